Source: an optimization exercise on an open RTL-to-GDS flow (aim: small area, a short achievable clock period and few clock cycles per item). Production flows keep margins and buffers that such runs may drop. RTL that was checked went through simulation tests only; none was proved equivalent to the original. The runs stand in the order in which they began. Some may have run side by side, so a run need not build on the results above it, and the first need not be the original design. Some runs may be left out. An edit can pass the tests and still lose a function that they never use. Only the layout flow was run in run 1; the RTL was not checked for function there. Power figures rest on the tool's default switching activity, not on a simulated workload.

### flow/design.v
module gmrd_ram #(
    parameter int unsigned WIDTH = 31,
    parameter int unsigned DEPTH = 16
) (
    input  logic                                            i_clk,
    input  logic                                            i_we,
    input  logic [((DEPTH > 1) ? $clog2(DEPTH) : 1)-1:0]    i_waddr,
    input  logic [WIDTH-1:0]                                i_wdata,
    input  logic [((DEPTH > 1) ? $clog2(DEPTH) : 1)-1:0]    i_raddr,
    output logic [WIDTH-1:0]                                o_rdata
);
    logic [WIDTH-1:0] r_mem [DEPTH];
    logic [WIDTH-1:0] r_rdata;
    always_ff @(posedge i_clk) begin
        if (i_we) begin
            r_mem[i_waddr] <= i_wdata;
        end
        r_rdata <= r_mem[i_raddr];
    end
    assign o_rdata = r_rdata;
endmodule
module gmrd_modunit (
    input  logic          i_clk,
    input  logic          i_rst_n,
    input  logic          i_start,
    input  logic          i_is_mul,
    input  logic [62:0]   i_a,
    input  logic [30:0]   i_b,
    input  logic [30:0]   i_m,
    output logic          o_done,
    output logic [30:0]   o_result
);
    localparam int unsigned W  = 31;
    localparam int unsigned PW = 2 * W + 1;
    localparam int unsigned CW = $clog2(PW + 1);
    localparam logic [2:0] S_IDLE = 3'b001;
    localparam logic [2:0] S_MUL  = 3'b010;
    localparam logic [2:0] S_RED  = 3'b100;
    logic [2:0]     r_state, n_state;
    logic [PW-1:0]  r_acc, n_acc;
    logic [PW-1:0]  r_mcand, n_mcand;
    logic [W-1:0]   r_mplier, n_mplier;
    logic [W-1:0]   r_m, n_m;
    logic [W:0]     r_rem, n_rem;
    logic [CW-1:0]  r_cnt, n_cnt;
    logic           r_done, n_done;
    logic [W+1:0]   w_trial;
    always_comb begin
        n_state  = r_state;
        n_acc    = r_acc;
        n_mcand  = r_mcand;
        n_mplier = r_mplier;
        n_m      = r_m;
        n_rem    = r_rem;
        n_cnt    = r_cnt;
        n_done   = 1'b0;
        w_trial  = {r_rem, r_acc[PW-1]} - {2'b00, r_m};
        case (r_state)
            S_IDLE: begin
                if (i_start) begin
                    n_m   = i_m;
                    n_rem = '0;
                    if (i_is_mul) begin
                        n_acc    = '0;
                        n_mcand  = i_a;
                        n_mplier = i_b;
                        n_cnt    = W;
                        n_state  = S_MUL;
                    end else begin
                        n_acc   = i_a;
                        n_cnt   = PW;
                        n_state = S_RED;
                    end
                end
            end
            S_MUL: begin
                if (r_mplier[0]) begin
                    n_acc = r_acc + r_mcand;
                end
                n_mcand  = r_mcand << 1;
                n_mplier = r_mplier >> 1;
                n_cnt    = r_cnt - 1'b1;
                if (r_cnt == 1) begin
                    n_cnt   = PW;
                    n_state = S_RED;
                end
            end
            S_RED: begin
                if (!w_trial[W+1] && r_m != '0) begin
                    n_rem = w_trial[W:0];
                end else begin
                    n_rem = {r_rem[W-1:0], r_acc[PW-1]};
                end
                n_acc = r_acc << 1;
                n_cnt = r_cnt - 1'b1;
                if (r_cnt == 1) begin
                    n_done  = 1'b1;
                    n_state = S_IDLE;
                end
            end
            default: n_state = S_IDLE;
        endcase
    end
    always_ff @(posedge i_clk) begin
        if (!i_rst_n) begin
            r_state <= S_IDLE;
            r_done  <= 1'b0;
            r_cnt   <= '0;
        end else begin
            r_state <= n_state;
            r_done  <= n_done;
            r_cnt   <= n_cnt;
        end
        r_acc    <= n_acc;
        r_mcand  <= n_mcand;
        r_mplier <= n_mplier;
        r_m      <= n_m;
        r_rem    <= n_rem;
    end
    assign o_done   = r_done;
    assign o_result = r_rem[W-1:0];
endmodule
module garner_mixed_radix_digits_unit #(
    parameter int unsigned MAX_MODULI = 16
) (
    input  logic          i_clk,
    input  logic          i_rst_n,
    input  logic          i_valid,
    output logic          o_ready,
    input  logic [63:0]   i_data,
    output logic          o_valid,
    input  logic          i_ready,
    output logic [32:0]   o_data
);
    localparam int unsigned W  = 31;
    localparam int unsigned AW = (MAX_MODULI > 1) ? $clog2(MAX_MODULI) : 1;
    localparam int unsigned NW = $clog2(MAX_MODULI + 1);
    localparam int unsigned PW = 2 * W + 1;
    localparam int unsigned EW = $clog2(W + 1);
    localparam logic [9:0] S_IDLE = 10'b0000000001;
    localparam logic [9:0] S_RED  = 10'b0000000010;
    localparam logic [9:0] S_RD   = 10'b0000000100;
    localparam logic [9:0] S_XJ   = 10'b0000001000;
    localparam logic [9:0] S_PJ   = 10'b0000010000;
    localparam logic [9:0] S_EXP  = 10'b0000100000;
    localparam logic [9:0] S_SQR  = 10'b0001000000;
    localparam logic [9:0] S_DIFF = 10'b0010000000;
    localparam logic [9:0] S_FOLD = 10'b0100000000;
    localparam logic [9:0] S_OUT  = 10'b1000000000;
    logic [31:0]         i_residue;
    logic [W-1:0]        i_modulus;
    logic                i_eos;
    logic [9:0]          r_state, n_state;
    logic [NW-1:0]       r_count, n_count;
    logic [NW-1:0]       r_j, n_j;
    logic [W-1:0]        r_m, n_m;
    logic [W-1:0]        r_exp, n_exp;
    logic [EW-1:0]       r_bit, n_bit;
    logic [W-1:0]        r_d, n_d;
    logic [W-1:0]        r_acc, n_acc;
    logic [W-1:0]        r_base, n_base;
    logic [W-1:0]        r_xj, n_xj;
    logic                r_last, n_last;
    logic                r_wait, n_wait;
    logic                r_ovalid, n_ovalid;
    logic [32:0]         r_out, n_out;
    logic                w_start, w_is_mul;
    logic [PW-1:0]       w_a;
    logic [W-1:0]        w_b, w_cm;
    logic                w_done;
    logic [W-1:0]        w_res;
    logic [W-1:0]        w_mod_rd, w_dig_rd;
    logic                w_we;
    logic [AW-1:0]       w_raddr, w_waddr;
    logic [PW-1:0]       w_shift_res;
    logic [W:0]          w_sum;
    assign i_residue = i_data[63:32];
    assign i_modulus = i_data[31:1];
    assign i_eos     = i_data[0];
    gmrd_modunit u_mu (
        .i_clk    (i_clk),
        .i_rst_n  (i_rst_n),
        .i_start  (w_start),
        .i_is_mul (w_is_mul),
        .i_a      (w_a),
        .i_b      (w_b),
        .i_m      (w_cm),
        .o_done   (w_done),
        .o_result (w_res)
    );
    gmrd_ram #(.WIDTH(W), .DEPTH(MAX_MODULI)) u_mod_ram (
        .i_clk(i_clk), .i_we(w_we), .i_waddr(w_waddr), .i_wdata(r_m),
        .i_raddr(w_raddr), .o_rdata(w_mod_rd)
    );
    gmrd_ram #(.WIDTH(W), .DEPTH(MAX_MODULI)) u_dig_ram (
        .i_clk(i_clk), .i_we(w_we), .i_waddr(w_waddr), .i_wdata(r_d),
        .i_raddr(w_raddr), .o_rdata(w_dig_rd)
    );
    assign w_raddr = r_j[AW-1:0];
    assign w_waddr = r_count[AW-1:0];
    assign o_ready = (r_state == S_IDLE) && !r_ovalid;
    assign o_valid = r_ovalid;
    assign o_data  = r_out;
    assign w_shift_res = i_residue[W]
        ? {{(PW-32){i_residue[31]}}, i_residue} + ({{(PW-W){1'b0}}, i_modulus} << (W + 1))
        : {{(PW-32){1'b0}}, i_residue};
    assign w_sum = {1'b0, r_d} + {1'b0, r_m} - {1'b0, r_xj};
    always_comb begin
        n_state  = r_state;
        n_count  = r_count;
        n_j      = r_j;
        n_m      = r_m;
        n_exp    = r_exp;
        n_bit    = r_bit;
        n_d      = r_d;
        n_acc    = r_acc;
        n_base   = r_base;
        n_xj     = r_xj;
        n_last   = r_last;
        n_wait   = r_wait;
        n_ovalid = r_ovalid;
        n_out    = r_out;
        w_we     = 1'b0;
        w_start  = 1'b0;
        w_is_mul = 1'b0;
        w_a      = '0;
        w_b      = '0;
        w_cm     = r_m;
        if (r_ovalid && i_ready) begin
            n_ovalid = 1'b0;
        end
        case (r_state)
            S_IDLE: begin
                if (i_valid && o_ready) begin
                    n_m    = i_modulus;
                    n_last = i_eos;
                    n_exp  = (i_modulus >= 2) ? i_modulus - 2 : '0;
                    n_j    = '0;
                    if (r_count >= MAX_MODULI) begin
                        n_out    = {{W{1'b0}}, i_eos, 1'b1};
                        n_ovalid = 1'b1;
                        if (i_eos) begin
                            n_count = '0;
                        end
                    end else begin
                        w_start = 1'b1;
                        w_a     = w_shift_res;
                        w_cm    = i_modulus;
                        n_state = S_RED;
                    end
                end
            end
            S_RED: begin
                if (w_done) begin
                    n_d     = (r_m == '0) ? '0 : w_res;
                    n_state = (r_j == r_count) ? S_OUT : S_RD;
                end
            end
            S_RD: begin
                n_state = S_XJ;
            end
            S_XJ: begin
                w_start = 1'b1;
                w_a     = {{(PW-W){1'b0}}, w_dig_rd};
                n_base  = w_mod_rd;
                n_wait  = 1'b1;
                if (w_done) begin
                    n_xj = w_res;
                end
                n_state = S_PJ;
            end
            S_PJ: begin
                if (w_done && r_wait) begin
                    n_xj    = w_res;
                    n_wait  = 1'b0;
                    w_start = 1'b1;
                    w_a     = {{(PW-W){1'b0}}, r_base};
                end else if (w_done) begin
                    n_base  = w_res;
                    n_acc   = (r_m == 1) ? '0 : 1;
                    n_bit   = '0;
                    n_state = S_EXP;
                end
            end
            S_EXP: begin
                if (!r_wait) begin
                    if (r_exp[r_bit]) begin
                        w_start  = 1'b1;
                        w_is_mul = 1'b1;
                        w_a      = {{(PW-W){1'b0}}, r_acc};
                        w_b      = r_base;
                        n_wait   = 1'b1;
                    end else begin
                        n_state = S_SQR;
                    end
                end else if (w_done) begin
                    n_acc   = w_res;
                    n_wait  = 1'b0;
                    n_state = S_SQR;
                end
            end
            S_SQR: begin
                if (!r_wait) begin
                    if (r_bit == W - 1) begin
                        n_state = S_DIFF;
                    end else begin
                        w_start  = 1'b1;
                        w_is_mul = 1'b1;
                        w_a      = {{(PW-W){1'b0}}, r_base};
                        w_b      = r_base;
                        n_wait   = 1'b1;
                    end
                end else if (w_done) begin
                    n_base  = w_res;
                    n_wait  = 1'b0;
                    n_bit   = r_bit + 1'b1;
                    n_state = S_EXP;
                end
            end
            S_DIFF: begin
                n_d = (w_sum >= {1'b0, r_m}) ? (w_sum[W-1:0] - r_m) : w_sum[W-1:0];
                w_start  = 1'b1;
                w_is_mul = 1'b1;
                w_a      = {{(PW-W){1'b0}}, r_acc};
                w_b      = n_d;
                n_state  = S_FOLD;
            end
            S_FOLD: begin
                if (w_done) begin
                    n_d     = (r_m == '0) ? '0 : w_res;
                    n_j     = r_j + 1'b1;
                    n_state = (r_j + 1'b1 == r_count) ? S_OUT : S_RD;
                end
            end
            S_OUT: begin
                if (!r_ovalid) begin
                    w_we     = 1'b1;
                    n_out    = {r_d, r_last, 1'b0};
                    n_ovalid = 1'b1;
                    n_count  = r_last ? '0 : r_count + 1'b1;
                    n_state  = S_IDLE;
                end
            end
            default: n_state = S_IDLE;
        endcase
    end
    always_ff @(posedge i_clk) begin
        if (!i_rst_n) begin
            r_state  <= S_IDLE;
            r_count  <= '0;
            r_ovalid <= 1'b0;
            r_wait   <= 1'b0;
        end else begin
            r_state  <= n_state;
            r_count  <= n_count;
            r_ovalid <= n_ovalid;
            r_wait   <= n_wait;
        end
        r_j    <= n_j;
        r_m    <= n_m;
        r_exp  <= n_exp;
        r_bit  <= n_bit;
        r_d    <= n_d;
        r_acc  <= n_acc;
        r_base <= n_base;
        r_xj   <= n_xj;
        r_last <= n_last;
        r_out  <= n_out;
    end
endmodule
### flow/run.sh
#!/bin/bash
# synth_recipe.tcl (not shown) runs the flow's synth.tcl, then flattens the netlist and writes it again
# the make line also repeats each setting of config.mk as NAME=value (left out here)
make -C /OpenROAD-flow-scripts/flow DESIGN_CONFIG=/design/flow/config.mk WORK_HOME=/design/flow/orfs CLKGATE_MAP_FILE= SYNTH_SCRIPT=/design/flow/synth_recipe.tcl finish
### flow/config.mk
export PLATFORM = sky130hd
export DESIGN_NAME = garner_mixed_radix_digits_unit
export DESIGN_NICKNAME = garner_mixed_radix_digits_unit
export VERILOG_FILES = /design/flow/design.v
export SDC_FILE = /design/flow/constraint.sdc
export NUM_CORES = 4
export LEC_CHECK = 0
export CAP_MARGIN = 20
export CORE_MARGIN = 2
export CORE_UTILIZATION = 40
export SLEW_MARGIN = 20
### flow/constraint.sdc
create_clock -name core_clock -period 10.0 [get_ports {i_clk}]
set_input_delay 2.0000 -clock core_clock [delete_from_list [all_inputs] [get_ports {i_clk}]]
set_output_delay 2.0000 -clock core_clock [all_outputs]
set_load 0.01 [all_outputs]
==> results of run 1 <==
[cells in the mapped netlist, drive strengths merged (37+ instances only)]
library cell | instances | area share, %
edfxtp | 1442 | 62
mux4 | 319 | 10
nand2 | 302 | 1.6
nor2 | 287 | 1.5
a21oi | 286 | 2.0
o21ai | 262 | 1.9
inv | 209 | 1.1
ha | 195 | 3.5
clkbuf | 186 | 0.99
xnor2 | 116 | 1.4
a21o | 89 | 0.95
dfxtp | 89 | 2.5
xor2 | 81 | 1.0
a22oi | 69 | 0.74
nand3 | 58 | 0.41
and2 | 48 | 0.43
mux2i | 40 | 0.57
nor3 | 39 | 0.28
a31oi | 38 | 0.34
buf | 37 | 0.22
nand4 | 37 | 0.33
[worst max-delay path: cells and delay by family (launching register included)]
family | cells | cell delay [ns]
adders and majority gates | 3 | 1.27
AOI/OAI and AO/OA | 16 | 3.64
DFF | 1 | 0.88
and+or+nand+nor | 1 | 0.11
buffers and inverters | 4 | 1.09
xor gates and xnor gates | 1 | 0.17
[power by group]
part           total, uW  internal (uW)  switching (uW)  leakage (uW)
clock               6180           3520            2650       0.00269
combinational       2890           1190            1690        0.0108
sequential          7570           7300             275        0.0138
total              16600          12000            4620        0.0273
[area by class of cell]
class                      instances  area, um2  share of cell area [%]
clock inverter                    94       1110                    1.39
timing repair buffer             203       1830                    2.29
antenna                            3       7.51                 0.00939
inverter                         209        785                   0.981
tap                             2325       2910                    3.64
multi-input combinational       2770      23900                    29.8
clock buffer                     207       4400                    5.50
sequential                      1531      45100                    56.4
[registers in the layout, indices dropped and copies added (netlist names), 6 cells and up]
register,cells
u_dig_ram.r_mem,496
u_mod_ram.r_mem,496
u_mu.r_acc,63
u_mu.r_mcand,63
r_out,33
u_mu.r_rem,32
r_acc,31
r_base,31
r_d,31
r_exp,31
r_m,31
r_xj,31
u_dig_ram.r_rdata,31
u_mod_ram.r_rdata,31
u_mu.r_m,31
u_mu.r_mplier,31
r_state,10
u_mu.r_cnt,6
[layer usage]
metal / GRT usage, % / up-vias
met3: 3.57 / 327
met2: 37.3 / 1868
li1: - / 18757
met4: 8.86 / 4
met1: 32.9 / 22506
met5: 0 / -
[kinds of logic after synthesis]
| family | after synthesis | share of synthesized area (%) |
|---|---|---|
| XOR/XNOR | 197 | 2.45 |
| adder cells (fa/ha/maj) | 230 | 4.47 |
| buffers and inverters | 432 | 2.33 |
| multiplexers | 395 | 11.4 |
| AO/OA/AOI/OAI | 989 | 8.88 |
| AND/OR/NAND/NOR | 959 | 6.39 |
| flip-flops | 1531 | 64.1 |
[metrics by stage]
step	area, um2	hold slack, ns
final	80000	0.482
after global routing	80000	0.511
after CTS	80000	0.482
after detailed placement	74500	0.473
after global placement	74500	0.468
after floorplan	70300	0.448
[worst paths after layout]
path	startpoint	end	slack, ns
worst max-delay path	r_m[1]	r_d[27]	2.53
worst min-delay path	u_mu.r_cnt[2]	u_mu.r_cnt[2]	0.48
worst max register to register	r_m[1]	r_d[27]	2.53
worst min register to register	u_mu.r_cnt[2]	u_mu.r_cnt[2]	0.48
==> impl_metrics.json, run 1 <==
{
  "async_reset_ff_share_pct": 0,
  "critPathLaunchType": "flip-flop",
  "grt_overflow": 0,
  "drtIter0Drc": 5702,
  "clock-sinks": 1531,
  "gp_congestion": 0.951,
  "dp_hpwl_mm": 138,
  "power_uw": 16600,
  "min_path_type": "flip-flop to flip-flop",
  "grt_util_all_layers_pct": 23.6,
  "crit_top_cell": "a21oi_1",
  "grt_max_degree": 116,
  "worstSetupPathType": "flip-flop to flip-flop",
  "final_cell_mix": "1442 x edfxtp_1, 319 x mux4_2, 302 x nand2_1",
  "clock_latency_ns": 0.85,
  "wl_met1_mm": 90.0,
  "ys_ff_latch": 1531,
  "wl_per_cell_um": 29.1,
  "slew_headroom_pct": 23.7,
  "slowest_stage": "edfxtp_1",
  "io_pins": 103,
  "drc": 0,
  "syn_inst": 4733,
  "cap_violations": 0,
  "ys_types": 82,
  "hold_viol_final": 0,
  "holdPathStages": 2,
  "core_area_um2": 174000,
  "dieArea_um2": 179000,
  "worst_slack_ns": 2.53,
  "worst-path-max-fanout": 47,
  "min_period_ns": 7.47,
  "cp-end-kind": "flip-flop",
  "synth_warnings": 3,
  "fill_cells": 15138,
  "utilization_pct": 45.9,
  "final.setup.tns_ns": 0,
  "synth-main-ff-cell": "edfxtp_1",
  "ys_seq_area_share_pct": 64.1,
  "max_freq_ghz": 0.134,
  "leakage_uw": 0.0273,
  "drive_above_1_share_pct": 15.3,
  "final_max_slew_viol_count": 0,
  "htree_levels": 4,
  "r2r_cells": 25,
  "top_layer": "met5",
  "io_buffers": 102,
  "cts.clk_slew.worst_paths_ns": 0.06,
  "grt_pass1_wl_mm": 305,
  "synth_area_per_cell_um2": 14.9,
  "dp.cells": 7038,
  "drt-vias-per-instance": 5.92,
  "post-place-ws_ns": 2.81,
  "drtAntennaViolNets": 0,
  "num_vias": 43462,
  "rsz0062_at_grt": "false",
  "rows": 153,
  "layout_commonest_cell": "edfxtp_1",
  "syn-num-nets": 5031,
  "drt_wl_total_mm": 214,
  "die-height_um": 423,
  "first_pass_iters": 6,
  "nNetsFinal": 5174,
  "status": "timing/DRC/antenna clean",
  "max-vdd-ir-drop_v": 0.000156,
  "area_growth_pct": 13.8,
  "stdcell_count": 7342,
  "dr_wl_met3_mm": 15.2,
  "met2_length_mm": 100,
  "cts_root_buffer": "clkbuf_16",
  "numCtsBuffers": 161,
  "arrival_ns": 8.01,
  "worst_pin_slew_ns": 1.14,
  "fp.dieW_um": 423,
  "finalSetupViolCount": 0,
  "syn-cell-area_um2": 70300,
  "cts_tree": "done",
  "antenna_found_initial": 14,
  "start_util_pct": 40.4,
  "synth_edf_count": 1442,
  "min_period_over_period_pct": 74.7,
  "required_ns": 10.54,
  "critPathMaxStageDelay_ns": 0.88,
  "cts_setup_buffers": 0,
  "cts.path.max_buffers": 3,
  "cts-resized-gates": 0,
  "cts_hold_buf": 0,
  "first_global_vias": 41939,
  "power.density_nw_per_um2": 208,
  "skew_ns": 0.0771
}
==> inputs of run 2 (changes only) <==
==> flow/design.v (replaced) <==
module gmrd_ram #(
    parameter int unsigned WIDTH = 62,
    parameter int unsigned DEPTH = 16
) (
    input  logic              i_clk,
    input  logic              i_we,
    input  logic [WIDTH-1:0]  i_wdata,
    output logic [WIDTH-1:0]  o_head
);
    logic [WIDTH-1:0] r_mem [DEPTH];
    always_ff @(posedge i_clk) begin
        for (int i = 0; i < DEPTH - 1; i++) begin
            r_mem[i] <= r_mem[i+1];
        end
        r_mem[DEPTH-1] <= i_we ? i_wdata : r_mem[0];
    end
    assign o_head = r_mem[0];
endmodule
module gmrd_modunit (
    input  logic          i_clk,
    input  logic [30:0]   i_a,
    input  logic [30:0]   i_b,
    input  logic [30:0]   i_mp,
    input  logic [31:0]   i_mu,
    output logic [32:0]   o_r
);
    logic [61:0] r_x;
    logic [31:0] r_q3;
    logic [32:0] r_xl;
    logic [32:0] r_r;
    logic [63:0] w_q2;
    logic [32:0] w_qm;
    assign w_q2 = r_x[61:30] * i_mu;
    assign w_qm = r_q3 * i_mp;
    always_ff @(posedge i_clk) begin
        r_x  <= i_a * i_b;
        r_q3 <= w_q2[63:32];
        r_xl <= r_x[32:0];
        r_r  <= r_xl - w_qm;
    end
    assign o_r = r_r;
endmodule
module garner_mixed_radix_digits_unit #(
    parameter int unsigned MAX_MODULI = 16
) (
    input  logic          i_clk,
    input  logic          i_rst_n,
    input  logic          i_valid,
    output logic          o_ready,
    input  logic [63:0]   i_data,
    output logic          o_valid,
    input  logic          i_ready,
    output logic [32:0]   o_data
);
    localparam int unsigned W = 31;
    localparam logic [2:0] I_IDLE = 3'd0;
    localparam logic [2:0] I_NORM = 3'd1;
    localparam logic [2:0] I_DIV  = 3'd2;
    localparam logic [2:0] I_RED  = 3'd3;
    localparam logic [2:0] I_GRP  = 3'd4;
    localparam logic [2:0] I_FIN  = 3'd5;
    localparam logic [2:0] I_OUT  = 3'd6;
    localparam logic [2:0] I_OVF  = 3'd7;
    localparam logic [1:0] G_ALIGN = 2'd0;
    localparam logic [1:0] G_EXP   = 2'd1;
    localparam logic [1:0] G_HORN  = 2'd2;
    localparam logic [3:0] P_IDLE    = 4'd0;
    localparam logic [3:0] P_RED     = 4'd1;
    localparam logic [3:0] P_CONV    = 4'd2;
    localparam logic [3:0] P_MUL     = 4'd3;
    localparam logic [3:0] P_SQR     = 4'd4;
    localparam logic [3:0] P_SQRCOPY = 4'd5;
    localparam logic [3:0] P_CONVX   = 4'd6;
    localparam logic [3:0] P_HORN    = 4'd7;
    localparam logic [1:0] WB_NONE = 2'd0;
    localparam logic [1:0] WB_F0   = 2'd1;    
    localparam logic [1:0] WB_F1   = 2'd2;    
    localparam logic [1:0] WB_D    = 2'd3;    
    logic [3:0]    r_ph;           
    logic [1:0]    w_slot;
    logic [2:0]    r_ist;
    logic [4:0]    r_count;        
    logic [4:0]    r_n;            
    logic [31:0]   r_res;
    logic [W-1:0]  r_m;
    logic          r_eos;
    logic [4:0]    r_s;
    logic [W-1:0]  r_mp;
    logic [W-1:0]  r_one;
    logic [W-1:0]  r_e;
    logic [31:0]   r_mu;
    logic [W-1:0]  r_rm;
    logic [W-1:0]  r_dvr;
    logic [5:0]    r_dvt;
    logic          r_dvq32;
    logic [W-1:0]  r_d;            
    logic          r_dpend;
    logic [1:0]    r_gst;
    logic [1:0]    r_g;
    logic [W-1:0]  r_esh;
    logic          r_first;
    logic          r_mdone;
    logic [1:0]    r_hp;
    logic [3:0]    r_pt;           
    logic          r_stp;          
    logic [3:0]    r_sti;
    logic [W-1:0]  r_stm;
    logic [W-1:0]  r_std;
    logic          r_ovalid;
    logic [32:0]   r_out;
    logic [W-1:0]  r_a0, r_b0;
    logic [W-1:0]  r_p0, r_p1, r_p2, r_p3;
    logic [W-1:0]  r_f0, r_f1, r_f2, r_f3;    
    logic [1:0]    r_wb0, r_wb1, r_wb2, r_wb3;
    logic [32:0]   w_r3;
    logic [2*W-1:0] w_head;
    logic [W-1:0]  w_hm, w_hd;
    assign w_slot = r_ph[1:0];
    gmrd_ram #(.WIDTH(2*W), .DEPTH(MAX_MODULI)) u_store (
        .i_clk   (i_clk),
        .i_we    (r_stp && (r_ph == r_sti)),
        .i_wdata ({r_stm, r_std}),
        .o_head  (w_head)
    );
    assign w_hm = w_head[2*W-1:W];
    assign w_hd = w_head[W-1:0];
    gmrd_modunit u_mm (
        .i_clk (i_clk),
        .i_a   (r_a0),
        .i_b   (r_b0),
        .i_mp  (r_mp),
        .i_mu  (r_mu),
        .o_r   (w_r3)
    );
    logic [33:0] w_t1, w_t2;
    logic [W-1:0] w_z;
    logic [W-1:0] w_F0, w_F1;
    logic [W:0]   w_redd;
    logic [W-1:0] w_dnew;
    assign w_t1 = {1'b0, w_r3} - {3'b0, r_mp};
    assign w_t2 = {1'b0, w_r3} - {2'b0, r_mp, 1'b0};
    assign w_z  = !w_t2[33] ? w_t2[W-1:0] : (!w_t1[33] ? w_t1[W-1:0] : w_r3[W-1:0]);
    assign w_F0 = (r_wb3 == WB_F0) ? w_z : r_p3;
    assign w_F1 = (r_wb3 == WB_F0) ? r_p3 : w_z;
    assign w_redd = {1'b0, w_z} - {1'b0, r_p3};
    assign w_dnew = w_redd[W] ? (w_redd[W-1:0] + r_mp) : w_redd[W-1:0];
    logic [W:0]   w_hsub;
    logic [W-1:0] w_hdiff;
    logic [W-1:0] w_shin, w_shout;
    logic         w_raw;
    logic [W-1:0] w_rawv;
    logic [W-1:0] w_b, w_p, w_f;
    logic [1:0]   w_wb;
    logic         w_hact;
    assign w_hsub  = {1'b0, r_d} - {1'b0, w_F1};
    assign w_hdiff = w_hsub[W] ? (w_hsub[W-1:0] + r_mp) : w_hsub[W-1:0];
    assign w_hact  = (r_pt == P_HORN) && (w_slot == r_hp);
    assign w_shout = w_shin >> r_s;
    always_comb begin
        w_shin = r_d;
        w_raw  = 1'b0;
        w_rawv = w_hm;
        w_b    = r_one;
        w_p    = w_F0;
        w_f    = r_f3;
        w_wb   = WB_NONE;
        case (r_pt)
            P_RED: begin
                if (w_slot == 2'd0) begin
                    w_raw  = 1'b1;
                    w_rawv = r_res[W-1:0];
                    w_p    = r_res[31] ? r_rm : '0;
                    w_wb   = WB_D;
                end
            end
            P_CONV: begin
                w_raw  = 1'b1;
                w_rawv = w_hm;
                w_p    = r_one;
                w_f    = w_hd;
                w_wb   = WB_F1;
            end
            P_MUL: begin
                w_shin = w_F0;
                w_b    = w_F1;
                w_p    = w_F1;
                w_wb   = WB_F0;
            end
            P_SQR: begin
                w_shin = w_F1;
                w_b    = w_F1;
                w_p    = w_F0;
                w_wb   = WB_F1;
            end
            P_SQRCOPY: begin
                w_shin = w_F1;
                w_b    = w_F1;
                w_p    = w_F1;
                w_wb   = WB_F1;
            end
            P_CONVX: begin
                w_raw  = 1'b1;
                w_rawv = r_f3;
                w_p    = w_F0;
                w_wb   = WB_F1;
            end
            P_HORN: begin
                if (w_hact) begin
                    w_shin = w_hdiff;
                    w_b    = w_F0;
                    w_p    = '0;
                    w_wb   = WB_D;
                end else begin
                    w_shin = w_F1;
                    w_b    = r_one;
                    w_p    = w_F0;
                    w_wb   = WB_F1;
                end
            end
            default: ;
        endcase
    end
    logic [2:0]    n_ist;
    logic [3:0]    n_pt;
    logic [1:0]    n_gst, n_g, n_hp;
    logic [W-1:0]  n_esh;
    logic          n_first, n_mdone;
    logic [4:0]    w_last;         
    logic [4:0]    w_rem;
    assign w_rem  = r_n - {1'b0, r_g, 2'b00};
    assign w_last = (w_rem > 5'd4) ? 5'd3 : (w_rem - 5'd1);
    always_comb begin
        n_ist   = r_ist;
        n_pt    = r_pt;
        n_gst   = r_gst;
        n_g     = r_g;
        n_hp    = r_hp;
        n_esh   = r_esh;
        n_first = r_first;
        n_mdone = r_mdone;
        if (w_slot == 2'd3) begin
            n_pt = P_IDLE;
            case (r_ist)
                I_RED: begin
                    n_pt  = P_RED;
                    n_g   = 2'd0;
                    n_gst = G_ALIGN;
                    n_ist = (r_n == 5'd0) ? I_FIN : I_GRP;
                end
                I_GRP: begin
                    case (r_gst)
                        G_ALIGN: begin
                            if (!r_stp && (r_ph[3:2] + 2'd1 == r_g)) begin
                                n_pt    = P_CONV;
                                n_gst   = G_EXP;
                                n_esh   = r_e;
                                n_first = 1'b1;
                                n_mdone = 1'b0;
                            end
                        end
                        G_EXP: begin
                            if (r_esh == '0) begin
                                n_pt  = P_CONVX;
                                n_gst = G_HORN;
                                n_hp  = 2'd0;
                            end else if (r_esh[0] && !r_mdone) begin
                                if (r_first && (r_esh != 1)) begin
                                    n_pt    = P_SQRCOPY;
                                    n_esh   = r_esh >> 1;
                                    n_first = 1'b0;
                                end else begin
                                    n_pt    = P_MUL;
                                    n_first = 1'b0;
                                    if (r_esh == 1) begin
                                        n_esh = '0;
                                    end else begin
                                        n_mdone = 1'b1;
                                    end
                                end
                            end else begin
                                n_pt    = P_SQR;
                                n_esh   = r_esh >> 1;
                                n_mdone = 1'b0;
                            end
                        end
                        default: begin   
                            n_pt = P_HORN;
                            n_hp = r_hp + (r_pt == P_HORN ? 2'd1 : 2'd0);
                            if ({3'b0, n_hp} == w_last) begin
                                if (w_rem > 5'd4) begin
                                    n_g   = r_g + 2'd1;
                                    n_gst = G_ALIGN;
                                end else begin
                                    n_ist = I_FIN;
                                end
                            end
                        end
                    endcase
                end
                default: ;
            endcase
        end
    end
    logic [4:0]   w_s;
    always_comb begin
        w_s = 5'd0;
        for (int i = 0; i < W; i++) begin
            if (r_m[i]) w_s = 5'(W - 1 - i);
        end
    end
    logic [W:0]   w_dv2;
    logic [W+1:0] w_dvsub;
    assign w_dv2   = {r_dvr, 1'b0};
    assign w_dvsub = {1'b0, w_dv2} - {2'b0, r_mp};
    assign o_ready = (r_ist == I_IDLE);
    assign o_valid = r_ovalid;
    assign o_data  = r_out;
    logic w_outfree;
    assign w_outfree = !r_ovalid || i_ready;
    always_ff @(posedge i_clk) begin
        r_ph  <= r_ph + 4'd1;
        r_a0  <= w_raw ? w_rawv : w_shout;
        r_b0  <= w_b;
        r_p0  <= w_p;
        r_f0  <= w_f;
        r_p1  <= r_p0;  r_p2 <= r_p1;  r_p3 <= r_p2;
        r_f1  <= r_f0;  r_f2 <= r_f1;  r_f3 <= r_f2;
        r_wb0 <= w_wb;
        r_wb1 <= r_wb0; r_wb2 <= r_wb1; r_wb3 <= r_wb2;
        r_pt    <= n_pt;
        r_gst   <= n_gst;
        r_g     <= n_g;
        r_hp    <= n_hp;
        r_esh   <= n_esh;
        r_first <= n_first;
        r_mdone <= n_mdone;
        r_ist   <= n_ist;
        if (r_wb3 == WB_D) begin
            r_d     <= w_dnew;
            r_dpend <= 1'b0;
        end
        if (w_wb == WB_D) begin
            r_dpend <= 1'b1;
        end
        if (r_ovalid && i_ready) begin
            r_ovalid <= 1'b0;
        end
        if (r_stp && (r_ph == r_sti)) begin
            r_stp <= 1'b0;
        end
        case (r_ist)
            I_IDLE: begin
                if (i_valid) begin
                    r_res <= i_data[63:32];
                    r_m   <= i_data[31:1];
                    r_eos <= i_data[0];
                    r_n   <= r_count;
                    if (r_count >= 5'(MAX_MODULI)) begin
                        r_ist <= I_OVF;
                    end else if (i_data[31:1] == '0) begin
                        r_d     <= '0;
                        r_s     <= 5'd0;
                        r_dpend <= 1'b0;
                        r_ist   <= I_FIN;
                    end else begin
                        r_ist <= I_NORM;
                    end
                end
            end
            I_NORM: begin
                r_s     <= w_s;
                r_mp    <= r_m << w_s;
                r_one   <= (r_m == 31'd1) ? '0 : (31'd1 << w_s);
                r_e     <= (r_m >= 31'd2) ? r_m - 31'd2 : '0;
                r_dvt   <= 6'd0;
                r_ist   <= I_DIV;
            end
            I_DIV: begin
                if (r_dvt == 6'd0) begin
                    r_dvq32 <= (r_mp == 31'h4000_0000);
                    r_dvr   <= (r_mp == 31'h4000_0000) ? '0 : 31'h4000_0000;
                    r_dvt   <= 6'd1;
                end else begin
                    if (!w_dvsub[W+1]) begin
                        r_dvr <= w_dvsub[W-1:0];
                        r_mu  <= {r_mu[30:0], 1'b1};
                    end else begin
                        r_dvr <= w_dv2[W-1:0];
                        r_mu  <= {r_mu[30:0], 1'b0};
                    end
                    if (r_dvt - 6'd1 == {1'b0, r_s}) begin
                        r_rm <= !w_dvsub[W+1] ? w_dvsub[W-1:0] : w_dv2[W-1:0];
                    end
                    r_dvt <= r_dvt + 6'd1;
                    if (r_dvt == 6'd32) begin
                        r_ist <= I_RED;
                    end
                end
            end
            I_RED: begin
                if (r_dvq32) begin
                    r_mu <= 32'hFFFF_FFFF;
                end
            end
            I_FIN: begin
                if (!r_dpend && (w_wb != WB_D) && (r_pt == P_IDLE)) begin
                    r_ist <= I_OUT;
                end
            end
            I_OUT: begin
                if (w_outfree && !r_stp) begin
                    r_out    <= {r_a0, r_eos, 1'b0};
                    r_ovalid <= 1'b1;
                    r_stp    <= 1'b1;
                    r_sti    <= r_n[3:0];
                    r_stm    <= r_m;
                    r_std    <= r_a0;
                    r_count  <= r_eos ? 5'd0 : r_n + 5'd1;
                    r_ist    <= I_IDLE;
                end
            end
            I_OVF: begin
                if (w_outfree) begin
                    r_out    <= {{W{1'b0}}, r_eos, 1'b1};
                    r_ovalid <= 1'b1;
                    if (r_eos) begin
                        r_count <= 5'd0;
                    end
                    r_ist <= I_IDLE;
                end
            end
            default: ;
        endcase
        if (!i_rst_n) begin
            r_ph     <= 4'd0;
            r_ist    <= I_IDLE;
            r_pt     <= P_IDLE;
            r_count  <= 5'd0;
            r_ovalid <= 1'b0;
            r_stp    <= 1'b0;
            r_dpend  <= 1'b0;
            r_wb0    <= WB_NONE;
            r_wb1    <= WB_NONE;
            r_wb2    <= WB_NONE;
            r_wb3    <= WB_NONE;
        end
    end
endmodule
==> run 2 against run 1 <==
Against the previous run: still clean; non-clock buffer count is 596 higher; area after synthesis grew 110%; global-route usage is 0.99 points higher; register-to-register slack lost 2.1 ns; design area increased by 100%; hold slack got worse by 0.24 ns.
==> impl_metrics.json, run 2 <==
{
  "skew_ns": 0.129,
  "ys_types": 114,
  "holdPathStages": 0,
  "gp_congestion": 0.972,
  "drive_above_1_share_pct": 8.65,
  "cts.clk_slew.worst_paths_ns": 0.06,
  "antenna_found_initial": 60,
  "io_pins": 103,
  "crit_top_cell": "fa_1",
  "syn_inst": 14598,
  "cts_tree": "done",
  "cap_violations": 0,
  "cts_root_buffer": "clkbuf_16",
  "fill_cells": 34482,
  "ys_ff_latch": 1925,
  "slowest_stage": "dfxtp_2",
  "ys_seq_area_share_pct": 29.2,
  "core_area_um2": 363000,
  "yosysMostFrequentCell": "inv_1",
  "grt_overflow": 0,
  "top_register": "u_store.r_mem",
  "r2r_cells": 34,
  "die-height_um": 608,
  "first_pass_iters": 8,
  "drtIter0Drc": 8920,
  "synth_area_per_cell_um2": 10.0,
  "final.setup.tns_ns": 0,
  "drc": 0,
  "grt_util_all_layers_pct": 24.5,
  "critPathMaxStageDelay_ns": 0.90,
  "utilization_pct": 44.9,
  "grt_max_degree": 64,
  "r2r-end": "u_mm.r_x[52]",
  "area_growth_pct": 11.7,
  "grt_pass1_wl_mm": 682,
  "rows": 221,
  "worst-path-max-fanout": 20,
  "min_period_ns": 9.54,
  "numCtsBuffers": 195,
  "min_to": "r_f3[8]",
  "synth_top_area_cell": "fa_1",
  "slew_headroom_pct": 21.4,
  "synth_edf_count": 406,
  "start_util_pct": 40.2,
  "hold_path_startpoint": "r_f2[8]",
  "drt_wl_total_mm": 454,
  "dp_hpwl_mm": 364,
  "wl_per_cell_um": 22.8,
  "io_buffers": 102,
  "status": "timing/DRC/antenna clean",
  "drtAntennaViolNets": 0,
  "first_global_vias": 106177,
  "clock_latency_ns": 0.93,
  "synth_top_area_share_pct": 30.3,
  "cp-end-kind": "flip-flop",
  "hold_viol_final": 0,
  "cts_hold_buf": 0,
  "nNetsFinal": 18045,
  "clock-sinks": 1925,
  "r2r_setup_slack_ns": 0.46,
  "finalSetupViolCount": 0,
  "syn-cell-area_um2": 146000,
  "arrival_ns": 10.25,
  "synth_warnings": 4,
  "drt-vias-per-instance": 5.19,
  "largest_register_ffs": 992,
  "syn-num-nets": 17744,
  "num_vias": 103240,
  "worstReg2RegStart": "r_a0[1]",
  "dieArea_um2": 370000,
  "rsz0062_at_grt": "false",
  "layout_commonest_cell": "inv_1",
  "fp.dieW_um": 608,
  "critPathLaunchType": "flip-flop",
  "top_regs": "u_store.r_mem: 992 flops, u_mm.r_x: 62 flops",
  "worstSetupPathType": "flip-flop to flip-flop",
  "min_path_type": "flip-flop to flip-flop",
  "final_cell_mix": "2486 x inv_1, 2214 x fa_1, 2117 x nand2_1",
  "worst_pin_slew_ns": 1.17,
  "final_max_slew_viol_count": 0,
  "ys_top_cells_by_count": "2489 x inv_1, 2214 x fa_1, 2119 x nand2_1, 1519 x dfxtp_1, 974 x and2_1",
  "hold_slack_ns": 0.240,
  "synth_area_leaders": "fa_1 30%, dfxtp_1 21%, edfxtp_1 8.3%",
  "cts.path.max_buffers": 4,
  "min_period_over_period_pct": 95.4,
  "htree_levels": 4,
  "async_reset_ff_share_pct": 0,
  "max_freq_ghz": 0.105,
  "synth-main-ff-cell": "dfxtp_1",
  "required_ns": 10.71
}
[run 2: changes by cell type in the layout (fill, tap and decap cells not counted), moves of 248 or more]
cell,delta
inv_1,+2278
fa_1,+2179
nand2_1,+1815
dfxtp_1,+1394
edfxtp_1,-1036
and2_1,+927
ha_1,+669
buf_4,+559
mux4_2,-299
nor2_1,+248
[run 2: metal layers]
metal,vias up,GRT usage (%),share of wire (%)
met1,52854,33.1,43
met3,781,4.14,7.4
li1,46150,-,-
met4,14,9.44,4.4
met2,3441,39.5,45
met5,-,0,0.019
[run 2: layout make-up]
cell class                 count  area (um2)  area share [%]
antenna                       21        52.6          0.0322
clock buffer                 277        5730            3.51
clock inverter                80         905           0.554
inverter                    2493        9360            5.74
multi-input combinational   9485       91700            56.2
sequential                  1925       42700            26.2
tap                         4794        6000            3.68
timing repair buffer         799        6730            4.12
[run 2: worst max-delay path: cells and delay by family (launching register included)]
kind / cells / cell delay [ns]
compound gates: 13 / 3.07
xor+xnor: 1 / 0.33
fa+ha+maj: 9 / 3.47
buf+inv: 7 / 0.67
flops: 1 / 0.90
simple gates: 4 / 0.88
[run 2: how the worst max path moves through the flow]
stage	start	slack, ns	to
6_report	r_a0[1]	0.46	u_mm.r_x[52]
5_1_grt	r_b0[4]	0.007	u_mm.r_x[52]
4_1_cts	r_mu[2]	0.08	u_mm.r_q3[31]
3_5_place_dp	u_mm.r_x[45]	0.02	u_mm.r_q3[31]
3_3_place_gp	u_mm.r_x[50]	0.08	u_mm.r_q3[31]
2_1_floorplan	r_mp[6]	0.92	r_a0[5]
[run 2: kinds of logic (layout without fill, tap and decap cells)]
family,Yosys count,after routing,share of synthesized area (%)
AO/OA/AOI/OAI,1557,1557,7.20
XOR/XNOR,373,373,2.24
adder cells (fa/ha/maj),3083,3083,37.8
buffers and inverters,3188,3649,8.21
flip-flops,1925,1925,29.2
multiplexers,258,258,2.04
other,1,22,0.00257
AND/OR/NAND/NOR,4213,4213,13.4
[run 2: stage by stage]
step / cell area [um2] / instances / worst slack, ns
floorplan: 146000 / 14598 / 0.921
global placement: 156000 / 19486 / 0.0812
detailed placement: 156000 / 19486 / 0.0210
CTS: 163000 / 19845 / 0.0835
global route: 163000 / 19854 / 0.00703
finish: 163000 / 19874 / 0.460
[run 2: what timing repair did]
action                     CTS  global route
setup buffers                2             6
cloned                       0             0
pin swaps                    0             3
setup endpoints to repair    2            22
gates resized for setup      4            25
Testbench counts for the RTL of run 2, summed over its fixed seeds: cycles 91,112, items 239.
Power of run 2 is left out: the tool's default activity adds up to more than one toggle a clock period on the data nets, which glitch-free logic cannot reach.
==> inputs of run 3 (changes only) <==
--- a/flow/design.v
+++ b/flow/design.v
@@ -62,7 +62,12 @@
     localparam logic [2:0] I_OUT  = 3'd6;
     localparam logic [2:0] I_OVF  = 3'd7;
-    localparam logic [1:0] G_ALIGN = 2'd0;
-    localparam logic [1:0] G_EXP   = 2'd1;
-    localparam logic [1:0] G_HORN  = 2'd2;
+    localparam logic [2:0] G_ALIGN = 3'd0;
+    localparam logic [2:0] G_EXP   = 3'd1;
+    localparam logic [2:0] G_HORN  = 3'd2;
+    localparam logic [2:0] F_ALIGN = 3'd3;
+    localparam logic [2:0] F_CHAIN = 3'd4;
+    localparam logic [2:0] F_TERM  = 3'd5;
+    localparam logic [2:0] F_INIT  = 3'd6;
+    localparam logic [2:0] F_EXP   = 3'd7;
     localparam logic [3:0] P_IDLE    = 4'd0;
     localparam logic [3:0] P_RED     = 4'd1;
@@ -73,8 +78,18 @@
     localparam logic [3:0] P_CONVX   = 4'd6;
     localparam logic [3:0] P_HORN    = 4'd7;
-    localparam logic [1:0] WB_NONE = 2'd0;
-    localparam logic [1:0] WB_F0   = 2'd1;    
-    localparam logic [1:0] WB_F1   = 2'd2;    
-    localparam logic [1:0] WB_D    = 2'd3;    
+    localparam logic [3:0] P_FLOAD   = 4'd8;
+    localparam logic [3:0] P_FCHAIN  = 4'd9;
+    localparam logic [3:0] P_FTERM   = 4'd10;
+    localparam logic [3:0] P_EINIT   = 4'd11;
+    localparam logic [3:0] P_ESQR    = 4'd12;
+    localparam logic [3:0] P_EMUL    = 4'd13;
+    localparam logic [3:0] P_FINAL   = 4'd14;
+    localparam logic [2:0] WB_NONE = 3'd0;    
+    localparam logic [2:0] WB_F0   = 3'd1;    
+    localparam logic [2:0] WB_F1   = 3'd2;    
+    localparam logic [2:0] WB_BOTH = 3'd3;    
+    localparam logic [2:0] WB_D    = 3'd4;    
+    localparam logic [2:0] WB_S    = 3'd5;    
+    localparam logic [2:0] WB_P    = 3'd6;    
     logic [3:0]    r_ph;           
     logic [1:0]    w_slot;
@@ -85,7 +100,10 @@
     logic [W-1:0]  r_m;
     logic          r_eos;
+    logic          r_slow;
     logic [4:0]    r_s;
+    logic [4:0]    r_t;            
     logic [W-1:0]  r_mp;
     logic [W-1:0]  r_one;
+    logic [W-1:0]  r_mone;         
     logic [W-1:0]  r_e;
     logic [31:0]   r_mu;
@@ -95,6 +113,8 @@
     logic          r_dvq32;
     logic [W-1:0]  r_d;            
+    logic [W-1:0]  r_pp;           
     logic          r_dpend;
-    logic [1:0]    r_gst;
+    logic [3:1]    r_ok;           
+    logic [2:0]    r_gst;
     logic [1:0]    r_g;
     logic [W-1:0]  r_esh;
@@ -102,4 +122,5 @@
     logic          r_mdone;
     logic [1:0]    r_hp;
+    logic [4:0]    r_pos;
     logic [3:0]    r_pt;           
     logic          r_stp;          
@@ -112,5 +133,5 @@
     logic [W-1:0]  r_p0, r_p1, r_p2, r_p3;
     logic [W-1:0]  r_f0, r_f1, r_f2, r_f3;    
-    logic [1:0]    r_wb0, r_wb1, r_wb2, r_wb3;
+    logic [2:0]    r_wb0, r_wb1, r_wb2, r_wb3;
     logic [32:0]   w_r3;
     logic [2*W-1:0] w_head;
@@ -136,4 +157,5 @@
     logic [W-1:0] w_z;
     logic [W-1:0] w_F0, w_F1;
+    logic [W-1:0] w_sx, w_sy;
     logic [W:0]   w_redd;
     logic [W-1:0] w_dnew;
@@ -141,7 +163,9 @@
     assign w_t2 = {1'b0, w_r3} - {2'b0, r_mp, 1'b0};
     assign w_z  = !w_t2[33] ? w_t2[W-1:0] : (!w_t1[33] ? w_t1[W-1:0] : w_r3[W-1:0]);
-    assign w_F0 = (r_wb3 == WB_F0) ? w_z : r_p3;
-    assign w_F1 = (r_wb3 == WB_F0) ? r_p3 : w_z;
-    assign w_redd = {1'b0, w_z} - {1'b0, r_p3};
+    assign w_F0 = (r_wb3 == WB_F0 || r_wb3 == WB_BOTH) ? w_z : r_p3;
+    assign w_F1 = (r_wb3 == WB_F1 || r_wb3 == WB_BOTH) ? w_z : r_p3;
+    assign w_sx   = (r_wb3 == WB_S) ? r_d : w_z;
+    assign w_sy   = (r_wb3 == WB_S) ? w_z : r_p3;
+    assign w_redd = {1'b0, w_sx} - {1'b0, w_sy};
     assign w_dnew = w_redd[W] ? (w_redd[W-1:0] + r_mp) : w_redd[W-1:0];
     logic [W:0]   w_hsub;
@@ -151,10 +175,20 @@
     logic [W-1:0] w_rawv;
     logic [W-1:0] w_b, w_p, w_f;
-    logic [1:0]   w_wb;
+    logic [2:0]   w_wb;
     logic         w_hact;
+    logic [4:0]   w_last;          
+    logic [4:0]   w_rem;
+    logic         w_e0b, w_e1b, w_ebit;
+    logic         w_e0top;
+    assign w_rem  = r_n - {1'b0, r_g, 2'b00};
+    assign w_last = (w_rem > 5'd4) ? 5'd3 : (w_rem - 5'd1);
     assign w_hsub  = {1'b0, r_d} - {1'b0, w_F1};
     assign w_hdiff = w_hsub[W] ? (w_hsub[W-1:0] + r_mp) : w_hsub[W-1:0];
-    assign w_hact  = (r_pt == P_HORN) && (w_slot == r_hp);
+    assign w_hact  = (w_slot == r_hp);
     assign w_shout = w_shin >> r_s;
+    assign w_e0b   = r_e[r_pos];
+    assign w_e1b   = (r_pos != 5'd0) && r_m[r_pos];
+    assign w_ebit  = w_e0b || w_e1b;
+    assign w_e0top = r_e[5'd30 - r_s];
     always_comb begin
         w_shin = r_d;
@@ -218,4 +252,61 @@
                 end
             end
+            P_FLOAD: begin
+                w_raw  = 1'b1;
+                w_rawv = r_f3;
+                w_b    = w_F1;
+                w_p    = w_hm;
+                w_f    = w_hd;
+                w_wb   = (r_g != 2'd0) ? WB_S : WB_NONE;
+            end
+            P_FCHAIN: begin
+                if (w_hact) begin
+                    w_raw  = 1'b1;
+                    w_rawv = w_F1;
+                    w_b    = r_pp;
+                    w_p    = r_pp;
+                    w_wb   = WB_P;
+                end else begin
+                    w_p    = w_F1;
+                    w_wb   = WB_NONE;
+                end
+            end
+            P_FTERM: begin
+                w_raw  = 1'b1;
+                w_rawv = r_f3;
+                w_b    = w_F1;
+                w_wb   = ({3'b0, w_slot} <= w_last) ? WB_S : WB_NONE;
+            end
+            P_EINIT: begin
+                if (w_slot == 2'd0) begin
+                    w_shin = r_pp;
+                    w_p    = r_one;
+                    w_wb   = w_e0top ? WB_BOTH : WB_F1;
+                end else begin
+                    w_raw  = 1'b1;
+                    w_rawv = (w_slot == 2'd1) ? 31'd2 : ((w_slot == 2'd2) ? 31'd7 : 31'd61);
+                    w_wb   = WB_BOTH;
+                end
+            end
+            P_ESQR: begin
+                w_shin = w_F0;
+                w_b    = w_F0;
+                w_p    = w_F1;
+                w_wb   = WB_F0;
+            end
+            P_EMUL: begin
+                w_shin = w_F0;
+                w_b    = ((w_slot == 2'd0) ? w_e0b : w_e1b) ? w_F1 : r_one;
+                w_p    = w_F1;
+                w_wb   = WB_F0;
+            end
+            P_FINAL: begin
+                if (w_slot == 2'd0) begin
+                    w_shin = r_d;
+                    w_b    = w_F0;
+                    w_p    = '0;
+                    w_wb   = WB_D;
+                end
+            end
             default: ;
         endcase
@@ -223,11 +314,14 @@
     logic [2:0]    n_ist;
     logic [3:0]    n_pt;
-    logic [1:0]    n_gst, n_g, n_hp;
+    logic [2:0]    n_gst;
+    logic [1:0]    n_g, n_hp;
     logic [W-1:0]  n_esh;
     logic          n_first, n_mdone;
-    logic [4:0]    w_last;         
-    logic [4:0]    w_rem;
-    assign w_rem  = r_n - {1'b0, r_g, 2'b00};
-    assign w_last = (w_rem > 5'd4) ? 5'd3 : (w_rem - 5'd1);
+    logic [4:0]    n_pos;
+    logic          n_slow;
+    logic          w_fast;
+    logic          w_aligned;
+    assign w_fast    = !r_slow && (r_n >= 5'd5) && r_m[0] && (r_m != 31'd1);
+    assign w_aligned = !r_stp && (r_ph[3:2] + 2'd1 == r_g);
     always_comb begin
         n_ist   = r_ist;
@@ -239,4 +333,6 @@
         n_first = r_first;
         n_mdone = r_mdone;
+        n_pos   = r_pos;
+        n_slow  = r_slow;
         if (w_slot == 2'd3) begin
             n_pt = P_IDLE;
@@ -245,5 +341,5 @@
                     n_pt  = P_RED;
                     n_g   = 2'd0;
-                    n_gst = G_ALIGN;
+                    n_gst = w_fast ? F_ALIGN : G_ALIGN;
                     n_ist = (r_n == 5'd0) ? I_FIN : I_GRP;
                 end
@@ -251,5 +347,5 @@
                     case (r_gst)
                         G_ALIGN: begin
-                            if (!r_stp && (r_ph[3:2] + 2'd1 == r_g)) begin
+                            if (w_aligned) begin
                                 n_pt    = P_CONV;
                                 n_gst   = G_EXP;
@@ -284,5 +380,5 @@
                             end
                         end
-                        default: begin   
+                        G_HORN: begin
                             n_pt = P_HORN;
                             n_hp = r_hp + (r_pt == P_HORN ? 2'd1 : 2'd0);
@@ -296,4 +392,48 @@
                             end
                         end
+                        F_ALIGN: begin
+                            if (w_aligned) begin
+                                n_pt  = P_FLOAD;
+                                n_gst = F_CHAIN;
+                                n_hp  = 2'd0;
+                            end
+                        end
+                        F_CHAIN: begin
+                            n_pt = P_FCHAIN;
+                            n_hp = r_hp + (r_pt == P_FCHAIN ? 2'd1 : 2'd0);
+                            if ({3'b0, n_hp} == w_last) begin
+                                if (w_rem > 5'd4) begin
+                                    n_g   = r_g + 2'd1;
+                                    n_gst = F_ALIGN;
+                                end else begin
+                                    n_gst = F_TERM;
+                                end
+                            end
+                        end
+                        F_TERM: begin
+                            n_pt  = P_FTERM;
+                            n_gst = F_INIT;
+                        end
+                        F_INIT: begin
+                            n_pt  = P_EINIT;
+                            n_gst = F_EXP;
+                        end
+                        default: begin   
+                            if (r_pt == P_EINIT) begin
+                                n_pt  = P_ESQR;
+                                n_pos = 5'd29 - r_s;
+                            end else if (r_pt == P_ESQR && w_ebit) begin
+                                n_pt  = P_EMUL;
+                            end else if (r_pos != 5'd0) begin
+                                n_pt  = P_ESQR;
+                                n_pos = r_pos - 5'd1;
+                            end else if ((r_ok == 3'b111) && (r_pp != '0)) begin
+                                n_pt  = P_FINAL;
+                                n_ist = I_FIN;
+                            end else begin
+                                n_slow = 1'b1;
+                                n_ist  = I_RED;
+                            end
+                        end
                     endcase
                 end
@@ -302,5 +442,5 @@
         end
     end
-    logic [4:0]   w_s;
+    logic [4:0]   w_s, w_t;
     always_comb begin
         w_s = 5'd0;
@@ -308,4 +448,8 @@
             if (r_m[i]) w_s = 5'(W - 1 - i);
         end
+        w_t = 5'd0;
+        for (int i = W - 1; i >= 1; i--) begin
+            if (r_m[i]) w_t = 5'(i);
+        end
     end
     logic [W:0]   w_dv2;
@@ -335,7 +479,11 @@
         r_first <= n_first;
         r_mdone <= n_mdone;
+        r_pos   <= n_pos;
+        r_slow  <= n_slow;
         r_ist   <= n_ist;
+        if (r_wb3 == WB_D || r_wb3 == WB_S) begin
+            r_d <= w_dnew;
+        end
         if (r_wb3 == WB_D) begin
-            r_d     <= w_dnew;
             r_dpend <= 1'b0;
         end
@@ -343,4 +491,12 @@
             r_dpend <= 1'b1;
         end
+        if (r_wb3 == WB_P) begin
+            r_pp <= w_z;
+        end
+        if (r_pt == P_ESQR && w_slot != 2'd0 && r_pos < r_t) begin
+            if ((w_F0 == r_mone) || ((r_pos + 5'd1 == r_t) && (w_F0 == r_one))) begin
+                r_ok[w_slot] <= 1'b1;
+            end
+        end
         if (r_ovalid && i_ready) begin
             r_ovalid <= 1'b0;
@@ -352,8 +508,9 @@
             I_IDLE: begin
                 if (i_valid) begin
-                    r_res <= i_data[63:32];
-                    r_m   <= i_data[31:1];
-                    r_eos <= i_data[0];
-                    r_n   <= r_count;
+                    r_res  <= i_data[63:32];
+                    r_m    <= i_data[31:1];
+                    r_eos  <= i_data[0];
+                    r_n    <= r_count;
+                    r_slow <= 1'b0;
                     if (r_count >= 5'(MAX_MODULI)) begin
                         r_ist <= I_OVF;
@@ -370,6 +527,8 @@
             I_NORM: begin
                 r_s     <= w_s;
+                r_t     <= w_t;
                 r_mp    <= r_m << w_s;
                 r_one   <= (r_m == 31'd1) ? '0 : (31'd1 << w_s);
+                r_mone  <= (r_m - 31'd1) << w_s;
                 r_e     <= (r_m >= 31'd2) ? r_m - 31'd2 : '0;
                 r_dvt   <= 6'd0;
@@ -402,4 +561,6 @@
                     r_mu <= 32'hFFFF_FFFF;
                 end
+                r_pp <= r_one;
+                r_ok <= 3'b000;
             end
             I_FIN: begin
==> run 3 against run 2 <==
Against the previous run: still clean; clock-buffer cell count up 4; wire length up 52%; sequential cell count up 82; design area up 12%; register-to-register slack worse by 0.15 ns; critical path depth up 9; die area up 9.0%; area after synthesis up 9.1%; critical path type unchanged.
==> impl_metrics.json, run 3 <==
{
  "status": "timing/DRC/antenna clean",
  "drt-vias-per-instance": 5.54,
  "synth_comb_area_leader": "adder cells",
  "wl_per_cell_um": 30.3,
  "multi_input_area_um2": 102000,
  "io_buffers": 102,
  "grt_util_all_layers_pct": 33.8,
  "synth-compound-area-share_pct": 9.95,
  "required_ns": 10.88,
  "numCtsBuffers": 219,
  "syn-cell-area_um2": 159000,
  "dpl_cell_area_um2": 174000,
  "synth_edf_count": 479,
  "cts.path.max_buffers": 4,
  "clock-sinks": 2007,
  "final_cell_mix": "2482 x inv_1, 2244 x nand2_1, 2215 x fa_1",
  "yosys.area_share.simple_pct": 13.6,
  "min_path_type": "flip-flop to flip-flop",
  "ys_top_cells_by_count": "2483 x inv_1, 2249 x nand2_1, 2215 x fa_1, 1528 x dfxtp_1, 942 x and2_1",
  "largest_register_ffs": 992,
  "top_register": "u_store.r_mem",
  "cts_root_buffer": "clkbuf_16",
  "cts_tree": "done",
  "skew_ns": 0.115,
  "synth_area_leaders": "fa_1 28%, dfxtp_1 19%, edfxtp_1 9.0%",
  "layout_commonest_cell": "inv_1",
  "drc": 0,
  "first_pass_iters": 10,
  "synth-main-ff-cell": "dfxtp_1",
  "rows": 231,
  "hold_viol_final": 0,
  "dieArea_um2": 403000,
  "synth_warnings": 4,
  "hold_slack_ns": 0.274,
  "worst_slack_ns": 0.305,
  "worst-path-max-fanout": 18,
  "cp-end-kind": "flip-flop",
  "yosysMostFrequentCell": "inv_1",
  "min_period_over_period_pct": 96.9,
  "top_regs": "u_store.r_mem: 992 flops, u_mm.r_x: 62 flops",
  "synthMuxAreaShare_pct": 2.68,
  "max_freq_ghz": 0.103,
  "die-height_um": 635,
  "ys_types": 115,
  "first_global_vias": 127018,
  "drt_wl_total_mm": 687,
  "fill_cells": 37806,
  "clock_latency_ns": 0.99,
  "cts-resized-gates": 1,
  "grt_max_degree": 63,
  "crit_top_cell": "buf_4",
  "cts.clk_slew.worst_paths_ns": 0.08,
  "ys_ff_latch": 2007,
  "worst_pin_slew_ns": 1.43,
  "drive_above_1_share_pct": 12.0,
  "slowest_stage": "o41a_1",
  "synth_area_per_cell_um2": 9.72,
  "synthAdderAreaFrac_pct": 34.8,
  "core_area_um2": 396000,
  "critPathLaunchType": "flip-flop",
  "final_area_um2": 182000,
  "worstSetupPathType": "flip-flop to flip-flop",
  "min_period_ns": 9.69,
  "fp.dieW_um": 635,
  "critPathMaxStageDelay_ns": 0.45,
  "grt_pass1_wl_mm": 968,
  "syn-num-nets": 19575,
  "synth_xor_area_share_pct": 2.80,
  "io_pins": 103,
  "cap_violations": 0,
  "htree_levels": 4,
  "nNetsFinal": 20343,
  "dp_hpwl_mm": 551,
  "num_vias": 125747,
  "cts_hold_buf": 0,
  "drtAntennaViolNets": 0,
  "drtIter0Drc": 12192,
  "regArea_um2": 45000,
  "final_max_slew_viol_count": 0,
  "area_growth_pct": 14.4,
  "cts_setup_buffers": 0,
  "ys_seq_area_share_pct": 28.2,
  "syn_inst": 16400,
  "gp_congestion": 1.11,
  "synth_top_area_cell": "fa_1",
  "start_util_pct": 40.2,
  "rsz0062_at_grt": "false",
  "slew_headroom_pct": 3.98,
  "finalSetupViolCount": 0,
  "grt_overflow": 0,
  "synth_top_area_share_pct": 27.8,
  "async_reset_ff_share_pct": 0,
  "antenna_found_initial": 113,
  "arrival_ns": 10.58,
  "post-place-ws_ns": -0.0289
}
-- run 3: critical path: cells and delay by family, from the launching register on --
kind / cells / cell delay, ns
compound gates: 17 / 3.98
buf+inv: 13 / 2.33
simple gates: 7 / 1.13
fa+ha+maj: 3 / 0.99
mux: 2 / 0.69
flops: 1 / 0.35
xor+xnor: 1 / 0.16
-- run 3: final cells by class --
class                           instances  share of cell area [%]
Antenna cell                          107                   0.147
Clock buffer                          281                    3.33
Clock inverter                        129                   0.783
Inverter                             2487                    5.12
Multi-Input combinational cell      11027                    56.1
Sequential cell                      2007                    24.7
Tap cell                             5242                    3.60
Timing Repair Buffer                 1426                    6.21
-- run 3: layer usage --
layer,up-vias,part of all wire [%],GRT usage [%]
met4,30,9.2,25.7
met2,5862,44,52.1
met5,-,0.027,0
met1,64092,39,42.1
li1,54180,-,-
met3,1583,7.8,6.33
-- run 3: worst paths after layout --
check	start	endpoint	slack [ns]	cells after the start
setup / recovery	r_mp[6]	r_a0[17]	0.31	43
hold / removal	u_store.r_mem[13][18]	u_store.r_mem[12][18]	0.27	0
setup reg to reg	r_mp[6]	r_a0[17]	0.31	43
hold reg to reg	u_store.r_mem[13][18]	u_store.r_mem[12][18]	0.27	0
-- run 3: kinds of logic (layout without fill, tap and decap cells) --
kind of cell	after synthesis	count (layout)
and+or+nand+nor	4670	4670
buffers and inverters	3366	4323
adders and majority gates	3107	3107
AOI/OAI and AO/OA	2366	2366
DFF	2007	2007
xor gates and xnor gates	510	510
muxes	373	373
other	1	108
-- run 3: stage by stage --
stage                     std cells  util [%]  setup TNS (ns)
after floorplan               16400         -               0
after global placement        22186      44.0          -0.528
after detailed placement      22188      44.0         -0.0399
after CTS                     22598      45.9               0
after global routing          22669      46.0               0
final                         22706      46.0               0
Testbench counts for the RTL of run 3, summed over its fixed seeds: cycles 54,961, items 239.
Power of run 3 is left out for the same reason.
==> inputs of run 4 (changes only) <==
--- a/flow/design.v
+++ b/flow/design.v
@@ -1,4 +1,5 @@
 module gmrd_ram #(
     parameter int unsigned WIDTH = 62,
+    parameter int unsigned DW    = 31,
     parameter int unsigned DEPTH = 16
 ) (
@@ -6,5 +7,7 @@
     input  logic              i_we,
     input  logic [WIDTH-1:0]  i_wdata,
-    output logic [WIDTH-1:0]  o_head
+    input  logic [1:0]        i_tsel,
+    output logic [WIDTH-1:0]  o_head,
+    output logic [DW-1:0]     o_tap
 );
     logic [WIDTH-1:0] r_mem [DEPTH];
@@ -16,4 +19,12 @@
     end
     assign o_head = r_mem[0];
+    always_comb begin
+        case (i_tsel)
+            2'd0:    o_tap = r_mem[0][DW-1:0];
+            2'd1:    o_tap = r_mem[4][DW-1:0];
+            2'd2:    o_tap = r_mem[8][DW-1:0];
+            default: o_tap = r_mem[12][DW-1:0];
+        endcase
+    end
 endmodule
 module gmrd_modunit (
@@ -25,17 +36,29 @@
     output logic [32:0]   o_r
 );
+    localparam int unsigned TC = 27;    
     logic [61:0] r_x;
     logic [31:0] r_q3;
     logic [32:0] r_xl;
     logic [32:0] r_r;
+    logic [31:0] w_q1;
     logic [63:0] w_q2;
-    logic [32:0] w_qm;
-    assign w_q2 = r_x[61:30] * i_mu;
-    assign w_qm = r_q3 * i_mp;
+    logic [32:0] w_nmp;
+    assign w_nmp = ~{2'b00, i_mp};
+    assign w_q1 = r_x[61:30];
+    always_comb begin
+        w_q2 = '0;
+        for (int j = 0; j < 32; j++) begin
+            logic [31:0] row;
+            for (int i = 0; i < 32; i++) begin
+                row[i] = (i + j >= TC) ? (w_q1[i] & i_mu[j]) : 1'b0;
+            end
+            w_q2 = w_q2 + ({32'b0, row} << j);
+        end
+    end
     always_ff @(posedge i_clk) begin
         r_x  <= i_a * i_b;
         r_q3 <= w_q2[63:32];
         r_xl <= r_x[32:0];
-        r_r  <= r_xl - w_qm;
+        r_r  <= r_xl + {1'b0, r_q3} + r_q3 * w_nmp;
     end
     assign o_r = r_r;
@@ -56,5 +79,4 @@
     localparam logic [2:0] I_IDLE = 3'd0;
     localparam logic [2:0] I_NORM = 3'd1;
-    localparam logic [2:0] I_DIV  = 3'd2;
     localparam logic [2:0] I_RED  = 3'd3;
     localparam logic [2:0] I_GRP  = 3'd4;
@@ -62,4 +84,8 @@
     localparam logic [2:0] I_OUT  = 3'd6;
     localparam logic [2:0] I_OVF  = 3'd7;
+    localparam logic [1:0] Q_IDLE  = 2'd0;
+    localparam logic [1:0] Q_NORM  = 2'd1;
+    localparam logic [1:0] Q_DIV   = 2'd2;
+    localparam logic [1:0] Q_READY = 2'd3;
     localparam logic [2:0] G_ALIGN = 3'd0;
     localparam logic [2:0] G_EXP   = 3'd1;
@@ -105,11 +131,18 @@
     logic [W-1:0]  r_mp;
     logic [W-1:0]  r_one;
-    logic [W-1:0]  r_mone;         
-    logic [W-1:0]  r_e;
     logic [31:0]   r_mu;
     logic [W-1:0]  r_rm;
     logic [W-1:0]  r_dvr;
     logic [5:0]    r_dvt;
-    logic          r_dvq32;
+    logic          r_qv;
+    logic [1:0]    r_qst;
+    logic [31:0]   r_qres;
+    logic [W-1:0]  r_qm;
+    logic          r_qeos;
+    logic [4:0]    r_qs;
+    logic [W-1:0]  r_qmp;
+    logic [31:0]   r_qmu;
+    logic [W-1:0]  r_qrm;
+    logic          r_qdvq32;
     logic [W-1:0]  r_d;            
     logic [W-1:0]  r_pp;           
@@ -118,5 +151,4 @@
     logic [2:0]    r_gst;
     logic [1:0]    r_g;
-    logic [W-1:0]  r_esh;
     logic          r_first;
     logic          r_mdone;
@@ -132,9 +164,10 @@
     logic [W-1:0]  r_a0, r_b0;
     logic [W-1:0]  r_p0, r_p1, r_p2, r_p3;
-    logic [W-1:0]  r_f0, r_f1, r_f2, r_f3;    
     logic [2:0]    r_wb0, r_wb1, r_wb2, r_wb3;
     logic [32:0]   w_r3;
     logic [2*W-1:0] w_head;
     logic [W-1:0]  w_hm, w_hd;
+    logic [W-1:0]  w_tap;          
+    logic [1:0]    w_tsel;
     assign w_slot = r_ph[1:0];
     gmrd_ram #(.WIDTH(2*W), .DEPTH(MAX_MODULI)) u_store (
@@ -142,5 +175,7 @@
         .i_we    (r_stp && (r_ph == r_sti)),
         .i_wdata ({r_stm, r_std}),
-        .o_head  (w_head)
+        .i_tsel  (w_tsel),
+        .o_head  (w_head),
+        .o_tap   (w_tap)
     );
     assign w_hm = w_head[2*W-1:W];
@@ -154,5 +189,5 @@
         .o_r   (w_r3)
     );
-    logic [33:0] w_t1, w_t2;
+    logic [33:0] w_t1, w_t2, w_t3;
     logic [W-1:0] w_z;
     logic [W-1:0] w_F0, w_F1;
@@ -162,5 +197,7 @@
     assign w_t1 = {1'b0, w_r3} - {3'b0, r_mp};
     assign w_t2 = {1'b0, w_r3} - {2'b0, r_mp, 1'b0};
-    assign w_z  = !w_t2[33] ? w_t2[W-1:0] : (!w_t1[33] ? w_t1[W-1:0] : w_r3[W-1:0]);
+    assign w_t3 = {1'b0, w_r3} - {3'b0, r_mp} - {2'b0, r_mp, 1'b0};
+    assign w_z  = !w_t3[33] ? w_t3[W-1:0] :
+                  (!w_t2[33] ? w_t2[W-1:0] : (!w_t1[33] ? w_t1[W-1:0] : w_r3[W-1:0]));
     assign w_F0 = (r_wb3 == WB_F0 || r_wb3 == WB_BOTH) ? w_z : r_p3;
     assign w_F1 = (r_wb3 == WB_F1 || r_wb3 == WB_BOTH) ? w_z : r_p3;
@@ -169,12 +206,12 @@
     assign w_redd = {1'b0, w_sx} - {1'b0, w_sy};
     assign w_dnew = w_redd[W] ? (w_redd[W-1:0] + r_mp) : w_redd[W-1:0];
-    logic [W:0]   w_hsub;
-    logic [W-1:0] w_hdiff;
     logic [W-1:0] w_shin, w_shout;
     logic         w_raw;
     logic [W-1:0] w_rawv;
-    logic [W-1:0] w_b, w_p, w_f;
+    logic [W-1:0] w_b, w_p;
     logic [2:0]   w_wb;
     logic         w_hact;
+    logic [W-1:0] w_e;             
+    logic [5:0]   w_eblen;         
     logic [4:0]   w_last;          
     logic [4:0]   w_rem;
@@ -183,12 +220,18 @@
     assign w_rem  = r_n - {1'b0, r_g, 2'b00};
     assign w_last = (w_rem > 5'd4) ? 5'd3 : (w_rem - 5'd1);
-    assign w_hsub  = {1'b0, r_d} - {1'b0, w_F1};
-    assign w_hdiff = w_hsub[W] ? (w_hsub[W-1:0] + r_mp) : w_hsub[W-1:0];
     assign w_hact  = (w_slot == r_hp);
     assign w_shout = w_shin >> r_s;
-    assign w_e0b   = r_e[r_pos];
+    assign w_e     = (r_m >= 31'd2) ? r_m - 31'd2 : '0;
+    always_comb begin
+        w_eblen = 6'd0;
+        for (int i = 0; i < W; i++) begin
+            if (w_e[i]) w_eblen = 6'(i + 1);
+        end
+    end
+    assign w_tsel  = (r_g - ((r_pt == P_FLOAD) ? 2'd1 : 2'd0)) - r_ph[3:2];
+    assign w_e0b   = (r_pos != 5'd31) && w_e[r_pos];
     assign w_e1b   = (r_pos != 5'd0) && r_m[r_pos];
     assign w_ebit  = w_e0b || w_e1b;
-    assign w_e0top = r_e[5'd30 - r_s];
+    assign w_e0top = w_e[5'd30 - r_s];
     always_comb begin
         w_shin = r_d;
@@ -197,5 +240,4 @@
         w_b    = r_one;
         w_p    = w_F0;
-        w_f    = r_f3;
         w_wb   = WB_NONE;
         case (r_pt)
@@ -212,5 +254,4 @@
                 w_rawv = w_hm;
                 w_p    = r_one;
-                w_f    = w_hd;
                 w_wb   = WB_F1;
             end
@@ -235,5 +276,6 @@
             P_CONVX: begin
                 w_raw  = 1'b1;
-                w_rawv = r_f3;
+                w_rawv = w_tap;
+                w_b    = w_F0;
                 w_p    = w_F0;
                 w_wb   = WB_F1;
@@ -241,21 +283,20 @@
             P_HORN: begin
                 if (w_hact) begin
-                    w_shin = w_hdiff;
+                    w_shin = r_d;
                     w_b    = w_F0;
-                    w_p    = '0;
+                    w_p    = w_F1;
                     w_wb   = WB_D;
                 end else begin
-                    w_shin = w_F1;
+                    w_shin = w_F0;
                     w_b    = r_one;
-                    w_p    = w_F0;
-                    w_wb   = WB_F1;
+                    w_p    = w_F1;
+                    w_wb   = WB_F0;
                 end
             end
             P_FLOAD: begin
                 w_raw  = 1'b1;
-                w_rawv = r_f3;
+                w_rawv = w_tap;
                 w_b    = w_F1;
                 w_p    = w_hm;
-                w_f    = w_hd;
                 w_wb   = (r_g != 2'd0) ? WB_S : WB_NONE;
             end
@@ -274,5 +315,5 @@
             P_FTERM: begin
                 w_raw  = 1'b1;
-                w_rawv = r_f3;
+                w_rawv = w_tap;
                 w_b    = w_F1;
                 w_wb   = ({3'b0, w_slot} <= w_last) ? WB_S : WB_NONE;
@@ -316,5 +357,4 @@
     logic [2:0]    n_gst;
     logic [1:0]    n_g, n_hp;
-    logic [W-1:0]  n_esh;
     logic          n_first, n_mdone;
     logic [4:0]    n_pos;
@@ -330,5 +370,4 @@
         n_g     = r_g;
         n_hp    = r_hp;
-        n_esh   = r_esh;
         n_first = r_first;
         n_mdone = r_mdone;
@@ -350,5 +389,5 @@
                                 n_pt    = P_CONV;
                                 n_gst   = G_EXP;
-                                n_esh   = r_e;
+                                n_pos   = 5'd0;
                                 n_first = 1'b1;
                                 n_mdone = 1'b0;
@@ -356,18 +395,18 @@
                         end
                         G_EXP: begin
-                            if (r_esh == '0) begin
+                            if ({1'b0, r_pos} >= w_eblen) begin
                                 n_pt  = P_CONVX;
                                 n_gst = G_HORN;
                                 n_hp  = 2'd0;
-                            end else if (r_esh[0] && !r_mdone) begin
-                                if (r_first && (r_esh != 1)) begin
+                            end else if (w_e0b && !r_mdone) begin
+                                if (r_first && ({1'b0, r_pos} + 6'd1 != w_eblen)) begin
                                     n_pt    = P_SQRCOPY;
-                                    n_esh   = r_esh >> 1;
+                                    n_pos   = r_pos + 5'd1;
                                     n_first = 1'b0;
                                 end else begin
                                     n_pt    = P_MUL;
                                     n_first = 1'b0;
-                                    if (r_esh == 1) begin
-                                        n_esh = '0;
+                                    if ({1'b0, r_pos} + 6'd1 == w_eblen) begin
+                                        n_pos = 5'd31;
                                     end else begin
                                         n_mdone = 1'b1;
@@ -376,5 +415,5 @@
                             end else begin
                                 n_pt    = P_SQR;
-                                n_esh   = r_esh >> 1;
+                                n_pos   = r_pos + 5'd1;
                                 n_mdone = 1'b0;
                             end
@@ -446,5 +485,5 @@
         w_s = 5'd0;
         for (int i = 0; i < W; i++) begin
-            if (r_m[i]) w_s = 5'(W - 1 - i);
+            if (r_qm[i]) w_s = 5'(W - 1 - i);
         end
         w_t = 5'd0;
@@ -456,6 +495,6 @@
     logic [W+1:0] w_dvsub;
     assign w_dv2   = {r_dvr, 1'b0};
-    assign w_dvsub = {1'b0, w_dv2} - {2'b0, r_mp};
-    assign o_ready = (r_ist == I_IDLE);
+    assign w_dvsub = {1'b0, w_dv2} - {2'b0, r_qmp};
+    assign o_ready = !r_qv;
     assign o_valid = r_ovalid;
     assign o_data  = r_out;
@@ -467,7 +506,5 @@
         r_b0  <= w_b;
         r_p0  <= w_p;
-        r_f0  <= w_f;
         r_p1  <= r_p0;  r_p2 <= r_p1;  r_p3 <= r_p2;
-        r_f1  <= r_f0;  r_f2 <= r_f1;  r_f3 <= r_f2;
         r_wb0 <= w_wb;
         r_wb1 <= r_wb0; r_wb2 <= r_wb1; r_wb3 <= r_wb2;
@@ -476,5 +513,4 @@
         r_g     <= n_g;
         r_hp    <= n_hp;
-        r_esh   <= n_esh;
         r_first <= n_first;
         r_mdone <= n_mdone;
@@ -495,5 +531,5 @@
         end
         if (r_pt == P_ESQR && w_slot != 2'd0 && r_pos < r_t) begin
-            if ((w_F0 == r_mone) || ((r_pos + 5'd1 == r_t) && (w_F0 == r_one))) begin
+            if (({1'b0, w_F0} + {1'b0, r_one} == {1'b0, r_mp}) || ((r_pos + 5'd1 == r_t) && (w_F0 == r_one))) begin
                 r_ok[w_slot] <= 1'b1;
             end
@@ -505,15 +541,59 @@
             r_stp <= 1'b0;
         end
+        case (r_qst)
+            Q_NORM: begin
+                r_qs  <= w_s;
+                r_qmp <= r_qm << w_s;
+                r_qst <= Q_DIV;
+                r_dvt <= 6'd0;
+            end
+            Q_DIV: begin
+                if (r_dvt == 6'd0) begin
+                    r_qdvq32 <= (r_qmp == 31'h4000_0000);
+                    r_dvr    <= (r_qmp == 31'h4000_0000) ? '0 : 31'h4000_0000;
+                    r_dvt    <= 6'd1;
+                end else begin
+                    if (!w_dvsub[W+1]) begin
+                        r_dvr <= w_dvsub[W-1:0];
+                        r_qmu <= {r_qmu[30:0], 1'b1};
+                    end else begin
+                        r_dvr <= w_dv2[W-1:0];
+                        r_qmu <= {r_qmu[30:0], 1'b0};
+                    end
+                    if (r_dvt - 6'd1 == {1'b0, r_qs}) begin
+                        r_qrm <= !w_dvsub[W+1] ? w_dvsub[W-1:0] : w_dv2[W-1:0];
+                    end
+                    r_dvt <= r_dvt + 6'd1;
+                    if (r_dvt == 6'd32) begin
+                        r_qst <= Q_READY;
+                    end
+                end
+            end
+            default: ;
+        endcase
+        if (i_valid && !r_qv) begin
+            r_qv   <= 1'b1;
+            r_qres <= i_data[63:32];
+            r_qm   <= i_data[31:1];
+            r_qeos <= i_data[0];
+            r_qst  <= Q_NORM;
+        end
         case (r_ist)
             I_IDLE: begin
-                if (i_valid) begin
-                    r_res  <= i_data[63:32];
-                    r_m    <= i_data[31:1];
-                    r_eos  <= i_data[0];
+                if (r_qv && ((r_qst == Q_READY) || (r_count >= 5'(MAX_MODULI)) || (r_qm == '0))) begin
+                    r_qv   <= 1'b0;
+                    r_qst  <= Q_IDLE;
+                    r_res  <= r_qres;
+                    r_m    <= r_qm;
+                    r_eos  <= r_qeos;
                     r_n    <= r_count;
                     r_slow <= 1'b0;
+                    r_s    <= r_qs;
+                    r_mp   <= r_qmp;
+                    r_mu   <= r_qdvq32 ? 32'hFFFF_FFFF : r_qmu;
+                    r_rm   <= r_qrm;
                     if (r_count >= 5'(MAX_MODULI)) begin
                         r_ist <= I_OVF;
-                    end else if (i_data[31:1] == '0) begin
+                    end else if (r_qm == '0) begin
                         r_d     <= '0;
                         r_s     <= 5'd0;
@@ -526,39 +606,9 @@
             end
             I_NORM: begin
-                r_s     <= w_s;
                 r_t     <= w_t;
-                r_mp    <= r_m << w_s;
-                r_one   <= (r_m == 31'd1) ? '0 : (31'd1 << w_s);
-                r_mone  <= (r_m - 31'd1) << w_s;
-                r_e     <= (r_m >= 31'd2) ? r_m - 31'd2 : '0;
-                r_dvt   <= 6'd0;
-                r_ist   <= I_DIV;
-            end
-            I_DIV: begin
-                if (r_dvt == 6'd0) begin
-                    r_dvq32 <= (r_mp == 31'h4000_0000);
-                    r_dvr   <= (r_mp == 31'h4000_0000) ? '0 : 31'h4000_0000;
-                    r_dvt   <= 6'd1;
-                end else begin
-                    if (!w_dvsub[W+1]) begin
-                        r_dvr <= w_dvsub[W-1:0];
-                        r_mu  <= {r_mu[30:0], 1'b1};
-                    end else begin
-                        r_dvr <= w_dv2[W-1:0];
-                        r_mu  <= {r_mu[30:0], 1'b0};
-                    end
-                    if (r_dvt - 6'd1 == {1'b0, r_s}) begin
-                        r_rm <= !w_dvsub[W+1] ? w_dvsub[W-1:0] : w_dv2[W-1:0];
-                    end
-                    r_dvt <= r_dvt + 6'd1;
-                    if (r_dvt == 6'd32) begin
-                        r_ist <= I_RED;
-                    end
-                end
+                r_one   <= (r_m == 31'd1) ? '0 : (31'd1 << r_s);
+                r_ist   <= I_RED;
             end
             I_RED: begin
-                if (r_dvq32) begin
-                    r_mu <= 32'hFFFF_FFFF;
-                end
                 r_pp <= r_one;
                 r_ok <= 3'b000;
@@ -605,4 +655,6 @@
             r_wb2    <= WB_NONE;
             r_wb3    <= WB_NONE;
+            r_qv     <= 1'b0;
+            r_qst    <= Q_IDLE;
         end
     end
==> run 4 against run 3 <==
Against the previous run: the layout now fails its checks (negative setup slack); hold slack got worse by 0.041 ns; die area down 10%; utilization decreased by 0.54 points; critical path type unchanged; highest routed layer unchanged; sequential share of layout area up 2.9 points; wire length shrank 28%; critical path depth up 7; sequential cell count shrank 51; final cell count decreased by 13%; first-iteration DRC count shrank 8.0%; global-route usage down 6.5 points; clock skew is 0.076 ns higher.
==> impl_metrics.json, run 4 <==
{
  "violatedChecks": "negative setup slack",
  "die-height_um": 602,
  "core_area_um2": 356000,
  "cts_root_buffer": "clkbuf_16",
  "min_to": "u_store.r_mem[4][20]",
  "holdPathStages": 0,
  "skew_ns": 0.191,
  "multi_input_area_um2": 88200,
  "grt_overflow": 0,
  "num_vias": 107480,
  "grt_util_all_layers_pct": 27.3,
  "top_regs": "u_store.r_mem: 992 flops, u_mm.r_x: 62 flops",
  "min_path_type": "flip-flop to flip-flop",
  "worst_slack_ns": -0.180,
  "r2r_cells": 50,
  "slowest_stage": "o211ai_1",
  "cts_tree": "done",
  "max_freq_ghz": 0.0982,
  "first_pass_iters": 10,
  "synth_warnings": 4,
  "numCtsBuffers": 205,
  "r2r_setup_slack_ns": -0.18,
  "synth_top_area_cell": "fa_1",
  "r2r-end": "r_d[30]",
  "drc": 0,
  "async_reset_ff_share_pct": 0,
  "area_growth_pct": 13.1,
  "drt_wl_total_mm": 496,
  "layout_commonest_cell": "inv_1",
  "cts.clk_slew.worst_paths_ns": 0.07,
  "status": "complete, but fails checks",
  "worst-path-max-fanout": 4,
  "syn_inst": 14317,
  "largest_register_ffs": 992,
  "rows": 219,
  "slew_headroom_pct": 12.2,
  "ys_seq_area_share_pct": 31.2,
  "cap_violations": 0,
  "hold_path_startpoint": "u_store.r_mem[5][20]",
  "dieArea_um2": 362000,
  "critPathLaunchType": "flip-flop",
  "hold_viol_final": 0,
  "synth_area_per_cell_um2": 9.99,
  "drtAntennaViolNets": 0,
  "first_global_vias": 108877,
  "synth_area_leaders": "fa_1 27%, dfxtp_1 20%, edfxtp_1 12%",
  "worstReg2RegStart": "r_mp[4]",
  "cp-end-kind": "flip-flop",
  "post-place-ws_ns": -1.14,
  "required_ns": 10.84,
  "final_cell_mix": "2175 x inv_1, 2137 x nand2_1, 1911 x fa_1",
  "dp_hpwl_mm": 388,
  "fp.dieW_um": 602,
  "io_buffers": 102,
  "yosysMostFrequentCell": "inv_1",
  "grt_max_degree": 94,
  "io_pins": 103,
  "synth_top_area_share_pct": 26.8,
  "nNetsFinal": 17598,
  "fill_cells": 33686,
  "antenna_found_initial": 57,
  "ys_types": 109,
  "grt_pass1_wl_mm": 733,
  "min_period_over_period_pct": 102,
  "final_max_slew_viol_count": 0,
  "syn-cell-area_um2": 143000,
  "dp.cells": 19325,
  "start_util_pct": 40.2,
  "min_period_ns": 10.18,
  "drtIter0Drc": 11218,
  "ys_ff_latch": 1956,
  "rsz0062_at_grt": "true",
  "worstSetupPathType": "flip-flop to flip-flop",
  "synth_edf_count": 549,
  "drt-vias-per-instance": 5.43,
  "syn-num-nets": 17104,
  "stdcell_count": 19777,
  "critPathMaxStageDelay_ns": 0.46,
  "cts.path.max_buffers": 4,
  "gp_congestion": 1.02,
  "clock-sinks": 1956,
  "top_register": "u_store.r_mem",
  "clock_latency_ns": 0.97,
  "wl_per_cell_um": 25.1,
  "worst_pin_slew_ns": 1.30,
  "crit_top_cell": "buf_4",
  "arrival_ns": 11.02,
  "synth-main-ff-cell": "dfxtp_1",
  "htree_levels": 4,
  "drive_above_1_share_pct": 10.8,
  "finalSetupViolCount": 1,
  "regArea_um2": 44700,
  "ys_top_cells_by_count": "2180 x inv_1, 2143 x nand2_1, 1913 x fa_1, 1407 x dfxtp_1, 806 x ha_1"
}
[run 4: cell count changes after synthesis, sizes merged, moves of 70 or more]
cell,delta
nor2b,+79
nand2,-105
dfxtp,-121
clkbuf,-171
mux2i,-96
inv,-301
a21oi,-137
ha,-86
and2,-478
edfxtp,+70
o21ai,-108
fa,-302
[run 4: per-layer routing]
layer,vias to the layer above,wire length (um),track usage (%),share of wire [%]
met1,53987,202000,36.4,41
met4,32,28100,13.2,5.7
met5,-,201,0,0.040
met2,5129,218000,41.9,44
met3,1229,47900,6.40,9.6
li1,47103,-,-,-
[run 4: worst max-delay path by stage]
stage	slack, ns	startpoint	endpoint	depth (start not counted)
CTS	-0.13	r_mp[0]	r_d[30]	50
floorplan	0.008	r_mp[1]	r_d[30]	51
global route	-0.65	r_mp[0]	r_d[30]	50
detailed placement	-1.14	u_mm.r_r[0]	r_d[30]	52
global placement	-1.21	u_mm.r_r[0]	r_d[30]	52
finish	-0.18	r_mp[4]	r_d[30]	50
[run 4: timing repair]
action | CTS | global route
hold buffers | 0 | 0
pin swaps | 60 | 40
setup buffers | 22 | 11
resized for setup | 73 | 50
setup endpoints to repair | 29 | 33
hold endpoints to repair | 0 | 0
[run 4: area by class of cell]
type                       count  area share (%)
inverter                    2201            5.11
sequential                  1956            27.6
tap                         4751            3.67
multi-input combinational   9477            54.5
antenna                       40          0.0619
timing repair buffer         970            4.76
clock buffer                 275            3.59
clock inverter               107           0.681
[run 4: worst max-delay path, delay by kind of cell, from the launching register on]
kind / cells / cell delay, ns
adders and majority gates: 4 / 1.10
muxes: 1 / 0.30
DFF: 1 / 0.38
buffers and inverters: 8 / 1.14
AOI/OAI and AO/OA: 26 / 5.45
and+or+nand+nor: 9 / 1.39
xor gates and xnor gates: 2 / 0.33
[run 4: cells by family after synthesis]
logic type | synth area share [%]
DFF | 31.2
AOI/OAI and AO/OA | 9.27
adders and majority gates | 33.8
muxes | 2.45
and+or+nand+nor | 12.9
xor gates and xnor gates | 2.73
buffers and inverters | 7.62
[run 4: per-stage QoR]
step	util [%]	hold WS [ns]	area, um2	setup TNS, ns
floorplan	-	0.310	143000	0
global placement	43.3	0.310	154000	-9.57
detailed placement	43.3	0.312	154000	-9.46
CTS	45.3	0.205	161000	-0.135
global route	45.4	0.219	162000	-2.32
finish	45.5	0.233	162000	-0.180
Testbench counts for the RTL of run 4, summed over its fixed seeds: cycles 48,609, items 239.
Power of run 4 is left out for the same reason.
==> inputs of run 5 (changes only) <==
==> flow/design.v (replaced) <==
module gmrd_ram #(
    parameter int unsigned WIDTH = 62,
    parameter int unsigned DEPTH = 16
) (
    input  logic              i_clk,
    input  logic              i_we,
    input  logic [WIDTH-1:0]  i_wdata,
    input  logic [1:0]        i_tsel,
    output logic [WIDTH-1:0]  o_head,
    output logic [WIDTH-1:0]  o_tap
);
    logic [WIDTH-1:0] r_mem [DEPTH];
    always_ff @(posedge i_clk) begin
        for (int i = 0; i < DEPTH - 1; i++) begin
            r_mem[i] <= r_mem[i+1];
        end
        r_mem[DEPTH-1] <= i_we ? i_wdata : r_mem[0];
    end
    assign o_head = r_mem[0];
    always_comb begin
        case (i_tsel)
            2'd0:    o_tap = r_mem[0];
            2'd1:    o_tap = r_mem[4];
            2'd2:    o_tap = r_mem[8];
            default: o_tap = r_mem[12];
        endcase
    end
endmodule
module gmrd_modunit (
    input  logic          i_clk,
    input  logic [30:0]   i_a,
    input  logic [30:0]   i_b,
    input  logic [30:0]   i_mp,
    input  logic [31:0]   i_mu,
    input  logic [33:0]   i_mu3,
    input  logic [32:0]   i_nmp3,
    output logic [32:0]   o_r
);
    localparam int unsigned TC = 28;    
    logic [61:0] r_x;
    logic [31:0] r_q3;
    logic [32:0] r_xl;
    logic [32:0] r_r;
    logic [61:0] w_x;
    logic [31:0] w_q1;
    logic [63:0] w_q2;
    logic [32:0] w_nmp;
    logic [32:0] w_r;
    always_comb begin
        logic [32:0] ae;           
        logic [61:0] negv;
        ae   = {1'b0, i_a, 1'b0};
        negv = '0;
        w_x  = '0;
        for (int k = 0; k < 16; k++) begin
            w_x = w_x - (62'd1 << (32 + 2 * k));
        end
        for (int k = 0; k < 16; k++) begin
            logic b0, b1, b2, neg, one, two;
            logic [31:0] sel, q;
            b0  = ae[2*k];
            b1  = ae[2*k+1];
            b2  = ae[2*k+2];
            neg = b2 & ~(b1 & b0);
            one = b1 ^ b0;
            two = (b2 & ~b1 & ~b0) | (~b2 & b1 & b0);
            sel = one ? {1'b0, i_b} : (two ? {i_b, 1'b0} : 32'd0);
            q   = neg ? ~sel : sel;
            negv[2*k] = neg;
            w_x = w_x + ({29'd0, ~neg, q} << (2 * k));
        end
        w_x = w_x + negv;
    end
    assign w_q1 = r_x[61:30];
    always_comb begin
        w_q2 = '0;
        for (int k = 0; k < 16; k++) begin
            logic [1:0]  d;
            logic [33:0] pp;
            logic [63:0] row;
            d = w_q1[2*k +: 2];
            case (d)
                2'd0:    pp = '0;
                2'd1:    pp = {2'b0, i_mu};
                2'd2:    pp = {1'b0, i_mu, 1'b0};
                default: pp = i_mu3;
            endcase
            row = {30'd0, pp} << (2 * k);
            for (int c = 0; c < 64; c++) begin
                if (c < TC) row[c] = 1'b0;
            end
            w_q2 = w_q2 + row;
        end
    end
    assign w_nmp = ~{2'b00, i_mp};
    always_comb begin
        w_r = r_xl + {1'b0, r_q3};
        for (int k = 0; k < 16; k++) begin
            logic [1:0]  d;
            logic [32:0] pp;
            d = r_q3[2*k +: 2];
            case (d)
                2'd0:    pp = '0;
                2'd1:    pp = w_nmp;
                2'd2:    pp = {w_nmp[31:0], 1'b0};
                default: pp = i_nmp3;
            endcase
            w_r = w_r + (pp << (2 * k));
        end
    end
    always_ff @(posedge i_clk) begin
        r_x  <= w_x;
        r_q3 <= w_q2[63:32];
        r_xl <= r_x[32:0];
        r_r  <= w_r;
    end
    assign o_r = r_r;
endmodule
module garner_mixed_radix_digits_unit #(
    parameter int unsigned MAX_MODULI = 16
) (
    input  logic          i_clk,
    input  logic          i_rst_n,
    input  logic          i_valid,
    output logic          o_ready,
    input  logic [63:0]   i_data,
    output logic          o_valid,
    input  logic          i_ready,
    output logic [32:0]   o_data
);
    localparam int unsigned W = 31;
    localparam logic [2:0] I_IDLE  = 3'd0;
    localparam logic [2:0] I_NORM  = 3'd1;
    localparam logic [2:0] I_START = 3'd3;
    localparam logic [2:0] I_GRP   = 3'd4;
    localparam logic [2:0] I_FIN   = 3'd5;
    localparam logic [2:0] I_OUT   = 3'd6;
    localparam logic [2:0] I_OVF   = 3'd7;
    localparam logic [2:0] Q_IDLE  = 3'd0;
    localparam logic [2:0] Q_NORM  = 3'd1;
    localparam logic [2:0] Q_DIV   = 3'd2;
    localparam logic [2:0] Q_READY = 3'd4;
    localparam logic [2:0] IV_IDLE  = 3'd0;
    localparam logic [2:0] IV_SHIFT = 3'd1;
    localparam logic [2:0] IV_RUN   = 3'd2;
    localparam logic [2:0] IV_FIX1  = 3'd3;
    localparam logic [2:0] IV_FIX2  = 3'd4;
    localparam logic [2:0] IV_DONE  = 3'd5;
    localparam logic [2:0] G_ALIGN = 3'd0;
    localparam logic [2:0] G_EXP   = 3'd1;
    localparam logic [2:0] G_HORN  = 3'd2;
    localparam logic [2:0] F_CHAIN = 3'd4;
    localparam logic [2:0] F_INIT  = 3'd6;
    localparam logic [2:0] F_EXP   = 3'd7;
    localparam logic [3:0] P_IDLE    = 4'd0;
    localparam logic [3:0] P_CONV    = 4'd2;
    localparam logic [3:0] P_MUL     = 4'd3;
    localparam logic [3:0] P_SQR     = 4'd4;
    localparam logic [3:0] P_SQRCOPY = 4'd5;
    localparam logic [3:0] P_CONVX   = 4'd6;
    localparam logic [3:0] P_HORN    = 4'd7;
    localparam logic [3:0] P_FCHAIN  = 4'd9;
    localparam logic [3:0] P_EINIT   = 4'd11;
    localparam logic [3:0] P_ESQR    = 4'd12;
    localparam logic [3:0] P_EMUL    = 4'd13;
    localparam logic [3:0] P_FINAL   = 4'd14;
    localparam logic [2:0] WB_NONE = 3'd0;    
    localparam logic [2:0] WB_F0   = 3'd1;    
    localparam logic [2:0] WB_F1   = 3'd2;    
    localparam logic [2:0] WB_D    = 3'd4;    
    localparam logic [2:0] WB_S    = 3'd5;    
    localparam logic [2:0] WB_P    = 3'd6;    
    logic [3:0]    r_ph;           
    logic [1:0]    w_slot;
    logic [2:0]    r_ist;
    logic [4:0]    r_count;        
    logic [4:0]    r_n;            
    logic [W-1:0]  r_m;
    logic          r_eos;
    logic          r_slow;
    logic [4:0]    r_s;
    logic [4:0]    r_t;            
    logic [W-1:0]  r_mp;
    logic [W-1:0]  r_one;
    logic [31:0]   r_mu;
    logic [33:0]   r_mu3;          
    logic [32:0]   r_nmp3;         
    logic [32:0]   r_mp3;          
    logic [W-1:0]  r_dvr;
    logic [W-1:0]  r_rsr;          
    logic [5:0]    r_dvt;
    logic          r_qv;
    logic [2:0]    r_qst;
    logic [31:0]   r_qres;
    logic [W-1:0]  r_qm;
    logic          r_qeos;
    logic [4:0]    r_qs;
    logic [W-1:0]  r_qmp;
    logic [31:0]   r_qmu;
    logic          r_qdvq32;
    logic [W-1:0]  r_d;            
    logic [W-1:0]  r_d0;           
    logic [W-1:0]  r_pp;           
    logic          r_dpend;
    logic [1:0]    r_dk;           
    logic [W-1:0]  r_dz, r_dp;     
    logic [3:0]    r_ok;           
    logic          r_pdone;        
    logic          r_wpend;        
    logic [1:0]    r_wrem;         
    logic [1:0]    r_ww;           
    logic          r_chk, r_chk0;  
    logic          r_ckv, r_ck0;   
    logic [1:0]    r_cks;
    logic          r_finf;         
    logic [2:0]    r_ivst;
    logic [4:0]    r_ivc;
    logic [W-1:0]  r_ku, r_kv;
    logic [W:0]    r_kr, r_ks;
    logic [2:0]    r_gst;
    logic [1:0]    r_g;
    logic          r_first;
    logic          r_mdone;
    logic [1:0]    r_hp;
    logic          r_hwait;        
    logic [3:0]    r_cj;           
    logic [4:0]    r_cnext;
    logic          r_cnoc;         
    logic          r_cwrap;        
    logic [4:0]    r_pos;
    logic [3:0]    r_pt;           
    logic          r_stp;          
    logic [3:0]    r_sti;
    logic [W-1:0]  r_stm;
    logic [W-1:0]  r_std;
    logic          r_ovalid;
    logic [32:0]   r_out;
    logic [W-1:0]  r_a0, r_b0;
    logic [W-1:0]  r_p0, r_p1, r_p2, r_p3;
    logic [2:0]    r_wb0, r_wb1, r_wb2, r_wb3;
    logic [32:0]   w_r3;
    logic [2*W-1:0] w_head, w_tap;
    logic [W-1:0]  w_hm;
    logic [W-1:0]  w_tm, w_td;     
    logic [1:0]    w_tsel;
    assign w_slot = r_ph[1:0];
    gmrd_ram #(.WIDTH(2*W), .DEPTH(MAX_MODULI)) u_store (
        .i_clk   (i_clk),
        .i_we    (r_stp && (r_ph == r_sti)),
        .i_wdata ({r_stm, r_std}),
        .i_tsel  (w_tsel),
        .o_head  (w_head),
        .o_tap   (w_tap)
    );
    assign w_hm = w_head[2*W-1:W];
    assign w_tm = w_tap[2*W-1:W];
    assign w_td = w_tap[W-1:0];
    gmrd_modunit u_mm (
        .i_clk (i_clk),
        .i_a   (r_a0),
        .i_b   (r_b0),
        .i_mp  (r_mp),
        .i_mu  (r_mu),
        .i_mu3 (r_mu3),
        .i_nmp3 (r_nmp3),
        .o_r   (w_r3)
    );
    logic [33:0] w_t1, w_t2, w_t3;
    logic [W-1:0] w_z;
    logic [W-1:0] w_F0, w_F1;
    logic [W-1:0] w_sx, w_sy;
    logic [W:0]   w_redd, w_redp;
    logic [W-1:0] w_dnew;
    assign w_t1 = {1'b0, w_r3} - {3'b0, r_mp};
    assign w_t2 = {1'b0, w_r3} - {2'b0, r_mp, 1'b0};
    assign w_t3 = {1'b0, w_r3} - {1'b0, r_mp3};
    assign w_z  = !w_t3[33] ? w_t3[W-1:0] :
                  (!w_t2[33] ? w_t2[W-1:0] : (!w_t1[33] ? w_t1[W-1:0] : w_r3[W-1:0]));
    assign w_F0 = (r_wb3 == WB_F0) ? w_z : r_p3;
    assign w_F1 = (r_wb3 == WB_F1) ? w_z : r_p3;
    assign w_sx   = (r_dk == 2'd2) ? r_d : r_dz;
    assign w_sy   = (r_dk == 2'd2) ? r_dz : r_dp;
    assign w_redd = {1'b0, w_sx} - {1'b0, w_sy};
    assign w_redp = {1'b0, w_sx} - {1'b0, w_sy} + {1'b0, r_mp};
    assign w_dnew = w_redd[W] ? w_redp[W-1:0] : w_redd[W-1:0];
    logic [W-1:0] w_shin, w_shout;
    logic         w_raw;
    logic [W-1:0] w_rawv;
    logic [W-1:0] w_b, w_p;
    logic [2:0]   w_wb;
    logic         w_hact;
    logic [W-1:0] w_e;             
    logic [5:0]   w_eblen;         
    logic [4:0]   w_last;          
    logic [4:0]   w_rem;
    logic         w_e0b;
    logic [4:0]   w_wpos;          
    logic         w_wb0, w_wb1, w_wb2;
    logic [1:0]   w_wlen, w_widx;
    logic [W-1:0] w_const;         
    logic         w_cact, w_tact;  
    logic [3:0]   w_cjm1;
    logic [3:0]   w_tent;          
    assign w_rem  = r_n - {1'b0, r_g, 2'b00};
    assign w_last = (w_rem > 5'd4) ? 5'd3 : (w_rem - 5'd1);
    assign w_hact  = (w_slot == r_hp) && !r_hwait;
    assign w_shout = w_shin >> r_s;
    assign w_e     = (r_m >= 31'd2) ? r_m - 31'd2 : '0;
    always_comb begin
        w_eblen = 6'd0;
        for (int i = 0; i < W; i++) begin
            if (w_e[i]) w_eblen = 6'(i + 1);
        end
    end
    assign w_e0b   = (r_pos != 5'd31) && w_e[r_pos];
    assign w_cjm1  = r_cj - 4'd1;
    assign w_cact  = (w_slot == r_cj[1:0]) && ({1'b0, r_cj} < r_n) && !r_cnoc;
    assign w_tact  = (w_slot == w_cjm1[1:0]) && (r_cj != 4'd0) && !r_cwrap;
    assign w_tent  = (r_pt == P_FCHAIN) ? ((w_slot == r_cj[1:0]) ? r_cj : w_cjm1)
                                        : {r_g, w_slot};
    assign w_tsel  = w_tent[3:2] - r_ph[3:2];
    assign w_wpos = (r_gst == F_INIT) ? (5'd30 - r_s) : r_pos;
    assign w_wb0  = (w_wpos != 5'd0) && r_m[w_wpos];
    assign w_wb1  = (w_wpos >= 5'd2) && r_m[w_wpos - 5'd1];
    assign w_wb2  = (w_wpos >= 5'd3) && r_m[w_wpos - 5'd2];
    assign w_wlen = w_wb2 ? 2'd2 : (w_wb1 ? 2'd1 : 2'd0);
    assign w_widx = w_wb2 ? {1'b1, w_wb1} : (w_wb1 ? 2'd1 : 2'd0);
    always_comb begin
        case ({w_slot, r_ww})
            4'b00_00: w_const = 31'd2;
            4'b00_01: w_const = 31'd8;
            4'b00_10: w_const = 31'd32;
            4'b00_11: w_const = 31'd128;
            4'b01_00: w_const = 31'd3;
            4'b01_01: w_const = 31'd27;
            4'b01_10: w_const = 31'd243;
            4'b01_11: w_const = 31'd2187;
            4'b10_00: w_const = 31'd5;
            4'b10_01: w_const = 31'd125;
            4'b10_10: w_const = 31'd3125;
            4'b10_11: w_const = 31'd78125;
            4'b11_00: w_const = 31'd7;
            4'b11_01: w_const = 31'd343;
            4'b11_10: w_const = 31'd16807;
            default:  w_const = 31'd823543;
        endcase
    end
    always_comb begin
        w_shin = r_d;
        w_raw  = 1'b0;
        w_rawv = w_hm;
        w_b    = r_one;
        w_p    = w_F0;
        w_wb   = WB_NONE;
        case (r_pt)
            P_CONV: begin
                w_raw  = 1'b1;
                w_rawv = w_hm;
                w_p    = r_one;
                w_wb   = WB_F1;
            end
            P_MUL: begin
                w_shin = w_F0;
                w_b    = w_F1;
                w_p    = w_F1;
                w_wb   = WB_F0;
            end
            P_SQR: begin
                w_shin = w_F1;
                w_b    = w_F1;
                w_p    = w_F0;
                w_wb   = WB_F1;
            end
            P_SQRCOPY: begin
                w_shin = w_F1;
                w_b    = w_F1;
                w_p    = w_F1;
                w_wb   = WB_F1;
            end
            P_CONVX: begin
                w_raw  = 1'b1;
                w_rawv = w_td;
                w_b    = w_F0;
                w_p    = w_F0;
                w_wb   = WB_F1;
            end
            P_HORN: begin
                if (w_hact) begin
                    w_shin = r_d;
                    w_b    = w_F0;
                    w_p    = w_F1;
                    w_wb   = WB_D;
                end else begin
                    w_shin = w_F0;
                    w_b    = r_one;
                    w_p    = w_F1;
                    w_wb   = WB_F0;
                end
            end
            P_FCHAIN: begin
                w_raw = 1'b1;
                if (w_cact) begin
                    w_rawv = w_tm;
                    w_b    = r_pp;
                    w_p    = r_pp;
                    w_wb   = WB_P;
                end else if (w_tact) begin
                    w_rawv = w_td;
                    w_b    = w_F1;
                    w_wb   = WB_S;
                end
            end
            P_EINIT: begin
                w_raw  = 1'b1;
                w_rawv = w_const;
                w_wb   = WB_F0;
            end
            P_ESQR: begin
                w_shin = w_F0;
                w_b    = w_F0;
                w_wb   = WB_F0;
            end
            P_EMUL: begin
                w_raw  = 1'b1;
                w_rawv = w_const;
                w_b    = w_F0;
                w_wb   = WB_F0;
            end
            P_FINAL: begin
                if (w_slot == 2'd0) begin
                    w_raw  = 1'b1;
                    w_rawv = r_kr[W-1:0];
                    w_b    = r_d;
                    w_p    = '0;
                    w_wb   = WB_D;
                end
            end
            default: ;
        endcase
    end
    logic [2:0]    n_ist;
    logic [3:0]    n_pt;
    logic [2:0]    n_gst;
    logic [1:0]    n_g, n_hp;
    logic          n_hwait;
    logic          n_first, n_mdone;
    logic [3:0]    n_cj;
    logic [4:0]    n_cnext;
    logic          n_cnoc, n_cwrap;
    logic [4:0]    n_pos;
    logic          n_pdone, n_wpend, n_chk, n_chk0;
    logic [1:0]    n_wrem, n_ww;
    logic          w_ivok;
    logic          w_chkhit;       
    logic          n_slow;
    logic          w_fast;
    logic          w_aligned;
    logic [4:0]    w_cj;           
    logic [2:0]    w_gst;
    assign w_fast    = !r_slow && r_m[0] && (r_m != 31'd1);
    assign w_chkhit  = r_ckv &&
                       (({1'b0, r_b0} + {1'b0, r_one} == {1'b0, r_mp}) || (r_ck0 && (r_b0 == r_one)));
    assign w_aligned = !r_stp && (r_ph[3:2] + 2'd1 == r_g);
    assign w_gst     = (r_ist == I_START) ? (w_fast ? F_CHAIN : G_ALIGN) : r_gst;
    assign w_cj      = (r_ist == I_START) ? 5'd0 : r_cnext;
    always_comb begin
        n_ist   = r_ist;
        n_pt    = r_pt;
        n_gst   = r_gst;
        n_g     = r_g;
        n_hp    = r_hp;
        n_hwait = r_hwait;
        n_first = r_first;
        n_mdone = r_mdone;
        n_cj    = r_cj;
        n_cnext = r_cnext;
        n_cnoc  = r_cnoc;
        n_cwrap = r_cwrap;
        n_pos   = r_pos;
        n_pdone = r_pdone;
        n_wpend = r_wpend;
        n_wrem  = r_wrem;
        n_ww    = r_ww;
        n_chk   = 1'b0;
        n_chk0  = 1'b0;
        n_slow  = r_slow;
        if (w_slot == 2'd3) begin
            n_pt = P_IDLE;
        end
        if (w_slot == 2'd3 && (r_ist == I_START || r_ist == I_GRP)) begin
            n_ist = I_GRP;
            n_gst = w_gst;
            if (r_ist == I_START) begin
                n_g     = 2'd0;
                n_cnext = 5'd0;
            end
            if (r_n == 5'd0) begin
                n_ist = I_FIN;
            end else begin
                case (w_gst)
                    G_ALIGN: begin
                        if (w_aligned && (r_ist == I_GRP)) begin
                            n_pt    = P_CONV;
                            n_gst   = G_EXP;
                            n_pos   = 5'd0;
                            n_first = 1'b1;
                            n_mdone = 1'b0;
                        end
                    end
                    G_EXP: begin
                        if ({1'b0, r_pos} >= w_eblen) begin
                            n_pt  = P_CONVX;
                            n_gst = G_HORN;
                            n_hp  = 2'd0;
                        end else if (w_e0b && !r_mdone) begin
                            if (r_first && ({1'b0, r_pos} + 6'd1 != w_eblen)) begin
                                n_pt    = P_SQRCOPY;
                                n_pos   = r_pos + 5'd1;
                                n_first = 1'b0;
                            end else begin
                                n_pt    = P_MUL;
                                n_first = 1'b0;
                                if ({1'b0, r_pos} + 6'd1 == w_eblen) begin
                                    n_pos = 5'd31;
                                end else begin
                                    n_mdone = 1'b1;
                                end
                            end
                        end else begin
                            n_pt    = P_SQR;
                            n_pos   = r_pos + 5'd1;
                            n_mdone = 1'b0;
                        end
                    end
                    G_HORN: begin
                        n_pt = P_HORN;
                        if (r_pt != P_HORN) begin
                            n_hp    = 2'd0;
                            n_hwait = 1'b0;
                        end else if (!r_hwait) begin
                            n_hwait = 1'b1;
                        end else begin
                            n_hp    = r_hp + 2'd1;
                            n_hwait = 1'b0;
                        end
                        if (!n_hwait && ({3'b0, n_hp} == w_last)) begin
                            if (w_rem > 5'd4) begin
                                n_g   = r_g + 2'd1;
                                n_gst = G_ALIGN;
                            end else begin
                                n_ist = I_FIN;
                            end
                        end
                    end
                    F_CHAIN: begin
                        if (!(r_stp && (w_cj + 5'd1 >= r_n))) begin
                            n_pt    = P_FCHAIN;
                            n_cj    = w_cj[3:0];
                            n_cnoc  = 1'b0;
                            n_cwrap = 1'b0;
                            if ((w_cj[1:0] == 2'd0) && (w_cj != 5'd0) && (w_cj != r_n) &&
                                !(r_cnoc && (r_ist == I_GRP))) begin
                                n_cnoc = 1'b1;
                            end else begin
                                n_cwrap = r_cnoc && (r_ist == I_GRP);
                                n_cnext = w_cj + 5'd1;
                                if (w_cj == r_n) begin
                                    n_gst = F_INIT;
                                end
                            end
                        end
                    end
                    F_INIT: begin
                        n_pt    = P_EINIT;
                        n_gst   = F_EXP;
                        n_ww    = w_widx;
                        n_wpend = 1'b0;
                        n_pdone = (w_wpos == {3'b0, w_wlen});
                        n_pos   = w_wpos - {3'b0, w_wlen} - 5'd1;
                    end
                    default: begin   
                        if (r_wpend) begin
                            if (r_wrem != 2'd0) begin
                                n_pt   = P_ESQR;
                                n_wrem = r_wrem - 2'd1;
                            end else begin
                                n_pt    = P_EMUL;
                                n_wpend = 1'b0;
                            end
                        end else if (!r_pdone) begin
                            n_pt    = P_ESQR;
                            n_pdone = (r_pos == 5'd0);
                            if (!w_wb0) begin
                                n_chk  = (r_pos < r_t);
                                n_chk0 = (r_pos + 5'd1 == r_t);
                                n_pos  = r_pos - 5'd1;
                            end else begin
                                n_wpend = 1'b1;
                                n_wrem  = w_wlen;
                                n_ww    = w_widx;
                                n_pdone = (r_pos == {3'b0, w_wlen});
                                n_pos   = r_pos - {3'b0, w_wlen} - 5'd1;
                            end
                        end else if ((r_pp == '0) || ((r_ivst == IV_DONE) && !w_ivok)) begin
                            n_slow = 1'b1;
                            n_ist  = I_START;
                        end else if (r_ivst == IV_DONE) begin
                            n_pt  = P_FINAL;
                            n_ist = I_FIN;
                        end
                    end
                endcase
            end
        end
    end
    logic [W:0]   w_kuv, w_kvu;        
    logic [W+1:0] w_krs;               
    logic [W+1:0] w_krm;               
    logic [W:0]   w_kmr;               
    logic [W:0]   w_dh;                
    assign w_ivok = (r_ku == 31'd1);
    assign w_kuv  = {1'b0, r_ku} - {1'b0, r_kv};
    assign w_kvu  = {1'b0, r_kv} - {1'b0, r_ku};
    assign w_krs  = {1'b0, r_kr} + {1'b0, r_ks};
    assign w_krm  = {1'b0, r_kr} - {2'b0, r_m};
    assign w_kmr  = {1'b0, r_m} - r_kr;
    assign w_dh   = {1'b0, r_d} + (((r_d & r_one) != '0) ? {1'b0, r_mp} : '0);
    logic [4:0]   w_s, w_t;
    always_comb begin
        w_s = 5'd0;
        for (int i = 0; i < W; i++) begin
            if (r_qm[i]) w_s = 5'(W - 1 - i);
        end
        w_t = 5'd0;
        for (int i = W - 1; i >= 1; i--) begin
            if (r_m[i]) w_t = 5'(i);
        end
    end
    logic [W-1:0] w_qone;
    logic [W:0]   w_dv2, w_rs2;
    logic [W+1:0] w_dvsub, w_rssub;
    assign w_qone  = (r_qm == 31'd1) ? '0 : (31'd1 << r_qs);
    assign w_dv2   = {r_dvr, 1'b0};
    assign w_dvsub = {1'b0, w_dv2} - {2'b0, r_qmp};
    assign w_rs2   = {r_rsr, 1'b0} | {1'b0, r_qres[6'd31 - r_dvt] ? w_qone : '0};
    assign w_rssub = {1'b0, w_rs2} - {2'b0, r_qmp};
    assign o_ready = !r_qv;
    assign o_valid = r_ovalid;
    assign o_data  = r_out;
    logic w_outfree;
    assign w_outfree = !r_ovalid || i_ready;
    always_ff @(posedge i_clk) begin
        r_ph  <= r_ph + 4'd1;
        r_a0  <= w_raw ? w_rawv : w_shout;
        r_b0  <= w_b;
        r_p0  <= w_p;
        r_p1  <= r_p0;  r_p2 <= r_p1;  r_p3 <= r_p2;
        r_wb0 <= w_wb;
        r_wb1 <= r_wb0; r_wb2 <= r_wb1; r_wb3 <= r_wb2;
        r_pt    <= n_pt;
        r_gst   <= n_gst;
        r_g     <= n_g;
        r_hp    <= n_hp;
        r_hwait <= n_hwait;
        r_first <= n_first;
        r_mdone <= n_mdone;
        r_cj    <= n_cj;
        r_cnext <= n_cnext;
        r_cnoc  <= n_cnoc;
        r_cwrap <= n_cwrap;
        r_pos   <= n_pos;
        r_pdone <= n_pdone;
        r_wpend <= n_wpend;
        r_wrem  <= n_wrem;
        r_ww    <= n_ww;
        if (w_slot == 2'd3) begin
            r_chk  <= n_chk;
            r_chk0 <= n_chk0;
        end
        r_slow  <= n_slow;
        r_ist   <= n_ist;
        r_dk <= (r_wb3 == WB_D) ? 2'd1 : ((r_wb3 == WB_S) ? 2'd2 : 2'd0);
        r_dz <= w_z;
        r_dp <= r_p3;
        if (r_dk != 2'd0) begin
            r_d <= w_dnew;
        end
        if (r_dk == 2'd1) begin
            r_dpend <= 1'b0;
        end
        if (w_wb == WB_D) begin
            r_dpend <= 1'b1;
        end
        if (r_wb3 == WB_P) begin
            r_pp <= w_z;
        end
        r_ckv <= (r_pt == P_ESQR) && r_chk;
        r_ck0 <= r_chk0;
        r_cks <= w_slot;
        if (w_chkhit) begin
            r_ok[r_cks] <= 1'b1;
        end
        if (n_pt == P_FINAL && w_slot == 2'd3) begin
            r_finf <= 1'b1;
        end
        case (r_ivst)
            IV_SHIFT: begin
                if (r_ivc == 5'd0) begin
                    r_ivst <= IV_RUN;
                end else begin
                    r_kv  <= r_kv >> 1;
                    r_ivc <= r_ivc - 5'd1;
                end
            end
            IV_RUN: begin
                if (r_kv == '0) begin
                    r_ivst <= IV_FIX1;
                end else begin
                    r_d <= w_dh[W:1];
                    if (!r_ku[0]) begin
                        r_ku <= r_ku >> 1;
                        r_ks <= r_ks << 1;
                    end else if (!r_kv[0]) begin
                        r_kv <= r_kv >> 1;
                        r_kr <= r_kr << 1;
                    end else if (!w_kvu[W]) begin
                        r_kv <= w_kvu[W:1];
                        r_ks <= w_krs[W:0];
                        r_kr <= r_kr << 1;
                    end else begin
                        r_ku <= w_kuv[W:1];
                        r_kr <= w_krs[W:0];
                        r_ks <= r_ks << 1;
                    end
                end
            end
            IV_FIX1: begin
                if (!w_krm[W+1]) begin
                    r_kr <= w_krm[W:0];
                end
                r_ivst <= IV_FIX2;
            end
            IV_FIX2: begin
                r_kr   <= w_kmr;
                r_ivst <= IV_DONE;
            end
            default: ;
        endcase
        if (r_pt == P_ESQR && w_slot == 2'd0 && r_ivst == IV_IDLE) begin
            r_ivst <= IV_SHIFT;
            r_ivc  <= r_s;
            r_ku   <= r_m;
            r_kv   <= r_pp;
            r_kr   <= '0;
            r_ks   <= 32'd1;
        end
        if (r_ovalid && i_ready) begin
            r_ovalid <= 1'b0;
        end
        if (r_stp && (r_ph == r_sti)) begin
            r_stp <= 1'b0;
        end
        case (r_qst)
            Q_NORM: begin
                r_qs  <= w_s;
                r_qmp <= r_qm << w_s;
                r_qst <= Q_DIV;
                r_dvt <= 6'd0;
            end
            Q_DIV: begin
                if (r_dvt == 6'd0) begin
                    r_qdvq32 <= (r_qmp == 31'h4000_0000);
                    r_dvr    <= (r_qmp == 31'h4000_0000) ? '0 : 31'h4000_0000;
                    r_rsr    <= (r_qres[31] && (r_qm != 31'd1)) ? (r_qmp - w_qone) : '0;
                    r_dvt    <= 6'd1;
                end else begin
                    if (!w_dvsub[W+1]) begin
                        r_dvr <= w_dvsub[W-1:0];
                        r_qmu <= {r_qmu[30:0], 1'b1};
                    end else begin
                        r_dvr <= w_dv2[W-1:0];
                        r_qmu <= {r_qmu[30:0], 1'b0};
                    end
                    if (r_dvt <= 6'd31) begin
                        r_rsr <= !w_rssub[W+1] ? w_rssub[W-1:0] : w_rs2[W-1:0];
                    end
                    r_dvt <= r_dvt + 6'd1;
                    if (r_dvt == 6'd32) begin
                        r_qst <= Q_READY;
                    end
                end
            end
            default: ;
        endcase
        if (i_valid && !r_qv) begin
            r_qv   <= 1'b1;
            r_qres <= i_data[63:32];
            r_qm   <= i_data[31:1];
            r_qeos <= i_data[0];
            r_qst  <= Q_NORM;
        end
        case (r_ist)
            I_IDLE: begin
                if (r_qv && ((r_qst == Q_READY) || (r_count >= 5'(MAX_MODULI)) || (r_qm == '0))) begin
                    r_qv   <= 1'b0;
                    r_qst  <= Q_IDLE;
                    r_m    <= r_qm;
                    r_eos  <= r_qeos;
                    r_n    <= r_count;
                    r_slow <= 1'b0;
                    r_s    <= r_qs;
                    r_mp   <= r_qmp;
                    r_mu   <= r_qdvq32 ? 32'hFFFF_FFFF : r_qmu;
                    r_d    <= r_rsr;
                    r_d0   <= r_rsr;
                    if (r_count >= 5'(MAX_MODULI)) begin
                        r_ist <= I_OVF;
                    end else if (r_qm == '0) begin
                        r_d     <= '0;
                        r_s     <= 5'd0;
                        r_dpend <= 1'b0;
                        r_ist   <= I_FIN;
                    end else begin
                        r_ist <= I_NORM;
                    end
                end
            end
            I_NORM: begin
                r_mu3   <= {2'b00, r_mu} + {1'b0, r_mu, 1'b0};
                r_nmp3  <= (~{2'b00, r_mp}) + {~{1'b0, r_mp}, 1'b0};
                r_mp3   <= {2'b00, r_mp} + {1'b0, r_mp, 1'b0};
                r_t     <= w_t;
                r_one   <= (r_m == 31'd1) ? '0 : (31'd1 << r_s);
                r_ist   <= I_START;
            end
            I_START: begin
                r_pp   <= r_one;
                r_ok   <= 4'b0000;
                r_ivst <= IV_IDLE;
                r_d    <= r_d0;
            end
            I_FIN: begin
                if (!r_dpend && (w_wb != WB_D) && (r_pt == P_IDLE)) begin
                    r_finf <= 1'b0;
                    if (r_finf && (r_ok != 4'b1111)) begin
                        r_slow <= 1'b1;
                        r_ist  <= I_START;
                    end else begin
                        r_ist <= I_OUT;
                    end
                end
            end
            I_OUT: begin
                if (w_outfree && !r_stp) begin
                    r_out    <= {r_a0, r_eos, 1'b0};
                    r_ovalid <= 1'b1;
                    r_stp    <= 1'b1;
                    r_sti    <= r_n[3:0];
                    r_stm    <= r_m;
                    r_std    <= r_a0;
                    r_count  <= r_eos ? 5'd0 : r_n + 5'd1;
                    r_ist    <= I_IDLE;
                end
            end
            I_OVF: begin
                if (w_outfree) begin
                    r_out    <= {{W{1'b0}}, r_eos, 1'b1};
                    r_ovalid <= 1'b1;
                    if (r_eos) begin
                        r_count <= 5'd0;
                    end
                    r_ist <= I_IDLE;
                end
            end
            default: ;
        endcase
        if (!i_rst_n) begin
            r_ph     <= 4'd0;
            r_ist    <= I_IDLE;
            r_pt     <= P_IDLE;
            r_count  <= 5'd0;
            r_ovalid <= 1'b0;
            r_stp    <= 1'b0;
            r_dpend  <= 1'b0;
            r_wb0    <= WB_NONE;
            r_wb1    <= WB_NONE;
            r_wb2    <= WB_NONE;
            r_wb3    <= WB_NONE;
            r_dk     <= 2'd0;
            r_ivst   <= IV_IDLE;
            r_finf   <= 1'b0;
            r_ckv    <= 1'b0;
            r_qv     <= 1'b0;
            r_qst    <= Q_IDLE;
        end
    end
endmodule
==> run 5 against run 4 <==
Against the previous run: now clean on timing, DRC and antenna; wire length increased by 15%; hold slack got worse by 0.022 ns; sequential cell count up 292; design area rose by 7.2%; worst setup slack improved by 0.74 ns; non-clock buffer count down 475.
==> impl_metrics.json, run 5 <==
{
  "final.setup.tns_ns": 0,
  "num_vias": 128859,
  "slew_headroom_pct": 13.5,
  "top_register": "u_store.r_mem",
  "clock_latency_ns": 0.97,
  "dr_wl_met3_mm": 57.0,
  "worst-path-max-fanout": 12,
  "nNetsFinal": 18408,
  "dieArea_um2": 401000,
  "cts.clk_slew.worst_paths_ns": 0.07,
  "first_global_vias": 122448,
  "finalSetupViolCount": 0,
  "slowest_stage": "dfxtp_1",
  "wl_per_cell_um": 26.1,
  "synth_top_area_cell": "dfxtp_1",
  "first_pass_iters": 9,
  "ys_ff_latch": 2248,
  "rows": 230,
  "drtAntennaViolNets": 0,
  "status": "timing/DRC/antenna clean",
  "synth-main-ff-cell": "dfxtp_1",
  "critPathMaxStageDelay_ns": 0.57,
  "largest_register_ffs": 992,
  "ys_seq_area_share_pct": 32.9,
  "critPathLaunchType": "flip-flop",
  "crit_top_cell": "fa_1",
  "antenna_found_initial": 38,
  "fp.dieW_um": 633,
  "worst_pin_slew_ns": 1.30,
  "layout_commonest_cell": "dfxtp_1",
  "post-place-ws_ns": 0.391,
  "grt_pass1_wl_mm": 835,
  "final_cell_mix": "1542 x dfxtp_1, 1275 x inv_1, 1245 x nand2_1",
  "min_period_ns": 9.44,
  "fill_cells": 38064,
  "start_util_pct": 40.3,
  "synth_top_area_share_pct": 19.5,
  "gp_congestion": 1.01,
  "area_growth_pct": 9.54,
  "ys_top_cells_by_count": "1545 x dfxtp_1, 1278 x inv_1, 1249 x nand2_1, 1182 x nor2_1, 1101 x a21oi_1",
  "drt-vias-per-instance": 5.92,
  "grt_overflow": 0,
  "numCtsBuffers": 229,
  "dp_hpwl_mm": 427,
  "drc": 0,
  "cts_hold_buf": 0,
  "synth_edf_count": 703,
  "hold_viol_final": 0,
  "cp-end-kind": "flip-flop",
  "syn-cell-area_um2": 158000,
  "cap_violations": 0,
  "drive_above_1_share_pct": 9.26,
  "cts_root_buffer": "clkbuf_16",
  "regArea_um2": 52000,
  "rsz0062_at_grt": "false",
  "wl_met1_mm": 241,
  "required_ns": 10.85,
  "synth_area_per_cell_um2": 9.49,
  "clock-sinks": 2248,
  "synth_area_leaders": "dfxtp_1 20%, edfxtp_1 13%, fa_1 12%",
  "final_max_slew_viol_count": 0,
  "io_pins": 103,
  "cts_tree": "done",
  "multi_input_area_um2": 97600,
  "top_layer": "met5",
  "top_regs": "u_store.r_mem: 992 flops, u_mm.r_x: 62 flops, r_mu3: 34 flops",
  "min_period_over_period_pct": 94.4,
  "syn_inst": 16671,
  "drt_wl_total_mm": 569,
  "grt_max_degree": 131,
  "io_buffers": 102,
  "drtIter0Drc": 14916,
  "grt_util_all_layers_pct": 27.7,
  "skew_ns": 0.118,
  "min_path_type": "flip-flop to flip-flop",
  "worst_slack_ns": 0.559,
  "syn-num-nets": 18749,
  "htree_levels": 4,
  "ys_types": 121,
  "max_freq_ghz": 0.106,
  "die-height_um": 633,
  "met2_length_mm": 243,
  "arrival_ns": 10.29,
  "synth_warnings": 4,
  "yosysMostFrequentCell": "dfxtp_1",
  "async_reset_ff_share_pct": 0,
  "worstSetupPathType": "flip-flop to flip-flop",
  "core_area_um2": 393000,
  "cts.path.max_buffers": 4
}
[run 5: worst max-delay path, delay by kind of cell, from the launching register on]
family | cells | cell delay, ns
buffers and inverters | 4 | 0.34
multiplexers | 1 | 0.39
AND/OR/NAND/NOR | 3 | 0.42
AO/OA/AOI/OAI | 14 | 3.43
adder cells (fa/ha/maj) | 9 | 3.68
XOR/XNOR | 2 | 0.56
flip-flops | 1 | 0.57
[run 5: final cells by class]
type	instances	share of cell area (%)
clock buffer	308	3.83
sequential	2248	30.0
antenna	35	0.0505
inverter	1297	2.81
tap	5220	3.77
clock inverter	121	0.880
multi-input combinational	12059	56.3
timing repair buffer	495	2.33
[run 5: timing repair]
item,CTS,global route
gates resized for setup,0,1
setup buffers,0,0
endpoints found under the setup margin,0,2
[run 5: final timing paths]
kind | startpoint | endpoint | slack (ns) | cells after the start
setup reg to reg | u_mm.r_x[32] | u_mm.r_q3[28] | 0.56 | 33
setup / recovery | u_mm.r_x[32] | u_mm.r_q3[28] | 0.56 | 33
hold / removal | u_store.r_mem[11][3] | u_store.r_mem[10][3] | 0.21 | 0
hold reg to reg | u_store.r_mem[11][3] | u_store.r_mem[10][3] | 0.21 | 0
[run 5: routing by layer]
| metal | global-route usage [%] | up-vias |
|---|---|---|
| met5 | 0 | - |
| met1 | 38.1 | 63064 |
| met3 | 6.07 | 1183 |
| met4 | 11.8 | 18 |
| li1 | - | 58108 |
| met2 | 41.7 | 6486 |
[run 5: through the flow]
| step | area [um2] | util, % | instances | hold WS (ns) |
|---|---|---|---|---|
| 4_1_cts | 173000 | 44.1 | 21745 | 0.210 |
| 6_report | 173000 | 44.1 | 21783 | 0.211 |
| 3_5_place_dp | 165000 | 42.0 | 21316 | 0.312 |
| 3_3_place_gp | 165000 | 42.0 | 21316 | 0.310 |
| 5_1_grt | 173000 | 44.1 | 21759 | 0.225 |
| 2_1_floorplan | 158000 | - | 16671 | 0.310 |
[run 5: cells by family (layout without fill, tap and decap cells)]
family | Yosys count | count (layout) | share of synthesized area (%)
flops | 2248 | 2248 | 32.9
xor+xnor | 1068 | 1068 | 5.91
buf+inv | 2364 | 2221 | 5.67
other cells | 0 | 35 | 0
mux | 736 | 736 | 5.77
compound gates | 4431 | 4431 | 18.3
simple gates | 3814 | 3814 | 11.1
fa+ha+maj | 2010 | 2010 | 20.4
Testbench counts for the RTL of run 5, summed over its fixed seeds: cycles 37,700, items 239.
Power of run 5 is left out for the same reason.
==> inputs of run 6 (changes only) <==
--- a/flow/design.v
+++ b/flow/design.v
@@ -165,4 +165,5 @@
     localparam logic [3:0] P_EMUL    = 4'd13;
     localparam logic [3:0] P_FINAL   = 4'd14;
+    localparam logic [3:0] P_ESQRF   = 4'd15;    
     localparam logic [2:0] WB_NONE = 3'd0;    
     localparam logic [2:0] WB_F0   = 3'd1;    
@@ -182,9 +183,9 @@
     logic [4:0]    r_t;            
     logic [W-1:0]  r_mp;
-    logic [W-1:0]  r_one;
+    logic          r_m1;           
+    logic [W-1:0]  w_one;          
     logic [31:0]   r_mu;
     logic [33:0]   r_mu3;          
     logic [32:0]   r_nmp3;         
-    logic [32:0]   r_mp3;          
     logic [W-1:0]  r_dvr;
     logic [W-1:0]  r_rsr;          
@@ -213,4 +214,5 @@
     logic          r_ckv, r_ck0;   
     logic [1:0]    r_cks;
+    logic [W-1:0]  r_ckx;          
     logic          r_finf;         
     logic [2:0]    r_ivst;
@@ -233,5 +235,4 @@
     logic [3:0]    r_sti;
     logic [W-1:0]  r_stm;
-    logic [W-1:0]  r_std;
     logic          r_ovalid;
     logic [32:0]   r_out;
@@ -245,8 +246,9 @@
     logic [1:0]    w_tsel;
     assign w_slot = r_ph[1:0];
+    assign w_one  = r_m1 ? '0 : (31'd1 << r_s);
     gmrd_ram #(.WIDTH(2*W), .DEPTH(MAX_MODULI)) u_store (
         .i_clk   (i_clk),
         .i_we    (r_stp && (r_ph == r_sti)),
-        .i_wdata ({r_stm, r_std}),
+        .i_wdata ({r_stm, r_out[32:2]}),
         .i_tsel  (w_tsel),
         .o_head  (w_head),
@@ -274,5 +276,5 @@
     assign w_t1 = {1'b0, w_r3} - {3'b0, r_mp};
     assign w_t2 = {1'b0, w_r3} - {2'b0, r_mp, 1'b0};
-    assign w_t3 = {1'b0, w_r3} - {1'b0, r_mp3};
+    assign w_t3 = {1'b0, w_r3} - {3'b0, r_mp} - {2'b0, r_mp, 1'b0};
     assign w_z  = !w_t3[33] ? w_t3[W-1:0] :
                   (!w_t2[33] ? w_t2[W-1:0] : (!w_t1[33] ? w_t1[W-1:0] : w_r3[W-1:0]));
@@ -300,4 +302,6 @@
     logic [W-1:0] w_const;         
     logic         w_cact, w_tact;  
+    logic         w_lact;          
+    logic         w_clast;         
     logic [3:0]   w_cjm1;
     logic [3:0]   w_tent;          
@@ -317,4 +321,6 @@
     assign w_cact  = (w_slot == r_cj[1:0]) && ({1'b0, r_cj} < r_n) && !r_cnoc;
     assign w_tact  = (w_slot == w_cjm1[1:0]) && (r_cj != 4'd0) && !r_cwrap;
+    assign w_clast = ({1'b0, r_cj} + 5'd1 == r_n) && !r_cnoc;
+    assign w_lact  = w_clast && (r_cj[1:0] != 2'd3) && (w_slot == r_cj[1:0] + 2'd1);
     assign w_tent  = (r_pt == P_FCHAIN) ? ((w_slot == r_cj[1:0]) ? r_cj : w_cjm1)
                                         : {r_g, w_slot};
@@ -347,8 +353,8 @@
     end
     always_comb begin
-        w_shin = r_d;
+        w_shin = (r_finf && (r_wb3 == WB_D)) ? w_z : ((r_dk == 2'd1) ? r_dz : r_d);
         w_raw  = 1'b0;
         w_rawv = w_hm;
-        w_b    = r_one;
+        w_b    = w_one;
         w_p    = w_F0;
         w_wb   = WB_NONE;
@@ -357,5 +363,5 @@
                 w_raw  = 1'b1;
                 w_rawv = w_hm;
-                w_p    = r_one;
+                w_p    = w_one;
                 w_wb   = WB_F1;
             end
@@ -393,5 +399,5 @@
                 end else begin
                     w_shin = w_F0;
-                    w_b    = r_one;
+                    w_b    = w_one;
                     w_p    = w_F1;
                     w_wb   = WB_F0;
@@ -401,10 +407,14 @@
                 w_raw = 1'b1;
                 if (w_cact) begin
-                    w_rawv = w_tm;
+                    w_rawv = w_clast ? r_stm : w_tm;
                     w_b    = r_pp;
                     w_p    = r_pp;
                     w_wb   = WB_P;
+                end else if (w_lact) begin
+                    w_rawv = r_out[32:2];
+                    w_b    = r_pp;
+                    w_wb   = WB_S;
                 end else if (w_tact) begin
-                    w_rawv = w_td;
+                    w_rawv = ({1'b0, r_cj} == r_n) ? r_out[32:2] : w_td;
                     w_b    = w_F1;
                     w_wb   = WB_S;
@@ -416,8 +426,16 @@
                 w_wb   = WB_F0;
             end
-            P_ESQR: begin
-                w_shin = w_F0;
-                w_b    = w_F0;
-                w_wb   = WB_F0;
+            P_ESQR, P_ESQRF: begin
+                if (r_pt == P_ESQRF && w_slot == 2'd0) begin
+                    w_raw  = 1'b1;
+                    w_rawv = r_kr[W-1:0];
+                    w_b    = r_d;
+                    w_p    = '0;
+                    w_wb   = WB_D;
+                end else begin
+                    w_shin = w_F0;
+                    w_b    = w_F0;
+                    w_wb   = WB_F0;
+                end
             end
             P_EMUL: begin
@@ -453,4 +471,5 @@
     logic          w_ivok;
     logic          w_chkhit;       
+    logic [3:0]    w_okeff;
     logic          n_slow;
     logic          w_fast;
@@ -460,5 +479,6 @@
     assign w_fast    = !r_slow && r_m[0] && (r_m != 31'd1);
     assign w_chkhit  = r_ckv &&
-                       (({1'b0, r_b0} + {1'b0, r_one} == {1'b0, r_mp}) || (r_ck0 && (r_b0 == r_one)));
+                       (({1'b0, r_ckx} + {1'b0, w_one} == {1'b0, r_mp}) || (r_ck0 && (r_ckx == w_one)));
+    assign w_okeff   = r_ok | (w_chkhit ? (4'd1 << r_cks) : 4'd0);
     assign w_aligned = !r_stp && (r_ph[3:2] + 2'd1 == r_g);
     assign w_gst     = (r_ist == I_START) ? (w_fast ? F_CHAIN : G_ALIGN) : r_gst;
@@ -554,18 +574,16 @@
                     end
                     F_CHAIN: begin
-                        if (!(r_stp && (w_cj + 5'd1 >= r_n))) begin
-                            n_pt    = P_FCHAIN;
-                            n_cj    = w_cj[3:0];
-                            n_cnoc  = 1'b0;
-                            n_cwrap = 1'b0;
-                            if ((w_cj[1:0] == 2'd0) && (w_cj != 5'd0) && (w_cj != r_n) &&
-                                !(r_cnoc && (r_ist == I_GRP))) begin
-                                n_cnoc = 1'b1;
-                            end else begin
-                                n_cwrap = r_cnoc && (r_ist == I_GRP);
-                                n_cnext = w_cj + 5'd1;
-                                if (w_cj == r_n) begin
-                                    n_gst = F_INIT;
-                                end
+                        n_pt    = P_FCHAIN;
+                        n_cj    = w_cj[3:0];
+                        n_cnoc  = 1'b0;
+                        n_cwrap = 1'b0;
+                        if ((w_cj[1:0] == 2'd0) && (w_cj != 5'd0) && (w_cj != r_n) &&
+                            !(r_cnoc && (r_ist == I_GRP))) begin
+                            n_cnoc = 1'b1;
+                        end else begin
+                            n_cwrap = r_cnoc && (r_ist == I_GRP);
+                            n_cnext = w_cj + 5'd1;
+                            if ((w_cj == r_n) || ((w_cj + 5'd1 == r_n) && (w_cj[1:0] != 2'd3))) begin
+                                n_gst = F_INIT;
                             end
                         end
@@ -595,4 +613,8 @@
                                 n_chk0 = (r_pos + 5'd1 == r_t);
                                 n_pos  = r_pos - 5'd1;
+                                if ((r_pos == 5'd0) && (r_ivst == IV_DONE) && w_ivok && (r_pp != '0)) begin
+                                    n_pt  = P_ESQRF;
+                                    n_ist = I_FIN;
+                                end
                             end else begin
                                 n_wpend = 1'b1;
@@ -625,5 +647,5 @@
     assign w_krm  = {1'b0, r_kr} - {2'b0, r_m};
     assign w_kmr  = {1'b0, r_m} - r_kr;
-    assign w_dh   = {1'b0, r_d} + (((r_d & r_one) != '0) ? {1'b0, r_mp} : '0);
+    assign w_dh   = {1'b0, r_d} + (((r_d & w_one) != '0) ? {1'b0, r_mp} : '0);
     logic [4:0]   w_s, w_t;
     always_comb begin
@@ -634,8 +656,10 @@
         w_t = 5'd0;
         for (int i = W - 1; i >= 1; i--) begin
-            if (r_m[i]) w_t = 5'(i);
+            if (r_qm[i]) w_t = 5'(i);
         end
     end
     logic [W-1:0] w_qone;
+    logic [31:0]  w_qmuc;
+    assign w_qmuc  = r_qdvq32 ? 32'hFFFF_FFFF : r_qmu;
     logic [W:0]   w_dv2, w_rs2;
     logic [W+1:0] w_dvsub, w_rssub;
@@ -695,11 +719,12 @@
             r_pp <= w_z;
         end
-        r_ckv <= (r_pt == P_ESQR) && r_chk;
+        r_ckv <= ((r_pt == P_ESQR) || (r_pt == P_ESQRF)) && r_chk;
         r_ck0 <= r_chk0;
         r_cks <= w_slot;
+        r_ckx <= w_F0;
         if (w_chkhit) begin
             r_ok[r_cks] <= 1'b1;
         end
-        if (n_pt == P_FINAL && w_slot == 2'd3) begin
+        if ((n_pt == P_FINAL || n_pt == P_ESQRF) && w_slot == 2'd3) begin
             r_finf <= 1'b1;
         end
@@ -811,7 +836,11 @@
                     r_s    <= r_qs;
                     r_mp   <= r_qmp;
-                    r_mu   <= r_qdvq32 ? 32'hFFFF_FFFF : r_qmu;
+                    r_mu   <= w_qmuc;
                     r_d    <= r_rsr;
                     r_d0   <= r_rsr;
+                    r_mu3  <= {2'b00, w_qmuc} + {1'b0, w_qmuc, 1'b0};
+                    r_nmp3 <= (~{2'b00, r_qmp}) + {~{1'b0, r_qmp}, 1'b0};
+                    r_t    <= w_t;
+                    r_m1   <= (r_qm == 31'd1);
                     if (r_count >= 5'(MAX_MODULI)) begin
                         r_ist <= I_OVF;
@@ -822,18 +851,10 @@
                         r_ist   <= I_FIN;
                     end else begin
-                        r_ist <= I_NORM;
+                        r_ist <= I_START;
                     end
                 end
             end
-            I_NORM: begin
-                r_mu3   <= {2'b00, r_mu} + {1'b0, r_mu, 1'b0};
-                r_nmp3  <= (~{2'b00, r_mp}) + {~{1'b0, r_mp}, 1'b0};
-                r_mp3   <= {2'b00, r_mp} + {1'b0, r_mp, 1'b0};
-                r_t     <= w_t;
-                r_one   <= (r_m == 31'd1) ? '0 : (31'd1 << r_s);
-                r_ist   <= I_START;
-            end
             I_START: begin
-                r_pp   <= r_one;
+                r_pp   <= w_one;
                 r_ok   <= 4'b0000;
                 r_ivst <= IV_IDLE;
@@ -841,12 +862,16 @@
             end
             I_FIN: begin
-                if (!r_dpend && (w_wb != WB_D) && (r_pt == P_IDLE)) begin
-                    r_finf <= 1'b0;
-                    if (r_finf && (r_ok != 4'b1111)) begin
-                        r_slow <= 1'b1;
-                        r_ist  <= I_START;
-                    end else begin
-                        r_ist <= I_OUT;
+                if (r_finf) begin
+                    if ((r_wb3 == WB_D) && (r_pt == P_IDLE)) begin
+                        r_finf <= 1'b0;
+                        if (w_okeff != 4'b1111) begin
+                            r_slow <= 1'b1;
+                            r_ist  <= I_START;
+                        end else begin
+                            r_ist <= I_OUT;
+                        end
                     end
+                end else if (!r_dpend && (w_wb != WB_D) && (r_pt == P_IDLE)) begin
+                    r_ist <= I_OUT;
                 end
             end
@@ -858,5 +883,4 @@
                     r_sti    <= r_n[3:0];
                     r_stm    <= r_m;
-                    r_std    <= r_a0;
                     r_count  <= r_eos ? 5'd0 : r_n + 5'd1;
                     r_ist    <= I_IDLE;
@@ -864,5 +888,5 @@
             end
             I_OVF: begin
-                if (w_outfree) begin
+                if (w_outfree && !r_stp) begin
                     r_out    <= {{W{1'b0}}, r_eos, 1'b1};
                     r_ovalid <= 1'b1;
==> run 6 against run 5 <==
Against the previous run: worst setup slack better by 0.17 ns; wire length increased by 6.1%; critical path type unchanged; largest cell class unchanged; hold slack worse by 0.026 ns.
==> impl_metrics.json, run 6 <==
{
  "cts_tree": "done",
  "async_reset_ff_share_pct": 0,
  "ys_ff_latch": 2185,
  "ys_types": 108,
  "dpl_cell_area_um2": 166000,
  "max_freq_ghz": 0.108,
  "drive_above_1_share_pct": 10.1,
  "first_pass_iters": 11,
  "hold_slack_ns": 0.185,
  "drtIter0Drc": 16892,
  "first_global_vias": 128080,
  "fill_cells": 37975,
  "start_util_pct": 40.1,
  "rsz0062_at_grt": "false",
  "dieArea_um2": 401000,
  "min_path_type": "flip-flop to flip-flop",
  "largest_register_ffs": 992,
  "cts_hold_buf": 0,
  "r2r_setup_slack_ns": 0.73,
  "cts_root_buffer": "clkbuf_16",
  "worst_slack_ns": 0.731,
  "drc": 0,
  "synth_top_area_share_pct": 19.9,
  "drtAntennaViolNets": 0,
  "ys_top_cells_by_count": "1576 x dfxtp_1, 1303 x nor2_1, 1299 x nand2_1, 1248 x inv_1, 1157 x a21oi_1",
  "cap_violations": 0,
  "crit_buf_inv": 4,
  "dp_hpwl_mm": 447,
  "critPathLaunchType": "flip-flop",
  "gp_congestion": 1.05,
  "io_buffers": 102,
  "grt_util_all_layers_pct": 29.4,
  "rows": 231,
  "synth_top_area_cell": "dfxtp_1",
  "worst_pin_slew_ns": 1.30,
  "area_growth_pct": 10.1,
  "skew_ns": 0.149,
  "crit_top_cell": "fa_1",
  "required_ns": 10.85,
  "ys_seq_area_share_pct": 31.5,
  "clock_latency_ns": 1.01,
  "num_vias": 134352,
  "synth_area_leaders": "dfxtp_1 20%, fa_1 12%, edfxtp_1 12%",
  "critPathMaxStageDelay_ns": 0.51,
  "worstSetupPathType": "flip-flop to flip-flop",
  "yosysMostFrequentCell": "dfxtp_1",
  "drt-vias-per-instance": 6.02,
  "syn-cell-area_um2": 158000,
  "layout_commonest_cell": "dfxtp_1",
  "arrival_ns": 10.12,
  "final_cell_mix": "1571 x dfxtp_1, 1296 x nand2_1, 1276 x nor2_1",
  "synth_edf_count": 609,
  "final_max_slew_viol_count": 0,
  "cts.clk_slew.worst_paths_ns": 0.07,
  "min_period_ns": 9.27,
  "synth-main-ff-cell": "dfxtp_1",
  "fp.dieW_um": 633,
  "final_area_um2": 174000,
  "io_pins": 103,
  "die-height_um": 633,
  "synth_warnings": 4,
  "grt_overflow": 0,
  "top_regs": "u_store.r_mem: 992 flops, u_mm.r_x: 62 flops",
  "cts.path.max_buffers": 4,
  "post-place-ws_ns": 0.457,
  "syn_inst": 17107,
  "numCtsBuffers": 230,
  "core_area_um2": 395000,
  "slowest_stage": "fa_1",
  "finalSetupViolCount": 0,
  "synth_area_per_cell_um2": 9.26,
  "clock-sinks": 2185,
  "drt_wl_total_mm": 603,
  "final.setup.tns_ns": 0,
  "min_period_over_period_pct": 92.7,
  "grt_max_degree": 97,
  "nNetsFinal": 18888,
  "syn-num-nets": 19147,
  "hold_viol_final": 0,
  "cp-end-kind": "flip-flop",
  "antenna_found_initial": 42,
  "htree_levels": 4,
  "critical_path.top_delay_family": "compound AO/OA/AOI/OAI gates",
  "status": "timing/DRC/antenna clean",
  "top_register": "u_store.r_mem",
  "worst-path-max-fanout": 4,
  "grt_pass1_wl_mm": 880,
  "wl_per_cell_um": 27.0,
  "slew_headroom_pct": 12.3
}
run 6: changes by cell type after synthesis, moves of 47 or more:
cell and delta:
a21oi_1 +56, clkbuf_1 +107, a31oi_1 +56, nor3_1 +51, nand2_1 +50, o21ai_0 -66, nor2_1 +121, o211ai_1 +49
edfxtp_1 -94, a21boi_0 -47
run 6: metal layers:
layer | wire length (um) | GRT usage, % | vias to the layer above
li1 | - | - | 59937
met1 | 240000 | 38.4 | 65113
met2 | 256000 | 44.3 | 7554
met3 | 65900 | 7.24 | 1712
met4 | 40500 | 16.3 | 36
met5 | 391 | 0.302 | -
run 6: what timing repair did:
| action | CTS | global route |
|---|---|---|
| setup buffers | 0 | 0 |
| endpoints found under the hold margin | 0 | 0 |
| endpoints found under the setup margin | 0 | 4 |
| gates resized for setup | 0 | 3 |
run 6: final timing paths:
path,startpoint,end,depth (start not counted)
min reg2reg,u_store.r_mem[7][27],u_store.r_mem[6][27],0
max,u_mm.r_x[30],u_mm.r_q3[31],39
max reg2reg,u_mm.r_x[30],u_mm.r_q3[31],39
min,u_store.r_mem[7][27],u_store.r_mem[6][27],0
run 6: cell families after synthesis:
kind of cell    count (synthesis)  share of synthesized area, %
fa+ha+maj                    1972                          20.1
simple gates                 4087                          11.8
compound gates               4571                          19.0
flops                        2185                          31.5
mux                           763                          5.80
xor+xnor                     1111                          6.15
buf+inv                      2418                          5.77
run 6: final cells by class:
type                            count  area, um2  share of cell area, %
Timing Repair Buffer              661       5330                   3.05
Clock inverter                    124       1260                  0.721
Inverter                         1266       4760                   2.73
Clock buffer                      308       6700                   3.84
Tap cell                         5242       6560                   3.76
Multi-Input combinational cell  12504      99800                   57.3
Sequential cell                  2185      49800                   28.6
Antenna cell                       18       45.0                 0.0258
run 6: metrics by stage:
step	cells	util, %
2_1_floorplan	17107	-
4_1_cts	22286	44.1
6_report	22308	44.1
3_3_place_gp	21854	42.1
3_5_place_dp	21854	42.1
5_1_grt	22292	44.1
Testbench counts for the RTL of run 6, summed over its fixed seeds: cycles 35,224, items 239.
Power of run 6 is left out for the same reason.
==> inputs of run 7 (changes only) <==
--- a/flow/config.mk
+++ b/flow/config.mk
@@ -8,4 +8,5 @@
 export CAP_MARGIN = 20
 export CORE_MARGIN = 2
-export CORE_UTILIZATION = 40
+export CORE_UTILIZATION = 55
+export PLACE_DENSITY = 0.7
 export SLEW_MARGIN = 20
==> run 7 against run 6 <==
Against the previous run: still clean on timing, DRC and antenna; die area fell by 27%; worst setup slack got worse by 0.19 ns; design area fell by 1.0%; synthesized cell count did not move; clock skew fell by 0.025 ns; via count rose by 1.6%; sequential cell count did not move; fmax fell by 2.0%; largest cell class unchanged; highest routed layer unchanged.
==> impl_metrics.json, run 7 <==
{
  "status": "timing/DRC/antenna clean",
  "final_cell_mix": "1570 x dfxtp_1, 1296 x nand2_1, 1275 x nor2_1",
  "slowest_stage": "fa_1",
  "cts.clk_slew.worst_paths_ns": 0.08,
  "async_reset_ff_share_pct": 0,
  "core_area_um2": 286000,
  "worst_slack_ns": 0.540,
  "arrival_ns": 10.26,
  "final.setup.tns_ns": 0,
  "cts.path.max_buffers": 4,
  "top_regs": "u_store.r_mem: 992 flops, u_mm.r_x: 62 flops",
  "hold_viol_final": 0,
  "die-height_um": 541,
  "drtAntennaViolNets": 0,
  "clock-sinks": 2185,
  "drt_wl_total_mm": 612,
  "utilization_pct": 60.4,
  "dieArea_um2": 292000,
  "post-place-ws_ns": 0.468,
  "htree_levels": 4,
  "syn-cell-area_um2": 158000,
  "fp.dieW_um": 541,
  "stdcell_count": 20864,
  "synth_area_leaders": "dfxtp_1 20%, fa_1 12%, edfxtp_1 12%",
  "synth_edf_count": 609,
  "min_period_over_period_pct": 94.6,
  "numCtsBuffers": 225,
  "io_buffers": 102,
  "largest_register_ffs": 992,
  "drtIter0Drc": 18121,
  "drt-vias-per-instance": 6.54,
  "worst-path-max-fanout": 10,
  "antenna_found_initial": 58,
  "drive_above_1_share_pct": 10.2,
  "drc": 0,
  "skew_ns": 0.124,
  "synth_warnings": 4,
  "rows": 196,
  "cts_setup_buffers": 0,
  "grt_max_degree": 111,
  "required_ns": 10.80,
  "worstSetupPathType": "flip-flop to flip-flop",
  "worst_pin_slew_ns": 1.24,
  "dp.cells": 20415,
  "slew_headroom_pct": 17.3,
  "ys_seq_area_share_pct": 31.5,
  "num_vias": 136544,
  "final_max_slew_viol_count": 0,
  "synth_top_area_cell": "dfxtp_1",
  "area_growth_pct": 8.95,
  "cts_tree": "done",
  "rsz0062_at_grt": "false",
  "grt_overflow": 0,
  "first_pass_iters": 9,
  "wl_per_cell_um": 29.3,
  "critPathLaunchType": "flip-flop",
  "nNetsFinal": 18922,
  "min_period_ns": 9.46,
  "io_pins": 103,
  "layout_commonest_cell": "dfxtp_1",
  "cts_root_buffer": "clkbuf_16",
  "synth_top_area_share_pct": 19.9,
  "dp_hpwl_mm": 455,
  "grt_util_all_layers_pct": 40.9,
  "gp_congestion": 1.04,
  "critPathMaxStageDelay_ns": 0.51,
  "start_util_pct": 55.4,
  "finalSetupViolCount": 0,
  "syn-num-nets": 19147,
  "grt_pass1_wl_mm": 886,
  "top_register": "u_store.r_mem",
  "cts_hold_buf": 0,
  "cp-end-kind": "flip-flop",
  "min_path_type": "flip-flop to flip-flop",
  "crit_top_cell": "fa_1",
  "cap_violations": 0,
  "clock_latency_ns": 0.98,
  "ys_top_cells_by_count": "1576 x dfxtp_1, 1303 x nor2_1, 1299 x nand2_1, 1248 x inv_1, 1157 x a21oi_1",
  "syn_inst": 17107,
  "synth_area_per_cell_um2": 9.26,
  "synth-main-ff-cell": "dfxtp_1",
  "ys_ff_latch": 2185,
  "yosysMostFrequentCell": "dfxtp_1",
  "ys_types": 108,
  "max_freq_ghz": 0.106,
  "first_global_vias": 129306
}
-- run 7: changes by cell type in the layout (fill, tap and decap cells not counted), sizes merged --
cell | before | now
inv | 1287 | 1285
clkinvlp | 11 | 17
diode | 18 | 31
bufinv | 11 | 12
clkbuf | 309 | 297
buf | 558 | 597
clkinv | 81 | 72
-- run 7: stage by stage --
stage          cell area (um2)  hold slack, ns
4_1_cts                 172000           0.213
3_5_place_dp            165000           0.312
2_1_floorplan           158000           0.310
3_3_place_gp            165000           0.310
6_report                172000           0.220
5_1_grt                 172000           0.224
-- run 7: worst paths after layout --
kind / endpoint / depth (start not counted) / slack (ns) / from
hold reg to reg: u_store.r_mem[8][27] / 0 / 0.22 / u_store.r_mem[9][27]
setup reg to reg: u_mm.r_q3[31] / 38 / 0.54 / u_mm.r_x[32]
hold / removal: u_store.r_mem[8][27] / 0 / 0.22 / u_store.r_mem[9][27]
setup / recovery: u_mm.r_q3[31] / 38 / 0.54 / u_mm.r_x[32]
-- run 7: cell families (layout without fill, tap and decap cells) --
kind of cell / count (synthesis) / count (layout) / synth area share [%]
buffers and inverters: 2418 / 2382 / 5.77
AND/OR/NAND/NOR: 4087 / 4087 / 11.8
adder cells (fa/ha/maj): 1972 / 1972 / 20.1
XOR/XNOR: 1111 / 1111 / 6.15
flip-flops: 2185 / 2185 / 31.5
other: 0 / 31 / 0
multiplexers: 763 / 763 / 5.80
AO/OA/AOI/OAI: 4571 / 4571 / 19.0
-- run 7: cell type report --
class                   count  area, um2
well taps                3762       4710
diodes                     31       77.6
flip-flops and latches   2185      49800
fillers                 24403     113000
repair buffers            700       5620
inverters                1266       4760
clock inverters           120       1260
multi-input cells       12504      99800
clock buffers             296       6420
-- run 7: critical path, delay by kind of cell, from the launching register on --
kind                     cells  cell delay (ns)
adder cells (fa/ha/maj)      8             3.44
AO/OA/AOI/OAI               18             3.40
AND/OR/NAND/NOR              5             0.94
buffers and inverters        4             0.54
flip-flops                   1             0.39
multiplexers                 1             0.35
XOR/XNOR                     2             0.27
-- run 7: what timing repair did --
item                                    4_1_cts  5_1_grt
hold endpoints to repair                      0        0
resized for setup                             0        4
endpoints found under the setup margin        0        4
-- run 7: per-layer routing --
layer	GRT usage, %	vias up	part of all wire [%]
li1	-	60007	-
met1	53.2	65841	38
met2	60.4	8727	42
met3	11.4	1939	13
met4	24.8	30	7.5
met5	0	-	0.033
Power of run 7 is left out for the same reason.
==> inputs of run 8 (changes only) <==
--- a/flow/config.mk
+++ b/flow/config.mk
@@ -10,3 +10,4 @@
 export CORE_UTILIZATION = 55
 export PLACE_DENSITY = 0.7
+export SETUP_SLACK_MARGIN = 1.0
 export SLEW_MARGIN = 20
==> run 8 against run 7 <==
Against the previous run: design area rose by 0.76%; critical path type unchanged; critical path depth fell by 1; hold slack improved by 0.011 ns; via count rose by 0.29%; first-iteration DRC count rose by 2.2%; clock skew rose by 0.0074 ns; largest cell class unchanged; register-to-register slack improved by 0.65 ns; utilization rose by 0.46 points; still clean on timing, DRC and antenna; worst setup slack improved by 0.65 ns; die area did not move; non-clock buffer count rose by 98; sequential share of layout area fell by 0.21 points.
==> impl_metrics.json, run 8 <==
{
  "cts.clk_slew.worst_paths_ns": 0.06,
  "grt_overflow": 0,
  "top_regs": "u_store.r_mem: 992 flops, u_mm.r_x: 62 flops",
  "largest_register_ffs": 992,
  "io_pins": 103,
  "htree_levels": 4,
  "antenna_found_initial": 54,
  "synth_top_area_share_pct": 19.9,
  "rows": 196,
  "slew_headroom_pct": 19.9,
  "grt_max_degree": 83,
  "syn-num-nets": 19147,
  "dp_hpwl_mm": 458,
  "ys_seq_area_share_pct": 31.5,
  "min_period_ns": 8.81,
  "yosysMostFrequentCell": "dfxtp_1",
  "nNetsFinal": 19020,
  "min_path_type": "flip-flop to flip-flop",
  "wl_per_cell_um": 29.4,
  "cp-end-kind": "flip-flop",
  "final_max_slew_viol_count": 0,
  "num_vias": 136943,
  "synth_area_per_cell_um2": 9.26,
  "drt-vias-per-instance": 6.53,
  "gp_congestion": 1.08,
  "hold_path_startpoint": "u_store.r_mem[2][39]",
  "rsz0062_at_grt": "true",
  "critPathLaunchType": "flip-flop",
  "grt_util_all_layers_pct": 41.2,
  "holdPathStages": 0,
  "die-height_um": 541,
  "drc": 0,
  "top_register": "u_store.r_mem",
  "min_period_over_period_pct": 88.1,
  "first_global_vias": 129945,
  "ys_top_cells_by_count": "1576 x dfxtp_1, 1303 x nor2_1, 1299 x nand2_1, 1248 x inv_1, 1157 x a21oi_1",
  "layout_commonest_cell": "dfxtp_1",
  "worst_pin_slew_ns": 1.19,
  "synth-main-ff-cell": "dfxtp_1",
  "dieArea_um2": 292000,
  "grt_pass1_wl_mm": 892,
  "skew_ns": 0.132,
  "ys_types": 108,
  "final.setup.tns_ns": 0,
  "utilization_pct": 60.8,
  "async_reset_ff_share_pct": 0,
  "worst-path-max-fanout": 5,
  "final_cell_mix": "1567 x dfxtp_1, 1296 x nand2_1, 1274 x nor2_1",
  "cap_violations": 0,
  "crit_top_cell": "fa_1",
  "first_pass_iters": 9,
  "ys_ff_latch": 2185,
  "synth_area_leaders": "dfxtp_1 20%, fa_1 12%, edfxtp_1 12%",
  "hold_viol_final": 0,
  "synth_edf_count": 609,
  "syn_inst": 17107,
  "worstReg2RegStart": "u_mm.r_x[30]",
  "numCtsBuffers": 225,
  "synth_warnings": 4,
  "syn-cell-area_um2": 158000,
  "max_freq_ghz": 0.113,
  "core_area_um2": 286000,
  "cts_hold_buf": 0,
  "drtAntennaViolNets": 0,
  "cts.path.max_buffers": 4,
  "drt_wl_total_mm": 617,
  "cts_tree": "done",
  "start_util_pct": 55.4,
  "required_ns": 10.79,
  "finalSetupViolCount": 0,
  "drive_above_1_share_pct": 11.0,
  "cts_root_buffer": "clkbuf_16",
  "worstSetupPathType": "flip-flop to flip-flop",
  "synth_top_area_cell": "dfxtp_1",
  "status": "timing/DRC/antenna clean",
  "arrival_ns": 9.60,
  "r2r_setup_slack_ns": 1.19,
  "io_buffers": 102,
  "min_to": "u_store.r_mem[1][39]",
  "drtIter0Drc": 18514,
  "area_growth_pct": 9.78,
  "clock_latency_ns": 0.98,
  "r2r_cells": 37,
  "r2r-end": "u_mm.r_q3[31]",
  "clock-sinks": 2185,
  "fp.dieW_um": 541,
  "critPathMaxStageDelay_ns": 0.56,
  "slowest_stage": "fa_1",
  "hold_slack_ns": 0.231
}
run 8: cell types whose count changed in the layout (fill, tap and decap cells not counted), moves of 5 or more:
cell        delta
buf_4         +86
diode_2       +10
buf_12         +9
clkinv_1       -9
clkinvlp_4     -8
bufinv_16      +6
inv_4          +6
buf_6          +5
nor2_4         +5
run 8: kinds of logic after synthesis:
logic type / Yosys count / synth area share [%]
compound gates: 4571 / 19.0
simple gates: 4087 / 11.8
buf+inv: 2418 / 5.77
flops: 2185 / 31.5
fa+ha+maj: 1972 / 20.1
xor+xnor: 1111 / 6.15
mux: 763 / 5.80
run 8: cell type report:
cell class	count	area, um2
Fill cell	24375	112000
Clock buffer	301	6510
Tap cell	3762	4710
Multi-Input combinational cell	12504	100000
Sequential cell	2185	49900
Antenna cell	41	103
Clock inverter	118	1400
Inverter	1266	4760
Timing Repair Buffer	798	6460
run 8: metrics by stage:
step,area (um2),instances,setup WS (ns)
after floorplan,158000,17107,1.02
after global placement,165000,20502,0.553
after global routing,174000,20940,0.817
final,174000,20975,1.19
after detailed placement,165000,20502,0.472
after CTS,174000,20932,0.996
run 8: routing by layer:
layer | vias up | wire (um) | global-route usage, %
met4 | 30 | 46700 | 25.7
li1 | 60199 | - | -
met1 | 65993 | 235000 | 53.3
met2 | 8689 | 259000 | 60.8
met5 | - | 189 | 0
met3 | 2032 | 76100 | 11.6
run 8: how the worst max path moves through the flow:
| stage | start | endpoint | slack (ns) |
|---|---|---|---|
| 3_3_place_gp | r_a0[7] | u_mm.r_x[61] | 0.55 |
| 2_1_floorplan | u_mm.r_x[30] | u_mm.r_q3[31] | 1.02 |
| 4_1_cts | r_a0[3] | u_mm.r_x[61] | 1.0 |
| 3_5_place_dp | r_a0[7] | u_mm.r_x[61] | 0.47 |
| 6_report | u_mm.r_x[30] | u_mm.r_q3[31] | 1.19 |
| 5_1_grt | u_mm.r_x[30] | u_mm.r_q3[31] | 0.82 |
run 8: worst max-delay path: cells and delay by family, from the launching register on:
family | cells | cell delay, ns
fa+ha+maj | 8 | 3.39
compound gates | 19 | 3.34
simple gates | 5 | 0.85
flops | 1 | 0.37
mux | 1 | 0.33
xor+xnor | 2 | 0.26
buf+inv | 2 | 0.13
run 8: timing repair:
item,CTS,global route
setup endpoints to repair,12,15
resized for setup,18,30
pin swaps,7,9
endpoints found under the hold margin,0,0
setup buffers,11,1
Power of run 8 is left out for the same reason.
==> inputs of run 9 (changes only) <==
--- a/flow/config.mk
+++ b/flow/config.mk
@@ -8,6 +8,5 @@
 export CAP_MARGIN = 20
 export CORE_MARGIN = 2
-export CORE_UTILIZATION = 55
-export PLACE_DENSITY = 0.7
+export CORE_UTILIZATION = 40
 export SETUP_SLACK_MARGIN = 1.0
 export SLEW_MARGIN = 20
==> run 9 against run 8 <==
Against the previous run: clock-buffer cell count fell by 6; area after synthesis unchanged; sequential cell count unchanged; non-clock buffer count fell by 88; via count is 1.6% lower; sequential share of layout area decreased by 0.25 points; design area is 0.88% higher; worst setup slack gained 0.037 ns; highest routed layer unchanged; synthesized cell count unchanged; wire length fell by 0.98%.
==> impl_metrics.json, run 9 <==
{
  "final.setup.tns_ns": 0,
  "nNetsFinal": 18938,
  "skew_ns": 0.109,
  "dieArea_um2": 401000,
  "syn_inst": 17107,
  "worst-path-max-fanout": 3,
  "wl_per_cell_um": 27.3,
  "die-height_um": 633,
  "ys_seq_area_share_pct": 31.5,
  "r2r_cells": 38,
  "r2r-end": "u_mm.r_q3[31]",
  "final_cell_mix": "1567 x dfxtp_1, 1296 x nand2_1, 1274 x nor2_1",
  "hold_viol_final": 0,
  "ys_ff_latch": 2185,
  "drtIter0Drc": 16652,
  "yosys.area_share.simple_pct": 11.8,
  "crit_buf_inv": 3,
  "arrival_ns": 9.62,
  "cts_hold_buf": 0,
  "syn-num-nets": 19147,
  "ys_types": 108,
  "grt_util_all_layers_pct": 29.6,
  "min_path_type": "flip-flop to flip-flop",
  "max_freq_ghz": 0.114,
  "synthMuxAreaShare_pct": 5.80,
  "layout_commonest_cell": "dfxtp_1",
  "slowest_stage": "fa_2",
  "worst_pin_slew_ns": 1.28,
  "cts_root_buffer": "clkbuf_16",
  "synth_area_per_cell_um2": 9.26,
  "cts.path.max_buffers": 4,
  "antenna_found_initial": 57,
  "top_regs": "u_store.r_mem: 992 flops, u_mm.r_x: 62 flops",
  "synth_edf_count": 609,
  "io_buffers": 102,
  "hold_path_startpoint": "u_store.r_mem[3][22]",
  "top_register": "u_store.r_mem",
  "drt-vias-per-instance": 6.03,
  "rsz0062_at_grt": "true",
  "clock_latency_ns": 0.99,
  "rows": 231,
  "synth-main-ff-cell": "dfxtp_1",
  "largest_register_ffs": 992,
  "first_pass_iters": 10,
  "drt_wl_total_mm": 610,
  "dp.cells": 21896,
  "clock-sinks": 2185,
  "first_global_vias": 129104,
  "io_pins": 103,
  "min_period_over_period_pct": 87.8,
  "synth_warnings": 4,
  "status": "timing/DRC/antenna clean",
  "min_to": "u_store.r_mem[2][22]",
  "yosysMostFrequentCell": "dfxtp_1",
  "dp_hpwl_mm": 454,
  "grt_pass1_wl_mm": 885,
  "async_reset_ff_share_pct": 0,
  "finalSetupViolCount": 0,
  "worstReg2RegStart": "r_mu[28]",
  "synth_area_leaders": "dfxtp_1 20%, fa_1 12%, edfxtp_1 12%",
  "start_util_pct": 40.1,
  "cap_violations": 0,
  "synth_top_area_cell": "dfxtp_1",
  "worstSetupPathType": "flip-flop to flip-flop",
  "synth-compound-area-share_pct": 19.0,
  "grt_overflow": 0,
  "required_ns": 10.84,
  "grt_max_degree": 108,
  "holdPathStages": 0,
  "r2r_setup_slack_ns": 1.22,
  "synth_top_area_share_pct": 19.9,
  "final_max_slew_viol_count": 0,
  "synth_xor_area_share_pct": 6.15,
  "ys_top_cells_by_count": "1576 x dfxtp_1, 1303 x nor2_1, 1299 x nand2_1, 1248 x inv_1, 1157 x a21oi_1",
  "drtAntennaViolNets": 0,
  "num_vias": 134790,
  "drc": 0,
  "fp.dieW_um": 633,
  "synthAdderAreaFrac_pct": 20.1,
  "drive_above_1_share_pct": 10.7,
  "min_period_ns": 8.78,
  "critPathMaxStageDelay_ns": 0.54,
  "cp-end-kind": "flip-flop",
  "cts.clk_slew.worst_paths_ns": 0.07,
  "cts_tree": "done",
  "stdcell_count": 22356,
  "critical_path.top_delay_family": "adder cells",
  "critPathLaunchType": "flip-flop",
  "area_growth_pct": 10.7,
  "synth_comb_area_leader": "adder cells",
  "numCtsBuffers": 231,
  "syn-cell-area_um2": 158000,
  "core_area_um2": 395000,
  "htree_levels": 4,
  "slew_headroom_pct": 14.1,
  "gp_congestion": 1.04
}
run 9: cell counts after synthesis:
Identical to the previous run, type by type.
run 9: metal layers:
layer | vias up | global-route usage (%) | share of wire (%)
met5 | - | 0 | 0.038
met4 | 32 | 17.6 | 7.0
met3 | 1679 | 6.92 | 10
met2 | 7307 | 44.9 | 43
met1 | 65722 | 38.5 | 40
li1 | 60050 | - | -
run 9: logic make-up after synthesis:
logic type	Yosys count
flip-flops	2185
adder cells (fa/ha/maj)	1972
buffers and inverters	2418
multiplexers	763
AND/OR/NAND/NOR	4087
XOR/XNOR	1111
AO/OA/AOI/OAI	4571
run 9: worst reg2reg max path: cells and delay by family, from the launching register on:
kind | cells | cell delay [ns]
AOI/OAI and AO/OA | 19 | 3.22
xor gates and xnor gates | 2 | 0.24
adders and majority gates | 8 | 3.35
buffers and inverters | 3 | 0.37
DFF | 1 | 0.42
muxes | 1 | 0.30
and+or+nand+nor | 5 | 0.86
run 9: area by class of cell:
type	count	area, um2
clock inverter	139	1600
sequential	2185	49900
clock buffer	295	6730
antenna	15	37.5
timing repair buffer	710	5740
inverter	1266	4760
fill	38048	220000
multi-input combinational	12504	100000
tap	5242	6560
run 9: how the worst max path moves through the flow:
stage,from,endpoint,slack [ns],cells past startpoint
global route,r_mu[28],u_mm.r_q3[31],0.80,38
finish,r_mu[28],u_mm.r_q3[31],1.22,38
global placement,u_mm.r_x[32],u_mm.r_q3[31],0.48,38
detailed placement,u_mm.r_x[32],u_mm.r_q3[31],0.61,38
CTS,u_mm.r_x[32],u_mm.r_q3[31],0.96,38
floorplan,u_mm.r_x[30],u_mm.r_q3[31],1.02,38
run 9: through the flow:
| step | hold WS, ns | setup WS [ns] | area [um2] | util, % |
|---|---|---|---|---|
| 2_1_floorplan | 0.310 | 1.02 | 158000 | - |
| 3_3_place_gp | 0.309 | 0.485 | 167000 | 42.1 |
| 3_5_place_dp | 0.312 | 0.611 | 167000 | 42.2 |
| 4_1_cts | 0.207 | 0.957 | 175000 | 44.3 |
| 5_1_grt | 0.211 | 0.803 | 175000 | 44.4 |
| 6_report | 0.232 | 1.22 | 175000 | 44.4 |
run 9: repair_timing:
| item | 4_1_cts | 5_1_grt |
|---|---|---|
| gates cloned | 0 | 0 |
| hold endpoints to repair | 0 | 0 |
| pin swaps | 4 | 17 |
| endpoints found under the setup margin | 8 | 12 |
| setup buffers | 4 | 6 |
| resized for setup | 15 | 46 |
Power of run 9 is left out for the same reason.

[port drivers added, routing unchanged]
How much do the figures lean on ideal ports? The routed layouts below were timed once more, with nothing changed but the port constraints. Step 1: set_driving_cell puts a clkbuf_16 on i_clk and a buf_2 on each other input, an assumption about the parent block. Step 2 moves the port delays by t, midway between the first and last clock arrival at a register: inputs arrive t later, outputs are due t later. That takes back most of the time a late clock gives input paths. Three values: ideal ports, drivers, drivers and shift; two values: the first two.
run	t (ns)	setup WS [ns]	hold WS [ns]	latest minus earliest clock arrival (ns)	pins driven straight from the clock port
run 1	0.886	2.531 / 2.531 / 2.531	0.482 / 0.482 / 0.482	0.083 / 0.084	1
run 2	0.966	0.460 / 0.460 / 0.460	0.240 / 0.240 / 0.240	0.148 / 0.147	1
run 3	1.042	0.305 / 0.305 / 0.305	0.274 / 0.274 / 0.274	0.121 / 0.121	1
run 4	0.979	-0.180 / -0.180 / -0.180	0.233 / 0.233 / 0.233	0.195 / 0.195	1
run 5	1.042	0.559 / 0.559 / 0.559	0.211 / 0.211 / 0.211	0.122 / 0.122	1
run 6	1.062	0.731 / 0.731 / 0.731	0.185 / 0.185 / 0.185	0.157 / 0.157	1
run 7	1.014	0.540 / 0.540 / 0.540	0.220 / 0.220 / 0.220	0.129 / 0.129	1
run 8	1.018	1.187 / 1.187 / 1.187	0.231 / 0.231 / 0.231	0.139 / 0.139	1
run 9	1.057	1.224 / 1.224 / 1.224	0.232 / 0.232 / 0.232	0.112 / 0.112	1
